Source: an optimization exercise on an open RTL-to-GDS flow (aim: small area). Production flows keep margins and buffers that such runs may drop. Where RTL was checked, it was by simulation tests only, not by an equivalence proof against the original. The runs stand in the order in which they began. Some may have run side by side, so a run need not build on the results above it, and the first need not be the original design. Some runs may be left out. An edit can pass the tests and still lose a function that they never use. No functional check of the RTL was part of run 10. Power is estimated from default activity; no workload was simulated.

==> flow/design.v <==
package adc_pkg;
  localparam int NCH      = 8;
  localparam int DW       = 16;
  localparam int LOG2_MAX = 7;
  localparam int ACCW     = 23;
  localparam int LOG2_RST = 3;
  function automatic logic [LOG2_MAX-1:0] last_cnt(
    input logic [2:0] log2
  );
    last_cnt = ~({LOG2_MAX{1'b1}} << log2);
  endfunction
endpackage
module adc_avg_lane (
  input  logic                 clk,
  input  logic                 rst,
  input  logic                 clr,
  input  logic [2:0]           log2,
  input  logic                 hit,
  input  logic signed [adc_pkg::DW-1:0] din,
  input  logic                 rd_hit,
  input  logic                 clr_ovr,
  output logic [adc_pkg::DW-1:0]        result,
  output logic                 new_flag,
  output logic                 ovr_flag
);
  localparam int DW       = adc_pkg::DW;
  localparam int ACCW     = adc_pkg::ACCW;
  localparam int LOG2_MAX = adc_pkg::LOG2_MAX;
  logic signed [ACCW-1:0] acc;
  logic signed [ACCW-1:0] sum;
  logic signed [ACCW-1:0] shf;
  logic [LOG2_MAX-1:0]    cnt;
  logic                   upd;
  assign sum = acc + {{(ACCW-DW){din[DW-1]}}, din};
  assign shf = sum >>> log2;
  assign upd = hit && (cnt == adc_pkg::last_cnt(log2));
  always_ff @(posedge clk) begin
    if (rst || clr) begin
      acc <= '0;
      cnt <= '0;
    end else if (upd) begin
      acc <= '0;
      cnt <= '0;
    end else if (hit) begin
      acc <= sum;
      cnt <= cnt + 1'b1;
    end
  end
  always_ff @(posedge clk) begin
    if (rst) begin
      result <= '0;
    end else if (upd) begin
      result <= shf[DW-1:0];
    end
  end
  always_ff @(posedge clk) begin
    if (rst) begin
      new_flag <= 1'b0;
      ovr_flag <= 1'b0;
    end else begin
      if (upd) begin
        new_flag <= 1'b1;
      end else if (rd_hit) begin
        new_flag <= 1'b0;
      end
      if (upd && new_flag && !rd_hit) begin
        ovr_flag <= 1'b1;
      end else if (clr_ovr) begin
        ovr_flag <= 1'b0;
      end
    end
  end
endmodule
module adc_avg (
  input  logic           clk,
  input  logic           rst,
  input  logic           s_valid,
  input  logic [2:0]     s_ch,
  input  logic [adc_pkg::DW-1:0]  s_data,
  input  logic           cfg_wr,
  input  logic [2:0]     cfg_log2,
  input  logic           rd_en,
  input  logic [2:0]     rd_addr,
  output logic [adc_pkg::DW-1:0]  rd_data,
  output logic [adc_pkg::NCH-1:0] new_flags,
  output logic [adc_pkg::NCH-1:0] ovr_flags,
  input  logic           clr_ovr
);
  localparam int NCH      = adc_pkg::NCH;
  localparam int DW       = adc_pkg::DW;
  localparam int LOG2_RST = adc_pkg::LOG2_RST;
  logic [2:0]    log2_q;
  logic [DW-1:0] res [NCH];
  always_ff @(posedge clk) begin
    if (rst) begin
      log2_q <= 3'(LOG2_RST);
    end else if (cfg_wr) begin
      log2_q <= cfg_log2;
    end
  end
  for (genvar i = 0; i < NCH; i++) begin : g_lane
    adc_avg_lane u_lane (
      .clk      (clk),
      .rst      (rst),
      .clr      (cfg_wr),
      .log2     (log2_q),
      .hit      (s_valid && !cfg_wr && (s_ch == 3'(i))),
      .din      (s_data),
      .rd_hit   (rd_en && (rd_addr == 3'(i))),
      .clr_ovr  (clr_ovr),
      .result   (res[i]),
      .new_flag (new_flags[i]),
      .ovr_flag (ovr_flags[i])
    );
  end
  always_ff @(posedge clk) begin
    if (rst) begin
      rd_data <= '0;
    end else if (rd_en) begin
      rd_data <= res[rd_addr];
    end
  end
endmodule
==> flow/run.sh <==
#!/bin/bash
# synth_recipe.tcl (not shown) runs the flow's synth.tcl, then flattens the netlist and writes it again
# the make line also repeats each setting of config.mk as NAME=value (left out here)
make -C /OpenROAD-flow-scripts/flow DESIGN_CONFIG=/design/flow/config.mk WORK_HOME=/design/flow/orfs CLKGATE_MAP_FILE= SYNTH_SCRIPT=/design/flow/synth_recipe.tcl finish
==> flow/config.mk <==
export PLATFORM = sky130hd
export DESIGN_NAME = adc_avg
export DESIGN_NICKNAME = adc_avg
export VERILOG_FILES = /design/flow/design.v
export SDC_FILE = /design/flow/constraint.sdc
export NUM_CORES = 4
export LEC_CHECK = 0
export CAP_MARGIN = 20
export CORE_MARGIN = 2
export CORE_UTILIZATION = 40
export SLEW_MARGIN = 20
==> flow/constraint.sdc <==
create_clock -name core_clock -period 6.0 [get_ports {clk}]
set_input_delay 1.2000 -clock core_clock [delete_from_list [all_inputs] [get_ports {clk}]]
set_output_delay 1.2000 -clock core_clock [all_outputs]
set_load 0.01 [all_outputs]
==> results of run 1 <==
## worst min-delay path by stage
stage,start,endpoint,cells after the start
final,g_lane[3].u_lane.acc[0],g_lane[3].u_lane.acc[0],2
after global routing,g_lane[1].u_lane.acc[2],g_lane[1].u_lane.acc[2],2
after CTS,g_lane[0].u_lane.ovr_flag,g_lane[0].u_lane.ovr_flag,2
after detailed placement,g_lane[0].u_lane.ovr_flag,g_lane[0].u_lane.ovr_flag,2
after global placement,g_lane[2].u_lane.ovr_flag,g_lane[2].u_lane.ovr_flag,2
after floorplan,g_lane[7].u_lane.result[7],g_lane[7].u_lane.result[7],2
## Yosys cell counts, drive strengths merged (19+ instances only)
master / n / area (sq um)
nand2: 501 / 1880
nor2: 457 / 1720
a21oi: 410 / 2050
dfxtp: 403 / 8070
clkbuf: 198 / 744
o21ai: 189 / 946
ha: 184 / 2300
a211oi: 145 / 1090
nor3: 118 / 596
xnor2: 115 / 1010
inv: 85 / 319
buf: 79 / 405
mux2i: 77 / 771
xor2: 77 / 674
nand3: 74 / 375
mux4: 70 / 1580
a31oi: 66 / 413
a21o: 65 / 488
o211ai: 56 / 425
nand2b: 45 / 282
o21a: 42 / 315
and3: 39 / 249
nand4: 37 / 231
or3: 34 / 218
nor2b: 30 / 188
a221oi: 27 / 243
a311oi: 27 / 249
and2: 26 / 163
a211o: 25 / 219
a22oi: 25 / 188
o22ai: 22 / 138
o221ai: 21 / 184
o31ai: 21 / 163
or2: 20 / 125
a2111oi: 19 / 218
## cell type report
cell class	count	area, sq um	share of cell area, %
Multi-Input combinational cell	3304	22000	63.1
Sequential cell	403	8080	23.1
Clock buffer	74	1540	4.42
Timing Repair Buffer	162	1400	4.02
Tap cell	1040	1300	3.73
Inverter	87	342	0.979
Clock inverter	18	216	0.620
Antenna cell	2	5.00	0.0143
## power groups by stage
| stage | clock network (mW) | registers, mW | logic [mW] |
|---|---|---|---|
| final | 3.30 | 2.72 | 1.32 |
| after floorplan | 0 | 2.76 | 0.861 |
| after CTS | 3.32 | 2.72 | 1.29 |
| after global placement | 0 | 2.78 | 1.28 |
| after global routing | 3.44 | 2.72 | 1.40 |
| after detailed placement | 0 | 2.78 | 1.28 |
## cells by family after synthesis
logic type / count (synthesis) / share of synthesized area, %
AO/OA/AOI/OAI: 1316 / 27.8
adder cells (fa/ha/maj): 192 / 7.81
XOR/XNOR: 193 / 5.43
AND/OR/NAND/NOR: 1439 / 20.6
buffers and inverters: 364 / 4.69
flip-flops: 403 / 25.6
multiplexers: 164 / 8.06
## per-stage QoR
step / setup WS (ps) / instance area [sq um] / hold slack, ps / cells / util [%]
finish: 1210 / 34900 / 457 / 5090 / 44.9
global route: 930 / 34900 / 479 / 5088 / 44.9
CTS: 1280 / 34900 / 459 / 5087 / 44.9
detailed placement: 634 / 33100 / 451 / 4995 / 42.6
global placement: 691 / 33100 / 441 / 4995 / 42.6
floorplan: 1930 / 31500 / 425 / 4071 / -
## layout by cell type (no fill, tap or decap), types with 17 or more instances in the layout
cell,n
mux2i_1,77
mux2_2,17
nand2_1,501
a221oi_1,26
or3_1,33
mux4_2,70
nor2b_1,30
nand3_1,73
a21oi_1,409
o221ai_1,21
a22o_1,17
nand2b_1,45
a311oi_1,25
o21a_1,42
and3_1,38
a22oi_1,25
o211ai_1,55
clkbuf_8,18
buf_4,99
or2_2,18
o21ai_0,180
clkdlybuf4s50_1,60
dfxtp_1,400
nand4_1,37
xnor2_1,114
a31oi_1,66
nor3_1,112
inv_1,83
nor2_1,450
o22ai_1,22
ha_1,184
and2_1,24
a211o_1,25
a211oi_1,144
xor2_1,77
o31ai_1,20
clkbuf_16,51
a21o_1,65
## flip-flops by register name (all words and copies together), names as in the netlist
register / cells
g_lane.u_lane.cnt: 56
g_lane.u_lane.new_flag: 8
g_lane.u_lane.ovr_flag: 8
g_lane.u_lane.acc: 184
g_lane.u_lane.result: 128
log2_q: 3
rd_data: 16
## worst reg2reg max path: stages (launching register included)
cell and delay [ps]:
dfxtp_4 670, buf_4 620, nor2_1 150, nand2_1 540, xor2_1 200, nor2_1 70
and2_1 170, and3_1 180, buf_4 170, or3_1 620, buf_12 280, a211oi_1 210
## layer usage
| metal | up-vias | GRT usage [%] | wire (microns) |
|---|---|---|---|
| met5 | - | 0 | 71 |
| met4 | 10 | 12.3 | 5630 |
| met3 | 266 | 6.43 | 11800 |
| met2 | 1315 | 42.0 | 49500 |
| met1 | 15021 | 40.8 | 53600 |
| li1 | 14970 | - | - |
==> metrics.md, run 1 <==
| Metric | Value |
|---|---|
| Final HPWL DP | 86.8 mm |
| Fillers | 7,779 |
| R2r endpoint | g_lane[7].u_lane.acc[1] |
| Status | no timing/DRC/antenna violations |
| Power Density | approximately 210 nW/um^2 |
| Total negative slack | 0 ps |
| Post-synth EDFFs | 0 |
| I/O pin count | 63 |
| Resize count post-CTS | 0 |
| Post-synthesis cell type count | between 100 and 150 |
| FMAX | 0.209 GHz |
| Avg WL per Cell | ~24 microns |
| Final nets | around 4,200 |
| Critical path class | in2reg |
| TritonCTS Buffers | 49 |
| Most used cell along the critical path | nor2_1 |
| VDD IR max | 0.000229 V |
| Initial antenna violation count | 8 |
| Final hold violations | 0 |
| Initial DRC count | about 3,400 |
| Port Buffers | just over 60 |
| CTS H-Tree Depth | 2 |
| Stages on worst setup path | 12 |
| Initial core utilization | roughly two fifths |
| RSZ-0062 raised after global routing | no |
| Die area | about 81,000 sq um |
| Root buffer cell | clkbuf_16 |
| FF-to-FF Start | log2_q[1] |
| Cell Area, Synth | 31,500 sq um |
| Clock skew | 17.7 ps |
| CP bufs+invs | 2 |
| Leak pwr | around 13 nW |
| DR vias/cell | around 6.2 |
| FF-to-FF path depth | 11 |
| Core ar. | 77,700 sq um |
| Comb power frac | 17.9% |
| CP startpoint | s_data[6] |
| Maximum fanout along the worst path | 6 |
| Yosys reg bits | roughly 400 |
| Top Family by Delay on Critical Path | compound AO/OA/AOI/OAI gates |
| Synth Instances | 4,071 |
| First-pass GRT wire length | 182 mm |
| Slowest-stage cell, CP | clkdlybuf4s50_1 |
| TritonCTS clock tree | done |
| Clock share of power | 45.0% |
| Worst Tran Pin Value | between 1000 and 1500 ps |
| GRT Util Overall | between 20% and 30% |
| # setup viols final | 0 |
| Synth Flop Type | dfxtp_1 |
| Total power | 7.33 mW |
| Sw Share | a little under a third |
| Crit path capture type | flop |
| Ys async rst share | 0% |
| Largest net degree at the start of global routing | 62 |
| Routed WL | about 120 mm |
| Gr ovfl total | 0 |
| Vias in the first global route | 28,755 |
| Remaining DRCs | 0 |
| Post-CTS setup buffers | 0 |
| Area growth syn-to-layout | 10.8% |
| Num rows | between 100 and 150 |
| Clk Latency, worst-skew pair | 620 ps |
| Final period util | between 70 and 80% |
| Worst path max stage delay | ~920 ps |
| Share of layout cells above drive strength 1 | under 10% |
| Min-delay worst type | reg2reg |
| Via count | 31,582 |
| Crit path to | g_lane[4].u_lane.result[10] |
| CTS max path bufs | 3 |
| Drt first pass iters | 6 |
| CP Data Required Time | between 6000 and 7000 ps |
| Reg clk slew, reported paths | 70 ps |
| DRT antenna net count | 0 |
| Avg Inst Size Synth | about 7.7 sq um |
| Routability cong. | around 1 |
| Psw | 2.23 mW |
| Max Slew Vio Count | 0 |
| Max_cap viols | 0 |
| P_int | a little over 5 mW |
| Hold_buf cts | 0 |
| Worst R2R Setup Slack | a little over 2000 ps |
| Sink Count | 403 |
| YS warnings | 3 |
| Worst path cell trace | clkdlybuf4s50_1 -> buf_4 -> ha_1 -> nand4_1 -> nor4_1 -> nor2_1 -> a211oi_1 -> o21a_1 -> nor2_1 -> a222oi_1 -> a21oi_1 -> or3_1 |
| Die width | 285 microns |
| CP arrival | 5300 ps |
| Rel. slew slack | between 20% and 30% |
| Sequential power share | 37.1% |
| Min Clock Period, post-route | about 4800 ps |
| Post-synthesis sequential area ratio | 25.6% |
| Setup crit start kind | input pin |
| DIE HEIGHT | around 280 microns |
==> run 2: changes to the inputs <==
==> flow/design.v (replaced) <==
package adc_pkg;
  localparam int NCH      = 8;
  localparam int DW       = 16;
  localparam int LOG2_MAX = 7;
  localparam int ACCW     = 23;
  localparam int LOG2_RST = 3;
endpackage
module adc_avg_lane (
  input  logic clk,
  input  logic rst,
  input  logic upd,
  input  logic rd_hit,
  input  logic clr_ovr,
  output logic new_flag,
  output logic ovr_flag
);
  always_ff @(posedge clk) begin
    if (rst) begin
      new_flag <= 1'b0;
      ovr_flag <= 1'b0;
    end else begin
      if (upd) begin
        new_flag <= 1'b1;
      end else if (rd_hit) begin
        new_flag <= 1'b0;
      end
      if (upd && new_flag && !rd_hit) begin
        ovr_flag <= 1'b1;
      end else if (clr_ovr) begin
        ovr_flag <= 1'b0;
      end
    end
  end
endmodule
module adc_avg (
  input  logic           clk,
  input  logic           rst,
  input  logic           s_valid,
  input  logic [2:0]     s_ch,
  input  logic [adc_pkg::DW-1:0]  s_data,
  input  logic           cfg_wr,
  input  logic [2:0]     cfg_log2,
  input  logic           rd_en,
  input  logic [2:0]     rd_addr,
  output logic [adc_pkg::DW-1:0]  rd_data,
  output logic [adc_pkg::NCH-1:0] new_flags,
  output logic [adc_pkg::NCH-1:0] ovr_flags,
  input  logic           clr_ovr
);
  localparam int NCH      = adc_pkg::NCH;
  localparam int DW       = adc_pkg::DW;
  localparam int ACCW     = adc_pkg::ACCW;
  localparam int LOG2_MAX = adc_pkg::LOG2_MAX;
  localparam int LOG2_RST = adc_pkg::LOG2_RST;
  logic [2:0]          log2_q;
  logic [ACCW-1:0]     acc [NCH];
  logic [LOG2_MAX-1:0] cnt [NCH];
  logic [DW-1:0]       res [NCH];
  always_ff @(posedge clk) begin
    if (rst) begin
      log2_q <= 3'(LOG2_RST);
    end else if (cfg_wr) begin
      log2_q <= cfg_log2;
    end
  end
  logic                hit;
  logic [ACCW-1:0]     acc_sel;
  logic [LOG2_MAX-1:0] cnt_sel;
  logic signed [ACCW-1:0] sum;
  logic [LOG2_MAX-1:0] mask;
  logic                last;
  logic                flush;
  logic [ACCW-1:0]     acc_nxt;
  logic [LOG2_MAX-1:0] cnt_nxt;
  logic [ACCW-1:0]     shf;
  logic [DW-1:0]       res_nxt;
  assign hit     = s_valid && !cfg_wr;
  assign acc_sel = acc[s_ch];
  assign cnt_sel = cnt[s_ch];
  assign sum     = acc_sel + {{(ACCW-DW){s_data[DW-1]}}, s_data};
  assign mask    = ~({LOG2_MAX{1'b1}} << log2_q);
  assign last    = &(cnt_sel | ~mask);
  assign flush   = rst || cfg_wr || last;
  assign acc_nxt = flush ? '0 : sum;
  assign cnt_nxt = flush ? '0 : cnt_sel + 1'b1;
  assign shf     = sum >>> log2_q;
  assign res_nxt = rst ? '0 : shf[DW-1:0];
  for (genvar i = 0; i < NCH; i++) begin : g_ch
    logic sel, upd;
    assign sel = (s_ch == 3'(i));
    assign upd = hit && sel && last;
    always_ff @(posedge clk) begin
      if (rst || cfg_wr || (s_valid && sel)) begin
        acc[i] <= acc_nxt;
        cnt[i] <= cnt_nxt;
      end
    end
    always_ff @(posedge clk) begin
      if (rst || upd) begin
        res[i] <= res_nxt;
      end
    end
    adc_avg_lane u_lane (
      .clk      (clk),
      .rst      (rst),
      .upd      (upd),
      .rd_hit   (rd_en && (rd_addr == 3'(i))),
      .clr_ovr  (clr_ovr),
      .new_flag (new_flags[i]),
      .ovr_flag (ovr_flags[i])
    );
  end
  always_ff @(posedge clk) begin
    if (rst) begin
      rd_data <= '0;
    end else if (rd_en) begin
      rd_data <= res[rd_addr];
    end
  end
endmodule
==> metrics.md, run 2 <==
| Metric | Value |
|---|---|
| Clk Latency, worst-skew pair | 560 ps (-60 ps) |
| DR vias/cell | 5.70 (-8.1%) |
| Initial antenna violation count | 0 (-8) |
| Crit path capture type | flop |
| Area leader, netlist | edfxtp_1 |
| Total negative slack | 0 ps (unchanged) |
| Min-delay worst type | reg2reg |
| CP arrival | 5490 ps (+190 ps) |
| Port Buffers | 62 (unchanged) |
| Sink Count | 403 (unchanged) |
| Synth Instances | 1,257 (-69%) |
| # setup viols final | 0 (unchanged) |
| Largest family of logic cells by synthesized area | compound AO/OA/AOI/OAI gates |
| Die width | 214 microns (-25%) |
| Vias in the first global route | 11,047 (-62%) |
| FMAX | 0.191 GHz (-8.6%) |
| Biggest regs | acc x184, res x128, cnt x56 |
| Antenna diodes | 0 (-2) |
| Resize count post-CTS | 0 (unchanged) |
| Worst R2R Setup Slack | 1460 ps (-580 ps) |
| Min Clock Period, post-route | 5240 ps (+452 ps) |
| Via count | 11,235 (-64%) |
| Hold Path End | g_ch[1].u_lane.ovr_flag |
| Most common library cells after synthesis | edfxtp_1, nand2_1, nor2_1, clkbuf_1, a21oi_1 |
| Routed WL | 46.9 mm (-61%) |
| YS warnings | 5 (+2) |
| Clock skew | 26.3 ps (+8.63 ps) |
| Area of the multi-input gates | 5470 sq um (-75%) |
| Compound-Gate Fraction of Synth Area | 11.3% (-16 points) |
| RSZ-0062 raised after global routing | no |
| Sequential cell area | 11,800 sq um (+45%) |
| R2r endpoint | res[1][15] |
| Max Slew Vio Count | 0 (unchanged) |
| Status | no timing/DRC/antenna violations |
| Most common cell after layout, fill and taps aside | edfxtp_1 |
| Final period util | 87.3% (+7.5 points) |
| Setup crit start kind | input pin |
| Share of layout cells above drive strength 1 | 14.9% (+6.2 points) |
| Rel. slew slack | 30.5% (+10 points) |
| Most common cell in the netlist | edfxtp_1 |
| WHS Path Cells | 2 (unchanged) |
| TritonCTS clock tree | done |
| Initial DRC count | 1,164 (-66%) |
| Commonest cells after routing, fill and taps aside | edfxtp_1, nand2_1, nor2_1 |
| Post-CTS setup buffers | 0 (unchanged) |
| Ys async rst share | 0% (unchanged) |
| Final nets | 1,399 (-67%) |
| Synth top area share | 62.4% (+37 points) |
| Reg clk slew, reported paths | 60 ps (about the same) |
| Largest net degree at the start of global routing | 35 (-44%) |
| Worst Tran Pin Value | 1040 ps (-151 ps) |
| Avg Inst Size Synth | 14.1 sq um (+82%) |
| Num rows | 77 (-25%) |
| Die area | 46,000 sq um (-43%) |
| Final hold violations | 0 (unchanged) |
| Final HPWL DP | 30.8 mm (-64%) |
| Maximum fanout along the worst path | 34 (+28) |
| TritonCTS Buffers | 43 (-12%) |
| Drt first pass iters | 5 (-1) |
| VDD IR max | 0.000249 V (+8.4%) |
| FF-to-FF Start | acc[3][10] |
| Root buffer cell | clkbuf_16 |
| Routability cong. | 0.837 (-16%) |
| DIE HEIGHT | 214 microns (-25%) |
| Leak pwr | 7.62 nW (-41%) |
| Xor/xnor share of the synthesized area | 1.14% (-4.3 points) |
| HP Start | g_ch[1].u_lane.ovr_flag |
| Gr ovfl total | 0 (unchanged) |
| Util after Layout | 47.0% (+2.1 points) |
| GRT Util Overall | 20.2% (-8.7 points) |
| FF-to-FF path depth | 15 (+4) |
| Post-synthesis cell type count | 75 (-27%) |
| Post-synthesis mux area share | 7.97% (-0.082 points) |
| Post-synthesis sequential area ratio | 66.3% (+41 points) |
| CTS H-Tree Depth | 2 (unchanged) |
| Max_cap viols | 0 (unchanged) |
| Cell Area, Synth | 17,700 sq um (-44%) |
| Avg WL per Cell | 23.8 microns (+0.52%) |
| Area growth syn-to-layout | 16.5% |
| CTS max path bufs | 3 (unchanged) |
| First-pass GRT wire length | 70.2 mm (-61%) |
| Critical path class | in2reg |
| Synth Flop Type | edfxtp_1 |
| Power Density | 369 nW/um^2 (+76%) |
| Hold_buf cts | 0 (unchanged) |
| Core ar. | 43,900 sq um (-43%) |
| Leading post-synthesis cells by cell area | edfxtp_1, mux4_2, dfxtp_1, nand2_1, mux2i_1 |
| Most flops, register | acc |
| I/O pin count | 63 (unchanged) |
| Number of flip-flops in the largest register | 184 (unchanged) |
| Remaining DRCs | 0 (unchanged) |
| Fillers | 3,905 (-50%) |
| Adder-Cell Fraction of Synth Area | 1.81% (-6.0 points) |
| Initial core utilization | 40.3% (-0.22 points) |
| CP Data Required Time | 6250 ps (-260 ps) |
| DRT antenna net count | 0 (unchanged) |
| Yosys reg bits | 403 (unchanged) |
| Simple logic cell fraction of the synthesized area | 8.62% (-12 points) |
| Post-synth EDFFs | 368 (+368) |
run 2: power by group:
group	total [mW]	switching (mW)	leakage [nW]	internal, mW
Sequential	3.68	0.106	4.26	3.57
Combinational	1.27	0.774	2.66	0.498
Clock	2.66	1.09	0.704	1.57
run 2: final cells by class:
class | count | area share [%]
Sequential cell | 403 | 56.9
Timing Repair Buffer | 133 | 5.66
Clock inverter | 28 | 1.27
Inverter | 20 | 0.364
Clock buffer | 52 | 5.68
Tap cell | 592 | 3.59
Multi-Input combinational cell | 742 | 26.5
run 2: worst max-delay path by stage:
stage / end / from
floorplan: res[0][11] / s_ch[0]
global placement: res[1][15] / s_ch[1]
detailed placement: res[1][15] / s_ch[1]
CTS: res[4][15] / s_ch[1]
global route: res[4][15] / s_ch[0]
finish: res[1][15] / s_ch[1]
run 2: stage by stage:
stage                     hold WS, ps  setup WS (ps)  instances  area (sq um)  power [mW]
after floorplan                   426           59.2       1257         17700        4.52
after global placement            436            367       1890         19200        4.97
after detailed placement          442            295       1890         19200        5.00
after CTS                         456            861       1970         20600        7.66
after global routing              485            522       1970         20600        7.91
final                             452            759       1970         20600        7.62
run 2: cells by family (layout without fill, tap and decap cells):
group	after synthesis	after routing
AOI/OAI and AO/OA	279	279
buffers and inverters	112	233
xor gates and xnor gates	23	23
and+or+nand+nor	323	323
muxes	92	92
DFF	403	403
adders and majority gates	25	25
run 2: critical path, stage by stage:
cell and delay, ps:
buf_4 160, buf_12 270, mux4_2 530, mux2_2 310, ha_1 330, a21oi_1 230
nand2_1 110, o211a_1 310, a211o_1 330, or3b_1 400, and3_4 200, mux4_1 500
o22ai_1 570
run 2: per-layer routing:
layer	track usage [%]	part of all wire [%]
met1	27.8	43
met2	32.9	48
met3	3.50	6.1
met4	5.97	2.6
met5	0	0
==> run 3: changes to the inputs <==
==> flow/design.v (replaced) <==
package adc_pkg;
  localparam int NCH      = 8;
  localparam int DW       = 16;
  localparam int LOG2_MAX = 7;
  localparam int ACCW     = 23;
  localparam int LOG2_RST = 3;
endpackage
module adc_avg_dec (
  input  logic       en,
  input  logic [2:0] a,
  output logic [7:0] oh
);
  always_comb begin
    for (int k = 0; k < 8; k++) oh[k] = en && (a == 3'(k));
  end
endmodule
module adc_avg_aomux #(
  parameter int W = 16
) (
  input  logic [8*W-1:0] d,
  input  logic [7:0]     oh,
  output logic [W-1:0]   y
);
  always_comb begin
    y = '0;
    for (int k = 0; k < 8; k++) y = y | (d[k*W +: W] & {W{oh[k]}});
  end
endmodule
module adc_avg_shift (
  input  logic [22:0] sum,
  input  logic [7:0]  oh,
  output logic [15:0] y
);
  always_comb begin
    y = '0;
    for (int k = 0; k < 8; k++) y = y | (sum[k +: 16] & {16{oh[k]}});
  end
endmodule
module adc_avg_add (
  input  logic [22:0] acc,
  input  logic [6:0]  cnt,
  input  logic [15:0] din,
  input  logic [6:0]  mask,
  input  logic        clr,
  output logic [22:0] sum,
  output logic        last,
  output logic [22:0] acc_nxt,
  output logic [6:0]  cnt_nxt
);
  logic flush;
  assign sum     = acc + {{7{din[15]}}, din};
  assign last    = &(cnt | ~mask);
  assign flush   = clr || last;
  assign acc_nxt = flush ? '0 : sum;
  assign cnt_nxt = flush ? '0 : cnt + 1'b1;
endmodule
module adc_avg (
  input  logic           clk,
  input  logic           rst,
  input  logic           s_valid,
  input  logic [2:0]     s_ch,
  input  logic [adc_pkg::DW-1:0]  s_data,
  input  logic           cfg_wr,
  input  logic [2:0]     cfg_log2,
  input  logic           rd_en,
  input  logic [2:0]     rd_addr,
  output logic [adc_pkg::DW-1:0]  rd_data,
  output logic [adc_pkg::NCH-1:0] new_flags,
  output logic [adc_pkg::NCH-1:0] ovr_flags,
  input  logic           clr_ovr
);
  localparam int NCH      = adc_pkg::NCH;
  localparam int DW       = adc_pkg::DW;
  localparam int ACCW     = adc_pkg::ACCW;
  localparam int LOG2_MAX = adc_pkg::LOG2_MAX;
  localparam int LOG2_RST = adc_pkg::LOG2_RST;
  localparam int SW       = ACCW + LOG2_MAX;
  logic [2:0]          log2_q;
  logic [ACCW-1:0]     acc [NCH];
  logic [LOG2_MAX-1:0] cnt [NCH];
  logic [DW-1:0]       res [NCH];
  always_ff @(posedge clk) begin
    if (rst) begin
      log2_q <= 3'(LOG2_RST);
    end else if (cfg_wr) begin
      log2_q <= cfg_log2;
    end
  end
  logic [NCH-1:0]      ch_oh, rd_oh, lg_oh;
  logic [NCH*SW-1:0]   st_all;
  logic [NCH*DW-1:0]   res_all;
  logic [SW-1:0]       st_sel;
  logic [DW-1:0]       rd_sel;
  logic [ACCW-1:0]     sum;
  logic                last;
  logic [ACCW-1:0]     acc_nxt;
  logic [LOG2_MAX-1:0] cnt_nxt;
  logic [LOG2_MAX-1:0] mask;
  logic [DW-1:0]       res_nxt;
  for (genvar i = 0; i < NCH; i++) begin : g_pack
    assign st_all[i*SW +: SW]  = {cnt[i], acc[i]};
    assign res_all[i*DW +: DW] = res[i];
  end
  assign mask = ~({LOG2_MAX{1'b1}} << log2_q);
  adc_avg_dec u_ch_dec (.en(1'b1), .a(s_ch),    .oh(ch_oh));
  adc_avg_dec u_rd_dec (.en(!rst), .a(rd_addr), .oh(rd_oh));
  adc_avg_dec u_lg_dec (.en(!rst), .a(log2_q),  .oh(lg_oh));
  adc_avg_aomux #(.W(SW)) u_st_mux (.d(st_all),  .oh(ch_oh), .y(st_sel));
  adc_avg_aomux #(.W(DW)) u_rd_mux (.d(res_all), .oh(rd_oh), .y(rd_sel));
  adc_avg_add u_add (
    .acc     (st_sel[ACCW-1:0]),
    .cnt     (st_sel[SW-1:ACCW]),
    .din     (s_data),
    .mask    (mask),
    .clr     (rst || cfg_wr),
    .sum     (sum),
    .last    (last),
    .acc_nxt (acc_nxt),
    .cnt_nxt (cnt_nxt)
  );
  adc_avg_shift u_shift (.sum(sum), .oh(lg_oh), .y(res_nxt));
  for (genvar i = 0; i < NCH; i++) begin : g_ch
    logic upd;
    assign upd = s_valid && !cfg_wr && ch_oh[i] && last;
    always_ff @(posedge clk) begin
      if (rst || cfg_wr || (s_valid && ch_oh[i])) begin
        acc[i] <= acc_nxt;
        cnt[i] <= cnt_nxt;
      end
    end
    always_ff @(posedge clk) begin
      if (rst || upd) begin
        res[i] <= res_nxt;
      end
    end
    always_ff @(posedge clk) begin
      if (rst) begin
        new_flags[i] <= 1'b0;
        ovr_flags[i] <= 1'b0;
      end else begin
        if (upd) begin
          new_flags[i] <= 1'b1;
        end else if (rd_en && rd_oh[i]) begin
          new_flags[i] <= 1'b0;
        end
        if (upd && new_flags[i] && !(rd_en && rd_oh[i])) begin
          ovr_flags[i] <= 1'b1;
        end else if (clr_ovr) begin
          ovr_flags[i] <= 1'b0;
        end
      end
    end
  end
  always_ff @(posedge clk) begin
    if (rst || rd_en) begin
      rd_data <= rd_sel;
    end
  end
endmodule
--- a/flow/config.mk
+++ b/flow/config.mk
@@ -7,5 +7,9 @@
 export LEC_CHECK = 0
 export CAP_MARGIN = 20
 export CORE_MARGIN = 2
-export CORE_UTILIZATION = 40
+export CORE_UTILIZATION = 60
+export CTS_BUF_LIST = sky130_fd_sc_hd__clkbuf_16
+export CTS_CLUSTER_DIAMETER = 60
+export CTS_CLUSTER_SIZE = 30
 export SLEW_MARGIN = 20
+export SYNTH_HIERARCHICAL = 1
==> metrics.md, run 3 <==
| Metric | Value |
|---|---|
| Met3 routed WL | 2.76 mm (-4.3%) |
| Comb power frac | 11.0% (-5.7 points) |
| Metal1 wirelength | 17.7 mm (-13%) |
| Max Slew Vio Count | 0 (unchanged) |
| Number of flip-flops in the largest register | 184 (unchanged) |
| P_int | 4.61 mW (-18%) |
| YS warnings | 14 (+9) |
| Most common cell after layout, fill and taps aside | edfxtp_1 |
| DRT antenna net count | 0 (unchanged) |
| Psw | 1.68 mW (-15%) |
| TritonCTS clock tree | done |
| Max layer used | met4 |
| Worst Tran Pin Value | 934 ps (-107 ps) |
| GRT Util Overall | 28.0% (+7.8 points) |
| WHS Path Cells | 2 (unchanged) |
| Synth Flop Type | edfxtp_1 |
| Drt first pass iters | 5 (unchanged) |
| FF-to-FF path depth | 11 (-4) |
| DIE HEIGHT | 175 microns (-19%) |
| Most common library cells after synthesis | edfxtp_1, a22oi_1, nand4_1, nand2_1, buf_6 |
| # setup viols final | 0 (unchanged) |
| Total negative slack | 0 ps (unchanged) |
| Core ar. | 28,700 sq um (-35%) |
| Area of the multi-input gates | 4850 sq um (-11%) |
| Share of layout cells above drive strength 1 | 13.7% (-1.2 points) |
| Clock skew | 22.9 ps (-3.48 ps) |
| Largest net degree at the start of global routing | 33 (-5.7%) |
| Antenna diodes | 0 (unchanged) |
| I/O pin count | 63 (unchanged) |
| Util after Layout | 67.5% (+21 points) |
| Final HPWL DP | 26.6 mm (-14%) |
| Remaining DRCs | 0 (unchanged) |
| Most flops, register | acc |
| Biggest regs | acc x184, res x128, cnt x56 |
| Max_cap viols | 0 (unchanged) |
| First-pass GRT wire length | 64.3 mm (-8.4%) |
| Pre-CTS WS | 295 ps (+0.969 ps) |
| Initial DRC count | 1,285 (+10%) |
| Via count | 10,724 (-4.5%) |
| VDD IR max | 0.000306 V (+23%) |
| CP arrival | 5550 ps (+60 ps) |
| Sink Count | 403 (unchanged) |
| Final period util | 86.6% (-0.76 points) |
| FMAX | 0.192 GHz (+0.87%) |
| Commonest cells after routing, fill and taps aside | edfxtp_1, a22oi_1, nand4_1 |
| Sequential cell area | 11,900 sq um (+1.4%) |
| Reg clk slew, reported paths | 100 ps (+40 ps) |
| Leading post-synthesis cells by cell area | edfxtp_1, a22oi_1, buf_6, nand4_1, dfxtp_1 |
| WL met2 | 21.1 mm (-6.3%) |
| Area growth syn-to-layout | 11.0% |
| Ys async rst share | 0% (unchanged) |
| Vias in the first global route | 10,394 (-5.9%) |
| Status | no timing/DRC/antenna violations |
| R2r endpoint | res[2][4] |
| DR vias/cell | 6.59 (+16%) |
| Synth Instances | 1,160 (-7.7%) |
| Gr ovfl total | 0 (unchanged) |
| Resize count post-CTS | 0 (unchanged) |
| Maximum fanout along the worst path | 13 (-62%) |
| Min Clock Period, post-route | 5200 ps (-45.4 ps) |
| Num rows | 62 (-19%) |
| CP Data Required Time | 6360 ps (+110 ps) |
| Routability cong. | 0.890 (+6.3%) |
| Min-delay worst type | reg2reg |
| CP startpoint | s_ch[0] |
| Die area | 30,500 sq um (-34%) |
| CTS max path bufs | 3 (unchanged) |
| Post-CTS setup buffers | 0 (unchanged) |
| Leak pwr | 7.03 nW (-7.8%) |
| Most common cell in the netlist | edfxtp_1 |
| Hold Path End | ovr_flags[7] |
| HP Start | new_flags[7] |
| Sw Share | 26.7% (+0.74 points) |
| Avg WL per Cell | 26.1 microns (+9.4%) |
| RSZ-0062 raised after global routing | no |
| TritonCTS Buffers | 27 (-37%) |
| Power Density | 325 nW/um^2 (-12%) |
| Routed WL | 42.4 mm (-9.6%) |
| Crit path capture type | flop |
| Final nets | 1,278 (-8.6%) |
| Hold_buf cts | 0 (unchanged) |
| Final WS setup | 805 ps (+45.4 ps) |
| Initial antenna violation count | 0 (unchanged) |
| Yosys reg bits | 403 (unchanged) |
| Synth top area share | 66.0% (+3.6 points) |
| Avg Inst Size Synth | 15.1 sq um (+6.8%) |
| Root buffer cell | clkbuf_16 |
| Cell Area, Synth | 17,500 sq um (-1.4%) |
| Final hold violations | 0 (unchanged) |
| Setup crit start kind | input pin |
| Worst R2R Setup Slack | 2170 ps (+710 ps) |
| Port Buffers | 62 (unchanged) |
| Post-synthesis cell type count | 64 (-15%) |
| Post-synth EDFFs | 384 (+4.3%) |
| Die width | 175 microns (-19%) |
| Initial core utilization | 60.9% (+21 points) |
| CTS H-Tree Depth | 1 (-1) |
| Clk Latency, worst-skew pair | 590 ps (+30 ps) |
| Clock share of power | 32.6% (-2.4 points) |
| Area leader, netlist | edfxtp_1 |
| Critical path class | in2reg |
| Sequential power share | 56.4% (+8.1 points) |
| FF-to-FF Start | acc[4][0] |
| Rel. slew slack | 37.1% (+6.6 points) |
| Post-synthesis sequential area ratio | 68.2% (+1.9 points) |
| Fillers | 2,049 (-48%) |
[run 3: changes by cell type after synthesis, moves of 21 or more]
| cell | change |
|---|---|
| mux4_2 | -35 |
| nand4_1 | +62 |
| clkbuf_1 | -39 |
| o22ai_1 | -23 |
| nor2_1 | -69 |
| mux2i_1 | -31 |
| a22oi_1 | +222 |
| o21ai_0 | -26 |
| and2_1 | +22 |
| buf_6 | +38 |
| nor2b_1 | -21 |
| nand2_1 | -57 |
[run 3: cells by family (layout without fill, tap and decap cells)]
| group | Yosys count | count (layout) | synth area share (%) |
|---|---|---|---|
| DFF | 403 | 403 | 68.2 |
| AOI/OAI and AO/OA | 342 | 342 | 14.9 |
| and+or+nand+nor | 255 | 255 | 9.26 |
| buffers and inverters | 106 | 183 | 4.31 |
| adders and majority gates | 24 | 24 | 1.76 |
| xor gates and xnor gates | 22 | 22 | 1.10 |
| muxes | 7 | 7 | 0.401 |
| other | 1 | 8 | 0.0215 |
[run 3: worst max-delay path by stage]
stage | end | cells past startpoint | slack (ps)
5_1_grt | res[1][4] | 13 | 560
3_3_place_gp | res[0][3] | 13 | 360
3_5_place_dp | res[2][4] | 13 | 300
4_1_cts | res[1][4] | 13 | 920
6_report | res[2][4] | 13 | 800
2_1_floorplan | res[0][5] | 14 | 1540
[run 3: power by group through the flow]
stage | clock [mW] | sequential (mW) | combinational, mW
after global placement | 0 | 3.60 | 0.676
final | 2.05 | 3.55 | 0.695
after floorplan | 0 | 3.59 | 0.421
after global routing | 2.19 | 3.57 | 0.750
after CTS | 2.08 | 3.55 | 0.686
after detailed placement | 0 | 3.61 | 0.683
[run 3: modules after synthesis, one instance, submodules excluded, excerpt]
| module | flip-flops and latches | copies in the design | area, sq um | cells |
|---|---|---|---|---|
| adc_avg_dec | 0 | 3 | 96.3 | 8 |
| adc_avg | 403 | 1 | 12700 | 509 |
| adc_avg_shift | 0 | 1 | 822 | 105 |
| adc_avg_add | 0 | 1 | 1660 | 252 |
[run 3: layer usage]
layer  vias up  global-route usage [%]
met1      5395                    40.1
li1       4848                       -
met2       431                    47.0
met3        50                    3.44
met5         -                       0
met4         0                    5.73
[run 3: per-stage QoR]
| stage | cell area [sq um] | hold slack [ps] | power, mW | cells |
|---|---|---|---|---|
| floorplan | 17500 | 504 | 4.01 | 1167 |
| global placement | 18400 | 475 | 4.28 | 1578 |
| global route | 19400 | 507 | 6.51 | 1628 |
| detailed placement | 18400 | 476 | 4.29 | 1578 |
| CTS | 19400 | 489 | 6.31 | 1628 |
| finish | 19400 | 485 | 6.29 | 1628 |
[run 3: critical path, stage by stage]
cell and delay, ps:
clkdlybuf4s50_1 610, and4bb_2 460, buf_4 250, a22oi_1 200, nand4_1 180, ha_1 400
a211oi_2 260, o21bai_2 140, a2111o_1 470, and2_1 170, xor2_1 720, a22oi_1 150
nand4_1 340
[run 3: layout make-up]
cell class / instances / share of cell area, %
Clock buffer: 27 / 3.49
Clock inverter: 23 / 1.71
Inverter: 19 / 0.368
Multi-Input combinational cell: 658 / 25.0
Sequential cell: 403 / 61.5
Tap cell: 384 / 2.48
Timing Repair Buffer: 114 / 5.47
==> run 4: changes to the inputs <==
--- a/flow/config.mk
+++ b/flow/config.mk
@@ -8,8 +8,8 @@
 export CAP_MARGIN = 20
 export CORE_MARGIN = 2
 export CORE_UTILIZATION = 60
-export CTS_BUF_LIST = sky130_fd_sc_hd__clkbuf_16
-export CTS_CLUSTER_DIAMETER = 60
-export CTS_CLUSTER_SIZE = 30
+export CTS_BUF_LIST = sky130_fd_sc_hd__clkbuf_8
+export CTS_CLUSTER_DIAMETER = 50
+export CTS_CLUSTER_SIZE = 18
 export SLEW_MARGIN = 20
 export SYNTH_HIERARCHICAL = 1
==> metrics.md, run 4 <==
| Metric | Value |
|---|---|
| Sequential power share | 61.2% (+4.8 points) |
| Setup crit start kind | input pin |
| Synth top area share | 66.0% (unchanged) |
| Status | no timing/DRC/antenna violations |
| Sink Count | 403 (unchanged) |
| Synth Flop Type | edfxtp_1 |
| Largest net degree at the start of global routing | 33 (unchanged) |
| Reg clk slew, reported paths | 80 ps (-20 ps) |
| Synth Instances | 1,160 (unchanged) |
| Commonest cells after routing, fill and taps aside | edfxtp_1, a22oi_1, nand4_1 |
| Placed cell count | 1,578 (unchanged) |
| Min-delay worst type | reg2reg |
| Biggest regs | acc x184, res x128, cnt x56 |
| Area growth syn-to-layout | 9.08% |
| Comb power frac | 12.0% (+1.0 points) |
| Max layer used | met4 |
| Yosys reg bits | 403 (unchanged) |
| DIE HEIGHT | 175 microns (unchanged) |
| Total negative slack | 0 ps (unchanged) |
| Leak pwr | 6.89 nW (-1.9%) |
| Worst Tran Pin Value | 977 ps (+43.4 ps) |
| Total power | 5.79 mW (-7.9%) |
| Avg Inst Size Synth | 15.1 sq um (unchanged) |
| Largest family of logic cells by synthesized area | compound AO/OA/AOI/OAI gates |
| Core ar. | 28,700 sq um (unchanged) |
| Number of flip-flops in the largest register | 184 (unchanged) |
| VDD IR max | 0.000263 V (-14%) |
| Vias in the first global route | 10,363 (-0.30%) |
| Most common cell after layout, fill and taps aside | edfxtp_1 |
| Initial core utilization | 60.9% (unchanged) |
| Max_cap viols | 0 (unchanged) |
| Post-synthesis cell type count | 64 (unchanged) |
| Post-CTS setup buffers | 0 (unchanged) |
| Critical path class | in2reg |
| Avg WL per Cell | 26.0 microns (-0.39%) |
| Final HPWL DP | 26.6 mm (unchanged) |
| Min Clock Period, post-route | 5260 ps (+66.4 ps) |
| Root buffer cell | clkbuf_8 |
| FMAX | 0.190 GHz (-1.3%) |
| Antenna diodes | 0 (unchanged) |
| Max Slew Vio Count | 0 (unchanged) |
| Post-route insts no fill | 1,636 (+0.49%) |
| Clock share of power | 26.8% (-5.8 points) |
| Power Density | 304 nW/um^2 (-6.3%) |
| Most common cell in the netlist | edfxtp_1 |
| Initial antenna violation count | 0 (unchanged) |
| Crit path capture type | flop |
| Most common library cells after synthesis | edfxtp_1, a22oi_1, nand4_1, nand2_1, buf_6 |
| CP Data Required Time | 6330 ps (-30 ps) |
| CTS H-Tree Depth | 2 (+1) |
| Final period util | 87.7% (+1.1 points) |
| Ys async rst share | 0% (unchanged) |
| Share of layout cells above drive strength 1 | 13.6% (-0.087 points) |
| Leading post-synthesis cells by cell area | edfxtp_1, a22oi_1, buf_6, nand4_1, dfxtp_1 |
| Final nets | 1,286 (+0.63%) |
| Remaining DRCs | 0 (unchanged) |
| RSZ-0062 raised after global routing | no |
| CTS max path bufs | 3 (unchanged) |
| Drt first pass iters | 6 (+1) |
| Maximum fanout along the worst path | 13 (unchanged) |
| Rel. slew slack | 34.1% (-2.9 points) |
| Xor/xnor share of the synthesized area | 1.10% (unchanged) |
| Resize count post-CTS | 0 (unchanged) |
| CP arrival | 5600 ps (+50 ps) |
| # setup viols final | 0 (unchanged) |
| Compound-Gate Fraction of Synth Area | 14.9% (unchanged) |
| Final hold violations | 0 (unchanged) |
| Adder-Cell Fraction of Synth Area | 1.76% (unchanged) |
| GRT Util Overall | 28.0% (+0.040 points) |
| Port Buffers | 62 (unchanged) |
| Sw Share | 25.6% (-1.1 points) |
| TritonCTS clock tree | done |
| Fillers | 2,084 (+1.7%) |
| P_int | 4.31 mW (-6.6%) |
| Cell Area, Synth | 17,500 sq um (unchanged) |
| YS warnings | 14 (unchanged) |
| Num rows | 62 (unchanged) |
| Simple logic cell fraction of the synthesized area | 9.26% (unchanged) |
| DR vias/cell | 6.61 (+0.31%) |
| Met3 routed WL | 2.66 mm (-3.6%) |
| DRT antenna net count | 0 (unchanged) |
| WL met2 | 21.0 mm (-0.42%) |
| Clock skew | 43.8 ps (+21.0 ps) |
| Via count | 10,810 (+0.80%) |
| Area leader, netlist | edfxtp_1 |
| I/O pin count | 63 (unchanged) |
| Initial DRC count | 1,139 (-11%) |
| Metal1 wirelength | 17.8 mm (+0.96%) |
| Psw | 1.48 mW (-12%) |
| Hold_buf cts | 0 (unchanged) |
| Post-synth EDFFs | 384 (unchanged) |
| Die width | 175 microns (unchanged) |
| Die area | 30,500 sq um (unchanged) |
| Clk Latency, worst-skew pair | 570 ps (-20 ps) |
| Gr ovfl total | 0 (unchanged) |
| Routed WL | 42.5 mm (+0.10%) |
| Most flops, register | acc |
| Routability cong. | 0.890 (unchanged) |
| Post-synthesis mux area share | 0.401% (unchanged) |
| Post-synthesis sequential area ratio | 68.2% (unchanged) |
| First-pass GRT wire length | 64.1 mm (-0.30%) |
| TritonCTS Buffers | 35 (+30%) |
==> run 4: cell counts after synthesis <==
Identical to the previous run, type by type.
==> run 4: worst paths after layout <==
check / start / end / slack (ps) / depth (start not counted)
max: s_ch[0] / res[3][4] / 740 / 13
min: new_flags[7] / ovr_flags[7] / 490 / 2
max reg2reg: acc[4][0] / res[3][4] / 2130 / 11
min reg2reg: new_flags[7] / ovr_flags[7] / 490 / 2
==> run 4: cells by family after synthesis <==
| family | after synthesis |
|---|---|
| AO/OA/AOI/OAI | 342 |
| XOR/XNOR | 22 |
| adder cells (fa/ha/maj) | 24 |
| buffers and inverters | 106 |
| flip-flops | 403 |
| multiplexers | 7 |
| other | 1 |
| AND/OR/NAND/NOR | 255 |
==> run 4: power groups by stage <==
stage	clock [mW]	sequential, mW	combinational (mW)
after floorplan	0	3.59	0.421
after global placement	0	3.60	0.676
after detailed placement	0	3.61	0.683
after CTS	1.58	3.55	0.685
after global routing	1.68	3.57	0.749
final	1.55	3.55	0.696
==> run 4: final cells by class <==
class                           count  area [sq um]  area share, %
Tap cell                          384           480           2.52
Inverter                           19          71.3          0.374
Clock inverter                     22           181          0.952
Multi-Input combinational cell    658          4850           25.5
Clock buffer                       36           495           2.60
Timing Repair Buffer              114          1060           5.57
Sequential cell                   403         11900           62.5
==> run 4: through the flow <==
step	util, %	setup WS, ps	cell area, sq um	hold slack (ps)
floorplan	-	1540	17500	504
global placement	64.0	357	18400	475
detailed placement	64.0	295	18400	476
CTS	66.4	890	19100	489
global route	66.4	537	19100	507
finish	66.4	739	19100	486
==> run 4: per-module statistics from Yosys (local to each module, per instance), a selection <==
module	flops+latches	cells inside	cell area, sq um
adc_avg_shift	0	105	822
adc_avg_add	0	252	1660
adc_avg_dec	0	8	96.3
adc_avg	403	509	12700
==> run 4: layer usage <==
layer	vias to the layer above	track usage [%]
met5	-	0
met4	0	7.12
met1	5502	39.6
met3	53	3.66
met2	410	46.8
li1	4845	-
==> run 4: worst max-delay path, stage by stage <==
cell             delay (ps)
clkdlybuf4s50_1         610
and4bb_2                460
buf_4                   250
a22oi_1                 190
nand4_1                 190
ha_1                    400
a211oi_2                260
o21bai_2                140
a2111o_1                470
and2_1                  160
xor2_1                  750
a22oi_1                 160
nand4_1                 340
==> run 5: changes to the inputs <==
==> flow/flow/run.sh (new file) <==
#!/bin/bash
# Standard ORFS layout (standard.sh, unchanged synthesis) with two
# changes: CTS without dummy loads and with larger sink clusters, and
# minimum-size buffers on the ports (every port still gets its buffer).
set -euo pipefail
CTS="-sink_clustering_enable -repair_clock_nets -dont_use_dummy_load"
CTS="$CTS -buf_list sky130_fd_sc_hd__clkbuf_8 -sink_clustering_size 18 -sink_clustering_max_diameter 50"
bash standard.sh "CTS_ARGS=$CTS" \
  "BUFFER_PORTS_ARGS=-buffer_cell sky130_fd_sc_hd__buf_1" \
  finish > flow.log 2>&1
==> flow/standard.sh (new file) <==
#!/bin/bash
# synth_recipe.tcl (not shown) runs the flow's synth.tcl, then flattens the netlist and writes it again
# the make line also repeats each setting of config.mk as NAME=value (left out here)
make -C /OpenROAD-flow-scripts/flow DESIGN_CONFIG=/design/flow/config.mk WORK_HOME=/design/flow/orfs CLKGATE_MAP_FILE= SYNTH_SCRIPT=/design/flow/synth_recipe.tcl "${@:-finish}"
--- a/flow/config.mk
+++ b/flow/config.mk
@@ -8,8 +8,5 @@
 export CAP_MARGIN = 20
 export CORE_MARGIN = 2
 export CORE_UTILIZATION = 60
-export CTS_BUF_LIST = sky130_fd_sc_hd__clkbuf_8
-export CTS_CLUSTER_DIAMETER = 50
-export CTS_CLUSTER_SIZE = 18
 export SLEW_MARGIN = 20
 export SYNTH_HIERARCHICAL = 1
removed: flow/run.sh
==> metrics.md, run 5 <==
| Metric | Value |
|---|---|
| Status | no timing/DRC/antenna violations |
| RSZ-0062 raised after global routing | no |
| Psw | 1.37 mW (-7.9%) |
| Drt first pass iters | 5 (-1) |
| Sequential power share | 64.1% (+2.9 points) |
| Clock skew | 74.4 ps (+30.6 ps) |
| Worst path cell trace | buf_1 -> and4b_2 -> a22oi_1 -> nand4_1 -> ha_1 -> fa_1 -> a211oi_2 -> o21bai_2 -> a2111o_1 -> and2_1 -> xor2_1 -> a22oi_1 -> nand4_1 |
| Total power | 5.52 mW (-4.7%) |
| Synth Flop Type | edfxtp_1 |
| Clk Latency, worst-skew pair | 580 ps (about the same) |
| Sink Count | 403 (unchanged) |
| GRT Util Overall | 27.7% (-0.30 points) |
| Resize count post-CTS | 0 (unchanged) |
| Routability cong. | 0.964 (+8.4%) |
| Leak pwr | 6.62 nW (-4.0%) |
| Util after Layout | 64.1% (-2.2 points) |
| VDD IR max | 0.000231 V (-12%) |
| Clock share of power | 23.8% (-3.0 points) |
| Max_cap viols | 0 (unchanged) |
| Comb power frac | 12.1% (about the same) |
| Ys async rst share | 0% (unchanged) |
| CP arrival | 5400 ps (-200 ps) |
| Maximum fanout along the worst path | 20 (+7) |
| Cell Area, Synth | 17,500 sq um (unchanged) |
| Most flops, register | acc |
| I/O pin count | 63 (unchanged) |
| FMAX | 0.197 GHz (+3.7%) |
| Total negative slack | 0 ps (unchanged) |
| Share of layout cells above drive strength 1 | 12.5% (-1.1 points) |
| CP startpoint | s_ch[1] |
| Vias in the first global route | 10,372 (+0.087%) |
| Avg WL per Cell | 25.9 microns (about the same) |
| Routed WL | 41.8 mm (-1.6%) |
| Avg Inst Size Synth | 15.1 sq um (unchanged) |
| Slowest-stage cell, CP | xor2_1 |
| Die area | 30,500 sq um (unchanged) |
| Antenna diodes | 0 (unchanged) |
| Hold_buf cts | 0 (unchanged) |
| Yosys reg bits | 403 (unchanged) |
| Synth top area share | 66.0% (unchanged) |
| CTS max path bufs | 3 (unchanged) |
| Worst path max stage delay | 780 ps (+30 ps) |
| Post-synth EDFFs | 384 (unchanged) |
| HP Start | new_flags[5] |
| Post-CTS setup buffers | 0 (unchanged) |
| TritonCTS Buffers | 34 (-2.9%) |
| TritonCTS clock tree | done |
| Min-delay worst type | reg2reg |
| CP Data Required Time | 6320 ps (about the same) |
| Max Slew Vio Count | 0 (unchanged) |
| FF-to-FF Start | acc[6][0] |
| Final HPWL DP | 26.3 mm (-1.2%) |
| Most common library cells after synthesis | edfxtp_1, a22oi_1, nand4_1, nand2_1, buf_6 |
| DIE HEIGHT | 175 microns (unchanged) |
| Rel. slew slack | 32.3% (-1.8 points) |
| Area growth syn-to-layout | 5.41% |
| Largest net degree at the start of global routing | 31 (-6.1%) |
| Final nets | 1,284 (-0.16%) |
| DRT antenna net count | 0 (unchanged) |
| Reg clk slew, reported paths | 100 ps (+20 ps) |
| Number of flip-flops in the largest register | 184 (unchanged) |
| Critical path class | in2reg |
| Most common cell after layout, fill and taps aside | edfxtp_1 |
| Port Buffers | 62 (unchanged) |
| Setup crit start kind | input pin |
| Post-synthesis cell type count | 64 (unchanged) |
| Gr ovfl total | 0 (unchanged) |
| Biggest regs | acc x184, res x128, cnt x56 |
| Most common cell in the netlist | edfxtp_1 |
| Worst Tran Pin Value | 1010 ps (+37.4 ps) |
| Remaining DRCs | 0 (unchanged) |
| Min Clock Period, post-route | 5080 ps (-186 ps) |
| YS warnings | 14 (unchanged) |
| Leading post-synthesis cells by cell area | edfxtp_1, a22oi_1, buf_6, nand4_1, dfxtp_1 |
| Top Family by Delay on Critical Path | compound AO/OA/AOI/OAI gates |
| Area leader, netlist | edfxtp_1 |
| Post-synthesis sequential area ratio | 68.2% (unchanged) |
| Final period util | 84.6% (-3.1 points) |
| First-pass GRT wire length | 63.4 mm (-1.2%) |
| Final hold violations | 0 (unchanged) |
| Initial antenna violation count | 0 (unchanged) |
| Crit path capture type | flop |
| Die width | 175 microns (unchanged) |
| CP bufs+invs | 1 (-1) |
| Sw Share | 24.7% (-0.86 points) |
| Commonest cells after routing, fill and taps aside | edfxtp_1, a22oi_1, nand4_1 |
| CTS H-Tree Depth | 2 (unchanged) |
| Synth Instances | 1,160 (unchanged) |
| P_int | 4.16 mW (-3.6%) |
| Via count | 10,700 (-1.0%) |
| Root buffer cell | clkbuf_8 |
| DR vias/cell | 6.64 (+0.52%) |
| Initial DRC count | 1,002 (-12%) |
| Num rows | 62 (unchanged) |
| Initial core utilization | 60.9% (unchanged) |
| # setup viols final | 0 (unchanged) |
| Power Density | 300 nW/um^2 (-1.4%) |
| Core ar. | 28,700 sq um (unchanged) |
run 5: changes by cell type in the layout (fill, tap and decap cells not counted), sizes merged:
cell and delta:
clkbuf -2, buf +61, inv -7, clkinvlp -3, bufinv -1, clkinv -11
clkdlybuf4s50 -62
run 5: final cells by class:
type | count | area [sq um]
Inverter | 19 | 71.3
Tap cell | 384 | 480
Sequential cell | 403 | 11900
Multi-Input combinational cell | 658 | 4850
Clock buffer | 34 | 468
Timing Repair Buffer | 113 | 628
Fill cell | 2135 | 10300
run 5: power groups by stage:
stage | registers [mW] | clock network [mW] | logic, mW
5_1_grt | 3.57 | 1.43 | 0.720
6_report | 3.54 | 1.31 | 0.666
2_1_floorplan | 3.59 | 0 | 0.421
3_5_place_dp | 3.61 | 0 | 0.654
3_3_place_gp | 3.60 | 0 | 0.649
4_1_cts | 3.54 | 1.34 | 0.657
run 5: cell families (layout without fill, tap and decap cells):
kind of cell,count (synthesis),count (layout),synth area share [%]
mux,7,7,0.401
compound gates,342,342,14.9
simple gates,255,255,9.26
other cells,1,8,0.0215
fa+ha+maj,24,24,1.76
xor+xnor,22,22,1.10
buf+inv,106,166,4.31
flops,403,403,68.2
run 5: per-module statistics from Yosys, one instance, submodules excluded, excerpt:
module,flip-flops and latches,cell area (sq um),cells,copies in the design
adc_avg_shift,0,822,105,1
adc_avg_dec,0,96.3,8,3
adc_avg,403,12700,509,1
adc_avg_add,0,1660,252,1
run 5: through the flow:
| step | setup WS [ps] | std cells | instance area (sq um) | hold slack (ps) |
|---|---|---|---|---|
| 2_1_floorplan | 1540 | 1167 | 17500 | 504 |
| 3_3_place_gp | 622 | 1577 | 17900 | 474 |
| 3_5_place_dp | 482 | 1577 | 17900 | 474 |
| 4_1_cts | 1030 | 1611 | 18400 | 463 |
| 5_1_grt | 651 | 1611 | 18400 | 473 |
| 6_report | 925 | 1611 | 18400 | 455 |
run 5: tightest hold or removal path: cells and delay by family, from the launching register on:
family | cells | cell delay, ps
flops | 1 | 320
buf+inv | 1 | 60
compound gates | 1 | 70
run 5: per-layer routing:
metal	vias to the layer above	track usage, %	part of all wire [%]
met5	-	0	0
met4	0	8.61	3.1
met3	87	2.94	5.1
met2	369	46.5	49
met1	5428	38.7	43
li1	4816	-	-
run 5: path summary, 6_finish.rpt:
check / endpoint / slack [ps] / cells past startpoint
max reg2reg: res[7][9] / 2000 / 11
max: res[7][9] / 920 / 13
min: ovr_flags[5] / 460 / 2
min reg2reg: ovr_flags[5] / 460 / 2
==> run 6: changes to the inputs <==
--- a/flow/design.v
+++ b/flow/design.v
@@ -102,9 +102,13 @@
     assign res_all[i*DW +: DW] = res[i];
   end
   assign mask = ~({LOG2_MAX{1'b1}} << log2_q);
-  adc_avg_dec u_ch_dec (.en(1'b1), .a(s_ch),    .oh(ch_oh));
-  adc_avg_dec u_rd_dec (.en(!rst), .a(rd_addr), .oh(rd_oh));
-  adc_avg_dec u_lg_dec (.en(!rst), .a(log2_q),  .oh(lg_oh));
+  always_comb begin
+    for (int k = 0; k < NCH; k++) begin
+      ch_oh[k] = (s_ch == 3'(k));
+      rd_oh[k] = !rst && (rd_addr == 3'(k));
+      lg_oh[k] = !rst && (log2_q == 3'(k));
+    end
+  end
   adc_avg_aomux #(.W(SW)) u_st_mux (.d(st_all),  .oh(ch_oh), .y(st_sel));
   adc_avg_aomux #(.W(DW)) u_rd_mux (.d(res_all), .oh(rd_oh), .y(rd_sel));
   adc_avg_add u_add (
==> metrics.md, run 6 <==
| Metric | Value |
|---|---|
| Leading post-synthesis cells by cell area | edfxtp_1, a22oi_1, nand4_1, buf_6, dfxtp_1 |
| Most common cell after layout, fill and taps aside | edfxtp_1 |
| Critical path class | in2reg |
| TritonCTS clock tree | done |
| Crit path capture type | flop |
| Leak pwr | 6.35 nW (-4.0%) |
| Met2 Track Usage GR | 45.7% (-0.82 points) |
| Compound-Gate Fraction of Synth Area | 15.5% (+0.57 points) |
| Simple logic cell fraction of the synthesized area | 7.50% (-1.8 points) |
| Commonest cells after routing, fill and taps aside | edfxtp_1, a22oi_1, nand4_1 |
| Max_cap viols | 0 (unchanged) |
| Root buffer cell | clkbuf_8 |
| Post-route insts no fill | 1,598 (-0.81%) |
| Xor/xnor share of the synthesized area | 0.772% (-0.33 points) |
| TritonCTS Buffers | 35 (+2.9%) |
| Synth top area share | 67.7% (+1.7 points) |
| Cell Area, Synth | 17,000 sq um (-2.5%) |
| CP arrival | 5230 ps (-170 ps) |
| Most common library cells after synthesis | edfxtp_1, a22oi_1, nand4_1, nand2_1, nor2_1 |
| Maximum fanout along the worst path | 18 (-10%) |
| Drt first pass iters | 8 (+3) |
| Post-synthesis mux area share | 0.360% (-0.041 points) |
| CTS max path bufs | 3 (unchanged) |
| Hold_buf cts | 0 (unchanged) |
| Post-synth EDFFs | 384 (unchanged) |
| Yosys reg bits | 403 (unchanged) |
| Final hold violations | 0 (unchanged) |
| Synth Instances | 1,142 (-1.6%) |
| Finished Cell Area | 18,200 sq um (-0.95%) |
| DRT antenna net count | 0 (unchanged) |
| Max Slew Vio Count | 0 (unchanged) |
| Power Density | 326 nW/um^2 (+8.6%) |
| Post-CTS setup buffers | 0 (unchanged) |
| I/O pin count | 63 (unchanged) |
| Placed cell count | 1,561 (-1.0%) |
| Via count | 10,652 (-0.45%) |
| Status | no timing/DRC/antenna violations |
| Largest net degree at the start of global routing | 31 (unchanged) |
| Hold Path End | ovr_flags[5] |
| GRT Util Overall | 28.9% (+1.2 points) |
| Min Clock Period, post-route | 5080 ps (+9.69 ps) |
| Area growth syn-to-layout | 7.13% |
| Rel. slew slack | 25.2% (-7.2 points) |
| RSZ-0062 raised after global routing | no |
| Most common cell in the netlist | edfxtp_1 |
| Initial DRC count | 1,033 (+3.1%) |
| Largest family of logic cells by synthesized area | compound AO/OA/AOI/OAI gates |
| Die width | 172 microns (-1.2%) |
| YS warnings | 13 (-1) |
| First-pass GRT wire length | 62.7 mm (-1.1%) |
| Worst R2R Setup Slack | 2260 ps (+260 ps) |
| DIE HEIGHT | 172 microns (-1.2%) |
| CTS H-Tree Depth | 2 (unchanged) |
| Gr busiest metal | met2 |
| Fillers | 2,030 (-4.9%) |
| WHS Path Cells | 2 (unchanged) |
| Adder-Cell Fraction of Synth Area | 1.81% (+0.046 points) |
| Final HPWL DP | 26.3 mm (about the same) |
| Biggest regs | acc x184, res x128, cnt x56 |
| Avg Inst Size Synth | 14.9 sq um (-1.0%) |
| Final WS setup | 915 ps (-9.69 ps) |
| Final period util | 84.7% (+0.16 points) |
| Post-synthesis cell type count | 62 (-3.1%) |
| Min-delay worst type | reg2reg |
| Avg WL per Cell | 26.2 microns (+1.0%) |
| Routed WL | 41.9 mm (+0.23%) |
| Synth Flop Type | edfxtp_1 |
| Routability cong. | 0.964 (about the same) |
| Initial antenna violation count | 1 (+1) |
| Post-synthesis sequential area ratio | 70.0% (+1.8 points) |
| Number of flip-flops in the largest register | 184 (unchanged) |
| Final nets | 1,275 (-0.70%) |
| Initial core utilization | 61.1% (+0.25 points) |
| Reg clk slew, reported paths | 90 ps (about the same) |
| Ys async rst share | 0% (unchanged) |
| Num rows | 61 (-1.6%) |
| Remaining DRCs | 0 (unchanged) |
| Most flops, register | acc |
| Post-placement cell area | 17,700 sq um (-1.1%) |
| Share of layout cells above drive strength 1 | 11.6% (-0.89 points) |
| Worst path max stage delay | 450 ps (-330 ps) |
| Port Buffers | 62 (unchanged) |
| # setup viols final | 0 (unchanged) |
| Total negative slack | 0 ps (unchanged) |
| Worst path cell trace | buf_1 -> or2_1 -> nor2_2 -> buf_4 -> a22oi_1 -> nand4_1 -> ha_1 -> and2_1 -> nand2_1 -> a21oi_1 -> and3b_1 -> o21bai_1 -> xor2_1 -> a22oi_1 -> nand4_1 |
| DR vias/cell | 6.67 (+0.36%) |
| Area leader, netlist | edfxtp_1 |
| Clk Latency, worst-skew pair | 570 ps (about the same) |
| CP Data Required Time | 6140 ps (-180 ps) |
| Resize count post-CTS | 0 (unchanged) |
| Sink Count | 403 (unchanged) |
| Vias in the first global route | 10,291 (-0.78%) |
| Clock skew | 64.2 ps (-10.2 ps) |
| Util after Layout | 65.5% (+1.3 points) |
| R2r endpoint | res[0][9] |
| FMAX | 0.197 GHz (-0.19%) |
| HP Start | ovr_flags[5] |
| Pre-CTS WS | 428 ps (-53.8 ps) |
| VDD IR max | 0.000215 V (-6.8%) |
| Core ar. | 27,900 sq um (-2.9%) |
| M1 GR Usage | 41.9% (+3.2 points) |
| FF-to-FF path depth | 11 (unchanged) |
| Worst Tran Pin Value | 1120 ps (+104 ps) |
| Met3 GRT Util | 4.44% (+1.5 points) |
| Setup crit start kind | input pin |
| FF-to-FF Start | acc[4][4] |
| Slowest-stage cell, CP | or2_1 |
| Die area | 29,700 sq um (-2.5%) |
| Gr ovfl total | 0 (unchanged) |
-- run 6: cell count changes after synthesis, sizes merged, moves of 8 or more --
cell and change:
o21ai +22, nor2 +11, nor3 +11, nand2 -10
and2 -9, and4b -9, nand2b +9, or3b -9
a21bo -8, nand4b -8, o211ai +8, o41ai -8
-- run 6: kinds of logic (layout without fill, tap and decap cells) --
| family | count (synthesis) | count (layout) |
|---|---|---|
| AOI/OAI and AO/OA | 363 | 363 |
| xor gates and xnor gates | 15 | 15 |
| adders and majority gates | 24 | 24 |
| buffers and inverters | 97 | 173 |
| DFF | 403 | 403 |
| muxes | 6 | 6 |
| other | 0 | 2 |
| and+or+nand+nor | 234 | 234 |
-- run 6: per-module statistics from Yosys, one instance, submodules excluded, a selection --
module         times used  area (sq um)  cells inside  flip-flops and latches
adc_avg_shift           1           822           105                       0
adc_avg_add             1          1570           238                       0
adc_avg                 1         12600           529                     403
-- run 6: report_power, final --
part	total, mW	internal, mW	switching, mW	leakage [nW]
combinational	0.931	0.269	0.662	1.81
clock	1.33	0.523	0.811	0.252
sequential	3.68	3.57	0.102	4.29
-- run 6: critical path, delay by kind of cell --
| kind | cells | cell delay [ps] |
|---|---|---|
| AND/OR/NAND/NOR | 7 | 1840 |
| AO/OA/AOI/OAI | 4 | 930 |
| buffers and inverters | 2 | 540 |
| adder cells (fa/ha/maj) | 1 | 440 |
| XOR/XNOR | 1 | 250 |
-- run 6: stage by stage --
| stage | power, mW | hold WS, ps |
|---|---|---|
| 6_report | 5.94 | 453 |
| 5_1_grt | 6.18 | 490 |
| 4_1_cts | 5.95 | 461 |
| 3_5_place_dp | 4.65 | 448 |
| 3_3_place_gp | 4.62 | 440 |
| 2_1_floorplan | 4.31 | 471 |
-- run 6: how the worst max path moves through the flow --
stage / start / to / slack (ps) / cells after the start
2_1_floorplan: s_ch[2] / res[2][0] / 1410 / 10
3_3_place_gp: s_ch[2] / res[7][9] / 640 / 16
3_5_place_dp: s_ch[2] / res[4][9] / 430 / 16
4_1_cts: s_ch[2] / res[3][9] / 1020 / 16
5_1_grt: s_ch[2] / res[1][15] / 700 / 15
6_report: s_ch[2] / res[0][9] / 920 / 15
-- run 6: per-layer routing --
layer | wire length (microns) | share of wire, %
met2 | 19800 | 47
met4 | 1130 | 2.7
met1 | 17900 | 43
met5 | 0 | 0
met3 | 3120 | 7.4
-- run 6: layout make-up --
class	count	area, sq um	share of cell area, %
sequential	403	11900	65.3
multi-input combinational	642	4600	25.2
timing repair buffer	121	701	3.84
clock buffer	35	482	2.64
tap	378	473	2.59
inverter	17	63.8	0.350
antenna	2	5.00	0.0274
==> run 7: changes to the inputs <==
--- a/flow/design.v
+++ b/flow/design.v
@@ -33,7 +33,7 @@
 );
   always_comb begin
     y = '0;
-    for (int k = 0; k < 8; k++) y = y | (sum[k +: 16] & {16{oh[k]}});
+    for (int k = 0; k < 8; k++) y = y | ((sum[k +: 16] ^ 16'h8000) & {16{oh[k]}});
   end
 endmodule
 module adc_avg_add (
@@ -47,8 +47,27 @@
   output logic [22:0] acc_nxt,
   output logic [6:0]  cnt_nxt
 );
-  logic flush;
-  assign sum     = acc + {{7{din[15]}}, din};
+  logic [15:0] u, p, g;
+  logic [16:0] c;
+  logic [7:0]  gg, gp;
+  logic [6:0]  pre;
+  logic        flush;
+  assign u = {~din[15], din[14:0]};
+  assign p = acc[15:0] ^ u;
+  assign g = acc[15:0] & u;
+  assign c[0] = 1'b0;
+  for (genvar j = 0; j < 8; j++) begin : g_grp
+    assign gg[j]       = g[2*j+1] | (p[2*j+1] & g[2*j]);
+    assign gp[j]       = p[2*j+1] & p[2*j];
+    assign c[2*j+1]    = g[2*j] | (p[2*j] & c[2*j]);
+    assign c[2*j+2]    = gg[j] | (gp[j] & c[2*j]);
+  end
+  assign sum[15:0] = p ^ c[15:0];
+  assign pre[0] = 1'b1;
+  for (genvar i = 1; i < 7; i++) begin : g_inc
+    assign pre[i] = pre[i-1] & acc[15+i];
+  end
+  assign sum[22:16] = acc[22:16] ^ (pre & {7{c[16]}});
   assign last    = &(cnt | ~mask);
   assign flush   = clr || last;
   assign acc_nxt = flush ? '0 : sum;
==> metrics.md, run 7 <==
| Metric | Value |
|---|---|
| Post-synthesis cell type count | 52 (-16%) |
| Most common cell after layout, fill and taps aside | edfxtp_1 |
| I/O pin count | 63 (unchanged) |
| Util after Layout | 65.6% (+0.15 points) |
| Simple logic cell fraction of the synthesized area | 6.67% (-0.83 points) |
| CTS H-Tree Depth | 2 (unchanged) |
| Yosys reg bits | 403 (unchanged) |
| Vias in the first global route | 9,778 (-5.0%) |
| Top Family by Delay on Critical Path | simple AND/OR/NAND/NOR gates |
| Biggest regs | acc x184, res x128, cnt x56 |
| Num rows | 60 (-1.6%) |
| Share of layout cells above drive strength 1 | 11.4% (-0.16 points) |
| CP arrival | 5400 ps (+170 ps) |
| Hold Path End | ovr_flags[0] |
| Crit path capture type | flop |
| FF-to-FF path depth | 14 (+3) |
| Most common library cells after synthesis | edfxtp_1, a22oi_1, nand4_1, inv_1, nand2_1 |
| FMAX | 0.193 GHz (-2.1%) |
| CTS max path bufs | 3 (unchanged) |
| CP bufs+invs | 2 (unchanged) |
| Synth Instances | 1,082 (-5.3%) |
| Sequential power share | 63.7% (+1.8 points) |
| Worst Tran Pin Value | 1100 ps (-18.0 ps) |
| Die width | 170 microns (-1.3%) |
| Resize count post-CTS | 0 (unchanged) |
| Final hold violations | 0 (unchanged) |
| Die area | 28,900 sq um (-2.6%) |
| DIE HEIGHT | 170 microns (-1.3%) |
| Root buffer cell | clkbuf_8 |
| Port Buffers | 62 (unchanged) |
| Reg clk slew, reported paths | 90 ps (about the same) |
| First-pass GRT wire length | 58.3 mm (-7.0%) |
| YS warnings | 13 (unchanged) |
| Post-synthesis sequential area ratio | 71.9% (+2.0 points) |
| Clock skew | 61.9 ps (-2.27 ps) |
| Comb power frac | 13.6% (-2.1 points) |
| DR vias/cell | 6.66 (-0.11%) |
| Adder-Cell Fraction of Synth Area | 2.25% (+0.44 points) |
| FF-to-FF Start | acc[4][4] |
| GRT Util Overall | 27.2% (-1.7 points) |
| Setup crit start kind | input pin |
| Critical path class | in2reg |
| Most flops, register | acc |
| Area growth syn-to-layout | 7.08% (about the same) |
| Area leader, netlist | edfxtp_1 |
| Ys async rst share | 0% (unchanged) |
| Avg WL per Cell | 25.6 microns (-2.5%) |
| Initial antenna violation count | 1 (unchanged) |
| Largest net degree at the start of global routing | 31 (unchanged) |
| Via count | 9,974 (-6.4%) |
| Initial DRC count | 928 (-10%) |
| Max Slew Vio Count | 0 (unchanged) |
| Maximum fanout along the worst path | 11 (-7) |
| Avg Inst Size Synth | 15.3 sq um (+2.7%) |
| Remaining DRCs | 0 (unchanged) |
| RSZ-0062 raised after global routing | no |
| Min-delay worst type | reg2reg |
| Fillers | 1,953 (-3.8%) |
| CP Data Required Time | 6210 ps (+70 ps) |
| Post-route insts no fill | 1,498 (-6.3%) |
| Post-synthesis mux area share | 0.302% (-0.058 points) |
| Xor/xnor share of the synthesized area | 0.793% (+0.022 points) |
| Final period util | 86.6% (+1.8 points) |
| Commonest cells after routing, fill and taps aside | edfxtp_1, a22oi_1, nand4_1 |
| Initial core utilization | 61.3% (+0.17 points) |
| Final nets | 1,214 (-4.8%) |
| Largest family of logic cells by synthesized area | compound AO/OA/AOI/OAI gates |
| Final HPWL DP | 23.7 mm (-9.7%) |
| Sink Count | 403 (unchanged) |
| Placed cell count | 1,462 (-6.3%) |
| Max_cap viols | 0 (unchanged) |
| Post-CTS setup buffers | 0 (unchanged) |
| Min Clock Period, post-route | 5190 ps (+110 ps) |
| TritonCTS clock tree | done |
| Most common cell in the netlist | edfxtp_1 |
| Post-synth EDFFs | 384 (unchanged) |
| Synth Flop Type | edfxtp_1 |
| Number of flip-flops in the largest register | 184 (unchanged) |
| Worst R2R Setup Slack | 1870 ps (-390 ps) |
| # setup viols final | 0 (unchanged) |
| Slowest-stage cell, CP | or4_1 |
| DRT antenna net count | 0 (unchanged) |
| WHS Path Cells | 2 (unchanged) |
| Routed WL | 38.3 mm (-8.6%) |
| VDD IR max | 0.000232 V (+8.0%) |
| Core ar. | 27,000 sq um (-3.0%) |
| Worst path max stage delay | 620 ps (+170 ps) |
| HP Start | ovr_flags[0] |
| Routability cong. | 0.840 (-13%) |
| P_int | 4.28 mW (-1.8%) |
| Sw Share | 25.2% (-1.3 points) |
| Leading post-synthesis cells by cell area | edfxtp_1, a22oi_1, nand4_1, dfxtp_1, buf_6 |
| Synth top area share | 69.6% (+1.9 points) |
| Psw | 1.45 mW (-8.2%) |
| Hold_buf cts | 0 (unchanged) |
| Rel. slew slack | 26.4% (+1.2 points) |
| Leak pwr | 6.21 nW (-2.2%) |
| Clk Latency, worst-skew pair | 550 ps (-20 ps) |
| Power Density | 323 nW/um^2 (-0.79%) |
| Worst path cell trace | buf_1 -> nor2b_1 -> and2_1 -> a22oi_1 -> nand4_1 -> ha_1 -> a21o_1 -> a21oi_1 -> a211oi_2 -> o31a_2 -> o21ai_0 -> nand2b_1 -> fa_1 -> xor2_1 -> buf_4 -> o22ai_1 -> or4_1 |
| Cell Area, Synth | 16,600 sq um (-2.7%) |
| Compound-Gate Fraction of Synth Area | 14.0% (-1.5 points) |
| Clock share of power | 22.7% (+0.2 points) |
| Gr ovfl total | 0 (unchanged) |
| TritonCTS Buffers | 34 (-2.9%) |
| Status | no timing/DRC/antenna violations |
| Total power | 5.73 mW (-3.5%) |
| Drt first pass iters | 7 (-1) |
| R2r endpoint | res[0][15] |
| Total negative slack | 0 ps (unchanged) |
## run 7: worst max-delay path by stage
stage / startpoint / to / slack, ps / depth (start not counted)
floorplan: s_ch[2] / res[0][15] / 940 / 20
global placement: s_ch[2] / res[6][15] / 480 / 18
detailed placement: s_ch[0] / res[0][8] / 350 / 17
CTS: s_ch[0] / res[1][8] / 910 / 17
global route: s_ch[0] / res[4][7] / 660 / 17
finish: s_ch[0] / res[0][15] / 810 / 17
## run 7: layout make-up
cell class,instances,area [sq um],share of cell area (%)
inverters,43,161,0.910
well taps,341,427,2.41
multi-input cells,559,4120,23.2
flip-flops and latches,403,11900,67.2
repair buffers,117,646,3.64
clock buffers,34,468,2.64
diodes,1,2.50,0.0141
## run 7: worst register-to-register path, delay by kind of cell, from the launching register on
kind / cells / cell delay [ps]
AO/OA/AOI/OAI: 7 / 1350
XOR/XNOR: 1 / 160
adder cells (fa/ha/maj): 2 / 770
buffers and inverters: 1 / 180
flip-flops: 1 / 390
AND/OR/NAND/NOR: 3 / 940
## run 7: logic make-up (layout without fill, tap and decap cells)
logic type / Yosys count / count (layout)
AND/OR/NAND/NOR: 200 / 200
XOR/XNOR: 15 / 15
adder cells (fa/ha/maj): 25 / 25
multiplexers: 5 / 5
buffers and inverters: 120 / 194
other: 0 / 1
AO/OA/AOI/OAI: 314 / 314
flip-flops: 403 / 403
## run 7: through the flow
| stage | hold WS (ps) | instance area [sq um] | worst slack, ps |
|---|---|---|---|
| finish | 459 | 17700 | 806 |
| global route | 473 | 17700 | 657 |
| CTS | 461 | 17700 | 907 |
| detailed placement | 449 | 17300 | 349 |
| global placement | 440 | 17300 | 481 |
| floorplan | 471 | 16600 | 941 |
## run 7: routing by layer
metal  up-vias  part of all wire, %  GRT usage (%)
li1       4457                    -              -
met1      5089                   43           38.9
met2       367                   49           44.8
met3        61                  5.6           3.05
met4         0                  2.4           7.84
met5         -                    0              0
## run 7: power by group through the flow
stage | registers [mW] | logic (mW) | clock network, mW
CTS | 3.65 | 0.773 | 1.33
detailed placement | 3.71 | 0.772 | 0
global placement | 3.70 | 0.759 | 0
global route | 3.69 | 0.849 | 1.43
finish | 3.65 | 0.781 | 1.30
floorplan | 3.69 | 0.491 | 0
## run 7: Yosys stat by module (local to each module, per instance), excerpt
| module | flip-flops and latches | cells | copies in the design |
|---|---|---|---|
| adc_avg_add | 0 | 170 | 1 |
| adc_avg | 403 | 529 | 1 |
| adc_avg_shift | 0 | 113 | 1 |
==> run 8: changes to the inputs <==
==> flow/flow/run.sh (replaced) <==
#!/bin/bash
# Standard ORFS layout (standard.sh, unchanged synthesis) with two
# changes: CTS without dummy loads and with larger sink clusters, and
# minimum-size buffers on the ports (every port still gets its buffer).
set -euo pipefail
CTS="-sink_clustering_enable -repair_clock_nets -dont_use_dummy_load"
CTS="$CTS -buf_list sky130_fd_sc_hd__clkbuf_2 -sink_clustering_size 6 -sink_clustering_max_diameter 30"
bash standard.sh "CTS_ARGS=$CTS" \
  "BUFFER_PORTS_ARGS=-buffer_cell sky130_fd_sc_hd__buf_1" \
  finish > flow.log 2>&1
==> metrics.md, run 8 <==
| Metric | Value |
|---|---|
| Status | no timing/DRC/antenna violations |
| Root buffer cell | clkbuf_2 |
| Rel. slew slack | 26.2% (-0.20 points) |
| Yosys reg bits | 403 (unchanged) |
| Commonest cells after routing, fill and taps aside | edfxtp_1, a22oi_1, clkbuf_2 |
| Avg WL per Cell | 25.1 microns (-1.7%) |
| Ys async rst share | 0% (unchanged) |
| Min Clock Period, post-route | 4930 ps (-268 ps) |
| DR vias/cell | 6.58 (-1.2%) |
| Routability cong. | 0.840 (unchanged) |
| Initial antenna violation count | 3 (+2) |
| CP arrival | 5400 ps (about the same) |
| CP Data Required Time | 6470 ps (+260 ps) |
| Sequential power share | 64.3% (+0.6 points) |
| Clock skew | 124 ps (+62.5 ps) |
| TritonCTS clock tree | done |
| Drt first pass iters | 7 (unchanged) |
| CTS max path bufs | 3 (unchanged) |
| Setup crit start kind | input pin |
| Critical path class | in2reg |
| Avg Inst Size Synth | 15.3 sq um (unchanged) |
| Final hold violations | 0 (unchanged) |
| Worst Tran Pin Value | 1100 ps (+2.95 ps) |
| Most common cell after layout, fill and taps aside | edfxtp_1 |
| Initial core utilization | 61.3% (unchanged) |
| Leading post-synthesis cells by cell area | edfxtp_1, a22oi_1, nand4_1, dfxtp_1, buf_6 |
| Synth top area share | 69.6% (unchanged) |
| Hold_buf cts | 0 (unchanged) |
| Sw Share | 27.0% (+1.8 points) |
| Max_cap viols | 0 (unchanged) |
| Die area | 28,900 sq um (unchanged) |
| Area leader, netlist | edfxtp_1 |
| Hold slack final | 458 ps (-1.14 ps) |
| CP startpoint | s_ch[0] |
| Crit path to | res[4][15] |
| Post-CTS setup buffers | 0 (unchanged) |
| Via count | 10,198 (+2.2%) |
| Area growth syn-to-layout | 6.84% |
| Initial DRC count | 1,057 (+14%) |
| Reg clk slew, reported paths | 80 ps (about the same) |
| Maximum fanout along the worst path | 12 (+1) |
| Psw | 1.53 mW (+6.1%) |
| Synth Instances | 1,082 (unchanged) |
| P_int | 4.14 mW (-3.3%) |
| Post-synthesis sequential area ratio | 71.9% (unchanged) |
| Routed WL | 38.9 mm (+1.7%) |
| Total negative slack | 0 ps (unchanged) |
| Gr ovfl total | 0 (unchanged) |
| VDD IR max | 0.000218 V (-6.0%) |
| Final period util | 82.1% (-4.5 points) |
| Most common cell in the netlist | edfxtp_1 |
| Share of layout cells above drive strength 1 | 15.2% (+3.7 points) |
| Largest net degree at the start of global routing | 31 (unchanged) |
| I/O pin count | 63 (unchanged) |
| Max Slew Vio Count | 0 (unchanged) |
| Leak pwr | 6.32 nW (+1.7%) |
| FF-to-FF path depth | 14 (unchanged) |
| FMAX | 0.203 GHz (+5.4%) |
| Number of flip-flops in the largest register | 184 (unchanged) |
| Remaining DRCs | 0 (unchanged) |
| TritonCTS Buffers | 85 (+150%) |
| YS warnings | 13 (unchanged) |
| DRT antenna net count | 0 (unchanged) |
| # setup viols final | 0 (unchanged) |
| Most flops, register | acc |
| Most common library cells after synthesis | edfxtp_1, a22oi_1, nand4_1, inv_1, nand2_1 |
| Power Density | 321 nW/um^2 (-0.75%) |
| Worst R2R Setup Slack | 1880 ps (about the same) |
| Sink Count | 403 (unchanged) |
| R2r endpoint | res[4][15] |
| Port Buffers | 62 (unchanged) |
| Num rows | 60 (unchanged) |
| Post-synth EDFFs | 384 (unchanged) |
| Biggest regs | acc x184, res x128, cnt x56 |
| DIE HEIGHT | 170 microns (unchanged) |
| Cell Area, Synth | 16,600 sq um (unchanged) |
| Clk Latency, worst-skew pair | 850 ps (+300 ps) |
| RSZ-0062 raised after global routing | no |
| Util after Layout | 65.5% (-0.15 points) |
| Resize count post-CTS | 0 (unchanged) |
| Comb power frac | 13.8% (+0.2 points) |
| GRT Util Overall | 27.8% (+0.64 points) |
| Final HPWL DP | 23.7 mm (unchanged) |
| Synth Flop Type | edfxtp_1 |
| FF-to-FF Start | acc[4][4] |
| Core ar. | 27,000 sq um (unchanged) |
| Vias in the first global route | 10,171 (+4.0%) |
| Crit path capture type | flop |
| Final nets | 1,265 (+4.2%) |
| Post-synthesis cell type count | 52 (unchanged) |
| First-pass GRT wire length | 59.4 mm (+1.9%) |
| CTS H-Tree Depth | 3 (+1) |
| Die width | 170 microns (unchanged) |
| Min-delay worst type | reg2reg |
| Clock share of power | 21.9% (-0.8 points) |
run 8: cell families (layout without fill, tap and decap cells):
kind of cell / count (synthesis) / count (layout) / synth area share [%]
simple gates: 200 / 200 / 6.67
flops: 403 / 403 / 71.9
other cells: 0 / 2 / 0
buf+inv: 120 / 245 / 4.08
compound gates: 314 / 314 / 14.0
fa+ha+maj: 25 / 25 / 2.25
xor+xnor: 15 / 15 / 0.793
mux: 5 / 5 / 0.302
run 8: critical path: stages:
cell	delay [ps]
buf_1	290
nor2b_1	230
and2_1	520
buf_4	320
a22oi_1	100
nand4_1	160
ha_1	290
nand4_1	150
o21bai_1	130
o31a_2	340
o21ai_0	140
nand2b_1	90
fa_1	370
xor2_1	160
buf_4	180
o22ai_1	90
or4_1	610
run 8: power groups by stage:
stage	Sequential, mW	Clock (mW)	Combinational (mW)
after floorplan	3.69	0	0.491
after global placement	3.70	0	0.759
after detailed placement	3.71	0	0.772
after CTS	3.65	1.28	0.774
after global routing	3.69	1.41	0.852
final	3.65	1.24	0.783
run 8: per-stage QoR:
step	worst slack, ps	power [mW]	cells	instance area [sq um]
6_report	1070	5.68	1550	17700
5_1_grt	944	5.94	1550	17700
3_3_place_gp	481	4.46	1462	17300
2_1_floorplan	941	4.18	1082	16600
4_1_cts	1220	5.70	1547	17700
3_5_place_dp	349	4.48	1462	17300
run 8: Yosys stat by module, one instance, submodules excluded, excerpt:
| module | flops+latches | cells inside |
|---|---|---|
| adc_avg | 403 | 529 |
| adc_avg_add | 0 | 170 |
| adc_avg_shift | 0 | 113 |
run 8: cell type report:
| class | count | area (sq um) |
|---|---|---|
| antenna | 2 | 5.00 |
| clock buffer | 85 | 425 |
| fill | 1989 | 9330 |
| inverter | 43 | 161 |
| multi-input combinational | 559 | 4120 |
| sequential | 403 | 11900 |
| tap | 341 | 427 |
| timing repair buffer | 117 | 646 |
run 8: per-layer routing:
metal | vias to the layer above | track usage [%] | share of wire, %
li1 | 4587 | - | -
met1 | 5132 | 38.7 | 42
met2 | 414 | 45.0 | 49
met3 | 63 | 4.47 | 6.7
met4 | 2 | 10.3 | 2.5
met5 | - | 0 | 0.033
run 8: worst min-delay path by stage:
stage	from	end	slack (ps)	cells past startpoint
floorplan	ovr_flags[0]	ovr_flags[0]	470	2
detailed placement	ovr_flags[0]	ovr_flags[0]	450	2
global route	ovr_flags[0]	ovr_flags[0]	470	2
CTS	ovr_flags[0]	ovr_flags[0]	460	2
finish	ovr_flags[0]	ovr_flags[0]	460	2
global placement	ovr_flags[7]	ovr_flags[7]	440	2
==> run 9: changes to the inputs <==
==> flow/flow/run.sh (replaced) <==
#!/bin/bash
# Standard ORFS layout (standard.sh, unchanged synthesis) with two
# changes: CTS without dummy loads and with larger sink clusters, and
# minimum-size buffers on the ports (every port still gets its buffer).
set -euo pipefail
CTS="-sink_clustering_enable -repair_clock_nets -dont_use_dummy_load"
CTS="$CTS -buf_list sky130_fd_sc_hd__clkbuf_4 -sink_clustering_size 10 -sink_clustering_max_diameter 40"
bash standard.sh "CTS_ARGS=$CTS" \
  "BUFFER_PORTS_ARGS=-buffer_cell sky130_fd_sc_hd__buf_1" \
  finish > flow.log 2>&1
==> metrics.md, run 9 <==
| Metric | Value |
|---|---|
| Status | no timing/DRC/antenna violations |
| HP Start | ovr_flags[0] |
| Largest net degree at the start of global routing | 31 (unchanged) |
| RSZ-0062 raised after global routing | no |
| Reg clk slew, reported paths | 100 ps (+20 ps) |
| Power Density | 319 nW/um^2 (-0.55%) |
| # setup viols final | 0 (unchanged) |
| Die width | 170 microns (unchanged) |
| First-pass GRT wire length | 58.9 mm (-0.86%) |
| Initial core utilization | 61.3% (unchanged) |
| Gr ovfl total | 0 (unchanged) |
| I/O pin count | 63 (unchanged) |
| Max_cap viols | 0 (unchanged) |
| Initial antenna violation count | 2 (-1) |
| CP startpoint | s_ch[0] |
| Most flops, register | acc |
| Synth Instances | 1,082 (unchanged) |
| Avg WL per Cell | 25.5 microns (+1.3%) |
| FMAX | 0.199 GHz (-1.9%) |
| Cell Area, Synth | 16,600 sq um (unchanged) |
| Commonest cells after routing, fill and taps aside | edfxtp_1, a22oi_1, nand4_1 |
| Hold_buf cts | 0 (unchanged) |
| Post-synth EDFFs | 384 (unchanged) |
| YS warnings | 13 (unchanged) |
| CP arrival | 5390 ps (about the same) |
| Via count | 10,021 (-1.7%) |
| DR vias/cell | 6.61 (+0.47%) |
| Min-delay worst type | reg2reg |
| Critical path class | in2reg |
| TritonCTS clock tree | done |
| Max Slew Vio Count | 0 (unchanged) |
| Worst R2R Setup Slack | 1870 ps (about the same) |
| Area growth syn-to-layout | 6.58% |
| Share of layout cells above drive strength 1 | 12.7% (-2.5 points) |
| Placed cell count | 1,462 (unchanged) |
| GRT Util Overall | 27.5% (-0.34 points) |
| FF-to-FF Start | acc[4][4] |
| DIE HEIGHT | 170 microns (unchanged) |
| Post-synthesis sequential area ratio | 71.9% (unchanged) |
| Total negative slack | 0 ps (unchanged) |
| Final nets | 1,231 (-2.7%) |
| Worst Tran Pin Value | 1110 ps (+8.52 ps) |
| Post-synthesis cell type count | 52 (unchanged) |
| VDD IR max | 0.000262 V (+20%) |
| Vias in the first global route | 9,872 (-2.9%) |
| Most common cell after layout, fill and taps aside | edfxtp_1 |
| Die area | 28,900 sq um (unchanged) |
| CP Data Required Time | 6370 ps (-100 ps) |
| Area leader, netlist | edfxtp_1 |
| Util after Layout | 65.3% (-0.16 points) |
| DRT antenna net count | 0 (unchanged) |
| Routability cong. | 0.840 (unchanged) |
| Maximum fanout along the worst path | 11 (-1) |
| Sink Count | 403 (unchanged) |
| CTS max path bufs | 3 (unchanged) |
| Port Buffers | 62 (unchanged) |
| Number of flip-flops in the largest register | 184 (unchanged) |
| Post-CTS setup buffers | 0 (unchanged) |
| Core ar. | 27,000 sq um (unchanged) |
| Leak pwr | 6.20 nW (-1.9%) |
| Final period util | 83.7% (+1.6 points) |
| Hold slack final | 462 ps (+4.35 ps) |
| Routed WL | 38.6 mm (-0.89%) |
| Resize count post-CTS | 0 (unchanged) |
| Rel. slew slack | 25.6% (-0.57 points) |
| Num rows | 60 (unchanged) |
| Synth top area share | 69.6% (unchanged) |
| Remaining DRCs | 0 (unchanged) |
| Setup crit start kind | input pin |
| Initial DRC count | 1,075 (+1.7%) |
| Leading post-synthesis cells by cell area | edfxtp_1, a22oi_1, nand4_1, dfxtp_1, buf_6 |
| Most common library cells after synthesis | edfxtp_1, a22oi_1, nand4_1, inv_1, nand2_1 |
| Clk Latency, worst-skew pair | 720 ps (-130 ps) |
| Post-route insts no fill | 1,516 (-2.2%) |
| Biggest regs | acc x184, res x128, cnt x56 |
| Min Clock Period, post-route | 5020 ps (+93.9 ps) |
| Crit path capture type | flop |
| Final hold violations | 0 (unchanged) |
| Root buffer cell | clkbuf_4 |
| Ys async rst share | 0% (unchanged) |
| Most common cell in the netlist | edfxtp_1 |
| Clock skew | 92.1 ps (-32.4 ps) |
| Final HPWL DP | 23.7 mm (unchanged) |
| Drt first pass iters | 5 (-2) |
| Avg Inst Size Synth | 15.3 sq um (unchanged) |
| Synth Flop Type | edfxtp_1 |
| CTS H-Tree Depth | 2 (-1) |
| TritonCTS Buffers | 51 (-40%) |
| Yosys reg bits | 403 (unchanged) |
run 9: cell types whose count changed in the layout (fill, tap and decap cells not counted), sizes merged:
cell / change
clkbuf: -34
run 9: power breakdown:
group	internal (mW)	total, mW	switching (mW)	leakage, nW
registers	3.55	3.65	0.100	4.30
logic	0.226	0.781	0.555	1.67
clock network	0.390	1.20	0.811	0.235
run 9: Yosys stat by module (local to each module, per instance), excerpt:
module         cells  flip-flops and latches
adc_avg_add      170                       0
adc_avg_shift    113                       0
adc_avg          529                     403
run 9: critical path, stage by stage:
cell and delay (ps):
buf_1 280, nor2b_1 230, and2_1 520, a22oi_1 140
nand4_1 190, ha_1 290, a21o_1 170, a21oi_1 250
a211oi_2 160, o31a_2 300, o21ai_0 140, nand2b_1 90
fa_1 370, xor2_1 160, buf_4 180, o22ai_1 90
or4_1 610
run 9: path summary, 6_finish.rpt:
check,endpoint,cells after the start
worst min register to register,ovr_flags[0],2
worst max register to register,res[5][15],14
worst min-delay path,ovr_flags[0],2
worst max-delay path,res[5][15],17
run 9: stage by stage:
| step | total power, mW | worst slack (ps) | cell area, sq um |
|---|---|---|---|
| floorplan | 4.18 | 941 | 16600 |
| global placement | 4.46 | 481 | 17300 |
| detailed placement | 4.48 | 349 | 17300 |
| CTS | 5.65 | 1080 | 17600 |
| global route | 5.86 | 822 | 17700 |
| finish | 5.63 | 980 | 17700 |
run 9: layout make-up:
cell class                      instances  area (sq um)
Sequential cell                       403         11900
Fill cell                            1962          9380
Multi-Input combinational cell        559          4120
Timing Repair Buffer                  117           646
Tap cell                              341           427
Clock buffer                           51           383
Inverter                               43           161
Antenna cell                            2          5.00
run 9: cell families (layout without fill, tap and decap cells):
family                   after synthesis  in the layout  share of synthesized area (%)
flip-flops                           403            403                           71.9
AO/OA/AOI/OAI                        314            314                           14.0
AND/OR/NAND/NOR                      200            200                           6.67
buffers and inverters                120            211                           4.08
adder cells (fa/ha/maj)               25             25                           2.25
XOR/XNOR                              15             15                          0.793
multiplexers                           5              5                          0.302
other                                  0              2                              0
run 9: layer usage:
| layer | vias to the layer above | wire [microns] | global-route usage, % |
|---|---|---|---|
| met5 | - | 0 | 0 |
| met2 | 373 | 18700 | 45.0 |
| met3 | 60 | 2380 | 3.63 |
| li1 | 4504 | - | - |
| met4 | 0 | 881 | 8.06 |
| met1 | 5084 | 16600 | 39.2 |
==> run 10: changes to the inputs <==
--- a/flow/design.v
+++ b/flow/design.v
@@ -72,6 +72,60 @@
   assign flush   = clr || last;
   assign acc_nxt = flush ? '0 : sum;
   assign cnt_nxt = flush ? '0 : cnt + 1'b1;
+endmodule
+module adc_avg_dp (
+  input  logic [8*30-1:0] st_all,
+  input  logic [7:0]      ch_oh,
+  input  logic [7:0]      lg_oh,
+  input  logic [15:0]     din,
+  input  logic [6:0]      mask,
+  input  logic            clr,
+  output logic            last,
+  output logic [22:0]     acc_nxt,
+  output logic [6:0]      cnt_nxt,
+  output logic [15:0]     res_nxt
+);
+  logic [29:0] st_sel;
+  logic [22:0] sum;
+  always_comb begin
+    st_sel = '0;
+    for (int k = 0; k < 8; k++) st_sel = st_sel | (st_all[k*30 +: 30] & {30{ch_oh[k]}});
+  end
+  logic [15:0] u, p, g;
+  logic [16:0] c;
+  logic [7:0]  gg, gp;
+  logic [6:0]  pre;
+  logic        flush;
+  logic [22:0] acc;
+  logic [6:0]  cnt;
+  logic [15:0] t;
+  assign acc = st_sel[22:0];
+  assign cnt = st_sel[29:23];
+  assign u = {~din[15], din[14:0]};
+  assign p = acc[15:0] ^ u;
+  assign g = acc[15:0] & u;
+  assign c[0] = 1'b0;
+  for (genvar j = 0; j < 8; j++) begin : g_grp
+    assign gg[j]       = g[2*j+1] | (p[2*j+1] & g[2*j]);
+    assign gp[j]       = p[2*j+1] & p[2*j];
+    assign c[2*j+1]    = g[2*j] | (p[2*j] & c[2*j]);
+    assign c[2*j+2]    = gg[j] | (gp[j] & c[2*j]);
+  end
+  assign sum[15:0] = p ^ c[15:0];
+  assign pre[0] = 1'b1;
+  for (genvar i = 1; i < 7; i++) begin : g_inc
+    assign pre[i] = pre[i-1] & acc[15+i];
+  end
+  assign sum[22:16] = acc[22:16] ^ (pre & {7{c[16]}});
+  assign last    = &(cnt | ~mask);
+  assign flush   = clr || last;
+  assign acc_nxt = flush ? '0 : sum;
+  assign cnt_nxt = flush ? '0 : cnt + 1'b1;
+  always_comb begin
+    t = '0;
+    for (int k = 0; k < 8; k++) t = t | ((sum[k +: 16] ^ 16'h8000) & {16{lg_oh[k]}});
+  end
+  assign res_nxt = t;
 endmodule
 module adc_avg (
   input  logic           clk,
@@ -108,9 +162,7 @@
   logic [NCH-1:0]      ch_oh, rd_oh, lg_oh;
   logic [NCH*SW-1:0]   st_all;
   logic [NCH*DW-1:0]   res_all;
-  logic [SW-1:0]       st_sel;
   logic [DW-1:0]       rd_sel;
-  logic [ACCW-1:0]     sum;
   logic                last;
   logic [ACCW-1:0]     acc_nxt;
   logic [LOG2_MAX-1:0] cnt_nxt;
@@ -128,20 +180,19 @@
       lg_oh[k] = !rst && (log2_q == 3'(k));
     end
   end
-  adc_avg_aomux #(.W(SW)) u_st_mux (.d(st_all),  .oh(ch_oh), .y(st_sel));
-  adc_avg_aomux #(.W(DW)) u_rd_mux (.d(res_all), .oh(rd_oh), .y(rd_sel));
-  adc_avg_add u_add (
-    .acc     (st_sel[ACCW-1:0]),
-    .cnt     (st_sel[SW-1:ACCW]),
+  adc_avg_dp u_dp (
+    .st_all  (st_all),
+    .ch_oh   (ch_oh),
+    .lg_oh   (lg_oh),
     .din     (s_data),
     .mask    (mask),
     .clr     (rst || cfg_wr),
-    .sum     (sum),
     .last    (last),
     .acc_nxt (acc_nxt),
-    .cnt_nxt (cnt_nxt)
+    .cnt_nxt (cnt_nxt),
+    .res_nxt (res_nxt)
   );
-  adc_avg_shift u_shift (.sum(sum), .oh(lg_oh), .y(res_nxt));
+  adc_avg_aomux #(.W(DW)) u_rd_mux (.d(res_all), .oh(rd_oh), .y(rd_sel));
   for (genvar i = 0; i < NCH; i++) begin : g_ch
     logic upd;
     assign upd = s_valid && !cfg_wr && ch_oh[i] && last;
==> metrics.md, run 10 <==
| Metric | Value |
|---|---|
| Status | no timing/DRC/antenna violations |
| Routability cong. | 0.883 (+5.1%) |
| Drt first pass iters | 9 (+4) |
| Routed WL | 40.6 mm (+5.1%) |
| Vias in the first global route | 9,803 (-0.70%) |
| Largest family of logic cells by synthesized area | compound AO/OA/AOI/OAI gates |
| Total negative slack | 0 ps (unchanged) |
| Hold slack final | 450 ps (-11.9 ps) |
| Compound-Gate Fraction of Synth Area | 14.0% (about the same) |
| Min-delay worst type | reg2reg |
| CTS H-Tree Depth | 2 (unchanged) |
| Stages on worst setup path | 19 (+2) |
| First-pass GRT wire length | 60.4 mm (+2.5%) |
| I/O pin count | 63 (unchanged) |
| Crit path capture type | flop |
| Final HPWL DP | 25.0 mm (+5.2%) |
| Power Density | 322 nW/um^2 (+0.90%) |
| Cell Area, Synth | 16,400 sq um (-0.94%) |
| # setup viols final | 0 (unchanged) |
| Post-synth EDFFs | 384 (unchanged) |
| Rel. slew slack | 28.3% (+2.8 points) |
| Remaining DRCs | 0 (unchanged) |
| DIE HEIGHT | 169 microns (-0.46%) |
| Final hold violations | 0 (unchanged) |
| Post-synthesis sequential area ratio | 72.6% (+0.69 points) |
| Most common library cells after synthesis | edfxtp_1, a22oi_1, nand2_1, nand4_1, nor2_1 |
| Die area | 28,700 sq um (-0.92%) |
| Via count | 10,132 (+1.1%) |
| Die width | 169 microns (-0.46%) |
| TritonCTS Buffers | 52 (+2.0%) |
| Avg Inst Size Synth | 15.5 sq um (+1.5%) |
| Most flops, register | acc |
| Fillers | 1,985 (+1.2%) |
| Root buffer cell | clkbuf_4 |
| Initial core utilization | 61.0% (-0.24 points) |
| Post-synthesis cell type count | 61 (+17%) |
| Commonest cells after routing, fill and taps aside | edfxtp_1, a22oi_1, buf_4 |
| CTS max path bufs | 3 (unchanged) |
| Synth top area share | 70.3% (+0.66 points) |
| Pre-CTS WS | 234 ps (-116 ps) |
| FF-to-FF path depth | 15 (+1) |
| Clk Latency, worst-skew pair | 740 ps (+20 ps) |
| Resize count post-CTS | 0 (unchanged) |
| Max Slew Vio Count | 0 (unchanged) |
| FF-to-FF Start | acc[2][0] |
| Min Clock Period, post-route | 5180 ps (+158 ps) |
| VDD IR max | 0.000216 V (-17%) |
| GRT Util Overall | 28.6% (+1.1 points) |
| Worst path max stage delay | 590 ps (-20 ps) |
| Largest net degree at the start of global routing | 31 (unchanged) |
| Worst Tran Pin Value | 1070 ps (-41.2 ps) |
| Simple logic cell fraction of the synthesized area | 6.69% (+0.018 points) |
| Gr ovfl total | 0 (unchanged) |
| Most common cell after layout, fill and taps aside | edfxtp_1 |
| Num rows | 60 (unchanged) |
| Max_cap viols | 0 (unchanged) |
| Worst R2R Setup Slack | 1760 ps (-110 ps) |
| DRT antenna net count | 0 (unchanged) |
| Top Family by Delay on Critical Path | compound AO/OA/AOI/OAI gates |
| CP bufs+invs | 2 (unchanged) |
| Ys async rst share | 0% (unchanged) |
| Area growth syn-to-layout | 7.86% |
| Area leader, netlist | edfxtp_1 |
| Final nets | 1,229 (-0.16%) |
| Crit path to | res[7][12] |
| Yosys reg bits | 403 (unchanged) |
| Xor/xnor share of the synthesized area | 1.01% (+0.21 points) |
| Reg clk slew, reported paths | 100 ps (about the same) |
| Setup crit start kind | input pin |
| Synth Flop Type | edfxtp_1 |
| YS warnings | 12 (-1) |
| Critical path class | in2reg |
| CP arrival | 5540 ps (+150 ps) |
| Post-CTS setup buffers | 0 (unchanged) |
| Avg WL per Cell | 26.8 microns (+5.2%) |
| RSZ-0062 raised after global routing | no |
| Leak pwr | 6.29 nW (+1.3%) |
| Biggest regs | acc x184, res x128, cnt x56 |
| Number of flip-flops in the largest register | 184 (unchanged) |
| Slowest-stage cell, CP | xnor2_1 |
| Core ar. | 26,900 sq um (-0.56%) |
| Maximum fanout along the worst path | 9 (-2) |
| Synth Instances | 1,056 (-2.4%) |
| Final WS setup | 822 ps (-158 ps) |
| R2r endpoint | res[7][10] |
| Post-synthesis mux area share | 0.183% (-0.12 points) |
| Hold_buf cts | 0 (unchanged) |
| Initial antenna violation count | 1 (-1) |
| CP startpoint | s_ch[2] |
| Clock skew | 110 ps (+17.8 ps) |
| Most common cell in the netlist | edfxtp_1 |
| TritonCTS clock tree | done |
| Sink Count | 403 (unchanged) |
| DR vias/cell | 6.69 (+1.2%) |
| CP Data Required Time | 6360 ps (about the same) |
| Share of layout cells above drive strength 1 | 13.5% (+0.79 points) |
| Final period util | 86.3% (+2.6 points) |
| Adder-Cell Fraction of Synth Area | 2.27% (+0.021 points) |
| Port Buffers | 62 (unchanged) |
| Leading post-synthesis cells by cell area | edfxtp_1, a22oi_1, dfxtp_1, nand4_1, ha_1 |
| Worst path cell trace | buf_1 -> nor2b_1 -> and2_1 -> buf_4 -> a22oi_1 -> nand4_1 -> ha_1 -> nand3_1 -> a211oi_2 -> o21ai_2 -> nand2_1 -> a21o_1 -> a21oi_1 -> fa_1 -> xnor2_1 -> a22oi_1 -> nand2_1 -> a221oi_1 -> o21ai_0 |
| Initial DRC count | 1,359 (+26%) |
| FMAX | 0.193 GHz (-3.1%) |
run 10: changes by cell type in the layout (fill, tap and decap cells not counted), moves of 12 or more:
cell | previous run | this run
a222oi_1 | 0 | 16
a22oi_1 | 244 | 192
a221oi_1 | 0 | 12
nand3_1 | 5 | 17
nand4_1 | 63 | 44
nand2_1 | 38 | 55
run 10: how the worst min path moves through the flow:
stage	start	to	cells past startpoint
after global placement	ovr_flags[7]	ovr_flags[7]	2
after detailed placement	ovr_flags[0]	ovr_flags[0]	2
after global routing	ovr_flags[4]	ovr_flags[4]	2
final	ovr_flags[4]	ovr_flags[4]	2
after floorplan	ovr_flags[0]	ovr_flags[0]	2
after CTS	ovr_flags[4]	ovr_flags[4]	2
run 10: cell families (layout without fill, tap and decap cells):
family	after synthesis	in the layout
flops	403	403
simple gates	210	210
xor+xnor	18	18
other cells	0	2
buf+inv	93	208
mux	3	3
compound gates	304	304
fa+ha+maj	25	25
run 10: worst register-to-register path, stage by stage (launching register included):
cell      delay, ps
edfxtp_1        390
a22oi_1         200
nand4_1         130
ha_1            230
fa_1            450
nand3_1         140
a211oi_2         90
or2_2           330
a21o_1          180
a21o_1          190
fa_1            410
xor2_1          460
a22oi_1         130
nand3_1         130
a21oi_1          40
o21ai_0         360
run 10: layout make-up:
cell class	count	area, sq um	share of cell area [%]
diodes	2	5.00	0.0283
well taps	341	427	2.41
clock buffers	52	390	2.21
repair buffers	128	728	4.12
multi-input cells	560	4130	23.3
inverters	28	105	0.594
flip-flops and latches	403	11900	67.3
run 10: per-stage QoR:
stage	power [mW]	cell area, sq um	instances	utilization (%)
6_report	5.70	17700	1514	65.8
5_1_grt	5.91	17700	1514	65.8
4_1_cts	5.70	17700	1512	65.8
3_5_place_dp	4.52	17300	1460	64.4
3_3_place_gp	4.51	17300	1460	64.4
2_1_floorplan	4.18	16400	1056	-
run 10: Yosys stat by module, one instance, submodules excluded, a selection:
module	flops+latches	times used
adc_avg_dp	0	1
adc_avg	403	1
run 10: where the power goes:
part           internal [mW]  leakage, nW  switching, mW
clock network          0.397        0.239          0.823
logic                  0.238         1.75          0.585
registers               3.55         4.30          0.101
total                   4.19         6.29           1.51
run 10: routing by layer:
| metal | vias to the layer above | global-route usage (%) | routed length, microns |
|---|---|---|---|
| li1 | 4506 | - | - |
| met1 | 5063 | 40.2 | 16700 |
| met2 | 480 | 47.3 | 19800 |
| met3 | 83 | 4.29 | 3030 |
| met4 | 0 | 8.06 | 1020 |
| met5 | - | 0 | 0 |
==> run 11: changes to the inputs <==
==> flow/design.v: back to that of run 7 <==
--- a/flow/config.mk
+++ b/flow/config.mk
@@ -8,5 +8,6 @@
 export CAP_MARGIN = 20
 export CORE_MARGIN = 2
 export CORE_UTILIZATION = 60
+export GPL_TIMING_DRIVEN = 0
 export SLEW_MARGIN = 20
 export SYNTH_HIERARCHICAL = 1
==> metrics.md, run 11 <==
| Metric | Value |
|---|---|
| Status | no timing/DRC/antenna violations |
| Post-placement cell area | 17,700 sq um (+2.5%) |
| CTS max path bufs | 3 (unchanged) |
| I/O pin count | 63 (unchanged) |
| Die area | 28,900 sq um (+0.93%) |
| Leak pwr | 6.44 nW (+2.5%) |
| CP bufs+invs | 3 (+1) |
| Setup crit start kind | input pin |
| Area leader, netlist | edfxtp_1 |
| Placed cell count | 1,499 (+2.7%) |
| Slowest-stage cell, CP | or4_1 |
| Commonest cells after routing, fill and taps aside | edfxtp_1, a22oi_1, buf_1 |
| Gr ovfl total | 0 (unchanged) |
| VDD IR max | 0.000179 V (-17%) |
| Rel. slew slack | 27.4% (-0.98 points) |
| Power Density | 312 nW/um^2 (-3.0%) |
| Final WS setup | 255 ps (-567 ps) |
| Avg WL per Cell | 25.7 microns (-3.9%) |
| Biggest regs | acc x184, res x128, cnt x56 |
| Num rows | 60 (unchanged) |
| Ys async rst share | 0% (unchanged) |
| Final period util | 95.8% (+9.5 points) |
| CP arrival | 6100 ps (+560 ps) |
| Leading post-synthesis cells by cell area | edfxtp_1, a22oi_1, nand4_1, dfxtp_1, buf_6 |
| # setup viols final | 0 (unchanged) |
| DIE HEIGHT | 170 microns (+0.46%) |
| Initial core utilization | 61.3% (+0.24 points) |
| DR vias/cell | 6.57 (-1.8%) |
| Crit path capture type | flop |
| Die width | 170 microns (+0.46%) |
| Resize count post-CTS | 0 (unchanged) |
| Hold slack final | 464 ps (+13.7 ps) |
| Core ar. | 27,000 sq um (+0.56%) |
| Hold_buf cts | 0 (unchanged) |
| Yosys reg bits | 403 (unchanged) |
| Clock skew | 97.9 ps (-11.9 ps) |
| Post-synthesis cell type count | 52 (-15%) |
| Post-CTS setup buffers | 0 (unchanged) |
| Critical path class | in2reg |
| Worst path cell trace | buf_1 -> nand2_1 -> nor2_1 -> buf_2 -> a22oi_1 -> nand4_1 -> ha_1 -> a21o_1 -> a21oi_1 -> a211oi_2 -> o31a_2 -> o21ai_0 -> nand2b_1 -> fa_1 -> xor2_1 -> buf_2 -> o22ai_1 -> or4_1 |
| Initial antenna violation count | 1 (unchanged) |
| Share of layout cells above drive strength 1 | 13.2% (-0.33 points) |
| Worst Tran Pin Value | 1080 ps (+8.68 ps) |
| Clk Latency, worst-skew pair | 730 ps (about the same) |
| Vias in the first global route | 9,922 (+1.2%) |
| Most common cell after layout, fill and taps aside | edfxtp_1 |
| Most used cell along the critical path | buf_2 |
| Avg Inst Size Synth | 15.3 sq um (-1.5%) |
| Number of flip-flops in the largest register | 184 (unchanged) |
| Most common library cells after synthesis | edfxtp_1, a22oi_1, nand4_1, inv_1, nand2_1 |
| Synth top area share | 69.6% (-0.66 points) |
| CTS H-Tree Depth | 2 (unchanged) |
| Largest net degree at the start of global routing | 20 (-35%) |
| Total power | 5.66 mW (-0.59%) |
| Fillers | 1,954 (-1.6%) |
| YS warnings | 13 (+1) |
| Via count | 10,186 (+0.53%) |
| Area growth syn-to-layout | 9.44% |
| Post-synth EDFFs | 384 (unchanged) |
| CP Data Required Time | 6360 ps (about the same) |
| Maximum fanout along the worst path | 10 (+1) |
| Util after Layout | 67.1% (+1.2 points) |
| Routability cong. | 0.853 (-3.4%) |
| Most common cell in the netlist | edfxtp_1 |
| Worst path max stage delay | 650 ps (+60 ps) |
| Pre-CTS WS | -445 ps (-678 ps) |
| Drt first pass iters | 6 (-3) |
| GRT Util Overall | 28.3% (-0.30 points) |
| Final nets | 1,266 (+3.0%) |
| Top Family by Delay on Critical Path | simple AND/OR/NAND/NOR gates |
| Port Buffers | 61 (-1.6%) |
| Routed WL | 39.9 mm (-1.6%) |
| Max_cap viols | 0 (unchanged) |
| Synth Instances | 1,082 (+2.5%) |
| Post-synthesis sequential area ratio | 71.9% (-0.69 points) |
| First-pass GRT wire length | 59.8 mm (-1.0%) |
| Root buffer cell | clkbuf_4 |
| Cell Area, Synth | 16,600 sq um (+0.95%) |
| Sink Count | 403 (unchanged) |
| Worst R2R Setup Slack | 1570 ps (-190 ps) |
| Final hold violations | 0 (unchanged) |
| Final HPWL DP | 26.1 mm (+4.7%) |
| FMAX | 0.174 GHz (-9.9%) |
| Initial DRC count | 997 (-27%) |
| Min Clock Period, post-route | 5750 ps (+567 ps) |
| Max Slew Vio Count | 0 (unchanged) |
| Synth Flop Type | edfxtp_1 |
| Finished Cell Area | 18,100 sq um (+2.4%) |
| TritonCTS clock tree | done |
| Min-delay worst type | reg2reg |
| Remaining DRCs | 0 (unchanged) |
| Post-route insts no fill | 1,550 (+2.4%) |
| DRT antenna net count | 0 (unchanged) |
| Reg clk slew, reported paths | 90 ps (about the same) |
| TritonCTS Buffers | 50 (-3.8%) |
| Most flops, register | acc |
| Total negative slack | 0 ps (unchanged) |
run 11: changes by cell type after synthesis, sizes merged, moves of 6 or more:
cell	delta
nand4	+18
a22oi	+52
buf	+17
nand3	-12
nand2	-17
a222oi	-16
o21ai	-6
a221oi	-12
nor2	-8
inv	+14
run 11: worst paths after layout:
| path | startpoint | to | cells after the start |
|---|---|---|---|
| hold / removal | ovr_flags[7] | ovr_flags[7] | 2 |
| setup / recovery | s_ch[2] | res[4][15] | 18 |
| hold reg to reg | ovr_flags[7] | ovr_flags[7] | 2 |
| setup reg to reg | acc[0][4] | res[4][15] | 14 |
run 11: routing by layer:
layer | vias to the layer above | routed length (microns) | share of wire, % | track usage (%)
li1 | 4586 | - | - | -
met1 | 5048 | 15900 | 40 | 38.1
met4 | 0 | 1510 | 3.8 | 11.1
met3 | 107 | 3090 | 7.8 | 4.79
met2 | 445 | 19400 | 49 | 46.5
met5 | - | 0 | 0 | 0
run 11: cells by family after synthesis:
group                      Yosys count  share of synthesized area, %
muxes                                5                         0.302
and+or+nand+nor                    200                          6.67
buffers and inverters              120                          4.08
DFF                                403                          71.9
AOI/OAI and AO/OA                  314                          14.0
adders and majority gates           25                          2.25
xor gates and xnor gates            15                         0.793
run 11: layout make-up:
class / count / area (sq um) / area share, %
Timing Repair Buffer: 76 / 617 / 3.40
Sequential cell: 403 / 11900 / 65.7
Inverter: 43 / 161 / 0.891
Antenna cell: 1 / 2.50 / 0.0138
Clock buffer: 50 / 375 / 2.07
Multi-Input combinational cell: 559 / 4120 / 22.7
Tap cell: 341 / 427 / 2.35
Buffer: 77 / 514 / 2.84
run 11: worst min-delay path, cell delays in order (launching register included):
cell and delay (ps):
dfxtp_1 330, nand2_1 50, o31ai_1 60
run 11: power breakdown:
group	internal [mW]	switching [mW]	total [mW]
logic	0.247	0.596	0.842
clock network	0.382	0.800	1.18
registers	3.55	0.0907	3.64
run 11: per-module statistics from Yosys (local to each module, per instance), a selection:
| module | flops+latches | cells inside | area (sq um) |
|---|---|---|---|
| adc_avg_shift | 0 | 113 | 724 |
| adc_avg | 403 | 529 | 12600 |
| adc_avg_add | 0 | 170 | 1200 |
==> run 12: changes to the inputs <==
==> flow/flow/run.sh (replaced) <==
#!/bin/bash
# Standard ORFS layout (standard.sh, unchanged synthesis) with two
# changes: CTS without dummy loads and with larger sink clusters, and
# minimum-size buffers on the ports (every port still gets its buffer).
set -euo pipefail
CTS="-sink_clustering_enable -repair_clock_nets -dont_use_dummy_load"
CTS="$CTS -buf_list sky130_fd_sc_hd__clkbuf_4 -sink_clustering_size 12 -sink_clustering_max_diameter 30"
bash standard.sh "CTS_ARGS=$CTS" \
  "BUFFER_PORTS_ARGS=-buffer_cell sky130_fd_sc_hd__buf_1" \
  finish > flow.log 2>&1
--- a/flow/config.mk
+++ b/flow/config.mk
@@ -8,6 +8,5 @@
 export CAP_MARGIN = 20
 export CORE_MARGIN = 2
 export CORE_UTILIZATION = 60
-export GPL_TIMING_DRIVEN = 0
 export SLEW_MARGIN = 20
 export SYNTH_HIERARCHICAL = 1
==> metrics.md, run 12 <==
| Metric | Value |
|---|---|
| FMAX | 0.198 GHz (+14%) |
| Area leader, netlist | edfxtp_1 |
| Sw Share | 25.8% (-0.44 points) |
| Max Slew Vio Count | 0 (unchanged) |
| Power Density | 327 nW/um^2 (+4.8%) |
| Hold_buf cts | 0 (unchanged) |
| Share of layout cells above drive strength 1 | 14.1% (+0.93 points) |
| Final period util | 84.3% (-11 points) |
| Psw | 1.50 mW (+1.1%) |
| Critical path class | in2reg |
| Die width | 170 microns (unchanged) |
| Initial core utilization | 61.3% (unchanged) |
| Biggest regs | acc x184, res x128, cnt x56 |
| Final nets | 1,250 (-1.3%) |
| Synth Flop Type | edfxtp_1 |
| Clk Latency, worst-skew pair | 700 ps (-30 ps) |
| Gr ovfl total | 0 (unchanged) |
| Most common cell in the netlist | edfxtp_1 |
| Synth Instances | 1,082 (unchanged) |
| Clock share of power | 23.8% (+2.9 points) |
| Reg clk slew, reported paths | 60 ps (-30 ps) |
| Num rows | 60 (unchanged) |
| Sink Count | 403 (unchanged) |
| Sequential power share | 62.7% (-1.6 points) |
| Most common library cells after synthesis | edfxtp_1, a22oi_1, nand4_1, inv_1, nand2_1 |
| WHS Path Cells | 2 (unchanged) |
| I/O pin count | 63 (unchanged) |
| Avg WL per Cell | 25.3 microns (-1.7%) |
| CP startpoint | s_ch[0] |
| CTS H-Tree Depth | 3 (+1) |
| HP Start | ovr_flags[0] |
| YS warnings | 13 (unchanged) |
| Resize count post-CTS | 0 (unchanged) |
| Synth top area share | 69.6% (unchanged) |
| Slowest-stage cell, CP | or4_1 |
| Post-synthesis sequential area ratio | 71.9% (unchanged) |
| Total negative slack | 0 ps (unchanged) |
| Maximum fanout along the worst path | 12 (+2) |
| Status | no timing/DRC/antenna violations |
| R2r endpoint | res[4][15] |
| P_int | 4.32 mW (+3.5%) |
| Yosys reg bits | 403 (unchanged) |
| FF-to-FF Start | acc[4][4] |
| Initial DRC count | 915 (-8.2%) |
| Clock skew | 103 ps (+4.90 ps) |
| Most common cell after layout, fill and taps aside | edfxtp_1 |
| Hold Path End | ovr_flags[0] |
| Setup crit start kind | input pin |
| Min Clock Period, post-route | 5060 ps (-686 ps) |
| Remaining DRCs | 0 (unchanged) |
| Post-synth EDFFs | 384 (unchanged) |
| VDD IR max | 0.000203 V (+13%) |
| Drt first pass iters | 5 (-1) |
| Placed cell count | 1,462 (-2.5%) |
| Ys async rst share | 0% (unchanged) |
| Max_cap viols | 0 (unchanged) |
| Routability cong. | 0.840 (-1.5%) |
| Core ar. | 27,000 sq um (unchanged) |
| Initial antenna violation count | 2 (+1) |
| Final hold violations | 0 (unchanged) |
| DR vias/cell | 6.63 (+0.88%) |
| Cell Area, Synth | 16,600 sq um (unchanged) |
| Post-route insts no fill | 1,535 (-0.97%) |
| FF-to-FF path depth | 14 (unchanged) |
| Routed WL | 38.8 mm (-2.7%) |
| Post-synthesis cell type count | 52 (unchanged) |
| Commonest cells after routing, fill and taps aside | edfxtp_1, a22oi_1, clkbuf_4 |
| Root buffer cell | clkbuf_4 |
| Leak pwr | 6.29 nW (-2.4%) |
| Worst path cell trace | buf_1 -> nor2b_1 -> and2_1 -> buf_4 -> a22oi_1 -> nand4_1 -> ha_1 -> a21oi_1 -> a211oi_2 -> o31a_2 -> o21ai_0 -> nand2b_1 -> fa_1 -> xor2_1 -> buf_4 -> o22ai_1 -> or4_1 |
| Min-delay worst type | reg2reg |
| # setup viols final | 0 (unchanged) |
| DRT antenna net count | 0 (unchanged) |
| Port Buffers | 62 (+1.6%) |
| TritonCTS Buffers | 71 (+42%) |
| Vias in the first global route | 10,087 (+1.7%) |
| Worst Tran Pin Value | 1100 ps (+19.7 ps) |
| Worst path max stage delay | 620 ps (-30 ps) |
| Largest net degree at the start of global routing | 31 (+55%) |
| Avg Inst Size Synth | 15.3 sq um (unchanged) |
| CP Data Required Time | 6310 ps (-50 ps) |
| Post-CTS setup buffers | 0 (unchanged) |
| Most flops, register | acc |
| Comb power frac | 13.5% (-1.4 points) |
| RSZ-0062 raised after global routing | no |
| Crit path capture type | flop |
| CTS max path bufs | 3 (unchanged) |
| Rel. slew slack | 26.5% (-0.92 points) |
| Final HPWL DP | 23.7 mm (-9.2%) |
| Leading post-synthesis cells by cell area | edfxtp_1, a22oi_1, nand4_1, dfxtp_1, buf_6 |
| Via count | 10,176 (-0.098%) |
| GRT Util Overall | 27.7% (-0.59 points) |
| Die area | 28,900 sq um (unchanged) |
| DIE HEIGHT | 170 microns (unchanged) |
| CP arrival | 5370 ps (-730 ps) |
| First-pass GRT wire length | 59.0 mm (-1.3%) |
| Worst R2R Setup Slack | 1900 ps (+330 ps) |
| TritonCTS clock tree | done |
| Most used cell along the critical path | buf_4 |
| Area growth syn-to-layout | 7.44% |
| Number of flip-flops in the largest register | 184 (unchanged) |
run 12: cell counts after synthesis:
Identical to the previous run, type by type.
run 12: worst max-delay path, delay by kind of cell:
| family | cells | cell delay [ps] |
|---|---|---|
| AO/OA/AOI/OAI | 6 | 1050 |
| XOR/XNOR | 1 | 150 |
| adder cells (fa/ha/maj) | 2 | 650 |
| buffers and inverters | 3 | 780 |
| AND/OR/NAND/NOR | 5 | 1540 |
run 12: per-module statistics from Yosys, one instance, submodules excluded, excerpt:
module	flops+latches	cells inside	times used	area [sq um]
adc_avg	403	529	1	12600
adc_avg_add	0	170	1	1200
adc_avg_shift	0	113	1	724
run 12: worst max path at each step:
stage                 endpoint  slack, ps  cells past startpoint
floorplan           res[0][15]        940                     20
global placement    res[6][15]        480                     18
detailed placement   res[0][8]        350                     17
CTS                 res[4][15]       1020                     17
global route        res[4][15]        750                     17
finish              res[4][15]        940                     17
run 12: routing by layer:
layer  share of wire [%]  vias up  global-route usage, %
met2                  48      409                   44.8
met1                  43     5130                   38.6
met5                   0        -                      0
li1                    -     4566                      -
met4                 2.6        0                   10.3
met3                 6.3       71                   4.19
run 12: area by class of cell:
| type | instances | area [sq um] |
|---|---|---|
| diodes | 2 | 5.00 |
| clock buffers | 71 | 533 |
| fillers | 1979 | 9230 |
| inverters | 43 | 161 |
| multi-input cells | 559 | 4120 |
| flip-flops and latches | 403 | 11900 |
| well taps | 341 | 427 |
| repair buffers | 116 | 638 |
run 12: cell families (layout without fill, tap and decap cells):
kind of cell | count (synthesis) | in the layout | share of synthesized area [%]
multiplexers | 5 | 5 | 0.302
XOR/XNOR | 15 | 15 | 0.793
buffers and inverters | 120 | 230 | 4.08
flip-flops | 403 | 403 | 71.9
AND/OR/NAND/NOR | 200 | 200 | 6.67
adder cells (fa/ha/maj) | 25 | 25 | 2.25
other | 0 | 2 | 0
AO/OA/AOI/OAI | 314 | 314 | 14.0
run 12: through the flow:
stage / hold slack, ps / setup WS [ps] / power [mW] / utilization, % / area (sq um)
global route: 471 / 752 / 6.07 / 65.8 / 17800
floorplan: 471 / 941 / 4.18 / - / 16600
finish: 456 / 940 / 5.82 / 65.8 / 17800
CTS: 459 / 1020 / 5.84 / 65.8 / 17800
global placement: 440 / 481 / 4.46 / 63.8 / 17300
detailed placement: 449 / 349 / 4.48 / 63.8 / 17300
run 12: power groups by stage:
stage / combinational [mW] / clock (mW) / sequential, mW
floorplan: 0.491 / 0 / 3.69
global placement: 0.759 / 0 / 3.70
detailed placement: 0.772 / 0 / 3.71
CTS: 0.774 / 1.42 / 3.65
global route: 0.851 / 1.53 / 3.69
finish: 0.784 / 1.39 / 3.65
==> run 13: changes to the inputs <==
==> flow/flow/run.sh (replaced) <==
#!/bin/bash
# Standard ORFS layout (standard.sh, unchanged synthesis) with two
# changes: CTS without dummy loads and with larger sink clusters, and
# minimum-size buffers on the ports (every port still gets its buffer).
set -euo pipefail
CTS="-sink_clustering_enable -repair_clock_nets -dont_use_dummy_load"
CTS="$CTS -buf_list sky130_fd_sc_hd__clkbuf_4 -sink_clustering_size 10 -sink_clustering_max_diameter 40"
bash standard.sh "CTS_ARGS=$CTS" \
  "BUFFER_PORTS_ARGS=-buffer_cell sky130_fd_sc_hd__buf_1" \
  finish > flow.log 2>&1
--- a/flow/config.mk
+++ b/flow/config.mk
@@ -8,5 +8,6 @@
 export CAP_MARGIN = 20
 export CORE_MARGIN = 2
 export CORE_UTILIZATION = 60
+export PLACE_DENSITY = 0.8
 export SLEW_MARGIN = 20
 export SYNTH_HIERARCHICAL = 1
==> metrics.md, run 13 <==
| Metric | Value |
|---|---|
| FF-to-FF Start | acc[6][4] |
| DR vias/cell | 6.86 (+3.5%) |
| Yosys reg bits | 403 (unchanged) |
| Post-CTS setup buffers | 0 (unchanged) |
| HP Start | ovr_flags[3] |
| Ys async rst share | 0% (unchanged) |
| Remaining DRCs | 0 (unchanged) |
| Most common cell in the netlist | edfxtp_1 |
| FF-to-FF path depth | 14 (unchanged) |
| TritonCTS clock tree | done |
| P_int | 4.17 mW (-3.6%) |
| Power Density | 319 nW/um^2 (-2.4%) |
| Clock share of power | 21.1% (-2.7 points) |
| TritonCTS Buffers | 51 (-28%) |
| DRT antenna net count | 0 (unchanged) |
| Core ar. | 27,000 sq um (unchanged) |
| Synth top area share | 69.6% (unchanged) |
| Initial antenna violation count | 1 (-1) |
| GRT Util Overall | 26.7% (-0.95 points) |
| First-pass GRT wire length | 58.2 mm (-1.4%) |
| Synth Flop Type | edfxtp_1 |
| Top Family by Delay on Critical Path | simple AND/OR/NAND/NOR gates |
| Resize count post-CTS | 0 (unchanged) |
| Final period util | 85.7% (+1.3 points) |
| Setup crit start kind | input pin |
| Most common library cells after synthesis | edfxtp_1, a22oi_1, nand4_1, inv_1, nand2_1 |
| DIE HEIGHT | 170 microns (unchanged) |
| Max Slew Vio Count | 0 (unchanged) |
| CTS H-Tree Depth | 2 (-1) |
| Share of layout cells above drive strength 1 | 12.1% (-2.0 points) |
| Vias in the first global route | 10,368 (+2.8%) |
| Avg WL per Cell | 25.2 microns (-0.46%) |
| Reg clk slew, reported paths | 100 ps (+40 ps) |
| Comb power frac | 14.0% (+0.5 points) |
| Die width | 170 microns (unchanged) |
| Commonest cells after routing, fill and taps aside | edfxtp_1, a22oi_1, nand4_1 |
| Post-route insts no fill | 1,513 (-1.4%) |
| Routability cong. | 0.914 (+8.8%) |
| Sequential power share | 64.9% (+2.2 points) |
| Port Buffers | 62 (unchanged) |
| Area leader, netlist | edfxtp_1 |
| Area growth syn-to-layout | 6.45% |
| Psw | 1.47 mW (-2.5%) |
| Num rows | 60 (unchanged) |
| Slowest-stage cell, CP | or4_1 |
| # setup viols final | 0 (unchanged) |
| Status | no timing/DRC/antenna violations |
| Post-placement cell area | 17,200 sq um (about the same) |
| Drt first pass iters | 6 (+1) |
| Die area | 28,900 sq um (unchanged) |
| RSZ-0062 raised after global routing | no |
| FMAX | 0.195 GHz (-1.6%) |
| Final hold violations | 0 (unchanged) |
| Routed WL | 38.1 mm (-1.9%) |
| Crit path capture type | flop |
| Critical path class | in2reg |
| VDD IR max | 0.000173 V (-14%) |
| Sw Share | 26.0% (+0.21 points) |
| WHS Path Cells | 2 (unchanged) |
| Initial core utilization | 61.3% (unchanged) |
| Avg Inst Size Synth | 15.3 sq um (unchanged) |
| Worst path cell trace | buf_1 -> nor2b_1 -> and2_1 -> buf_4 -> a22oi_1 -> nand4_1 -> ha_1 -> nand4_1 -> o21bai_1 -> or3_1 -> o211ai_4 -> inv_2 -> ha_1 -> o22ai_1 -> or4_1 |
| Gr ovfl total | 0 (unchanged) |
| Worst R2R Setup Slack | 2000 ps (+100 ps) |
| CP arrival | 5520 ps (+150 ps) |
| Largest net degree at the start of global routing | 31 (unchanged) |
| CP Data Required Time | 6380 ps (+70 ps) |
| Sink Count | 403 (unchanged) |
| Post-synthesis cell type count | 52 (unchanged) |
| Max_cap viols | 0 (unchanged) |
| Total negative slack | 0 ps (unchanged) |
| Biggest regs | acc x184, res x128, cnt x56 |
| Rel. slew slack | 29.4% (+3.0 points) |
| Worst Tran Pin Value | 1050 ps (-44.3 ps) |
| Hold_buf cts | 0 (unchanged) |
| Worst path max stage delay | 610 ps (about the same) |
| Final nets | 1,228 (-1.8%) |
| Final HPWL DP | 23.7 mm (about the same) |
| Post-synth EDFFs | 384 (unchanged) |
| YS warnings | 13 (unchanged) |
| Clk Latency, worst-skew pair | 710 ps (about the same) |
| Root buffer cell | clkbuf_4 |
| Leading post-synthesis cells by cell area | edfxtp_1, a22oi_1, nand4_1, dfxtp_1, buf_6 |
| I/O pin count | 63 (unchanged) |
| Placed cell count | 1,460 (-0.14%) |
| Most flops, register | acc |
| Post-synthesis sequential area ratio | 71.9% (unchanged) |
| Clock skew | 84.2 ps (-18.7 ps) |
| Number of flip-flops in the largest register | 184 (unchanged) |
| Finished Cell Area | 17,600 sq um (-0.92%) |
| Most common cell after layout, fill and taps aside | edfxtp_1 |
| Via count | 10,380 (+2.0%) |
| Min Clock Period, post-route | 5140 ps (+80.2 ps) |
| Synth Instances | 1,082 (unchanged) |
| Hold Path End | ovr_flags[3] |
| R2r endpoint | res[5][8] |
| Cell Area, Synth | 16,600 sq um (unchanged) |
| CP bufs+invs | 3 (unchanged) |
| CTS max path bufs | 3 (unchanged) |
| Leak pwr | 6.19 nW (-1.6%) |
| Maximum fanout along the worst path | 19 (+7) |
| Min-delay worst type | reg2reg |
| Initial DRC count | 1,292 (+41%) |
-- run 13: cell count changes in the layout (fill, tap and decap cells not counted) --
cell      before  now
clkbuf_4      71   51
buf_4         54   51
nor2_1        25   28
nor2_2         7    4
buf_12         0    1
o21ai_1       15   16
o21ai_2        1    0
-- run 13: worst max-delay path by stage --
stage / startpoint / to / cells after the start
finish: s_ch[0] / res[1][15] / 15
global route: s_ch[2] / res[4][15] / 16
CTS: s_ch[0] / res[6][15] / 16
detailed placement: s_ch[0] / res[2][15] / 16
global placement: s_ch[0] / res[2][15] / 16
floorplan: s_ch[2] / res[0][15] / 20
-- run 13: area by class of cell --
cell class,instances,area [sq um]
Antenna cell,2,5.00
Tap cell,341,427
Timing Repair Buffer,114,636
Multi-Input combinational cell,559,4110
Sequential cell,403,11900
Inverter,43,161
Clock buffer,51,383
Fill cell,1896,9400
-- run 13: kinds of logic after synthesis --
family                     share of synthesized area, %
buffers and inverters                              4.08
and+or+nand+nor                                    6.67
DFF                                                71.9
muxes                                             0.302
adders and majority gates                          2.25
xor gates and xnor gates                          0.793
AOI/OAI and AO/OA                                  14.0
-- run 13: power by group through the flow --
stage	sequential, mW	clock (mW)	combinational [mW]
finish	3.66	1.19	0.787
global route	3.69	1.31	0.846
CTS	3.66	1.21	0.771
detailed placement	3.72	0	0.768
global placement	3.70	0	0.743
floorplan	3.69	0	0.491
-- run 13: worst reg2reg max path, delay by kind of cell (launching register included) --
family                   cells  cell delay (ps)
AO/OA/AOI/OAI                7             1480
adder cells (fa/ha/maj)      2              740
buffers and inverters        1              170
XOR/XNOR                     1              190
AND/OR/NAND/NOR              3              640
flip-flops                   1              380
-- run 13: per-layer routing --
layer	routed length [microns]	vias to the layer above	GRT usage (%)	part of all wire, %
met5	0	-	0	0
met4	983	0	8.58	2.6
met3	3670	94	4.26	9.6
met2	18600	643	44.1	49
met1	14800	5150	36.9	39
li1	-	4493	-	-
-- run 13: Yosys stat by module (local to each module, per instance), excerpt --
module,times used,cells inside,cell area [sq um],flip-flops and latches
adc_avg,1,529,12600,403
adc_avg_shift,1,113,724,0
adc_avg_add,1,170,1200,0
-- run 13: per-stage QoR --
step / utilization (%) / hold slack (ps) / power (mW) / setup slack (ps)
final: 65.2 / 460 / 5.63 / 860
after floorplan: - / 471 / 4.18 / 941
after CTS: 65.2 / 462 / 5.63 / 1000
after detailed placement: 63.8 / 446 / 4.49 / 275
after global placement: 63.8 / 438 / 4.44 / 423
after global routing: 65.2 / 489 / 5.84 / 729
==> run 14: changes to the inputs <==
--- a/flow/design.v
+++ b/flow/design.v
@@ -40,7 +40,7 @@
   input  logic [22:0] acc,
   input  logic [6:0]  cnt,
   input  logic [15:0] din,
-  input  logic [6:0]  mask,
+  input  logic [6:0]  nmask,
   input  logic        clr,
   output logic [22:0] sum,
   output logic        last,
@@ -68,7 +68,7 @@
     assign pre[i] = pre[i-1] & acc[15+i];
   end
   assign sum[22:16] = acc[22:16] ^ (pre & {7{c[16]}});
-  assign last    = &(cnt | ~mask);
+  assign last    = &(cnt | nmask);
   assign flush   = clr || last;
   assign acc_nxt = flush ? '0 : sum;
   assign cnt_nxt = flush ? '0 : cnt + 1'b1;
@@ -114,13 +114,13 @@
   logic                last;
   logic [ACCW-1:0]     acc_nxt;
   logic [LOG2_MAX-1:0] cnt_nxt;
-  logic [LOG2_MAX-1:0] mask;
+  logic [LOG2_MAX-1:0] nmask;
   logic [DW-1:0]       res_nxt;
   for (genvar i = 0; i < NCH; i++) begin : g_pack
     assign st_all[i*SW +: SW]  = {cnt[i], acc[i]};
     assign res_all[i*DW +: DW] = res[i];
   end
-  assign mask = ~({LOG2_MAX{1'b1}} << log2_q);
+  assign nmask = {LOG2_MAX{1'b1}} << log2_q;
   always_comb begin
     for (int k = 0; k < NCH; k++) begin
       ch_oh[k] = (s_ch == 3'(k));
@@ -134,7 +134,7 @@
     .acc     (st_sel[ACCW-1:0]),
     .cnt     (st_sel[SW-1:ACCW]),
     .din     (s_data),
-    .mask    (mask),
+    .nmask   (nmask),
     .clr     (rst || cfg_wr),
     .sum     (sum),
     .last    (last),
--- a/flow/config.mk
+++ b/flow/config.mk
@@ -8,6 +8,5 @@
 export CAP_MARGIN = 20
 export CORE_MARGIN = 2
 export CORE_UTILIZATION = 60
-export PLACE_DENSITY = 0.8
 export SLEW_MARGIN = 20
 export SYNTH_HIERARCHICAL = 1
==> metrics.md, run 14 <==
| Metric | Value |
|---|---|
| Initial antenna violation count | 1 (unchanged) |
| Critical path class | in2reg |
| Vias in the first global route | 9,850 (-5.0%) |
| Util after Layout | 65.5% (+0.23 points) |
| Remaining DRCs | 0 (unchanged) |
| Final WS setup | 857 ps (-3.06 ps) |
| Max Slew Vio Count | 0 (unchanged) |
| Hold_buf cts | 0 (unchanged) |
| # setup viols final | 0 (unchanged) |
| DIE HEIGHT | 170 microns (-0.13%) |
| Met3 routed WL | 2.43 mm (-34%) |
| Port Buffers | 62 (unchanged) |
| First-pass GRT wire length | 58.7 mm (+0.79%) |
| Top Family by Delay on Critical Path | simple AND/OR/NAND/NOR gates |
| Post-CTS setup buffers | 0 (unchanged) |
| CP startpoint | s_ch[0] |
| Cell Area, Synth | 16,500 sq um (-0.26%) |
| CP Data Required Time | 6470 ps (+90 ps) |
| Status | no timing/DRC/antenna violations |
| Most common cell after layout, fill and taps aside | edfxtp_1 |
| Final period util | 85.7% (about the same) |
| Biggest regs | acc x184, res x128, cnt x56 |
| HP Start | ovr_flags[6] |
| Maximum fanout along the worst path | 10 (-9) |
| Most common cell in the netlist | edfxtp_1 |
| Slowest-stage cell, CP | xnor2_1 |
| Metal1 wirelength | 16.3 mm (+9.9%) |
| Sequential cell area | 11,900 sq um (unchanged) |
| Core ar. | 27,000 sq um (unchanged) |
| Post-synth EDFFs | 384 (unchanged) |
| Max layer used | met4 |
| Number of flip-flops in the largest register | 184 (unchanged) |
| Ys async rst share | 0% (unchanged) |
| Setup crit start kind | input pin |
| Post-synthesis cell type count | 51 (-1.9%) |
| Root buffer cell | clkbuf_4 |
| Post-placement cell area | 17,300 sq um (+0.31%) |
| Die area | 28,900 sq um (-0.26%) |
| Worst Tran Pin Value | 1020 ps (-32.1 ps) |
| Synth top area share | 69.8% (+0.18 points) |
| TritonCTS clock tree | done |
| Post-synthesis sequential area ratio | 72.1% (+0.19 points) |
| Worst path cell trace | buf_1 -> nor2b_1 -> and2_1 -> a22oi_1 -> nand4_1 -> ha_1 -> inv_1 -> fa_1 -> nor2b_4 -> o2111ai_2 -> a211oi_2 -> nor3_1 -> fa_1 -> xnor2_1 -> a22oi_1 -> nand4_1 |
| TritonCTS Buffers | 51 (unchanged) |
| Sink Count | 403 (unchanged) |
| Num rows | 60 (unchanged) |
| RSZ-0062 raised after global routing | no |
| CTS max path bufs | 3 (unchanged) |
| FMAX | 0.194 GHz (about the same) |
| R2r endpoint | res[3][15] |
| Leading post-synthesis cells by cell area | edfxtp_1, a22oi_1, nand4_1, dfxtp_1, buf_6 |
| FF-to-FF Start | acc[2][4] |
| Reg clk slew, reported paths | 100 ps (about the same) |
| Min-delay worst type | reg2reg |
| Clock skew | 74.4 ps (-9.78 ps) |
| DRT antenna net count | 0 (unchanged) |
| CTS H-Tree Depth | 2 (unchanged) |
| Initial DRC count | 993 (-23%) |
| Worst path max stage delay | 810 ps (+200 ps) |
| Share of layout cells above drive strength 1 | 13.1% (+0.96 points) |
| Routability cong. | 0.847 (-7.3%) |
| Fillers | 2,013 (+6.2%) |
| WL met2 | 19.1 mm (+2.4%) |
| Rel. slew slack | 31.3% (+1.9 points) |
| DR vias/cell | 6.56 (-4.4%) |
| Avg Inst Size Synth | 15.3 sq um (+0.11%) |
| Area leader, netlist | edfxtp_1 |
| Clk Latency, worst-skew pair | 720 ps (about the same) |
| Routed WL | 38.5 mm (+1.1%) |
| Final nets | 1,234 (+0.49%) |
| Area of the multi-input gates | 4110 sq um (+0.12%) |
| Via count | 9,965 (-4.0%) |
| Largest net degree at the start of global routing | 31 (unchanged) |
| Gr ovfl total | 0 (unchanged) |
| GRT Util Overall | 27.4% (+0.67 points) |
| VDD IR max | 0.000200 V (+15%) |
| Pre-CTS WS | 250 ps (-24.5 ps) |
| Commonest cells after routing, fill and taps aside | edfxtp_1, a22oi_1, nand4_1 |
| I/O pin count | 63 (unchanged) |
| Die width | 170 microns (-0.13%) |
| Total negative slack | 0 ps (unchanged) |
| Drt first pass iters | 5 (-1) |
| Resize count post-CTS | 0 (unchanged) |
| Synth Flop Type | edfxtp_1 |
| Yosys reg bits | 403 (unchanged) |
| Final HPWL DP | 23.8 mm (+0.15%) |
| Max_cap viols | 0 (unchanged) |
| Hold Path End | ovr_flags[6] |
| Final hold violations | 0 (unchanged) |
| CP bufs+invs | 2 (-1) |
| Worst R2R Setup Slack | 1860 ps (-140 ps) |
| YS warnings | 13 (unchanged) |
| Most common library cells after synthesis | edfxtp_1, a22oi_1, nand4_1, nand2_1 |
| Most flops, register | acc |
| FF-to-FF path depth | 14 (unchanged) |
| Finished Cell Area | 17,700 sq um (+0.35%) |
| Leak pwr | 6.22 nW (+0.53%) |
| Area growth syn-to-layout | 7.11% |
| Min Clock Period, post-route | 5140 ps (+3.06 ps) |
| Crit path capture type | flop |
| CP arrival | 5620 ps (+100 ps) |
| Initial core utilization | 61.1% (-0.16 points) |
| Power Density | 318 nW/um^2 (-0.50%) |
| WHS Path Cells | 2 (unchanged) |
| Avg WL per Cell | 25.4 microns (+0.71%) |
| Synth Instances | 1,078 (-0.37%) |
run 14: cell types whose count changed in the layout (fill, tap and decap cells not counted), moves of 3 or more:
cell     change
inv_1        -4
o21ai_1      -3
buf_4       +10
nor2_2       +3
nor2b_1      -9
and2_1       +7
o21ai_2      +4
or2_2        -3
run 14: worst max-delay path by stage:
stage                       endpoint  depth (start not counted)  slack, ps
final                     res[7][12]                         16        860
after CTS                 res[7][12]                         16        990
after global placement    res[5][15]                         17        310
after global routing      res[7][12]                         16        550
after detailed placement  res[6][12]                         16        250
after floorplan           res[0][15]                         18        930
run 14: cells by family (layout without fill, tap and decap cells):
group           after synthesis  after routing  share of synthesized area, %
simple gates                201            201                          6.61
flops                       403            403                          72.1
mux                           4              4                         0.242
other cells                   0              2                             0
xor+xnor                     15             15                         0.795
buf+inv                     115            213                          3.97
fa+ha+maj                    25             25                          2.26
compound gates              315            315                          14.0
run 14: Yosys stat by module (local to each module, per instance), excerpt:
module / copies in the design / cells
adc_avg: 1 / 530
adc_avg_add: 1 / 165
adc_avg_shift: 1 / 113
run 14: power breakdown:
part           switching, mW  leakage, nW  internal, mW
clock                  0.808        0.235         0.389
combinational          0.564         1.69         0.218
sequential            0.0959         4.30          3.55
total                   1.47         6.22          4.15
run 14: stage by stage:
step / hold WS (ps) / instances / power (mW)
floorplan: 471 / 1078 / 4.18
global placement: 443 / 1465 / 4.46
detailed placement: 454 / 1465 / 4.48
CTS: 465 / 1516 / 5.65
global route: 488 / 1518 / 5.85
finish: 465 / 1519 / 5.62
run 14: worst min-delay path, cell delays in order, from the launching register on:
cell     delay (ps)
dfxtp_1         320
nand2_1          60
o31ai_2          50
run 14: area by class of cell:
cell class                 instances  share of cell area [%]
antenna                            2                  0.0283
sequential                       403                    67.3
timing repair buffer             124                    4.02
inverter                          38                   0.806
tap                              341                    2.41
clock buffer                      51                    2.16
multi-input combinational        560                    23.2
run 14: layer usage:
layer  vias up  track usage [%]
met5         -                0
met4         0             7.28
met3        62             4.09
met2       338             46.0
met1      5048             38.1
li1       4517                -
==> run 15: changes to the inputs <==
--- a/flow/design.v
+++ b/flow/design.v
@@ -40,7 +40,7 @@
   input  logic [22:0] acc,
   input  logic [6:0]  cnt,
   input  logic [15:0] din,
-  input  logic [6:0]  nmask,
+  input  logic [6:0]  mask,
   input  logic        clr,
   output logic [22:0] sum,
   output logic        last,
@@ -68,7 +68,7 @@
     assign pre[i] = pre[i-1] & acc[15+i];
   end
   assign sum[22:16] = acc[22:16] ^ (pre & {7{c[16]}});
-  assign last    = &(cnt | nmask);
+  assign last    = &(cnt | ~mask);
   assign flush   = clr || last;
   assign acc_nxt = flush ? '0 : sum;
   assign cnt_nxt = flush ? '0 : cnt + 1'b1;
@@ -114,13 +114,13 @@
   logic                last;
   logic [ACCW-1:0]     acc_nxt;
   logic [LOG2_MAX-1:0] cnt_nxt;
-  logic [LOG2_MAX-1:0] nmask;
+  logic [LOG2_MAX-1:0] mask;
   logic [DW-1:0]       res_nxt;
   for (genvar i = 0; i < NCH; i++) begin : g_pack
     assign st_all[i*SW +: SW]  = {cnt[i], acc[i]};
     assign res_all[i*DW +: DW] = res[i];
   end
-  assign nmask = {LOG2_MAX{1'b1}} << log2_q;
+  assign mask = ~({LOG2_MAX{1'b1}} << log2_q);
   always_comb begin
     for (int k = 0; k < NCH; k++) begin
       ch_oh[k] = (s_ch == 3'(k));
@@ -134,7 +134,7 @@
     .acc     (st_sel[ACCW-1:0]),
     .cnt     (st_sel[SW-1:ACCW]),
     .din     (s_data),
-    .nmask   (nmask),
+    .mask    (mask),
     .clr     (rst || cfg_wr),
     .sum     (sum),
     .last    (last),
==> flow/flow/run.sh (replaced) <==
#!/bin/bash
# Standard ORFS layout (standard.sh, unchanged synthesis) with three
# changes: CTS without dummy loads and with larger sink clusters, minimum-size
# buffers on the ports (every port still gets its buffer), and downsizing of
# gates off the critical paths after global routing (ORFS's RECOVER_POWER).
set -euo pipefail
CTS="-sink_clustering_enable -repair_clock_nets -dont_use_dummy_load"
CTS="$CTS -buf_list sky130_fd_sc_hd__clkbuf_4 -sink_clustering_size 10 -sink_clustering_max_diameter 40"
bash standard.sh "CTS_ARGS=$CTS" \
  "BUFFER_PORTS_ARGS=-buffer_cell sky130_fd_sc_hd__buf_1" \
  "RECOVER_POWER=100" \
  finish > flow.log 2>&1
==> metrics.md, run 15 <==
| Metric | Value |
|---|---|
| Status | failed layout checks |
| Violated Checks | capacitance limit, slew limit |
| Min Clock Period, post-route | 5370 ps (+227 ps) |
| DR vias/cell | 6.64 (+1.2%) |
| Sw Share | 26.0% (-0.078 points) |
| Avg Inst Size Synth | 15.3 sq um (-0.11%) |
| Xor/xnor share of the synthesized area | 0.793% (-0.0021 points) |
| Max Slew Vio Count | 259 (+259) |
| Util after Layout | 64.6% (-0.81 points) |
| Drt first pass iters | 5 (unchanged) |
| Routed WL | 38.6 mm (+0.16%) |
| Adder-Cell Fraction of Synth Area | 2.25% (-0.0060 points) |
| Post-CTS setup buffers | 0 (unchanged) |
| Hold_buf cts | 0 (unchanged) |
| Max_cap viols | 9 (+9) |
| Remaining DRCs | 0 (unchanged) |
| Yosys reg bits | 403 (unchanged) |
| Worst path max stage delay | 650 ps (-160 ps) |
| RSZ-0062 raised after global routing | no |
| Crit path to | res[4][15] |
| Clk Latency, worst-skew pair | 720 ps (about the same) |
| Initial antenna violation count | 2 (+1) |
| Synth top area share | 69.6% (-0.18 points) |
| Avg WL per Cell | 25.5 microns (+0.35%) |
| Share of layout cells above drive strength 1 | 9.89% (-3.2 points) |
| Initial DRC count | 1,001 (+0.81%) |
| Final HPWL DP | 23.7 mm (-0.14%) |
| # setup viols final | 0 (unchanged) |
| TritonCTS clock tree | done |
| P_int | 4.15 mW (-0.19%) |
| Comb power frac | 13.4% (-0.5 points) |
| Synth Instances | 1,082 (+0.37%) |
| Worst Tran Pin Value | 2320 ps (+1300 ps) |
| Die area | 28,900 sq um (+0.26%) |
| Number of flip-flops in the largest register | 184 (unchanged) |
| Post-synth EDFFs | 384 (unchanged) |
| Most common cell in the netlist | edfxtp_1 |
| Worst path cell trace | clkbuf_1 -> nor2b_1 -> and2_0 -> a22oi_1 -> nand4_1 -> ha_1 -> nor2b_1 -> o2111ai_1 -> a211oi_2 -> o31a_2 -> o21ai_0 -> nand2b_1 -> fa_1 -> xor2_1 -> clkbuf_1 -> o22ai_1 -> or4_1 |
| First-pass GRT wire length | 58.9 mm (+0.46%) |
| DIE HEIGHT | 170 microns (+0.13%) |
| FMAX | 0.186 GHz (-4.2%) |
| Most common library cells after synthesis | edfxtp_1, a22oi_1, nand4_1, inv_1, nand2_1 |
| Port Buffers | 62 (unchanged) |
| Resize count post-CTS | 0 (unchanged) |
| Vias in the first global route | 9,872 (+0.22%) |
| Leading post-synthesis cells by cell area | edfxtp_1, a22oi_1, nand4_1, dfxtp_1, buf_6 |
| VDD IR max | 0.000263 V (+31%) |
| Maximum fanout along the worst path | 11 (+1) |
| DRT antenna net count | 0 (unchanged) |
| Core ar. | 27,000 sq um (unchanged) |
| Most flops, register | acc |
| Most common cell after layout, fill and taps aside | edfxtp_1 |
| Gr busiest metal | met2 |
| Post-synthesis mux area share | 0.302% (+0.060 points) |
| HP Start | ovr_flags[7] |
| Met3 GRT Util | 3.63% (-0.47 points) |
| Die width | 170 microns (+0.13%) |
| Crit path capture type | flop |
| GRT Util Overall | 27.5% (+0.084 points) |
| YS warnings | 13 (unchanged) |
| Final hold violations | 0 (unchanged) |
| Post-synthesis sequential area ratio | 71.9% (-0.19 points) |
| Slowest-stage cell, CP | and2_0 |
| FF-to-FF path depth | 14 (unchanged) |
| TritonCTS Buffers | 51 (unchanged) |
| Routability cong. | 0.840 (-0.84%) |
| CP startpoint | s_ch[0] |
| Psw | 1.46 mW (-0.60%) |
| Synth Flop Type | edfxtp_1 |
| Reg clk slew, reported paths | 70 ps (-30 ps) |
| Final period util | 89.5% (+3.8 points) |
| CTS H-Tree Depth | 2 (unchanged) |
| CP arrival | 5730 ps (+110 ps) |
| Clock skew | 93.0 ps (+18.6 ps) |
| Leak pwr | 6.10 nW (-2.0%) |
| Sink Count | 403 (unchanged) |
| Setup crit start kind | input pin |
| Area growth syn-to-layout | 5.50% |
| Biggest regs | acc x184, res x128, cnt x56 |
| Simple logic cell fraction of the synthesized area | 6.67% (+0.066 points) |
| Power Density | 321 nW/um^2 (+0.95%) |
| Sequential power share | 65.2% (+0.4 points) |
| M1 GR Usage | 39.2% (+1.1 points) |
| Gr ovfl total | 0 (unchanged) |
| Largest net degree at the start of global routing | 31 (unchanged) |
| Ys async rst share | 0% (unchanged) |
| FF-to-FF Start | acc[0][2] |
| Post-synthesis cell type count | 52 (+2.0%) |
| CP Data Required Time | 6360 ps (-110 ps) |
| Critical path class | in2reg |
| Total negative slack | 0 ps (unchanged) |
| Worst R2R Setup Slack | 1710 ps (-150 ps) |
| CTS max path bufs | 3 (unchanged) |
| Compound-Gate Fraction of Synth Area | 14.0% (-0.037 points) |
| Via count | 10,069 (+1.0%) |
| Initial core utilization | 61.3% (+0.16 points) |
| Min-delay worst type | reg2reg |
| Root buffer cell | clkbuf_4 |
| Area leader, netlist | edfxtp_1 |
| Rel. slew slack | -54.8% (-86 points) |
| Largest family of logic cells by synthesized area | compound AO/OA/AOI/OAI gates |
| Clock share of power | 21.4% (about the same) |
| Final nets | 1,231 (-0.24%) |
| Met2 Track Usage GR | 45.0% (-1.0 points) |
| Cell Area, Synth | 16,600 sq um (+0.27%) |
| Commonest cells after routing, fill and taps aside | edfxtp_1, a22oi_1, nand4_1 |
| WHS Path Cells | 2 (unchanged) |
| R2r endpoint | res[4][15] |
| I/O pin count | 63 (unchanged) |
| Num rows | 60 (unchanged) |
## run 15: cell count changes after synthesis, sizes merged, moves of 2 or more
cell	previous run	this run
or2	3	6
o21ai	32	30
nor2	35	32
and2	15	8
nor3	12	10
nand2	40	38
inv	37	42
nor2b	3	12
## run 15: logic make-up (layout without fill, tap and decap cells)
logic type	after synthesis	in the layout
multiplexers	5	5
other	0	2
XOR/XNOR	15	15
buffers and inverters	120	211
AO/OA/AOI/OAI	314	314
AND/OR/NAND/NOR	200	200
flip-flops	403	403
adder cells (fa/ha/maj)	25	25
## run 15: area by class of cell
cell class              instances  area, sq um
well taps                     341          427
fillers                      1995         9550
flip-flops and latches        403        11900
diodes                          2         5.00
repair buffers                117          571
clock buffers                  51          383
multi-input cells             559         4010
inverters                      43          161
## run 15: power by group through the flow
stage          registers (mW)  clock network, mW  logic (mW)
6_report                 3.65               1.20       0.750
5_1_grt                  3.69               1.33       0.816
4_1_cts                  3.65               1.23       0.773
3_5_place_dp             3.71                  0       0.772
3_3_place_gp             3.70                  0       0.759
2_1_floorplan            3.69                  0       0.491
## run 15: stage by stage
step	setup slack, ps	area, sq um	total power, mW	instances	hold WS (ps)
after detailed placement	349	17300	4.48	1462	449
final	630	17500	5.61	1516	463
after global placement	481	17300	4.46	1462	440
after floorplan	941	16600	4.18	1082	471
after global routing	418	17500	5.83	1516	475
after CTS	1080	17600	5.65	1513	464
## run 15: worst max-delay path, delay by kind of cell
kind                     cells  cell delay [ps]
buffers and inverters        2              620
AND/OR/NAND/NOR              6             1940
XOR/XNOR                     1              150
adder cells (fa/ha/maj)      2              640
AO/OA/AOI/OAI                6             1170
## run 15: worst min path at each step
stage,end,slack (ps)
2_1_floorplan,ovr_flags[0],470
3_3_place_gp,ovr_flags[7],440
3_5_place_dp,ovr_flags[0],450
4_1_cts,ovr_flags[0],460
5_1_grt,ovr_flags[6],470
6_report,ovr_flags[7],460
## run 15: layer usage
metal	wire length (microns)	up-vias
li1	-	4511
met1	16700	5132
met2	18900	374
met3	2240	52
met4	784	0
met5	0	-
## run 15: Yosys stat by module (local to each module, per instance), a selection
module	cell area (sq um)	flip-flops and latches
adc_avg_add	1200	0
adc_avg_shift	724	0
adc_avg	12600	403
==> run 16: changes to the inputs <==
--- a/flow/design.v
+++ b/flow/design.v
@@ -40,7 +40,7 @@
   input  logic [22:0] acc,
   input  logic [6:0]  cnt,
   input  logic [15:0] din,
-  input  logic [6:0]  mask,
+  input  logic [6:0]  nmask,
   input  logic        clr,
   output logic [22:0] sum,
   output logic        last,
@@ -68,7 +68,7 @@
     assign pre[i] = pre[i-1] & acc[15+i];
   end
   assign sum[22:16] = acc[22:16] ^ (pre & {7{c[16]}});
-  assign last    = &(cnt | ~mask);
+  assign last    = &(cnt | nmask);
   assign flush   = clr || last;
   assign acc_nxt = flush ? '0 : sum;
   assign cnt_nxt = flush ? '0 : cnt + 1'b1;
@@ -114,13 +114,13 @@
   logic                last;
   logic [ACCW-1:0]     acc_nxt;
   logic [LOG2_MAX-1:0] cnt_nxt;
-  logic [LOG2_MAX-1:0] mask;
+  logic [LOG2_MAX-1:0] nmask;
   logic [DW-1:0]       res_nxt;
   for (genvar i = 0; i < NCH; i++) begin : g_pack
     assign st_all[i*SW +: SW]  = {cnt[i], acc[i]};
     assign res_all[i*DW +: DW] = res[i];
   end
-  assign mask = ~({LOG2_MAX{1'b1}} << log2_q);
+  assign nmask = {LOG2_MAX{1'b1}} << log2_q;
   always_comb begin
     for (int k = 0; k < NCH; k++) begin
       ch_oh[k] = (s_ch == 3'(k));
@@ -134,7 +134,7 @@
     .acc     (st_sel[ACCW-1:0]),
     .cnt     (st_sel[SW-1:ACCW]),
     .din     (s_data),
-    .mask    (mask),
+    .nmask   (nmask),
     .clr     (rst || cfg_wr),
     .sum     (sum),
     .last    (last),
==> flow/flow/run.sh (replaced) <==
#!/bin/bash
# Standard ORFS layout (standard.sh, unchanged synthesis) with two
# changes: CTS without dummy loads and with larger sink clusters, and
# minimum-size buffers on the ports (every port still gets its buffer).
set -euo pipefail
CTS="-sink_clustering_enable -repair_clock_nets -dont_use_dummy_load"
CTS="$CTS -buf_list sky130_fd_sc_hd__clkbuf_4 -sink_clustering_size 10 -sink_clustering_max_diameter 40"
bash standard.sh "CTS_ARGS=$CTS" \
  "BUFFER_PORTS_ARGS=-buffer_cell sky130_fd_sc_hd__buf_1" \
  finish > flow.log 2>&1
--- a/flow/config.mk
+++ b/flow/config.mk
@@ -8,5 +8,6 @@
 export CAP_MARGIN = 20
 export CORE_MARGIN = 2
 export CORE_UTILIZATION = 60
+export PLACE_DENSITY = 0.8
 export SLEW_MARGIN = 20
 export SYNTH_HIERARCHICAL = 1
==> metrics.md, run 16 <==
| Metric | Value |
|---|---|
| Min-delay worst type | reg2reg |
| Setup crit start kind | input pin |
| Root buffer cell | clkbuf_4 |
| GRT Util Overall | 27.5% (-0.033 points) |
| DIE HEIGHT | 170 microns (-0.13%) |
| Drt first pass iters | 6 (+1) |
| Post-CTS setup buffers | 0 (unchanged) |
| Critical path class | in2reg |
| R2r endpoint | res[2][12] |
| Sink Count | 403 (unchanged) |
| Hold slack final | 465 ps (+2.56 ps) |
| CTS H-Tree Depth | 2 (unchanged) |
| Avg Inst Size Synth | 15.3 sq um (+0.11%) |
| Biggest regs | acc x184, res x128, cnt x56 |
| Most common library cells after synthesis | edfxtp_1, a22oi_1, nand4_1, nand2_1 |
| Sw Share | 26.4% (+0.36 points) |
| Initial DRC count | 1,351 (+35%) |
| Resize count post-CTS | 0 (unchanged) |
| FF-to-FF path depth | 10 (-4) |
| Min Clock Period, post-route | 5400 ps (+31.0 ps) |
| Remaining DRCs | 0 (unchanged) |
| # setup viols final | 0 (unchanged) |
| Final period util | 90.0% (+0.52 points) |
| FF-to-FF Start | acc[4][9] |
| Die width | 170 microns (-0.13%) |
| Number of flip-flops in the largest register | 184 (unchanged) |
| Hold_buf cts | 0 (unchanged) |
| P_int | 4.14 mW (-0.23%) |
| Comb power frac | 14.0% (+0.6 points) |
| Max_cap viols | 0 (-9) |
| Commonest cells after routing, fill and taps aside | edfxtp_1, a22oi_1, nand4_1 |
| Clock share of power | 20.9% (-0.5 points) |
| Gr ovfl total | 0 (unchanged) |
| Max Slew Vio Count | 0 (-100%) |
| Avg WL per Cell | 26.0 microns (+2.0%) |
| Most flops, register | acc |
| Port Buffers | 62 (unchanged) |
| Most common cell after layout, fill and taps aside | edfxtp_1 |
| Yosys reg bits | 403 (unchanged) |
| DRT antenna net count | 0 (unchanged) |
| Die area | 28,900 sq um (-0.26%) |
| FMAX | 0.185 GHz (-0.57%) |
| CP arrival | 5800 ps (+70 ps) |
| Routed WL | 39.2 mm (+1.5%) |
| Final WS setup | 599 ps (-31.0 ps) |
| VDD IR max | 0.000222 V (-16%) |
| Share of layout cells above drive strength 1 | 11.8% (+2.0 points) |
| Sequential power share | 65.2% (about the same) |
| Pre-CTS WS | 204 ps (-145 ps) |
| Post-route insts no fill | 1,509 (-0.46%) |
| Rel. slew slack | 28.1% (+83 points) |
| Placed cell count | 1,457 (-0.34%) |
| Total negative slack | 0 ps (unchanged) |
| DR vias/cell | 6.96 (+4.7%) |
| Reg clk slew, reported paths | 100 ps (+30 ps) |
| Initial antenna violation count | 2 (unchanged) |
| Clk Latency, worst-skew pair | 710 ps (about the same) |
| TritonCTS clock tree | done |
| HP Start | ovr_flags[7] |
| Cell Area, Synth | 16,500 sq um (-0.26%) |
| Leading post-synthesis cells by cell area | edfxtp_1, a22oi_1, nand4_1, dfxtp_1, buf_6 |
| Util after Layout | 65.1% (+0.43 points) |
| Synth Flop Type | edfxtp_1 |
| Most common cell in the netlist | edfxtp_1 |
| Initial core utilization | 61.1% (-0.16 points) |
| RSZ-0062 raised after global routing | no |
| Largest net degree at the start of global routing | 31 (unchanged) |
| Area leader, netlist | edfxtp_1 |
| Ys async rst share | 0% (unchanged) |
| Worst R2R Setup Slack | 1870 ps (+160 ps) |
| CP Data Required Time | 6400 ps (+40 ps) |
| WHS Path Cells | 2 (unchanged) |
| Status | no timing/DRC/antenna violations |
| Psw | 1.48 mW (+1.6%) |
| Leak pwr | 6.16 nW (+1.1%) |
| Crit path capture type | flop |
| Maximum fanout along the worst path | 11 (unchanged) |
| Synth top area share | 69.8% (+0.18 points) |
| CTS max path bufs | 3 (unchanged) |
| Area growth syn-to-layout | 6.48% |
| Final HPWL DP | 23.8 mm (+0.27%) |
| Worst Tran Pin Value | 1070 ps (-1250 ps) |
| Core ar. | 27,000 sq um (unchanged) |
| Fillers | 1,881 (-5.7%) |
| YS warnings | 13 (unchanged) |
| Post-synthesis cell type count | 51 (-1.9%) |
| Num rows | 60 (unchanged) |
| Hold Path End | ovr_flags[7] |
| Final nets | 1,223 (-0.65%) |
| Via count | 10,497 (+4.3%) |
| Final hold violations | 0 (unchanged) |
| First-pass GRT wire length | 59.4 mm (+0.87%) |
| Post-synthesis sequential area ratio | 72.1% (+0.19 points) |
| Synth Instances | 1,078 (-0.37%) |
| Power Density | 320 nW/um^2 (-0.40%) |
| I/O pin count | 63 (unchanged) |
| Clock skew | 97.0 ps (+3.99 ps) |
| Vias in the first global route | 10,547 (+6.8%) |
| Post-synth EDFFs | 384 (unchanged) |
| Routability cong. | 0.896 (+6.7%) |
| TritonCTS Buffers | 49 (-3.9%) |
==> run 16: cell count changes in the layout (fill, tap and decap cells not counted), sizes merged, moves of 3 or more <==
| cell | previous run | this run |
|---|---|---|
| and2 | 8 | 15 |
| buf | 94 | 115 |
| clkbuf | 74 | 49 |
| inv | 42 | 37 |
| nor2 | 32 | 35 |
| nor2b | 12 | 3 |
| or2 | 6 | 3 |
==> run 16: worst max-delay path by stage <==
stage,startpoint,end,slack [ps],depth (start not counted)
6_report,s_ch[1],res[2][12],600,15
2_1_floorplan,s_ch[2],res[0][15],930,18
3_3_place_gp,s_ch[1],res[0][13],450,15
4_1_cts,s_ch[1],res[2][12],870,15
3_5_place_dp,s_ch[1],res[6][12],200,15
5_1_grt,s_ch[2],res[1][6],460,16
==> run 16: final cells by class <==
cell class,count,area [sq um],area share (%)
flip-flops and latches,403,11900,67.7
multi-input cells,560,4090,23.2
repair buffers,115,643,3.66
well taps,341,427,2.43
clock buffers,49,368,2.09
inverters,38,143,0.811
diodes,3,7.51,0.0427
==> run 16: metal layers <==
layer  up-vias  wire (microns)  global-route usage (%)
li1       4492               -                       -
met4         0            1700                    12.6
met2       686           18900                    45.3
met5         -               0                       0
met1      5173           14800                    36.0
met3       146            3770                    4.88
==> run 16: worst max-delay path, cell delays in order <==
cell	delay (ps)
buf_1	400
and2_1	550
a22oi_1	190
nand4_1	130
ha_1	150
inv_1	50
fa_1	440
nor2b_4	150
o2111ai_2	130
a211oi_2	440
nor3_1	110
fa_1	400
xnor2_1	850
a22oi_1	230
nand4_1	380
==> run 16: cells by family (layout without fill, tap and decap cells) <==
logic type	after synthesis	after routing	share of synthesized area (%)
fa+ha+maj	25	25	2.26
other cells	0	3	0
flops	403	403	72.1
simple gates	201	201	6.61
buf+inv	115	202	3.97
xor+xnor	15	15	0.795
compound gates	315	315	14.0
mux	4	4	0.242
==> run 16: Yosys stat by module (local to each module, per instance), a selection <==
| module | flip-flops and latches | copies in the design | cells |
|---|---|---|---|
| adc_avg | 403 | 1 | 530 |
| adc_avg_add | 0 | 1 | 165 |
| adc_avg_shift | 0 | 1 | 113 |
==> run 16: power groups by stage <==
stage | Combinational, mW | Sequential (mW) | Clock, mW
3_3_place_gp | 0.723 | 3.71 | 0
6_report | 0.785 | 3.66 | 1.17
4_1_cts | 0.757 | 3.66 | 1.19
2_1_floorplan | 0.486 | 3.69 | 0
5_1_grt | 0.840 | 3.69 | 1.29
3_5_place_dp | 0.756 | 3.72 | 0
==> run 16: stage by stage <==
stage                     power (mW)  cell area, sq um
after global placement          4.43             17200
after global routing            5.82             17600
after CTS                       5.61             17600
final                           5.62             17600
after detailed placement        4.48             17200
after floorplan                 4.18             16500

re-timing with driven ports:
The results above use ideal ports. As a check the final layouts listed here were re-extracted and re-timed, cells and wires unchanged. Step 1 sets driving cells, clkbuf_16 on the clock port and buf_2 on the other inputs (assumed; they add their load-dependent delay and slew). Step 2 times the ports against the registers' clock, not the clock port: input delays grow and output delays shrink by t, the midpoint of the rising clock arrivals with the driver on. Three values: ideal, step 1, step 2; two values: the first two.
run | t (ns) | slack for setup (ns) | slew at the worst register clock pin (ns)
run 1 | 0.683 | 1.211 / 1.254 / 0.571 | 0.07 / 0.07
run 2 | 0.601 | 0.759 / 0.786 / 0.185 | 0.06 / 0.06
run 3 | 0.625 | 0.805 / 0.831 / 0.206 | 0.11 / 0.11
run 4 | 0.596 | 0.739 / 0.761 / 0.165 | 0.10 / 0.10
run 5 | 0.594 | 0.925 / 0.953 / 0.360 | 0.11 / 0.11
run 6 | 0.580 | 0.915 / 0.919 / 0.339 | 0.10 / 0.10
run 7 | 0.567 | 0.806 / 0.830 / 0.263 | 0.10 / 0.10
run 8 | 0.833 | 1.074 / 1.098 / 0.265 | 0.12 / 0.12
run 9 | 0.725 | 0.980 / 1.005 / 0.280 | 0.11 / 0.11
run 10 | 0.732 | 0.822 / 0.835 / 0.103 | 0.11 / 0.11
run 11 | 0.725 | 0.255 / 0.276 / -0.449 | 0.11 / 0.11
run 12 | 0.702 | 0.940 / 0.965 / 0.264 | 0.11 / 0.11
run 13 | 0.714 | 0.860 / 0.868 / 0.154 | 0.11 / 0.11
run 14 | 0.719 | 0.857 / 0.876 / 0.157 | 0.11 / 0.11
run 15 | 0.728 | 0.630 / 0.656 / -0.071 | 0.11 / 0.11
run 16 | 0.710 | 0.599 / 0.585 / -0.124 | 0.11 / 0.11
The setup slack of run 8, which loses most, moves by +0.024 ns with the drivers and by -0.809 ns with both steps.
